Source: an optimization exercise on an open RTL-to-GDS flow (aim: small area). Production flows keep margins and buffers that such runs may drop. In this exercise RTL edits were held to simulation tests only and were not proved equivalent to the original. Runs are listed by start time; runs that overlapped did not see each other's results, and the first one shown may already differ from the original design. Not every run is shown, and edits may drop behaviour that the tests do not exercise.

[flow/config.mk]
export PLATFORM = sky130hd
export DESIGN_NAME = matrix_alu
export DESIGN_NICKNAME = matrix_alu
export VERILOG_FILES = /design/flow/design.v
export SDC_FILE = /design/flow/constraint.sdc
export NUM_CORES = 4
export LEC_CHECK = 0
export CAP_MARGIN = 20
export CORE_MARGIN = 2
export CORE_UTILIZATION = 30
export PLACE_DENSITY = 0.45
export SLEW_MARGIN = 20
[flow/constraint.sdc]
create_clock -name core_clock -period 12.0 [get_ports {Clk}]
set_input_delay 2.4000 -clock core_clock [delete_from_list [all_inputs] [get_ports {Clk}]]
set_output_delay 2.4000 -clock core_clock [all_outputs]
set_load 0.01 [all_outputs]
[flow/design.v]
module matrix_alu #(
    parameter int ELEM_W     = 16,
    parameter int MUL_CYCLES = 16
) (
    input  logic                 Clk,
    input  logic                 nReset,
    input  logic                 start,
    input  logic [2:0]           opcode,
    input  logic [16*ELEM_W-1:0] operandA,
    input  logic [16*ELEM_W-1:0] operandB,
    output logic [16*ELEM_W-1:0] result,
    output logic                 busy,
    output logic                 done,
    output logic                 err
);
    localparam logic [2:0] OP_ADD = 3'b000;
    localparam logic [2:0] OP_SUB = 3'b001;
    localparam logic [2:0] OP_TRN = 3'b010;
    localparam logic [2:0] OP_SCL = 3'b011;
    localparam logic [2:0] OP_MUL = 3'b100;
    localparam logic [1:0] S_IDLE = 2'd0;
    localparam logic [1:0] S_BUSY = 2'd1;
    localparam logic [1:0] S_DONE = 2'd2;
    logic [15:0] x_q   [16];
    logic [15:0] b_q   [16];
    logic [15:0] r_q   [4];
    logic [15:0] acc_q [4];
    logic [1:0]  st_q;
    logic [7:0]  cnt_q;
    logic [2:0]  op_q;
    logic        valid_q;
    logic        err_q;
    logic        lap_q;
    wire idle   = (st_q == S_IDLE);
    wire accept = start & idle;
    wire legal  = (opcode <= OP_MUL);
    wire [3:0] ph = cnt_q[3:0];
    wire [7:0] n  = cnt_q;
    wire        m_comp  = n[4];
    wire [1:0]  m_tr    = n[6:5] - 2'd1;        
    wire        m_first = (ph[3:2] == 2'd0);    
    wire        m_cwr   = !n[4] && (n[7:5] != 3'd0) && (ph[3:2] == m_tr);
    wire        m_fill  = !n[4] && (ph[3:2] == (m_tr + 2'd1));
    wire        m_last  = (n == 8'd143);
    logic t_visit;
    always_comb begin
        case (n)
            8'd1, 8'd3, 8'd4, 8'd6, 8'd8, 8'd12, 8'd18, 8'd25,
            8'd33, 8'd35, 8'd36, 8'd38,
            8'd49, 8'd52, 8'd55, 8'd59, 8'd66, 8'd72, 8'd77, 8'd78,
            8'd81, 8'd84, 8'd87, 8'd91: t_visit = 1'b1;
            default: t_visit = 1'b0;
        endcase
    end
    wire s_load = (n == 8'd15);
    wire s_shft = (n >= 8'd15) && (n <= 8'd18);
    wire s_pass = (n[7:4] == 4'd2);
    wire ew_pass = (n[7:4] == 4'd0);
    wire is_busy = (st_q == S_BUSY);
    wire op_ill  = op_q[2] & (op_q[1] | op_q[0]);
    logic        x_sel_r, x_one, x_neg;    
    logic        y_sel_b, y_sel_x;         
    logic        a_sel_x, a_sel_acc;       
    logic        xwr;                       
    logic        rsh;                       
    logic        rin_b;                     
    logic        fin;                       
    always_comb begin
        x_sel_r   = 1'b0;
        x_one     = 1'b0;
        x_neg     = 1'b0;
        y_sel_b   = 1'b0;
        y_sel_x   = 1'b0;
        a_sel_x   = 1'b0;
        a_sel_acc = 1'b0;
        xwr       = 1'b0;
        rsh       = 1'b0;
        rin_b     = 1'b0;
        fin       = 1'b0;
        if (is_busy) begin
            if (op_ill) begin
                xwr = !valid_q;
                fin = (ph == 4'd15) && lap_q;
            end else begin
                case (op_q)
                    OP_ADD, OP_SUB: begin
                        a_sel_x = 1'b1;
                        y_sel_b = 1'b1;
                        x_one   = (op_q == OP_ADD);
                        x_neg   = (op_q == OP_SUB);
                        xwr     = ew_pass;
                        fin     = (n == 8'd15);
                    end
                    OP_TRN: begin
                        x_sel_r = 1'b1;
                        rsh     = t_visit;
                        xwr     = t_visit;
                        fin     = (n == 8'd95);
                    end
                    OP_SCL: begin
                        x_sel_r = 1'b1;
                        y_sel_x = 1'b1;
                        rsh     = s_shft;
                        rin_b   = s_load;
                        xwr     = s_pass;
                        fin     = (n == 8'd47);
                    end
                    default: begin  
                        y_sel_b   = 1'b1;
                        if (m_comp) begin
                            x_sel_r   = 1'b1;
                            a_sel_acc = !m_first;
                            rsh       = (ph[1:0] == 2'd3);
                        end else begin
                            a_sel_acc = 1'b1;
                            xwr       = m_cwr;
                            rsh       = m_fill;
                        end
                        fin = m_last;
                    end
                endcase
            end
        end
    end
    logic [15:0] mx, my, ma, mac;
    always_comb begin
        if (x_sel_r)      mx = r_q[0];
        else if (x_one)   mx = 16'd1;
        else if (x_neg)   mx = 16'hffff;
        else              mx = 16'd0;
        if (y_sel_b)      my = b_q[0];
        else if (y_sel_x) my = x_q[0];
        else              my = 16'd1;
        if (a_sel_x)        ma = x_q[0];
        else if (a_sel_acc) ma = acc_q[0];
        else                ma = 16'd0;
        mac = ma + mx * my;
    end
    always_ff @(posedge Clk) begin
        for (int p = 0; p < 16; p++) begin
            if (accept && legal) begin
                x_q[p] <= operandA[255-16*p -: 16];
                b_q[p] <= operandB[255-16*p -: 16];
            end else begin
                x_q[p] <= (p < 15) ? x_q[(p+1)%16] : (xwr ? mac : x_q[0]);
                b_q[p] <= b_q[(p+1)%16];
            end
        end
        if (rsh) begin
            for (int p = 0; p < 3; p++) r_q[p] <= r_q[p+1];
            r_q[3] <= rin_b ? b_q[0] : x_q[0];
        end
        for (int p = 0; p < 3; p++) acc_q[p] <= acc_q[p+1];
        acc_q[3] <= mac;
    end
    always_ff @(posedge Clk or negedge nReset) begin
        if (!nReset) begin
            st_q    <= S_IDLE;
            cnt_q   <= '0;
            op_q    <= '0;
            valid_q <= 1'b0;
            err_q   <= 1'b0;
            lap_q   <= 1'b0;
        end else begin
            cnt_q <= cnt_q + 8'd1;
            case (st_q)
                S_IDLE: begin
                    if (start) begin
                        st_q  <= S_BUSY;
                        op_q  <= opcode;
                        err_q <= !legal;
                        lap_q <= 1'b0;
                        if (legal) begin
                            cnt_q   <= '0;
                            valid_q <= 1'b1;
                        end
                    end
                end
                S_BUSY: begin
                    if (ph == 4'd15) lap_q <= 1'b1;
                    if (fin) begin
                        st_q <= S_DONE;
                        if (op_ill) valid_q <= 1'b1;
                    end
                end
                default: st_q <= S_IDLE;
            endcase
        end
    end
    always_comb begin
        for (int p = 0; p < 16; p++) result[255-16*p -: 16] = x_q[p];
    end
    assign busy = (st_q == S_BUSY);
    assign done = (st_q == S_DONE);
    assign err  = err_q;
endmodule
[flow/run.sh]
#!/bin/bash
# synth_recipe.tcl (not shown) runs the flow's synth.tcl, then flattens the netlist and writes it again
# the make line also repeats each setting of config.mk as NAME=value (left out here)
make -C /OpenROAD-flow-scripts/flow DESIGN_CONFIG=/design/flow/config.mk WORK_HOME=/design/flow/orfs CLKGATE_MAP_FILE= SYNTH_SCRIPT=/design/flow/synth_recipe.tcl finish
==> notes.md, run 1 <==
STA:
- The final-layout setup total negative slack is 0 ps.
- The final number of hold-violating endpoints came to 0.
- The final setup skew is 44.87 ps.
- Setup violations remaining at the end of the flow were counted as 0.
- In the post-route analysis, the smallest setup slack over all paths is 4663 ps.
- The clock period could shrink to 7337 ps.
- The count of pins over their slew limit is 0.
- Timing would allow up to 136.3 MHz.
- Setup repair after global routing left no endpoint under its margin.
- In this run the tightest slew margin relative to its limit is 29.77%.
- The pin slew with the least headroom to its limit is 1054 ps.
- Of the available clock period, the critical path in the final layout requires 61.14%.

Floorplanning:
- The die is 299.1 um tall.
- The core box area is 86480 sq um.
- Once the floorplan was initialized, standard cells occupied 30.21% of the core.
- From left edge to right edge, the die measures 299.1 um.
- The floorplan row count is 108.
- The full die area is 89460 sq um.
- The number of I/O pins is 777.

Yosys:
- The Yosys step of the flow raised 5 warnings.
- The number of instances in the synthesized netlist is 3062.
- Counting flops with an async set or reset pin after synthesis yields a share of 2.439%.
- The portion of the post-synthesis area used by sequential elements is 53.02%.
- The register bit total from synthesis is 656.
- The number of unique standard cell types used by synthesis is 68.
- In this run the mean area of a mapped cell was 8.532 sq um.
- After synthesis the cells add up to 26130 sq um.
- Counting every net in the synthesized netlist gives 3732.
- Among all flip-flop cells after synthesis, the most frequent one is sky130_fd_sc_hd__dfxtp_1.
- The count of flip-flops with a built-in enable after synthesis is 64.

CTS:
- The number of buffers inserted during clock tree synthesis is 76.
- The hold-fix buffer count after cts is 0.
- The clock passes through at most 3 buffers.
- The post-CTS setup buffer count is 0.
- Clock-pin slew was measured on the worst setup and hold paths at 60 ps.
- The number of gates resized after CTS is 0.
- The master cell of the clock root buffer is sky130_fd_sc_hd__clkbuf_16.
- CTS saw 656 sinks.
- TritonCTS built the clock tree.
- The clock tree synthesis step divided the H-tree into 3 levels.
- For the worst-skew pair, the clock arrives at the later sink with an insertion delay of 650 ps.

Worst hold path:
- The origin of the worst min-delay path is acc_q[2][0].
- The min-delay analysis places its worst path in the category flop to flop.
- Along the worst hold path, the cell count comes to 0.
- The worst hold path terminates at acc_q[1][0].

Global routing:
- The aggregate global-route resource usage is 28.54%.
- The total overflow reported by the global router is 0.
- The first global-routing pass estimated 179.6 mm of wire.
- The number of antenna violations at the first check in global routing was 34.
- The via count of the first global-routing pass is 23330.
- Entering global routing, the biggest net connects 190 pins.

Run status:
- The flow ran to the end and the layout has no timing, DRC or antenna violations.

Route:
- The final route contains 22920 vias.
- In this run the remaining antenna-violating nets after routing total 0.
- After detailed routing, the number of remaining DRC violations is 0.
- Using the TritonRoute via totals, the vias-per-cell ratio works out to 4.563.
- The post-detailed-route wirelength per cell is 26.10 um.
- The first detailed-routing pass took 5 iterations.
- The number of DRC markers after the initial detailed-route iteration is 1831.
- The aggregate routed wire length is 131.1 mm.

Place:
- After legalization and detailed placement, the total HPWL measured 106.6 mm.
- Once placement finished, the instance area stood at 35020 sq um.
- Before CTS, the worst setup slack after placement is 4561 ps.
- The count of buffers added on input and output ports is 776.
- At the end of routability-driven placement, the weighted congestion stood at 1.037.

Final layout:
- After routing the design area is 37830 sq um.
- Cells with a size suffix above 1 make up 5.207% of the layout.
- After the last flow step, the layout net total stands at 4468.
- In the layout the commonest cells are sky130_fd_sc_hd__nand2_1, sky130_fd_sc_hd__clkdlybuf4s50_1, sky130_fd_sc_hd__dfxtp_1, sky130_fd_sc_hd__inv_1, sky130_fd_sc_hd__nor2_1.
- From synthesis to final layout, the design area changed by 44.79%.
- After filler insertion, the fill cell instance count of the layout stands at 8686.
- The library cell used most frequently in the layout, excluding fill and tap cells, is sky130_fd_sc_hd__nand2_1.

Worst setup path:
- The launch point of the worst reg-to-reg path is op_q[2].
- The most critical setup path has its startpoint at op_q[2].
- The maximum fanout count along the critical path is 27.
- Across all register-to-register paths, the minimum setup slack is 4660 ps.
- In this run the critical register-to-register path is captured at x_q[15][15].
- The worst endpoint data arrival time is 7880 ps.
- For the worst flop-to-flop path, the logic depth is 20.
- The endpoint kind of the worst setup timing path is a flop.
- The kind of start point of the critical path is a flop.
- For the worst setup path, the data required time is 12550 ps.
- The critical path in this run is classified as flop to flop.

Flow run:
- The tool flagged a number of max-cap violations equal to 0.
Yosys cell counts (11+ instances only):
library cell / n / area, sq um
sky130_fd_sc_hd__fa_1: 94 / 1882
sky130_fd_sc_hd__a22oi_1: 21 / 157.7
sky130_fd_sc_hd__mux2i_1: 18 / 180.2
sky130_fd_sc_hd__dfxtp_1: 576 / 11530
sky130_fd_sc_hd__dfrtp_1: 16 / 400.4
sky130_fd_sc_hd__nand2b_1: 11 / 68.82
sky130_fd_sc_hd__clkbuf_1: 131 / 491.7
sky130_fd_sc_hd__nand2_1: 1552 / 5826
sky130_fd_sc_hd__xnor2_1: 29 / 254.0
sky130_fd_sc_hd__nand3_1: 14 / 70.07
sky130_fd_sc_hd__or2_2: 12 / 75.07
sky130_fd_sc_hd__inv_1: 153 / 574.3
sky130_fd_sc_hd__nor2_1: 103 / 386.6
sky130_fd_sc_hd__mux2_2: 18 / 202.7
sky130_fd_sc_hd__a21oi_1: 17 / 85.08
sky130_fd_sc_hd__ha_1: 58 / 725.7
sky130_fd_sc_hd__o21ai_0: 42 / 210.2
sky130_fd_sc_hd__edfxtp_1: 64 / 1922
layout make-up:
class / instances / area, sq um / area share [%]
Antenna cell: 8 / 20.02 / 0.05292
Tap cell: 1155 / 1445 / 3.820
Clock inverter: 32 / 538.0 / 1.422
Inverter: 154 / 580.6 / 1.535
Timing Repair Buffer: 805 / 8030 / 21.23
Multi-Input combinational cell: 2105 / 11150 / 29.47
Sequential cell: 656 / 13850 / 36.62
Clock buffer: 108 / 2213 / 5.851
routing by layer:
| layer | vias to the layer above | global-route usage [%] | part of all wire [%] | wire (um) |
|---|---|---|---|---|
| met2 | 722 | 47.94 | 48 | 62500 |
| met4 | 26 | 7.310 | 2.7 | 3542 |
| met3 | 200 | 6.835 | 6.5 | 8532 |
| li1 | 10900 | - | - | - |
| met1 | 11070 | 36.78 | 43 | 56320 |
| met5 | - | 0 | 0.14 | 178 |
stage by stage:
stage	hold WS, ps	util, %	cells
after floorplan	309.6	-	3062
after global placement	312.2	40.49	4871
after detailed placement	312.1	40.49	4871
after CTS	324.3	43.67	5011
after global routing	329.0	43.73	5019
final	322.0	43.74	5023
how the worst max path moves through the flow:
stage	to	cells after the start
finish	x_q[15][15]	20
global route	x_q[15][15]	20
CTS	x_q[15][15]	20
detailed placement	x_q[15][15]	20
global placement	x_q[15][15]	20
floorplan	r_q[0][0]	8
kinds of logic after synthesis:
group,Yosys count,share of synthesized area [%]
and+or+nand+nor,1736,25.82
DFF,656,53.02
buffers and inverters,301,4.492
adders and majority gates,152,9.980
AOI/OAI and AO/OA,138,3.563
xor gates and xnor gates,43,1.652
muxes,36,1.465
critical path, cell delays in order (launching register included):
cell	delay, ps
sky130_fd_sc_hd__dfrtp_1	610
sky130_fd_sc_hd__and4bb_2	400
sky130_fd_sc_hd__o21ai_4	630
sky130_fd_sc_hd__o21ai_0	520
sky130_fd_sc_hd__nor2_1	270
sky130_fd_sc_hd__fa_1	460
sky130_fd_sc_hd__inv_1	90
sky130_fd_sc_hd__fa_1	440
sky130_fd_sc_hd__fa_1	540
sky130_fd_sc_hd__fa_1	590
sky130_fd_sc_hd__fa_1	430
sky130_fd_sc_hd__fa_1	390
sky130_fd_sc_hd__xnor2_1	180
sky130_fd_sc_hd__xnor2_1	150
sky130_fd_sc_hd__xnor2_1	160
sky130_fd_sc_hd__xnor2_1	150
sky130_fd_sc_hd__xnor2_1	150
sky130_fd_sc_hd__xnor2_1	180
sky130_fd_sc_hd__xnor3_1	380
sky130_fd_sc_hd__xnor2_1	300
sky130_fd_sc_hd__o221a_1	220
state kept, by name (all words and copies together), names as in the netlist:
name	flops
r_q	64
lap_q	1
st_q	2
err_q	1
cnt_q	8
b_q	256
acc_q	64
valid_q	1
x_q	256
op_q	3
Power of run 1 is not shown: the default activity estimate is doubtful for this run.
==> inputs of run 2 (changes only) <==
--- a/flow/design.v
+++ b/flow/design.v
@@ -31,9 +31,12 @@
     logic        valid_q;
     logic        err_q;
     logic        lap_q;
-    wire idle   = (st_q == S_IDLE);
+    logic        idle_q, nidle_q;    
+    wire idle   = idle_q;
     wire accept = start & idle;
     wire legal  = (opcode <= OP_MUL);
+    wire ld     = start & idle_q & legal;
+    wire ldn    = ~start | nidle_q | ~legal;
     wire [3:0] ph = cnt_q[3:0];
     wire [7:0] n  = cnt_q;
     wire        m_comp  = n[4];
@@ -138,13 +141,10 @@
     end
     always_ff @(posedge Clk) begin
         for (int p = 0; p < 16; p++) begin
-            if (accept && legal) begin
-                x_q[p] <= operandA[255-16*p -: 16];
-                b_q[p] <= operandB[255-16*p -: 16];
-            end else begin
-                x_q[p] <= (p < 15) ? x_q[(p+1)%16] : (xwr ? mac : x_q[0]);
-                b_q[p] <= b_q[(p+1)%16];
-            end
+            x_q[p] <= ({16{ld}}  & operandA[255-16*p -: 16])
+                    | ({16{ldn}} & ((p < 15) ? x_q[(p+1)%16] : (xwr ? mac : x_q[0])));
+            b_q[p] <= ({16{ld}}  & operandB[255-16*p -: 16])
+                    | ({16{ldn}} & b_q[(p+1)%16]);
         end
         if (rsh) begin
             for (int p = 0; p < 3; p++) r_q[p] <= r_q[p+1];
@@ -156,6 +156,8 @@
     always_ff @(posedge Clk or negedge nReset) begin
         if (!nReset) begin
             st_q    <= S_IDLE;
+            idle_q  <= 1'b1;
+            nidle_q <= 1'b0;
             cnt_q   <= '0;
             op_q    <= '0;
             valid_q <= 1'b0;
@@ -166,7 +168,9 @@
             case (st_q)
                 S_IDLE: begin
                     if (start) begin
-                        st_q  <= S_BUSY;
+                        st_q    <= S_BUSY;
+                        idle_q  <= 1'b0;
+                        nidle_q <= 1'b1;
                         op_q  <= opcode;
                         err_q <= !legal;
                         lap_q <= 1'b0;
@@ -183,7 +187,11 @@
                         if (op_ill) valid_q <= 1'b1;
                     end
                 end
-                default: st_q <= S_IDLE;
+                default: begin
+                    st_q    <= S_IDLE;
+                    idle_q  <= 1'b1;
+                    nidle_q <= 1'b0;
+                end
             endcase
         end
     end
==> flow/flow/run.sh (new file) <==
#!/bin/bash
set -euo pipefail
bash standard.sh BUFFER_PORTS_ARGS="-buffer_cell sky130_fd_sc_hd__buf_1" finish > make_finish.log 2>&1
==> flow/standard.sh (new file) <==
#!/bin/bash
# synth_recipe.tcl (not shown) runs the flow's synth.tcl, then flattens the netlist and writes it again
# the make line also repeats each setting of config.mk as NAME=value (left out here)
make -C /OpenROAD-flow-scripts/flow DESIGN_CONFIG=/design/flow/config.mk WORK_HOME=/design/flow/orfs CLKGATE_MAP_FILE= SYNTH_SCRIPT=/design/flow/synth_recipe.tcl "${@:-finish}"
--- a/flow/config.mk
+++ b/flow/config.mk
@@ -7,6 +7,6 @@
 export LEC_CHECK = 0
 export CAP_MARGIN = 20
 export CORE_MARGIN = 2
-export CORE_UTILIZATION = 30
-export PLACE_DENSITY = 0.45
+export CORE_UTILIZATION = 60
+export PLACE_DENSITY = 0.7
 export SLEW_MARGIN = 20
removed: flow/run.sh
==> notes.md, run 2 <==
Yosys:
- The count of flip-flops with a built-in enable after synthesis is 64 (unchanged).
- The synthesized area is 24910 sq um (was 26130 sq um).
- The number of warning messages in the yosys log was 5 (unchanged).
- The register bit total from synthesis is 658 (was 656).
- The most used flip-flop cell after synthesis is sky130_fd_sc_hd__dfxtp_1 (unchanged).
- The portion of the post-synthesis area used by sequential elements was 55.83% (was 53.02%).
- The async set-or-reset flop fraction in the synthesized netlist is 2.736% (was 2.439%).
- The mean post-synth cell area is 12.03 sq um (was 8.532 sq um).
- The top cell type by total area after synthesis is sky130_fd_sc_hd__dfxtp_1 (unchanged).
- The net count after synthesis is 2741 (was 3732).
- Ranking of synthesized cells by area: sky130_fd_sc_hd__dfxtp_1, sky130_fd_sc_hd__a22o_1, sky130_fd_sc_hd__edfxtp_1, sky130_fd_sc_hd__fa_1, sky130_fd_sc_hd__ha_1 (was sky130_fd_sc_hd__dfxtp_1, sky130_fd_sc_hd__nand2_1, sky130_fd_sc_hd__edfxtp_1, sky130_fd_sc_hd__fa_1, sky130_fd_sc_hd__ha_1).
- The number of instances in the synthesized netlist is 2071 (was 3062).
- Most instantiated cells after synthesis: sky130_fd_sc_hd__dfxtp_1, sky130_fd_sc_hd__a22o_1, sky130_fd_sc_hd__inv_1 (was sky130_fd_sc_hd__nand2_1, sky130_fd_sc_hd__dfxtp_1, sky130_fd_sc_hd__inv_1).
- The most frequent cell after synthesis was sky130_fd_sc_hd__dfxtp_1 (was sky130_fd_sc_hd__nand2_1).
- The number of unique standard cell types used by synthesis is 59 (was 68).
- The portion of synthesized cell area occupied by the leading cell type was 46.30% (was 44.14%).

Floorplanning:
- The horizontal die dimension is 207.7 um (was 299.1 um).
- The floorplan row count is 74 (was 108).
- The initial cell density of the core came to 60.86% (was 30.21%).
- The die height is 207.7 um (was 299.1 um).

Run status:
- The stopping stage is 3_2_place_iop.
- Result of the run: did not finish (was finished clean).
- The first error in the log reads "[ERROR PPL-0024] Number of IO pins (777) exceeds maximum number of available positions (746). Increase the die perimeter from 830.94um to 1056.72um".
run 2: cell types whose count changed after synthesis, moves of 8 or more:
| cell | delta |
|---|---|
| sky130_fd_sc_hd__or2_2 | -8 |
| sky130_fd_sc_hd__o21ai_0 | -12 |
| sky130_fd_sc_hd__nor2_1 | +15 |
| sky130_fd_sc_hd__nand2_1 | -1485 |
| sky130_fd_sc_hd__inv_1 | +9 |
| sky130_fd_sc_hd__a22o_1 | +497 |
run 2: kinds of logic after synthesis:
| kind of cell | Yosys count | synth area share, % |
|---|---|---|
| DFF | 658 | 55.83 |
| AOI/OAI and AO/OA | 629 | 21.13 |
| buffers and inverters | 305 | 4.753 |
| and+or+nand+nor | 251 | 4.496 |
| adders and majority gates | 152 | 10.47 |
| xor gates and xnor gates | 42 | 1.864 |
| muxes | 34 | 1.462 |
==> inputs of run 3 (changes only) <==
--- a/flow/design.v
+++ b/flow/design.v
@@ -38,13 +38,15 @@
     wire ld     = start & idle_q & legal;
     wire ldn    = ~start | nidle_q | ~legal;
     wire [3:0] ph = cnt_q[3:0];
+    wire [15:0] x0 = x_q[0] ^ {16{~cnt_q[0]}};
+    wire [15:0] b0 = b_q[0] ^ {16{~cnt_q[0]}};
     wire [7:0] n  = cnt_q;
     wire        m_comp  = n[4];
     wire [1:0]  m_tr    = n[6:5] - 2'd1;        
     wire        m_first = (ph[3:2] == 2'd0);    
     wire        m_cwr   = !n[4] && (n[7:5] != 3'd0) && (ph[3:2] == m_tr);
     wire        m_fill  = !n[4] && (ph[3:2] == (m_tr + 2'd1));
-    wire        m_last  = (n == 8'd143);
+    wire        m_last  = (n == 8'd144);
     logic t_visit;
     always_comb begin
         case (n)
@@ -83,7 +85,7 @@
         if (is_busy) begin
             if (op_ill) begin
                 xwr = !valid_q;
-                fin = (ph == 4'd15) && lap_q;
+                fin = (ph == 4'd0) && lap_q;
             end else begin
                 case (op_q)
                     OP_ADD, OP_SUB: begin
@@ -92,13 +94,13 @@
                         x_one   = (op_q == OP_ADD);
                         x_neg   = (op_q == OP_SUB);
                         xwr     = ew_pass;
-                        fin     = (n == 8'd15);
+                        fin     = (n == 8'd16);
                     end
                     OP_TRN: begin
                         x_sel_r = 1'b1;
                         rsh     = t_visit;
                         xwr     = t_visit;
-                        fin     = (n == 8'd95);
+                        fin     = (n == 8'd96);
                     end
                     OP_SCL: begin
                         x_sel_r = 1'b1;
@@ -106,7 +108,7 @@
                         rsh     = s_shft;
                         rin_b   = s_load;
                         xwr     = s_pass;
-                        fin     = (n == 8'd47);
+                        fin     = (n == 8'd48);
                     end
                     default: begin  
                         y_sel_b   = 1'b1;
@@ -126,29 +128,286 @@
         end
     end
     logic [15:0] mx, my, ma, mac;
+    logic t1, t2, t3, t4, t5, t6, t7, t8, t9, t10, t11, t12, t13, t14, t15, t16, t17, t18, t19, t20, t21, t22, t23, t24, t25, t26, t27, t28, t29, t30, t31, t32, t33, t34, t35, t36, t37, t38, t39, t40, t41, t42, t43, t44, t45, t46, t47, t48, t49, t50, t51, t52, t53, t54, t55, t56, t57, t58, t59, t60, t61, t62, t63, t64, t65, t66, t67, t68, t69, t70, t71, t72, t73, t74, t75, t76, t77, t78, t79, t80, t81, t82, t83, t84, t85, t86, t87, t88, t89, t90, t91, t92, t93, t94, t95, t96, t97, t98, t99, t100, t101, t102, t103, t104, t105, t106, t107, t108, t109, t110, t111, t112, t113, t114, t115, t116, t117, t118, t119, t120, t121, t122, t123, t124, t125, t126, t127, t128, t129, t130, t131, t132, t133, t134, t135, t136, t137, t138, t139, t140, t141, t142, t143, t144, t145, t146, t147, t148, t149, t150, t151, t152, t153, t154, t155, t156, t157, t158, t159, t160, t161, t162, t163, t164, t165, t166, t167, t168, t169, t170, t171, t172, t173, t174, t175, t176, t177, t178, t179, t180, t181, t182, t183, t184, t185, t186, t187, t188, t189, t190, t191, t192, t193, t194, t195, t196, t197, t198, t199, t200, t201, t202, t203, t204, t205, t206, t207, t208, t209, t210, t211, t212, t213, t214, t215, t216, t217, t218, t219, t220, t221, t222, t223, t224, t225, t226, t227, t228, t229, t230, t231, t232, t233, t234, t235, t236, t237, t238, t239, t240, t241, t242, t243, t244, t245, t246, t247, t248, t249, t250, t251, t252, t253, t254, t255, t256;
+    assign t1 = (mx[0] & my[12]) ^ (mx[1] & my[11]);
+    assign t2 = (mx[0] & my[12]) & (mx[1] & my[11]);
+    assign t3 = (mx[0] & my[13]) ^ (mx[1] & my[12]) ^ (mx[2] & my[11]);
+    assign t4 = ((mx[0] & my[13]) & (mx[1] & my[12])) | ((mx[0] & my[13]) & (mx[2] & my[11])) | ((mx[1] & my[12]) & (mx[2] & my[11]));
+    assign t5 = (mx[3] & my[10]) ^ (mx[4] & my[9]);
+    assign t6 = (mx[3] & my[10]) & (mx[4] & my[9]);
+    assign t7 = (mx[0] & my[14]) ^ (mx[1] & my[13]) ^ (mx[2] & my[12]);
+    assign t8 = ((mx[0] & my[14]) & (mx[1] & my[13])) | ((mx[0] & my[14]) & (mx[2] & my[12])) | ((mx[1] & my[13]) & (mx[2] & my[12]));
+    assign t9 = (mx[3] & my[11]) ^ (mx[4] & my[10]) ^ (mx[5] & my[9]);
+    assign t10 = ((mx[3] & my[11]) & (mx[4] & my[10])) | ((mx[3] & my[11]) & (mx[5] & my[9])) | ((mx[4] & my[10]) & (mx[5] & my[9]));
+    assign t11 = (mx[6] & my[8]) ^ (mx[7] & my[7]);
+    assign t12 = (mx[6] & my[8]) & (mx[7] & my[7]);
+    assign t13 = (mx[0] & my[15]) ^ (mx[1] & my[14]) ^ (mx[2] & my[13]);
+    assign t14 = (mx[3] & my[12]) ^ (mx[4] & my[11]) ^ (mx[5] & my[10]);
+    assign t15 = (mx[6] & my[9]) ^ (mx[7] & my[8]) ^ (mx[8] & my[7]);
+    assign t16 = (mx[9] & my[6]) ^ (mx[10] & my[5]);
+    assign t17 = (mx[0] & my[8]) ^ (mx[1] & my[7]);
+    assign t18 = (mx[0] & my[8]) & (mx[1] & my[7]);
+    assign t19 = (mx[0] & my[9]) ^ (mx[1] & my[8]) ^ (mx[2] & my[7]);
+    assign t20 = ((mx[0] & my[9]) & (mx[1] & my[8])) | ((mx[0] & my[9]) & (mx[2] & my[7])) | ((mx[1] & my[8]) & (mx[2] & my[7]));
+    assign t21 = (mx[3] & my[6]) ^ (mx[4] & my[5]);
+    assign t22 = (mx[3] & my[6]) & (mx[4] & my[5]);
+    assign t23 = (mx[0] & my[10]) ^ (mx[1] & my[9]) ^ (mx[2] & my[8]);
+    assign t24 = ((mx[0] & my[10]) & (mx[1] & my[9])) | ((mx[0] & my[10]) & (mx[2] & my[8])) | ((mx[1] & my[9]) & (mx[2] & my[8]));
+    assign t25 = (mx[3] & my[7]) ^ (mx[4] & my[6]) ^ (mx[5] & my[5]);
+    assign t26 = ((mx[3] & my[7]) & (mx[4] & my[6])) | ((mx[3] & my[7]) & (mx[5] & my[5])) | ((mx[4] & my[6]) & (mx[5] & my[5]));
+    assign t27 = (mx[6] & my[4]) ^ (mx[7] & my[3]);
+    assign t28 = (mx[6] & my[4]) & (mx[7] & my[3]);
+    assign t29 = (mx[0] & my[11]) ^ (mx[1] & my[10]) ^ (mx[2] & my[9]);
+    assign t30 = ((mx[0] & my[11]) & (mx[1] & my[10])) | ((mx[0] & my[11]) & (mx[2] & my[9])) | ((mx[1] & my[10]) & (mx[2] & my[9]));
+    assign t31 = (mx[3] & my[8]) ^ (mx[4] & my[7]) ^ (mx[5] & my[6]);
+    assign t32 = ((mx[3] & my[8]) & (mx[4] & my[7])) | ((mx[3] & my[8]) & (mx[5] & my[6])) | ((mx[4] & my[7]) & (mx[5] & my[6]));
+    assign t33 = (mx[6] & my[5]) ^ (mx[7] & my[4]) ^ (mx[8] & my[3]);
+    assign t34 = ((mx[6] & my[5]) & (mx[7] & my[4])) | ((mx[6] & my[5]) & (mx[8] & my[3])) | ((mx[7] & my[4]) & (mx[8] & my[3]));
+    assign t35 = (mx[9] & my[2]) ^ (mx[10] & my[1]);
+    assign t36 = (mx[9] & my[2]) & (mx[10] & my[1]);
+    assign t37 = (mx[2] & my[10]) ^ (mx[3] & my[9]) ^ (mx[4] & my[8]);
+    assign t38 = ((mx[2] & my[10]) & (mx[3] & my[9])) | ((mx[2] & my[10]) & (mx[4] & my[8])) | ((mx[3] & my[9]) & (mx[4] & my[8]));
+    assign t39 = (mx[5] & my[7]) ^ (mx[6] & my[6]) ^ (mx[7] & my[5]);
+    assign t40 = ((mx[5] & my[7]) & (mx[6] & my[6])) | ((mx[5] & my[7]) & (mx[7] & my[5])) | ((mx[6] & my[6]) & (mx[7] & my[5]));
+    assign t41 = (mx[8] & my[4]) ^ (mx[9] & my[3]) ^ (mx[10] & my[2]);
+    assign t42 = ((mx[8] & my[4]) & (mx[9] & my[3])) | ((mx[8] & my[4]) & (mx[10] & my[2])) | ((mx[9] & my[3]) & (mx[10] & my[2]));
+    assign t43 = (mx[11] & my[1]) ^ (mx[12] & my[0]) ^ ma[12];
+    assign t44 = ((mx[11] & my[1]) & (mx[12] & my[0])) | ((mx[11] & my[1]) & ma[12]) | ((mx[12] & my[0]) & ma[12]);
+    assign t45 = (mx[5] & my[8]) ^ (mx[6] & my[7]) ^ (mx[7] & my[6]);
+    assign t46 = ((mx[5] & my[8]) & (mx[6] & my[7])) | ((mx[5] & my[8]) & (mx[7] & my[6])) | ((mx[6] & my[7]) & (mx[7] & my[6]));
+    assign t47 = (mx[8] & my[5]) ^ (mx[9] & my[4]) ^ (mx[10] & my[3]);
+    assign t48 = ((mx[8] & my[5]) & (mx[9] & my[4])) | ((mx[8] & my[5]) & (mx[10] & my[3])) | ((mx[9] & my[4]) & (mx[10] & my[3]));
+    assign t49 = (mx[11] & my[2]) ^ (mx[12] & my[1]) ^ (mx[13] & my[0]);
+    assign t50 = ((mx[11] & my[2]) & (mx[12] & my[1])) | ((mx[11] & my[2]) & (mx[13] & my[0])) | ((mx[12] & my[1]) & (mx[13] & my[0]));
+    assign t51 = ma[13] ^ t3 ^ t5;
+    assign t52 = (ma[13] & t3) | (ma[13] & t5) | (t3 & t5);
+    assign t53 = (mx[8] & my[6]) ^ (mx[9] & my[5]) ^ (mx[10] & my[4]);
+    assign t54 = ((mx[8] & my[6]) & (mx[9] & my[5])) | ((mx[8] & my[6]) & (mx[10] & my[4])) | ((mx[9] & my[5]) & (mx[10] & my[4]));
+    assign t55 = (mx[11] & my[3]) ^ (mx[12] & my[2]) ^ (mx[13] & my[1]);
+    assign t56 = ((mx[11] & my[3]) & (mx[12] & my[2])) | ((mx[11] & my[3]) & (mx[13] & my[1])) | ((mx[12] & my[2]) & (mx[13] & my[1]));
+    assign t57 = (mx[14] & my[0]) ^ ma[14] ^ t7;
+    assign t58 = ((mx[14] & my[0]) & ma[14]) | ((mx[14] & my[0]) & t7) | (ma[14] & t7);
+    assign t59 = t9 ^ t11 ^ t4;
+    assign t60 = (t9 & t11) | (t9 & t4) | (t11 & t4);
+    assign t61 = (mx[11] & my[4]) ^ (mx[12] & my[3]) ^ (mx[13] & my[2]);
+    assign t62 = (mx[14] & my[1]) ^ (mx[15] & my[0]) ^ ma[15];
+    assign t63 = t13 ^ t14 ^ t15;
+    assign t64 = t16 ^ t8 ^ t10;
+    assign t65 = (mx[0] & my[5]) ^ (mx[1] & my[4]);
+    assign t66 = (mx[0] & my[5]) & (mx[1] & my[4]);
+    assign t67 = (mx[0] & my[6]) ^ (mx[1] & my[5]) ^ (mx[2] & my[4]);
+    assign t68 = ((mx[0] & my[6]) & (mx[1] & my[5])) | ((mx[0] & my[6]) & (mx[2] & my[4])) | ((mx[1] & my[5]) & (mx[2] & my[4]));
+    assign t69 = (mx[3] & my[3]) ^ (mx[4] & my[2]);
+    assign t70 = (mx[3] & my[3]) & (mx[4] & my[2]);
+    assign t71 = (mx[0] & my[7]) ^ (mx[1] & my[6]) ^ (mx[2] & my[5]);
+    assign t72 = ((mx[0] & my[7]) & (mx[1] & my[6])) | ((mx[0] & my[7]) & (mx[2] & my[5])) | ((mx[1] & my[6]) & (mx[2] & my[5]));
+    assign t73 = (mx[3] & my[4]) ^ (mx[4] & my[3]) ^ (mx[5] & my[2]);
+    assign t74 = ((mx[3] & my[4]) & (mx[4] & my[3])) | ((mx[3] & my[4]) & (mx[5] & my[2])) | ((mx[4] & my[3]) & (mx[5] & my[2]));
+    assign t75 = (mx[6] & my[1]) ^ (mx[7] & my[0]);
+    assign t76 = (mx[6] & my[1]) & (mx[7] & my[0]);
+    assign t77 = (mx[2] & my[6]) ^ (mx[3] & my[5]) ^ (mx[4] & my[4]);
+    assign t78 = ((mx[2] & my[6]) & (mx[3] & my[5])) | ((mx[2] & my[6]) & (mx[4] & my[4])) | ((mx[3] & my[5]) & (mx[4] & my[4]));
+    assign t79 = (mx[5] & my[3]) ^ (mx[6] & my[2]) ^ (mx[7] & my[1]);
+    assign t80 = ((mx[5] & my[3]) & (mx[6] & my[2])) | ((mx[5] & my[3]) & (mx[7] & my[1])) | ((mx[6] & my[2]) & (mx[7] & my[1]));
+    assign t81 = (mx[8] & my[0]) ^ ma[8] ^ t17;
+    assign t82 = ((mx[8] & my[0]) & ma[8]) | ((mx[8] & my[0]) & t17) | (ma[8] & t17);
+    assign t83 = (mx[5] & my[4]) ^ (mx[6] & my[3]) ^ (mx[7] & my[2]);
+    assign t84 = ((mx[5] & my[4]) & (mx[6] & my[3])) | ((mx[5] & my[4]) & (mx[7] & my[2])) | ((mx[6] & my[3]) & (mx[7] & my[2]));
+    assign t85 = (mx[8] & my[1]) ^ (mx[9] & my[0]) ^ ma[9];
+    assign t86 = ((mx[8] & my[1]) & (mx[9] & my[0])) | ((mx[8] & my[1]) & ma[9]) | ((mx[9] & my[0]) & ma[9]);
+    assign t87 = t19 ^ t21 ^ t18;
+    assign t88 = (t19 & t21) | (t19 & t18) | (t21 & t18);
+    assign t89 = (mx[8] & my[2]) ^ (mx[9] & my[1]) ^ (mx[10] & my[0]);
+    assign t90 = ((mx[8] & my[2]) & (mx[9] & my[1])) | ((mx[8] & my[2]) & (mx[10] & my[0])) | ((mx[9] & my[1]) & (mx[10] & my[0]));
+    assign t91 = ma[10] ^ t23 ^ t25;
+    assign t92 = (ma[10] & t23) | (ma[10] & t25) | (t23 & t25);
+    assign t93 = t27 ^ t20 ^ t22;
+    assign t94 = (t27 & t20) | (t27 & t22) | (t20 & t22);
+    assign t95 = (mx[11] & my[0]) ^ ma[11] ^ t29;
+    assign t96 = ((mx[11] & my[0]) & ma[11]) | ((mx[11] & my[0]) & t29) | (ma[11] & t29);
+    assign t97 = t31 ^ t33 ^ t35;
+    assign t98 = (t31 & t33) | (t31 & t35) | (t33 & t35);
+    assign t99 = t24 ^ t26 ^ t28;
+    assign t100 = (t24 & t26) | (t24 & t28) | (t26 & t28);
+    assign t101 = t1 ^ t37 ^ t39;
+    assign t102 = (t1 & t37) | (t1 & t39) | (t37 & t39);
+    assign t103 = t41 ^ t43 ^ t30;
+    assign t104 = (t41 & t43) | (t41 & t30) | (t43 & t30);
+    assign t105 = t32 ^ t34 ^ t36;
+    assign t106 = (t32 & t34) | (t32 & t36) | (t34 & t36);
+    assign t107 = t2 ^ t45 ^ t47;
+    assign t108 = (t2 & t45) | (t2 & t47) | (t45 & t47);
+    assign t109 = t49 ^ t51 ^ t38;
+    assign t110 = (t49 & t51) | (t49 & t38) | (t51 & t38);
+    assign t111 = t40 ^ t42 ^ t44;
+    assign t112 = (t40 & t42) | (t40 & t44) | (t42 & t44);
+    assign t113 = t6 ^ t53 ^ t55;
+    assign t114 = (t6 & t53) | (t6 & t55) | (t53 & t55);
+    assign t115 = t57 ^ t59 ^ t46;
+    assign t116 = (t57 & t59) | (t57 & t46) | (t59 & t46);
+    assign t117 = t48 ^ t50 ^ t52;
+    assign t118 = (t48 & t50) | (t48 & t52) | (t50 & t52);
+    assign t119 = t12 ^ t61 ^ t62;
+    assign t120 = t63 ^ t64 ^ t54;
+    assign t121 = t56 ^ t58 ^ t60;
+    assign t122 = (mx[0] & my[3]) ^ (mx[1] & my[2]);
+    assign t123 = (mx[0] & my[3]) & (mx[1] & my[2]);
+    assign t124 = (mx[0] & my[4]) ^ (mx[1] & my[3]) ^ (mx[2] & my[2]);
+    assign t125 = ((mx[0] & my[4]) & (mx[1] & my[3])) | ((mx[0] & my[4]) & (mx[2] & my[2])) | ((mx[1] & my[3]) & (mx[2] & my[2]));
+    assign t126 = (mx[3] & my[1]) ^ (mx[4] & my[0]);
+    assign t127 = (mx[3] & my[1]) & (mx[4] & my[0]);
+    assign t128 = (mx[2] & my[3]) ^ (mx[3] & my[2]) ^ (mx[4] & my[1]);
+    assign t129 = ((mx[2] & my[3]) & (mx[3] & my[2])) | ((mx[2] & my[3]) & (mx[4] & my[1])) | ((mx[3] & my[2]) & (mx[4] & my[1]));
+    assign t130 = (mx[5] & my[0]) ^ ma[5] ^ t65;
+    assign t131 = ((mx[5] & my[0]) & ma[5]) | ((mx[5] & my[0]) & t65) | (ma[5] & t65);
+    assign t132 = (mx[5] & my[1]) ^ (mx[6] & my[0]) ^ ma[6];
+    assign t133 = ((mx[5] & my[1]) & (mx[6] & my[0])) | ((mx[5] & my[1]) & ma[6]) | ((mx[6] & my[0]) & ma[6]);
+    assign t134 = t67 ^ t69 ^ t66;
+    assign t135 = (t67 & t69) | (t67 & t66) | (t69 & t66);
+    assign t136 = ma[7] ^ t71 ^ t73;
+    assign t137 = (ma[7] & t71) | (ma[7] & t73) | (t71 & t73);
+    assign t138 = t75 ^ t68 ^ t70;
+    assign t139 = (t75 & t68) | (t75 & t70) | (t68 & t70);
+    assign t140 = t77 ^ t79 ^ t81;
+    assign t141 = (t77 & t79) | (t77 & t81) | (t79 & t81);
+    assign t142 = t72 ^ t74 ^ t76;
+    assign t143 = (t72 & t74) | (t72 & t76) | (t74 & t76);
+    assign t144 = t83 ^ t85 ^ t87;
+    assign t145 = (t83 & t85) | (t83 & t87) | (t85 & t87);
+    assign t146 = t78 ^ t80 ^ t82;
+    assign t147 = (t78 & t80) | (t78 & t82) | (t80 & t82);
+    assign t148 = t89 ^ t91 ^ t93;
+    assign t149 = (t89 & t91) | (t89 & t93) | (t91 & t93);
+    assign t150 = t84 ^ t86 ^ t88;
+    assign t151 = (t84 & t86) | (t84 & t88) | (t86 & t88);
+    assign t152 = t95 ^ t97 ^ t99;
+    assign t153 = (t95 & t97) | (t95 & t99) | (t97 & t99);
+    assign t154 = t90 ^ t92 ^ t94;
+    assign t155 = (t90 & t92) | (t90 & t94) | (t92 & t94);
+    assign t156 = t101 ^ t103 ^ t105;
+    assign t157 = (t101 & t103) | (t101 & t105) | (t103 & t105);
+    assign t158 = t96 ^ t98 ^ t100;
+    assign t159 = (t96 & t98) | (t96 & t100) | (t98 & t100);
+    assign t160 = t107 ^ t109 ^ t111;
+    assign t161 = (t107 & t109) | (t107 & t111) | (t109 & t111);
+    assign t162 = t102 ^ t104 ^ t106;
+    assign t163 = (t102 & t104) | (t102 & t106) | (t104 & t106);
+    assign t164 = t113 ^ t115 ^ t117;
+    assign t165 = (t113 & t115) | (t113 & t117) | (t115 & t117);
+    assign t166 = t108 ^ t110 ^ t112;
+    assign t167 = (t108 & t110) | (t108 & t112) | (t110 & t112);
+    assign t168 = t119 ^ t120 ^ t121;
+    assign t169 = t114 ^ t116 ^ t118;
+    assign t170 = (mx[0] & my[2]) ^ (mx[1] & my[1]);
+    assign t171 = (mx[0] & my[2]) & (mx[1] & my[1]);
+    assign t172 = (mx[2] & my[1]) ^ (mx[3] & my[0]) ^ ma[3];
+    assign t173 = ((mx[2] & my[1]) & (mx[3] & my[0])) | ((mx[2] & my[1]) & ma[3]) | ((mx[3] & my[0]) & ma[3]);
+    assign t174 = ma[4] ^ t124 ^ t126;
+    assign t175 = (ma[4] & t124) | (ma[4] & t126) | (t124 & t126);
+    assign t176 = t128 ^ t130 ^ t125;
+    assign t177 = (t128 & t130) | (t128 & t125) | (t130 & t125);
+    assign t178 = t132 ^ t134 ^ t129;
+    assign t179 = (t132 & t134) | (t132 & t129) | (t134 & t129);
+    assign t180 = t136 ^ t138 ^ t133;
+    assign t181 = (t136 & t138) | (t136 & t133) | (t138 & t133);
+    assign t182 = t140 ^ t142 ^ t137;
+    assign t183 = (t140 & t142) | (t140 & t137) | (t142 & t137);
+    assign t184 = t144 ^ t146 ^ t141;
+    assign t185 = (t144 & t146) | (t144 & t141) | (t146 & t141);
+    assign t186 = t148 ^ t150 ^ t145;
+    assign t187 = (t148 & t150) | (t148 & t145) | (t150 & t145);
+    assign t188 = t152 ^ t154 ^ t149;
+    assign t189 = (t152 & t154) | (t152 & t149) | (t154 & t149);
+    assign t190 = t156 ^ t158 ^ t153;
+    assign t191 = (t156 & t158) | (t156 & t153) | (t158 & t153);
+    assign t192 = t160 ^ t162 ^ t157;
+    assign t193 = (t160 & t162) | (t160 & t157) | (t162 & t157);
+    assign t194 = t164 ^ t166 ^ t161;
+    assign t195 = (t164 & t166) | (t164 & t161) | (t166 & t161);
+    assign t196 = t168 ^ t169 ^ t165;
+    assign t197 = (mx[0] & my[1]) ^ (mx[1] & my[0]);
+    assign t198 = (mx[0] & my[1]) & (mx[1] & my[0]);
+    assign t199 = (mx[2] & my[0]) ^ ma[2] ^ t170;
+    assign t200 = ((mx[2] & my[0]) & ma[2]) | ((mx[2] & my[0]) & t170) | (ma[2] & t170);
+    assign t201 = t122 ^ t172 ^ t171;
+    assign t202 = (t122 & t172) | (t122 & t171) | (t172 & t171);
+    assign t203 = t123 ^ t174 ^ t173;
+    assign t204 = (t123 & t174) | (t123 & t173) | (t174 & t173);
+    assign t205 = t127 ^ t176 ^ t175;
+    assign t206 = (t127 & t176) | (t127 & t175) | (t176 & t175);
+    assign t207 = t131 ^ t178 ^ t177;
+    assign t208 = (t131 & t178) | (t131 & t177) | (t178 & t177);
+    assign t209 = t135 ^ t180 ^ t179;
+    assign t210 = (t135 & t180) | (t135 & t179) | (t180 & t179);
+    assign t211 = t139 ^ t182 ^ t181;
+    assign t212 = (t139 & t182) | (t139 & t181) | (t182 & t181);
+    assign t213 = t143 ^ t184 ^ t183;
+    assign t214 = (t143 & t184) | (t143 & t183) | (t184 & t183);
+    assign t215 = t147 ^ t186 ^ t185;
+    assign t216 = (t147 & t186) | (t147 & t185) | (t186 & t185);
+    assign t217 = t151 ^ t188 ^ t187;
+    assign t218 = (t151 & t188) | (t151 & t187) | (t188 & t187);
+    assign t219 = t155 ^ t190 ^ t189;
+    assign t220 = (t155 & t190) | (t155 & t189) | (t190 & t189);
+    assign t221 = t159 ^ t192 ^ t191;
+    assign t222 = (t159 & t192) | (t159 & t191) | (t192 & t191);
+    assign t223 = t163 ^ t194 ^ t193;
+    assign t224 = (t163 & t194) | (t163 & t193) | (t194 & t193);
+    assign t225 = t167 ^ t196 ^ t195;
+    assign t226 = (mx[0] & my[0]) ^ ma[0];
+    assign t227 = (mx[0] & my[0]) & ma[0];
+    assign t228 = ma[1] ^ t197 ^ t227;
+    assign t229 = (ma[1] & t197) | (ma[1] & t227) | (t197 & t227);
+    assign t230 = t199 ^ t198 ^ t229;
+    assign t231 = (t199 & t198) | (t199 & t229) | (t198 & t229);
+    assign t232 = t201 ^ t200 ^ t231;
+    assign t233 = (t201 & t200) | (t201 & t231) | (t200 & t231);
+    assign t234 = t203 ^ t202 ^ t233;
+    assign t235 = (t203 & t202) | (t203 & t233) | (t202 & t233);
+    assign t236 = t205 ^ t204 ^ t235;
+    assign t237 = (t205 & t204) | (t205 & t235) | (t204 & t235);
+    assign t238 = t207 ^ t206 ^ t237;
+    assign t239 = (t207 & t206) | (t207 & t237) | (t206 & t237);
+    assign t240 = t209 ^ t208 ^ t239;
+    assign t241 = (t209 & t208) | (t209 & t239) | (t208 & t239);
+    assign t242 = t211 ^ t210 ^ t241;
+    assign t243 = (t211 & t210) | (t211 & t241) | (t210 & t241);
+    assign t244 = t213 ^ t212 ^ t243;
+    assign t245 = (t213 & t212) | (t213 & t243) | (t212 & t243);
+    assign t246 = t215 ^ t214 ^ t245;
+    assign t247 = (t215 & t214) | (t215 & t245) | (t214 & t245);
+    assign t248 = t217 ^ t216 ^ t247;
+    assign t249 = (t217 & t216) | (t217 & t247) | (t216 & t247);
+    assign t250 = t219 ^ t218 ^ t249;
+    assign t251 = (t219 & t218) | (t219 & t249) | (t218 & t249);
+    assign t252 = t221 ^ t220 ^ t251;
+    assign t253 = (t221 & t220) | (t221 & t251) | (t220 & t251);
+    assign t254 = t223 ^ t222 ^ t253;
+    assign t255 = (t223 & t222) | (t223 & t253) | (t222 & t253);
+    assign t256 = t225 ^ t224 ^ t255;
+    assign mac = {t256, t254, t252, t250, t248, t246, t244, t242, t240, t238, t236, t234, t232, t230, t228, t226};
     always_comb begin
         if (x_sel_r)      mx = r_q[0];
         else if (x_one)   mx = 16'd1;
         else if (x_neg)   mx = 16'hffff;
         else              mx = 16'd0;
-        if (y_sel_b)      my = b_q[0];
-        else if (y_sel_x) my = x_q[0];
+        if (y_sel_b)      my = b0;
+        else if (y_sel_x) my = x0;
         else              my = 16'd1;
-        if (a_sel_x)        ma = x_q[0];
+        if (a_sel_x)        ma = x0;
         else if (a_sel_acc) ma = acc_q[0];
         else                ma = 16'd0;
-        mac = ma + mx * my;
     end
     always_ff @(posedge Clk) begin
         for (int p = 0; p < 16; p++) begin
-            x_q[p] <= ({16{ld}}  & operandA[255-16*p -: 16])
-                    | ({16{ldn}} & ((p < 15) ? x_q[(p+1)%16] : (xwr ? mac : x_q[0])));
-            b_q[p] <= ({16{ld}}  & operandB[255-16*p -: 16])
-                    | ({16{ldn}} & b_q[(p+1)%16]);
+            x_q[p] <= ({16{ld}}  & ~operandA[255-16*p -: 16])
+                    | ({16{ldn}} & ((p < 15) ? ~x_q[p+1] : (xwr ? (mac ^ {16{cnt_q[0]}}) : ~x_q[0])));
+            b_q[p] <= ({16{ld}}  & ~operandB[255-16*p -: 16])
+                    | ({16{ldn}} & ~b_q[(p+1)%16]);
         end
         if (rsh) begin
             for (int p = 0; p < 3; p++) r_q[p] <= r_q[p+1];
-            r_q[3] <= rin_b ? b_q[0] : x_q[0];
+            r_q[3] <= rin_b ? b0 : x0;
         end
         for (int p = 0; p < 3; p++) acc_q[p] <= acc_q[p+1];
         acc_q[3] <= mac;
@@ -181,7 +440,7 @@
                     end
                 end
                 S_BUSY: begin
-                    if (ph == 4'd15) lap_q <= 1'b1;
+                    if (ph == 4'd0) lap_q <= 1'b1;
                     if (fin) begin
                         st_q <= S_DONE;
                         if (op_ill) valid_q <= 1'b1;
@@ -196,7 +455,7 @@
         end
     end
     always_comb begin
-        for (int p = 0; p < 16; p++) result[255-16*p -: 16] = x_q[p];
+        for (int p = 0; p < 16; p++) result[255-16*p -: 16] = x_q[(p+15)%16];
     end
     assign busy = (st_q == S_BUSY);
     assign done = (st_q == S_DONE);
--- a/flow/config.mk
+++ b/flow/config.mk
@@ -6,7 +6,7 @@
 export NUM_CORES = 4
 export LEC_CHECK = 0
 export CAP_MARGIN = 20
-export CORE_MARGIN = 2
-export CORE_UTILIZATION = 60
-export PLACE_DENSITY = 0.7
+export CORE_AREA = 2 2 418 100
+export DIE_AREA = 0 0 420 102
+export PLACE_DENSITY = 0.75
 export SLEW_MARGIN = 20
==> notes.md, run 3 <==
Run status:
- Result of the run: finished clean (was did not finish).

Route:
- The number of vias in the routed layout is 22160.
- For this run, design rule violations remaining after detail routing come to 0.
- The first detailed-routing pass ran for 7 iterations.
- The routed via count divided by cell count is 6.654.
- The aggregate routed wire length is 112.9 mm.
- For this block, the initial DRC count from the detailed router was 4438.
- The post-detailed-route wirelength per cell is 33.90 um.
- The count of nets left with antenna violations once routing finished came out at 0.

STA:
- The worst hold-check slack is 325.6 ps.
- Setup repair after global routing left no endpoint under its margin.
- The worst path needs 11470 ps of the cycle, external delays included.
- The final-layout setup total negative slack is 0 ps.
- At the pin with the least slew margin, the transition time is 1087 ps.
- Across all setup checks in the final design, the least slack found is 527.7 ps.
- The setup-violating endpoint count in the final report is 0.
- The tightest slew margin relative to the limit is 27.53%.
- The final setup skew is 25.90 ps.
- The final number of hold-violating endpoints is 0.
- The share of the clock period used by the worst path after layout is 95.60%.
- The upper clock frequency limit is 87.17 MHz.
- The count of pins over their slew limit came to 0.

Floorplanning:
- The initial cell density of the core was 59.77% (was 60.86%).
- The die height is 102 um (was 207.7 um).
- The floorplan row count was 35 (was 74).
- The region available for standard cell placement spans 39540 sq um.
- The die covers 42840 sq um.
- 777 I/O pins were placed.
- The horizontal die dimension is 420 um (was 207.7 um).

Yosys:
- The portion of the post-synthesis area used by sequential elements is 58.83% (was 55.83%).
- Ranking of synthesized cells by area: sky130_fd_sc_hd__dfxtp_1, sky130_fd_sc_hd__o22ai_1, sky130_fd_sc_hd__fa_1, sky130_fd_sc_hd__edfxtp_1, sky130_fd_sc_hd__clkbuf_1 (was sky130_fd_sc_hd__dfxtp_1, sky130_fd_sc_hd__a22o_1, sky130_fd_sc_hd__edfxtp_1, sky130_fd_sc_hd__fa_1, sky130_fd_sc_hd__ha_1).
- The top cell type by total area after synthesis is sky130_fd_sc_hd__dfxtp_1 (unchanged).
- The most used flip-flop cell after synthesis is sky130_fd_sc_hd__dfxtp_1 (unchanged).
- Most instantiated cells after synthesis: sky130_fd_sc_hd__dfxtp_1, sky130_fd_sc_hd__o22ai_1, sky130_fd_sc_hd__clkbuf_1 (was sky130_fd_sc_hd__dfxtp_1, sky130_fd_sc_hd__a22o_1, sky130_fd_sc_hd__inv_1).
- The net count after synthesis is 2656 (was 2741).
- The number of instances in the synthesized netlist is 2012 (was 2071).
- The synthesized area is 23630 sq um (was 24910 sq um).
- The count of flip-flops with a built-in enable after synthesis is 64 (unchanged).
- The portion of synthesized cell area occupied by the leading cell type is 48.79% (was 46.30%).
- The number of unique standard cell types used by synthesis came to 70 (was 59).
- The most frequent cell after synthesis is sky130_fd_sc_hd__dfxtp_1 (unchanged).
- The register bit total from synthesis was 658 (unchanged).
- The number of warning messages in the yosys log is 5 (unchanged).
- The async set-or-reset flop fraction in the synthesized netlist was 2.736% (unchanged).
- The mean post-synth cell area is 11.75 sq um (was 12.03 sq um).

CTS:
- The H-tree was split into 2 levels.
- Clock tree synthesis found a total of 658 sinks.
- The number of hold buffers added after CTS was 0.
- TritonCTS built the clock tree.
- The maximum clock path buffer count is 3.
- The post-CTS setup buffer count is 0.
- The number of gates resized after CTS is 0.
- The clock latency at the later pin of the worst-skew pair is 600 ps.
- The master cell of the clock root buffer is sky130_fd_sc_hd__clkbuf_16.
- The clock input transition at the sequential cells of the worst setup and hold paths is 90 ps.
- The number of buffers inserted during clock tree synthesis is 44.

Flow run:
- Max-cap violations in this run came to 0.

Worst setup path:
- The category of the most critical setup path is flop to flop.
- The data required time at the worst endpoint is 12510 ps.
- Among all stages on the critical path, the largest delay is contributed by sky130_fd_sc_hd__dfrtp_1.
- The worst setup path is captured at a flop.
- The kind of start point of the critical path is a flop.
- The delay of the slowest cell on the worst path is 600 ps.
- Of all nets on the critical path, the largest fanout is 11.
- The cell family with the largest share of critical-path delay is adder cells.
- The number of cells on the worst reg-to-reg path is 33.
- The worst path buffer plus inverter count is 4.
- The most numerous cell type found on the critical path is sky130_fd_sc_hd__fa_1.
- The path length in cells of the critical path is 33.
- At the worst endpoint, the arrival time is 11980 ps.
- Across all register-to-register paths, the minimum setup slack is 530 ps.

Worst hold path:
- The worst hold path belongs to the class flop to flop.
- The worst hold path was traced through 0 stages.

Final layout:
- Cells with a size suffix above 1 make up 6.250% of the layout.
- In the layout the commonest cells are sky130_fd_sc_hd__buf_1, sky130_fd_sc_hd__dfxtp_1, sky130_fd_sc_hd__o22ai_1, sky130_fd_sc_hd__nor2_1, sky130_fd_sc_hd__inv_1.
- At the end of the flow, the number of nets in the layout was 3361.
- The post-layout utilization of the core is 72.03%.
- The relative area change from synthesis to final layout is 20.51%.
- The largest registers in the layout are b_q x256, x_q x256.
- Leaving out fill and tap cells, the most frequent cell in the layout is sky130_fd_sc_hd__buf_1.

Place:
- Prior to clock tree synthesis, the placed netlist has a worst setup slack of 614.1 ps.
- The count of buffers inserted at the top-level ports is 776.
- The HPWL after detailed placement is 89.03 mm.
- At the end of routability-driven placement, the weighted congestion stood at 1.224.

Global routing:
- Global routing finished with a remaining overflow of 0.
- The number of antenna violations at the first check in global routing came to 30.
- Entering global routing, the biggest net connects 217 pins.
- The first global-routing pass estimated 149.4 mm of wire.
- The via count of the first global-routing pass is 19520.
- The aggregate global-route resource usage is 51.23%.
-- run 3: layout make-up --
type,instances,area (sq um)
sequential,658,13910
fill,2788,11060
multi-input combinational,1092,8741
timing repair buffer,812,3234
clock buffer,64,1256
tap,555,694.4
inverter,109,411.6
clock inverter,17,181.4
antenna,23,57.56
-- run 3: worst reg2reg max path: cells and delay by family, from the launching register on --
kind	cells	cell delay [ps]
adders and majority gates	14	6340
xor gates and xnor gates	8	2270
and+or+nand+nor	3	980
AOI/OAI and AO/OA	3	670
DFF	1	600
muxes	1	260
buffers and inverters	4	240
-- run 3: logic make-up after synthesis --
logic type                 synth area share, %
DFF                                      58.83
xor gates and xnor gates                 3.304
adders and majority gates                10.01
muxes                                    1.530
and+or+nand+nor                          4.569
buffers and inverters                    4.341
AOI/OAI and AO/OA                        17.42
-- run 3: final timing paths --
check                             start            to
hold reg to reg            acc_q[2][13]  acc_q[1][13]
setup reg to reg                op_q[1]   x_q[15][15]
hold / removal             acc_q[2][13]  acc_q[1][13]
max in group asynchronous        nReset      cnt_q[0]
min in group asynchronous        nReset         err_q
setup / recovery                op_q[1]   x_q[15][15]
-- run 3: layer usage --
metal  share of wire (%)  global-route usage [%]  up-vias
met5                0.33                   3.919        -
li1                    -                       -     8765
met2                  37                   65.40     2162
met1                  39                   70.94    10770
met3                  20                   31.24      442
met4                 4.2                   14.00       20
-- run 3: stage by stage --
step / area (sq um) / instances
final: 28480 / 3330
after global routing: 28440 / 3312
after CTS: 28420 / 3307
after detailed placement: 26990 / 3226
after global placement: 26990 / 3226
after floorplan: 23630 / 2012
Power of run 3 is not shown: the default activity estimate is doubtful for this run.
==> inputs of run 4 (changes only) <==
==> flow/flow/run.sh (replaced) <==
#!/bin/bash
set -euo pipefail
bash standard.sh \
  BUFFER_PORTS_ARGS="-buffer_cell sky130_fd_sc_hd__buf_1" \
  CTS_ARGS="-sink_clustering_enable -repair_clock_nets -buf_list sky130_fd_sc_hd__clkbuf_4 -dont_use_dummy_load" \
  finish > make_finish.log 2>&1
--- a/flow/config.mk
+++ b/flow/config.mk
@@ -6,7 +6,7 @@
 export NUM_CORES = 4
 export LEC_CHECK = 0
 export CAP_MARGIN = 20
-export CORE_AREA = 2 2 418 100
-export DIE_AREA = 0 0 420 102
-export PLACE_DENSITY = 0.75
+export CORE_AREA = 2 2 438 128
+export DIE_AREA = 0 0 440 130
+export PLACE_DENSITY = 0.65
 export SLEW_MARGIN = 20
==> notes.md, run 4 <==
Worst setup path:
- The cell type of the slowest stage on the worst timing path is sky130_fd_sc_hd__fa_1 (was sky130_fd_sc_hd__dfrtp_1).
- The data required time at the worst endpoint is 12750 ps (was 12510 ps).
- The slack of the worst reg-to-reg path is 470 ps (was 530 ps).
- The number of cells on the worst reg-to-reg path is 33 (unchanged).
- The maximum fanout count along the critical path is 10 (was 11).
- The launch point of the worst reg-to-reg path is op_q[2] (was op_q[1]).
- The delay of the slowest cell on the worst path is 590 ps (was 600 ps).
- The endpoint kind of the worst setup timing path is a flop (unchanged).
- The category of the most critical setup path was flop to flop (unchanged).
- The kind of start point of the critical path is a flop (unchanged).
- The worst endpoint data arrival time is 12280 ps (was 11980 ps).
- The worst flop-to-flop path endpoint is x_q[15][15] (unchanged).
- The cell type with the highest occurrence count on the critical path is sky130_fd_sc_hd__fa_1 (unchanged).

Route:
- The antenna violation net count after detailed routing is 0 (unchanged).
- The aggregate routed wire length came to 101.7 mm (was 112.9 mm).
- The number of remaining DRC errors is 0 (unchanged).
- The routed via count divided by cell count came to 5.707 (was 6.654).
- The number of DRC markers after the initial detailed-route iteration is 2806 (was 4438).
- The number of vias in the routed layout came to 20330 (was 22160).
- The post-detailed-route wirelength per cell came to 28.54 um (was 33.90 um).
- The detailed-routing iteration count for the pre-antenna-repair pass is 6 (was 7).

Final layout:
- The non-filler instance count after layout was 3562 (was 3330).
- Most frequent cells in the layout: sky130_fd_sc_hd__buf_1, sky130_fd_sc_hd__dfxtp_1, sky130_fd_sc_hd__o22ai_1, sky130_fd_sc_hd__clkbuf_4 (was sky130_fd_sc_hd__buf_1, sky130_fd_sc_hd__dfxtp_1, sky130_fd_sc_hd__o22ai_1, sky130_fd_sc_hd__nor2_1, sky130_fd_sc_hd__inv_1).
- The most common library cell in the layout ignoring fill and taps is sky130_fd_sc_hd__buf_1 (unchanged).
- The proportion of layout cells with a drive suffix above 1 is 8.683% (was 6.250%).
- The total non-filler cell area in the finished layout was 28280 sq um (was 28480 sq um).
- Largest registers in the final layout: b_q x256, x_q x256 (unchanged).
- The layout net count is 3456 (was 3361).
- The relative area change from synthesis to final layout is 19.66% (was 20.51%).

CTS:
- The hold-fix buffer count after cts was 0 (unchanged).
- The number of H-tree branching levels is 4 (was 2).
- The clock latency at the later pin of the worst-skew pair is 910 ps (was 600 ps).
- The count of clock tree sinks came to 658 (unchanged).
- The clock input transition at the sequential cells of the worst setup and hold paths was 70 ps (was 90 ps).
- The CTS tree was built (unchanged).
- The master cell of the clock root buffer was sky130_fd_sc_hd__clkbuf_4 (was sky130_fd_sc_hd__clkbuf_16).
- The number of buffers inserted during clock tree synthesis is 133 (was 44).
- The maximum clock path buffer count is 3 (unchanged).

Global routing:
- The largest net degree at the start of global routing is 190 (was 217).
- The total overflow reported by the global router was 0 (unchanged).
- The number of antenna violations at the first check in global routing is 14 (was 30).
- The global-route wire length before repair is 137.2 mm (was 149.4 mm).
- The via count of the first global-routing pass is 18610 (was 19520).
- The aggregate global-route resource usage is 34.53% (was 51.23%).

STA:
- The final critical delay including setup and external delays is 11530 ps (was 11470 ps).
- The final number of hold-violating endpoints is 0 (unchanged).
- The final setup skew is 136.3 ps (was 25.90 ps).
- The worst hold-check slack is 268.7 ps (was 325.6 ps).
- The share of the clock period used by the worst path after layout is 96.06% (was 95.60%).
- Unrepaired setup endpoints after global routing: false (unchanged).
- The pin slew with the least headroom to its limit is 1091 ps (was 1087 ps).
- The upper clock frequency limit is 86.75 MHz (was 87.17 MHz).
- The final-layout setup total negative slack was 0 ps (unchanged).
- The tightest slew margin relative to the limit is 27.24% (was 27.53%).
- The setup-violating endpoint count in the final report came to 0 (unchanged).
- The count of pins over their slew limit is 0 (unchanged).

Floorplanning:
- The floorplan row count is 46 (was 35).
- The full die area came to 57200 sq um (was 42840 sq um).
- The core box area was 54500 sq um (was 39540 sq um).
- The die height is 130 um (was 102 um).
- The initial cell density of the core was 43.36% (was 59.77%).
- The horizontal die dimension is 440 um (was 420 um).
- The number of I/O pins was 777 (unchanged).

Yosys:
- The most frequent cell after synthesis is sky130_fd_sc_hd__dfxtp_1 (unchanged).
- The most used flip-flop cell after synthesis is sky130_fd_sc_hd__dfxtp_1 (unchanged).
- The number of instances in the synthesized netlist is 2012 (unchanged).
- Ranking of synthesized cells by area: sky130_fd_sc_hd__dfxtp_1, sky130_fd_sc_hd__o22ai_1, sky130_fd_sc_hd__fa_1, sky130_fd_sc_hd__edfxtp_1, sky130_fd_sc_hd__clkbuf_1 (unchanged).
- The number of unique standard cell types used by synthesis is 70 (unchanged).
- The portion of the post-synthesis area used by sequential elements is 58.83% (unchanged).
- The register bit total from synthesis came to 658 (unchanged).
- The portion of synthesized cell area occupied by the leading cell type is 48.79% (unchanged).
- The count of flip-flops with a built-in enable after synthesis was 64 (unchanged).
- The net count after synthesis came to 2656 (unchanged).
- Most instantiated cells after synthesis: sky130_fd_sc_hd__dfxtp_1, sky130_fd_sc_hd__o22ai_1, sky130_fd_sc_hd__clkbuf_1 (unchanged).
- The mean post-synth cell area is 11.75 sq um (unchanged).
- The synthesized area is 23630 sq um (unchanged).
- The number of warning messages in the yosys log is 5 (unchanged).
- The async set-or-reset flop fraction in the synthesized netlist is 2.736% (unchanged).
- The top cell type by total area after synthesis is sky130_fd_sc_hd__dfxtp_1 (unchanged).

Worst hold path:
- The number of instances on the worst hold path was 0 (unchanged).
- The worst min-delay path class was flop to flop (unchanged).
- The origin of the worst min-delay path is acc_q[2][7] (was acc_q[2][13]).
- The worst min-delay path endpoint was acc_q[1][7] (was acc_q[1][13]).

Place:
- The global placement routability congestion is 1.006 (was 1.224).
- The count of buffers inserted at the top-level ports is 776 (unchanged).
- The HPWL after detailed placement came to 79.40 mm (was 89.03 mm).
- The number of placed instances, taps included came to 3421 (was 3226).
- The standard cell area after detailed placement came to 27260 sq um (was 26990 sq um).

Flow run:
- The number of maximum-capacitance constraint violations is 0 (unchanged).

Run status:
- Result of the run: finished clean (unchanged).
==> run 4: final cells by class <==
type,instances,area (sq um)
Timing Repair Buffer,818,3269
Antenna cell,8,20.02
Clock buffer,133,998.5
Inverter,109,411.6
Fill cell,5063,26220
Multi-Input combinational cell,1092,8743
Tap cell,744,930.9
Sequential cell,658,13910
==> run 4: cell families after synthesis <==
group,count (synthesis),share of synthesized area [%]
flops,658,58.83
mux,34,1.530
fa+ha+maj,126,10.01
simple gates,224,4.569
buf+inv,262,4.341
compound gates,633,17.42
xor+xnor,75,3.304
==> run 4: how the worst max path moves through the flow <==
stage | startpoint | end | cells after the start
3_5_place_dp | op_q[1] | x_q[15][15] | 33
4_1_cts | op_q[1] | x_q[15][15] | 33
3_3_place_gp | op_q[1] | x_q[15][15] | 33
6_report | op_q[2] | x_q[15][15] | 33
2_1_floorplan | st_q[1] | x_q[15][15] | 38
5_1_grt | st_q[0] | x_q[15][15] | 33
==> run 4: per-layer routing <==
layer  GRT usage (%)  part of all wire (%)  up-vias
li1                -                     -     8901
met1           49.90                    44     9862
met2           46.19                    40     1350
met3           14.03                    13      207
met4           11.32                   3.0       10
met5          0.7258                  0.11        -
==> run 4: timing repair <==
action / in CTS / in global routing
setup endpoints to repair: 0 / 1
resized for setup: 0 / 2
hold endpoints to repair: 0 / 0
setup buffers: 0 / 0
==> run 4: stage by stage <==
step                utilization [%]  setup WS, ps
finish                        51.89         472.6
global route                  51.88         72.36
CTS                           51.84         369.6
detailed placement            50.01         398.1
global placement              49.99         544.7
floorplan                         -          1122
==> run 4: critical path, delay by kind of cell (launching register included) <==
kind | cells | cell delay, ps
muxes | 1 | 270
and+or+nand+nor | 3 | 980
buffers and inverters | 4 | 260
xor gates and xnor gates | 8 | 2360
DFF | 1 | 510
adders and majority gates | 14 | 6430
AOI/OAI and AO/OA | 3 | 630
Power of run 4 is not shown: the default activity estimate is doubtful for this run.
==> inputs of run 5 (changes only) <==
==> flow/design.v (replaced) <==
module matrix_alu #(
    parameter int ELEM_W     = 16,
    parameter int MUL_CYCLES = 16
) (
    input  logic                 Clk,
    input  logic                 nReset,
    input  logic                 start,
    input  logic [2:0]           opcode,
    input  logic [16*ELEM_W-1:0] operandA,
    input  logic [16*ELEM_W-1:0] operandB,
    output logic [16*ELEM_W-1:0] result,
    output logic                 busy,
    output logic                 done,
    output logic                 err
);
    localparam logic [2:0] OP_ADD = 3'b000;
    localparam logic [2:0] OP_SUB = 3'b001;
    localparam logic [2:0] OP_TRN = 3'b010;
    localparam logic [2:0] OP_SCL = 3'b011;
    localparam logic [2:0] OP_MUL = 3'b100;
    localparam logic [1:0] S_IDLE = 2'd0;
    localparam logic [1:0] S_BUSY = 2'd1;
    localparam logic [1:0] S_DONE = 2'd2;
    logic [15:0] x_q   [16];
    logic [15:0] b_q   [16];
    logic [15:0] r_q   [4];
    logic [15:0] acc_q [4];
    logic [1:0]  st_q;
    logic [7:0]  cnt_q;
    logic [2:0]  op_q;
    logic        valid_q;
    logic        err_q;
    logic        lap_q;
    logic        idle_q, nidle_q;    
    wire idle   = idle_q;
    wire accept = start & idle;
    wire legal  = (opcode <= OP_MUL);
    wire ld     = start & idle_q & legal;
    wire ldn    = ~start | nidle_q | ~legal;
    wire [3:0] ph = cnt_q[3:0];
    wire [15:0] x0 = x_q[0] ^ {16{~cnt_q[0]}};
    wire [15:0] b0 = b_q[0] ^ {16{~cnt_q[0]}};
    wire [7:0] n  = cnt_q;
    wire [3:0]  rv = n[7:4];
    logic [1:0] m_row;
    logic [1:0] m_kind;                         
    always_comb begin
        case (rv)
            4'd1:  begin m_row = 2'd0; m_kind = 2'd0; end
            4'd2:  begin m_row = 2'd0; m_kind = 2'd1; end
            4'd3:  begin m_row = 2'd0; m_kind = 2'd2; end
            4'd4:  begin m_row = 2'd1; m_kind = 2'd0; end
            4'd5:  begin m_row = 2'd1; m_kind = 2'd1; end
            4'd6:  begin m_row = 2'd1; m_kind = 2'd2; end
            4'd7:  begin m_row = 2'd2; m_kind = 2'd0; end
            4'd8:  begin m_row = 2'd2; m_kind = 2'd1; end
            4'd9:  begin m_row = 2'd2; m_kind = 2'd2; end
            4'd10: begin m_row = 2'd3; m_kind = 2'd0; end
            4'd11: begin m_row = 2'd3; m_kind = 2'd1; end
            4'd12: begin m_row = 2'd3; m_kind = 2'd2; end
            default: begin m_row = 2'd3; m_kind = 2'd3; end
        endcase
    end
    wire        m_first = (m_kind == 2'd0) && (ph[3:2] == 2'd0);   
    wire        m_cwr   = (m_kind == 2'd2) && (ph[3:2] == m_row);
    wire        m_fill  = (m_kind[1]) && (ph[3:2] == (m_row + 2'd1));
    wire        m_last  = (n == 8'd208);
    logic t_visit;
    always_comb begin
        case (n)
            8'd1, 8'd3, 8'd4, 8'd6, 8'd8, 8'd12, 8'd18, 8'd25,
            8'd33, 8'd35, 8'd36, 8'd38,
            8'd49, 8'd52, 8'd55, 8'd59, 8'd66, 8'd72, 8'd77, 8'd78,
            8'd81, 8'd84, 8'd87, 8'd91: t_visit = 1'b1;
            default: t_visit = 1'b0;
        endcase
    end
    wire s_load = (n == 8'd15);
    wire s_shft = (n >= 8'd15) && (n <= 8'd18);
    wire s_hi   = (rv == 4'd2);
    wire s_lo   = (rv == 4'd3);
    wire ew_pass = (n[7:5] == 3'd0);
    wire is_busy = (st_q == S_BUSY);
    wire op_ill  = op_q[2] & (op_q[1] | op_q[0]);
    logic        x_sel_r, x_one, x_neg;    
    logic        y_sel_b, y_sel_x;         
    logic        a_sel_x, a_sel_acc;       
    logic        a_klo, a_khi;             
    logic        hsel;                      
    logic        xwr;                       
    logic        rsh;                       
    logic        rin_b, rin_r;              
    logic        fin;                       
    always_comb begin
        x_sel_r   = 1'b0;
        x_one     = 1'b0;
        x_neg     = 1'b0;
        y_sel_b   = 1'b0;
        y_sel_x   = 1'b0;
        a_sel_x   = 1'b0;
        a_sel_acc = 1'b0;
        a_klo     = 1'b1;
        a_khi     = 1'b1;
        hsel      = 1'b0;
        xwr       = 1'b0;
        rsh       = 1'b0;
        rin_b     = 1'b0;
        rin_r     = 1'b0;
        fin       = 1'b0;
        if (is_busy) begin
            if (op_ill) begin
                xwr = !valid_q;
                fin = (ph == 4'd0) && lap_q;
            end else begin
                case (op_q)
                    OP_ADD, OP_SUB: begin
                        a_sel_x = 1'b1;
                        y_sel_b = 1'b1;
                        x_one   = (op_q == OP_ADD);
                        x_neg   = (op_q == OP_SUB);
                        hsel    = n[4];
                        xwr     = ew_pass;
                        fin     = (n == 8'd32);
                    end
                    OP_TRN: begin
                        x_sel_r = 1'b1;
                        rsh     = t_visit;
                        xwr     = t_visit;
                        fin     = (n == 8'd96);
                    end
                    OP_SCL: begin
                        x_sel_r = 1'b1;
                        y_sel_x = 1'b1;
                        rsh     = s_shft;
                        rin_b   = s_load;
                        a_sel_x = 1'b1;
                        hsel    = s_hi;
                        a_khi   = s_lo;
                        a_klo   = s_hi;
                        xwr     = s_hi | s_lo;
                        fin     = (n == 8'd64);
                    end
                    default: begin  
                        y_sel_b   = 1'b1;
                        if (!m_kind[1]) begin
                            x_sel_r   = 1'b1;
                            a_sel_acc = !m_first;
                            hsel      = m_kind[0];
                            rsh       = (ph[1:0] == 2'd3);
                            rin_r     = 1'b1;
                        end else begin
                            a_sel_acc = 1'b1;
                            xwr       = m_cwr;
                            rsh       = m_fill;
                        end
                        fin = m_last;
                    end
                endcase
            end
        end
    end
    logic [15:0] mx, my, ma, mac;
    logic [15:0] mxs;
    logic [7:0]  y8;
    assign mxs = hsel ? {mx[7:0], 8'd0} : mx;
    assign y8  = hsel ? my[15:8] : my[7:0];
    logic t1, t2, t3, t4, t5, t6, t7, t8, t9, t10, t11, t12, t13, t14, t15, t16, t17, t18, t19, t20, t21, t22, t23, t24, t25, t26, t27, t28, t29, t30, t31, t32, t33, t34, t35, t36, t37, t38, t39, t40, t41, t42, t43, t44, t45, t46, t47, t48, t49, t50, t51, t52, t53, t54, t55, t56, t57, t58, t59, t60, t61, t62, t63, t64, t65, t66, t67, t68, t69, t70, t71, t72, t73, t74, t75, t76, t77, t78, t79, t80, t81, t82, t83, t84, t85, t86, t87, t88, t89, t90, t91, t92, t93, t94, t95, t96, t97, t98, t99, t100, t101, t102, t103, t104, t105, t106, t107, t108, t109, t110, t111, t112, t113, t114, t115, t116, t117, t118, t119, t120, t121, t122, t123, t124, t125, t126, t127, t128, t129, t130, t131, t132, t133, t134, t135, t136, t137, t138, t139, t140, t141, t142, t143, t144, t145, t146, t147, t148, t149, t150, t151, t152, t153, t154, t155, t156, t157, t158, t159, t160, t161, t162, t163, t164, t165, t166, t167, t168, t169, t170, t171, t172, t173, t174, t175, t176, t177, t178, t179, t180, t181, t182, t183, t184, t185, t186, t187, t188, t189, t190, t191, t192;
    assign t1 = (mxs[0] & y8[5]) ^ (mxs[1] & y8[4]);
    assign t2 = (mxs[0] & y8[5]) & (mxs[1] & y8[4]);
    assign t3 = (mxs[0] & y8[6]) ^ (mxs[1] & y8[5]) ^ (mxs[2] & y8[4]);
    assign t4 = ((mxs[0] & y8[6]) & (mxs[1] & y8[5])) | ((mxs[0] & y8[6]) & (mxs[2] & y8[4])) | ((mxs[1] & y8[5]) & (mxs[2] & y8[4]));
    assign t5 = (mxs[3] & y8[3]) ^ (mxs[4] & y8[2]);
    assign t6 = (mxs[3] & y8[3]) & (mxs[4] & y8[2]);
    assign t7 = (mxs[0] & y8[7]) ^ (mxs[1] & y8[6]) ^ (mxs[2] & y8[5]);
    assign t8 = ((mxs[0] & y8[7]) & (mxs[1] & y8[6])) | ((mxs[0] & y8[7]) & (mxs[2] & y8[5])) | ((mxs[1] & y8[6]) & (mxs[2] & y8[5]));
    assign t9 = (mxs[3] & y8[4]) ^ (mxs[4] & y8[3]) ^ (mxs[5] & y8[2]);
    assign t10 = ((mxs[3] & y8[4]) & (mxs[4] & y8[3])) | ((mxs[3] & y8[4]) & (mxs[5] & y8[2])) | ((mxs[4] & y8[3]) & (mxs[5] & y8[2]));
    assign t11 = (mxs[6] & y8[1]) ^ (mxs[7] & y8[0]);
    assign t12 = (mxs[6] & y8[1]) & (mxs[7] & y8[0]);
    assign t13 = (mxs[1] & y8[7]) ^ (mxs[2] & y8[6]) ^ (mxs[3] & y8[5]);
    assign t14 = ((mxs[1] & y8[7]) & (mxs[2] & y8[6])) | ((mxs[1] & y8[7]) & (mxs[3] & y8[5])) | ((mxs[2] & y8[6]) & (mxs[3] & y8[5]));
    assign t15 = (mxs[4] & y8[4]) ^ (mxs[5] & y8[3]) ^ (mxs[6] & y8[2]);
    assign t16 = ((mxs[4] & y8[4]) & (mxs[5] & y8[3])) | ((mxs[4] & y8[4]) & (mxs[6] & y8[2])) | ((mxs[5] & y8[3]) & (mxs[6] & y8[2]));
    assign t17 = (mxs[7] & y8[1]) ^ (mxs[8] & y8[0]) ^ ma[8];
    assign t18 = ((mxs[7] & y8[1]) & (mxs[8] & y8[0])) | ((mxs[7] & y8[1]) & ma[8]) | ((mxs[8] & y8[0]) & ma[8]);
    assign t19 = (mxs[2] & y8[7]) ^ (mxs[3] & y8[6]) ^ (mxs[4] & y8[5]);
    assign t20 = ((mxs[2] & y8[7]) & (mxs[3] & y8[6])) | ((mxs[2] & y8[7]) & (mxs[4] & y8[5])) | ((mxs[3] & y8[6]) & (mxs[4] & y8[5]));
    assign t21 = (mxs[5] & y8[4]) ^ (mxs[6] & y8[3]) ^ (mxs[7] & y8[2]);
    assign t22 = ((mxs[5] & y8[4]) & (mxs[6] & y8[3])) | ((mxs[5] & y8[4]) & (mxs[7] & y8[2])) | ((mxs[6] & y8[3]) & (mxs[7] & y8[2]));
    assign t23 = (mxs[8] & y8[1]) ^ (mxs[9] & y8[0]) ^ ma[9];
    assign t24 = ((mxs[8] & y8[1]) & (mxs[9] & y8[0])) | ((mxs[8] & y8[1]) & ma[9]) | ((mxs[9] & y8[0]) & ma[9]);
    assign t25 = (mxs[3] & y8[7]) ^ (mxs[4] & y8[6]) ^ (mxs[5] & y8[5]);
    assign t26 = ((mxs[3] & y8[7]) & (mxs[4] & y8[6])) | ((mxs[3] & y8[7]) & (mxs[5] & y8[5])) | ((mxs[4] & y8[6]) & (mxs[5] & y8[5]));
    assign t27 = (mxs[6] & y8[4]) ^ (mxs[7] & y8[3]) ^ (mxs[8] & y8[2]);
    assign t28 = ((mxs[6] & y8[4]) & (mxs[7] & y8[3])) | ((mxs[6] & y8[4]) & (mxs[8] & y8[2])) | ((mxs[7] & y8[3]) & (mxs[8] & y8[2]));
    assign t29 = (mxs[9] & y8[1]) ^ (mxs[10] & y8[0]) ^ ma[10];
    assign t30 = ((mxs[9] & y8[1]) & (mxs[10] & y8[0])) | ((mxs[9] & y8[1]) & ma[10]) | ((mxs[10] & y8[0]) & ma[10]);
    assign t31 = (mxs[4] & y8[7]) ^ (mxs[5] & y8[6]) ^ (mxs[6] & y8[5]);
    assign t32 = ((mxs[4] & y8[7]) & (mxs[5] & y8[6])) | ((mxs[4] & y8[7]) & (mxs[6] & y8[5])) | ((mxs[5] & y8[6]) & (mxs[6] & y8[5]));
    assign t33 = (mxs[7] & y8[4]) ^ (mxs[8] & y8[3]) ^ (mxs[9] & y8[2]);
    assign t34 = ((mxs[7] & y8[4]) & (mxs[8] & y8[3])) | ((mxs[7] & y8[4]) & (mxs[9] & y8[2])) | ((mxs[8] & y8[3]) & (mxs[9] & y8[2]));
    assign t35 = (mxs[10] & y8[1]) ^ (mxs[11] & y8[0]) ^ ma[11];
    assign t36 = ((mxs[10] & y8[1]) & (mxs[11] & y8[0])) | ((mxs[10] & y8[1]) & ma[11]) | ((mxs[11] & y8[0]) & ma[11]);
    assign t37 = (mxs[5] & y8[7]) ^ (mxs[6] & y8[6]) ^ (mxs[7] & y8[5]);
    assign t38 = ((mxs[5] & y8[7]) & (mxs[6] & y8[6])) | ((mxs[5] & y8[7]) & (mxs[7] & y8[5])) | ((mxs[6] & y8[6]) & (mxs[7] & y8[5]));
    assign t39 = (mxs[8] & y8[4]) ^ (mxs[9] & y8[3]) ^ (mxs[10] & y8[2]);
    assign t40 = ((mxs[8] & y8[4]) & (mxs[9] & y8[3])) | ((mxs[8] & y8[4]) & (mxs[10] & y8[2])) | ((mxs[9] & y8[3]) & (mxs[10] & y8[2]));
    assign t41 = (mxs[11] & y8[1]) ^ (mxs[12] & y8[0]) ^ ma[12];
    assign t42 = ((mxs[11] & y8[1]) & (mxs[12] & y8[0])) | ((mxs[11] & y8[1]) & ma[12]) | ((mxs[12] & y8[0]) & ma[12]);
    assign t43 = (mxs[6] & y8[7]) ^ (mxs[7] & y8[6]) ^ (mxs[8] & y8[5]);
    assign t44 = ((mxs[6] & y8[7]) & (mxs[7] & y8[6])) | ((mxs[6] & y8[7]) & (mxs[8] & y8[5])) | ((mxs[7] & y8[6]) & (mxs[8] & y8[5]));
    assign t45 = (mxs[9] & y8[4]) ^ (mxs[10] & y8[3]) ^ (mxs[11] & y8[2]);
    assign t46 = ((mxs[9] & y8[4]) & (mxs[10] & y8[3])) | ((mxs[9] & y8[4]) & (mxs[11] & y8[2])) | ((mxs[10] & y8[3]) & (mxs[11] & y8[2]));
    assign t47 = (mxs[12] & y8[1]) ^ (mxs[13] & y8[0]) ^ ma[13];
    assign t48 = ((mxs[12] & y8[1]) & (mxs[13] & y8[0])) | ((mxs[12] & y8[1]) & ma[13]) | ((mxs[13] & y8[0]) & ma[13]);
    assign t49 = (mxs[7] & y8[7]) ^ (mxs[8] & y8[6]) ^ (mxs[9] & y8[5]);
    assign t50 = ((mxs[7] & y8[7]) & (mxs[8] & y8[6])) | ((mxs[7] & y8[7]) & (mxs[9] & y8[5])) | ((mxs[8] & y8[6]) & (mxs[9] & y8[5]));
    assign t51 = (mxs[10] & y8[4]) ^ (mxs[11] & y8[3]) ^ (mxs[12] & y8[2]);
    assign t52 = ((mxs[10] & y8[4]) & (mxs[11] & y8[3])) | ((mxs[10] & y8[4]) & (mxs[12] & y8[2])) | ((mxs[11] & y8[3]) & (mxs[12] & y8[2]));
    assign t53 = (mxs[13] & y8[1]) ^ (mxs[14] & y8[0]) ^ ma[14];
    assign t54 = ((mxs[13] & y8[1]) & (mxs[14] & y8[0])) | ((mxs[13] & y8[1]) & ma[14]) | ((mxs[14] & y8[0]) & ma[14]);
    assign t55 = (mxs[8] & y8[7]) ^ (mxs[9] & y8[6]) ^ (mxs[10] & y8[5]);
    assign t56 = (mxs[11] & y8[4]) ^ (mxs[12] & y8[3]) ^ (mxs[13] & y8[2]);
    assign t57 = (mxs[14] & y8[1]) ^ (mxs[15] & y8[0]) ^ ma[15];
    assign t58 = (mxs[0] & y8[3]) ^ (mxs[1] & y8[2]);
    assign t59 = (mxs[0] & y8[3]) & (mxs[1] & y8[2]);
    assign t60 = (mxs[0] & y8[4]) ^ (mxs[1] & y8[3]) ^ (mxs[2] & y8[2]);
    assign t61 = ((mxs[0] & y8[4]) & (mxs[1] & y8[3])) | ((mxs[0] & y8[4]) & (mxs[2] & y8[2])) | ((mxs[1] & y8[3]) & (mxs[2] & y8[2]));
    assign t62 = (mxs[3] & y8[1]) ^ (mxs[4] & y8[0]);
    assign t63 = (mxs[3] & y8[1]) & (mxs[4] & y8[0]);
    assign t64 = (mxs[2] & y8[3]) ^ (mxs[3] & y8[2]) ^ (mxs[4] & y8[1]);
    assign t65 = ((mxs[2] & y8[3]) & (mxs[3] & y8[2])) | ((mxs[2] & y8[3]) & (mxs[4] & y8[1])) | ((mxs[3] & y8[2]) & (mxs[4] & y8[1]));
    assign t66 = (mxs[5] & y8[0]) ^ ma[5] ^ t1;
    assign t67 = ((mxs[5] & y8[0]) & ma[5]) | ((mxs[5] & y8[0]) & t1) | (ma[5] & t1);
    assign t68 = (mxs[5] & y8[1]) ^ (mxs[6] & y8[0]) ^ ma[6];
    assign t69 = ((mxs[5] & y8[1]) & (mxs[6] & y8[0])) | ((mxs[5] & y8[1]) & ma[6]) | ((mxs[6] & y8[0]) & ma[6]);
    assign t70 = t3 ^ t5 ^ t2;
    assign t71 = (t3 & t5) | (t3 & t2) | (t5 & t2);
    assign t72 = ma[7] ^ t7 ^ t9;
    assign t73 = (ma[7] & t7) | (ma[7] & t9) | (t7 & t9);
    assign t74 = t11 ^ t4 ^ t6;
    assign t75 = (t11 & t4) | (t11 & t6) | (t4 & t6);
    assign t76 = t13 ^ t15 ^ t17;
    assign t77 = (t13 & t15) | (t13 & t17) | (t15 & t17);
    assign t78 = t8 ^ t10 ^ t12;
    assign t79 = (t8 & t10) | (t8 & t12) | (t10 & t12);
    assign t80 = t19 ^ t21 ^ t23;
    assign t81 = (t19 & t21) | (t19 & t23) | (t21 & t23);
    assign t82 = t14 ^ t16 ^ t18;
    assign t83 = (t14 & t16) | (t14 & t18) | (t16 & t18);
    assign t84 = t25 ^ t27 ^ t29;
    assign t85 = (t25 & t27) | (t25 & t29) | (t27 & t29);
    assign t86 = t20 ^ t22 ^ t24;
    assign t87 = (t20 & t22) | (t20 & t24) | (t22 & t24);
    assign t88 = t31 ^ t33 ^ t35;
    assign t89 = (t31 & t33) | (t31 & t35) | (t33 & t35);
    assign t90 = t26 ^ t28 ^ t30;
    assign t91 = (t26 & t28) | (t26 & t30) | (t28 & t30);
    assign t92 = t37 ^ t39 ^ t41;
    assign t93 = (t37 & t39) | (t37 & t41) | (t39 & t41);
    assign t94 = t32 ^ t34 ^ t36;
    assign t95 = (t32 & t34) | (t32 & t36) | (t34 & t36);
    assign t96 = t43 ^ t45 ^ t47;
    assign t97 = (t43 & t45) | (t43 & t47) | (t45 & t47);
    assign t98 = t38 ^ t40 ^ t42;
    assign t99 = (t38 & t40) | (t38 & t42) | (t40 & t42);
    assign t100 = t49 ^ t51 ^ t53;
    assign t101 = (t49 & t51) | (t49 & t53) | (t51 & t53);
    assign t102 = t44 ^ t46 ^ t48;
    assign t103 = (t44 & t46) | (t44 & t48) | (t46 & t48);
    assign t104 = t55 ^ t56 ^ t57;
    assign t105 = t50 ^ t52 ^ t54;
    assign t106 = (mxs[0] & y8[2]) ^ (mxs[1] & y8[1]);
    assign t107 = (mxs[0] & y8[2]) & (mxs[1] & y8[1]);
    assign t108 = (mxs[2] & y8[1]) ^ (mxs[3] & y8[0]) ^ ma[3];
    assign t109 = ((mxs[2] & y8[1]) & (mxs[3] & y8[0])) | ((mxs[2] & y8[1]) & ma[3]) | ((mxs[3] & y8[0]) & ma[3]);
    assign t110 = ma[4] ^ t60 ^ t62;
    assign t111 = (ma[4] & t60) | (ma[4] & t62) | (t60 & t62);
    assign t112 = t64 ^ t66 ^ t61;
    assign t113 = (t64 & t66) | (t64 & t61) | (t66 & t61);
    assign t114 = t68 ^ t70 ^ t65;
    assign t115 = (t68 & t70) | (t68 & t65) | (t70 & t65);
    assign t116 = t72 ^ t74 ^ t69;
    assign t117 = (t72 & t74) | (t72 & t69) | (t74 & t69);
    assign t118 = t76 ^ t78 ^ t73;
    assign t119 = (t76 & t78) | (t76 & t73) | (t78 & t73);
    assign t120 = t80 ^ t82 ^ t77;
    assign t121 = (t80 & t82) | (t80 & t77) | (t82 & t77);
    assign t122 = t84 ^ t86 ^ t81;
    assign t123 = (t84 & t86) | (t84 & t81) | (t86 & t81);
    assign t124 = t88 ^ t90 ^ t85;
    assign t125 = (t88 & t90) | (t88 & t85) | (t90 & t85);
    assign t126 = t92 ^ t94 ^ t89;
    assign t127 = (t92 & t94) | (t92 & t89) | (t94 & t89);
    assign t128 = t96 ^ t98 ^ t93;
    assign t129 = (t96 & t98) | (t96 & t93) | (t98 & t93);
    assign t130 = t100 ^ t102 ^ t97;
    assign t131 = (t100 & t102) | (t100 & t97) | (t102 & t97);
    assign t132 = t104 ^ t105 ^ t101;
    assign t133 = (mxs[0] & y8[1]) ^ (mxs[1] & y8[0]);
    assign t134 = (mxs[0] & y8[1]) & (mxs[1] & y8[0]);
    assign t135 = (mxs[2] & y8[0]) ^ ma[2] ^ t106;
    assign t136 = ((mxs[2] & y8[0]) & ma[2]) | ((mxs[2] & y8[0]) & t106) | (ma[2] & t106);
    assign t137 = t58 ^ t108 ^ t107;
    assign t138 = (t58 & t108) | (t58 & t107) | (t108 & t107);
    assign t139 = t59 ^ t110 ^ t109;
    assign t140 = (t59 & t110) | (t59 & t109) | (t110 & t109);
    assign t141 = t63 ^ t112 ^ t111;
    assign t142 = (t63 & t112) | (t63 & t111) | (t112 & t111);
    assign t143 = t67 ^ t114 ^ t113;
    assign t144 = (t67 & t114) | (t67 & t113) | (t114 & t113);
    assign t145 = t71 ^ t116 ^ t115;
    assign t146 = (t71 & t116) | (t71 & t115) | (t116 & t115);
    assign t147 = t75 ^ t118 ^ t117;
    assign t148 = (t75 & t118) | (t75 & t117) | (t118 & t117);
    assign t149 = t79 ^ t120 ^ t119;
    assign t150 = (t79 & t120) | (t79 & t119) | (t120 & t119);
    assign t151 = t83 ^ t122 ^ t121;
    assign t152 = (t83 & t122) | (t83 & t121) | (t122 & t121);
    assign t153 = t87 ^ t124 ^ t123;
    assign t154 = (t87 & t124) | (t87 & t123) | (t124 & t123);
    assign t155 = t91 ^ t126 ^ t125;
    assign t156 = (t91 & t126) | (t91 & t125) | (t126 & t125);
    assign t157 = t95 ^ t128 ^ t127;
    assign t158 = (t95 & t128) | (t95 & t127) | (t128 & t127);
    assign t159 = t99 ^ t130 ^ t129;
    assign t160 = (t99 & t130) | (t99 & t129) | (t130 & t129);
    assign t161 = t103 ^ t132 ^ t131;
    assign t162 = (mxs[0] & y8[0]) ^ ma[0];
    assign t163 = (mxs[0] & y8[0]) & ma[0];
    assign t164 = ma[1] ^ t133 ^ t163;
    assign t165 = (ma[1] & t133) | (ma[1] & t163) | (t133 & t163);
    assign t166 = t135 ^ t134 ^ t165;
    assign t167 = (t135 & t134) | (t135 & t165) | (t134 & t165);
    assign t168 = t137 ^ t136 ^ t167;
    assign t169 = (t137 & t136) | (t137 & t167) | (t136 & t167);
    assign t170 = t139 ^ t138 ^ t169;
    assign t171 = (t139 & t138) | (t139 & t169) | (t138 & t169);
    assign t172 = t141 ^ t140 ^ t171;
    assign t173 = (t141 & t140) | (t141 & t171) | (t140 & t171);
    assign t174 = t143 ^ t142 ^ t173;
    assign t175 = (t143 & t142) | (t143 & t173) | (t142 & t173);
    assign t176 = t145 ^ t144 ^ t175;
    assign t177 = (t145 & t144) | (t145 & t175) | (t144 & t175);
    assign t178 = t147 ^ t146 ^ t177;
    assign t179 = (t147 & t146) | (t147 & t177) | (t146 & t177);
    assign t180 = t149 ^ t148 ^ t179;
    assign t181 = (t149 & t148) | (t149 & t179) | (t148 & t179);
    assign t182 = t151 ^ t150 ^ t181;
    assign t183 = (t151 & t150) | (t151 & t181) | (t150 & t181);
    assign t184 = t153 ^ t152 ^ t183;
    assign t185 = (t153 & t152) | (t153 & t183) | (t152 & t183);
    assign t186 = t155 ^ t154 ^ t185;
    assign t187 = (t155 & t154) | (t155 & t185) | (t154 & t185);
    assign t188 = t157 ^ t156 ^ t187;
    assign t189 = (t157 & t156) | (t157 & t187) | (t156 & t187);
    assign t190 = t159 ^ t158 ^ t189;
    assign t191 = (t159 & t158) | (t159 & t189) | (t158 & t189);
    assign t192 = t161 ^ t160 ^ t191;
    assign mac = {t192, t190, t188, t186, t184, t182, t180, t178, t176, t174, t172, t170, t168, t166, t164, t162};
    always_comb begin
        if (x_sel_r)      mx = r_q[0];
        else if (x_one)   mx = 16'd1;
        else if (x_neg)   mx = 16'hffff;
        else              mx = 16'd0;
        if (y_sel_b)      my = b0;
        else if (y_sel_x) my = x0;
        else              my = 16'd1;
        if (a_sel_x)        ma = x0 & {{8{a_khi}}, {8{a_klo}}};
        else if (a_sel_acc) ma = acc_q[0];
        else                ma = 16'd0;
    end
    always_ff @(posedge Clk) begin
        for (int p = 0; p < 16; p++) begin
            x_q[p] <= ({16{ld}}  & ~operandA[255-16*p -: 16])
                    | ({16{ldn}} & ((p < 15) ? ~x_q[p+1] : (xwr ? (mac ^ {16{cnt_q[0]}}) : ~x_q[0])));
            b_q[p] <= ({16{ld}}  & ~operandB[255-16*p -: 16])
                    | ({16{ldn}} & ~b_q[(p+1)%16]);
        end
        if (rsh) begin
            for (int p = 0; p < 3; p++) r_q[p] <= r_q[p+1];
            r_q[3] <= rin_b ? b0 : (rin_r ? r_q[0] : x0);
        end
        for (int p = 0; p < 3; p++) acc_q[p] <= acc_q[p+1];
        acc_q[3] <= mac;
    end
    always_ff @(posedge Clk or negedge nReset) begin
        if (!nReset) begin
            st_q    <= S_IDLE;
            idle_q  <= 1'b1;
            nidle_q <= 1'b0;
            cnt_q   <= '0;
            op_q    <= '0;
            valid_q <= 1'b0;
            err_q   <= 1'b0;
            lap_q   <= 1'b0;
        end else begin
            cnt_q <= cnt_q + 8'd1;
            case (st_q)
                S_IDLE: begin
                    if (start) begin
                        st_q    <= S_BUSY;
                        idle_q  <= 1'b0;
                        nidle_q <= 1'b1;
                        op_q  <= opcode;
                        err_q <= !legal;
                        lap_q <= 1'b0;
                        if (legal) begin
                            cnt_q   <= '0;
                            valid_q <= 1'b1;
                        end
                    end
                end
                S_BUSY: begin
                    if (ph == 4'd0) lap_q <= 1'b1;
                    if (fin) begin
                        st_q <= S_DONE;
                        if (op_ill) valid_q <= 1'b1;
                    end
                end
                default: begin
                    st_q    <= S_IDLE;
                    idle_q  <= 1'b1;
                    nidle_q <= 1'b0;
                end
            endcase
        end
    end
    always_comb begin
        for (int p = 0; p < 16; p++) result[255-16*p -: 16] = x_q[(p+15)%16];
    end
    assign busy = (st_q == S_BUSY);
    assign done = (st_q == S_DONE);
    assign err  = err_q;
endmodule
--- a/flow/config.mk
+++ b/flow/config.mk
@@ -6,7 +6,7 @@
 export NUM_CORES = 4
 export LEC_CHECK = 0
 export CAP_MARGIN = 20
-export CORE_AREA = 2 2 438 128
-export DIE_AREA = 0 0 440 130
-export PLACE_DENSITY = 0.65
+export CORE_AREA = 2 2 428 110
+export DIE_AREA = 0 0 430 112
+export PLACE_DENSITY = 0.7
 export SLEW_MARGIN = 20
==> notes.md, run 5 <==
Floorplanning:
- The die height is 112 um (was 130 um).
- The core box area is 45140 sq um (was 54500 sq um).
- The floorplan row count was 39 (was 46).
- The number of I/O pins is 777 (unchanged).
- The horizontal die dimension came to 430 um (was 440 um).
- The initial cell density of the core came to 51.00% (was 43.36%).
- The full die area was 48160 sq um (was 57200 sq um).

STA:
- The share of the clock period used by the worst path after layout is 95.65% (was 96.06%).
- The pin slew with the least headroom to its limit came to 1113 ps (was 1091 ps).
- The final number of hold-violating endpoints was 0 (unchanged).
- The upper clock frequency limit is 87.13 MHz (was 86.75 MHz).
- The final-layout setup total negative slack is 0 ps (unchanged).
- The final critical delay including setup and external delays is 11480 ps (was 11530 ps).
- The final setup skew was 144.5 ps (was 136.3 ps).
- The setup-violating endpoint count in the final report is 0 (unchanged).
- The tightest slew margin relative to the limit is 25.81% (was 27.24%).
- Unrepaired setup endpoints after global routing: false (unchanged).
- The count of pins over their slew limit is 0 (unchanged).

Worst setup path:
- The worst endpoint data arrival time was 12180 ps (was 12280 ps).
- The maximum fanout count along the critical path is 10 (unchanged).
- The cell type of the slowest stage on the worst timing path was sky130_fd_sc_hd__mux4_2 (was sky130_fd_sc_hd__fa_1).
- The category of the most critical setup path is flop to flop (unchanged).
- The cell type with the highest occurrence count on the critical path is sky130_fd_sc_hd__fa_1 (unchanged).
- The delay of the slowest cell on the worst path is 550 ps (was 590 ps).
- The launch point of the worst reg-to-reg path is cnt_q[5] (was op_q[2]).
- The kind of start point of the critical path is a flop (unchanged).
- The worst setup path endpoint is x_q[15][15] (unchanged).
- The number of cells on the worst reg-to-reg path is 35 (was 33).
- The first element of the critical path is cnt_q[5] (was op_q[2]).
- The worst flop-to-flop path endpoint was x_q[15][15] (unchanged).
- The endpoint kind of the worst setup timing path is a flop (unchanged).
- The slack of the worst reg-to-reg path is 520 ps (was 470 ps).
- The data required time at the worst endpoint is 12710 ps (was 12750 ps).

Yosys:
- The portion of the post-synthesis area used by sequential elements is 60.40% (was 58.83%).
- Most instantiated cells after synthesis: sky130_fd_sc_hd__dfxtp_1, sky130_fd_sc_hd__o22ai_1, sky130_fd_sc_hd__clkbuf_1 (unchanged).
- The number of unique standard cell types used by synthesis is 68 (was 70).
- The mean post-synth cell area was 11.53 sq um (was 11.75 sq um).
- The count of flip-flops with a built-in enable after synthesis is 64 (unchanged).
- The net count after synthesis is 2615 (was 2656).
- The synthesized area is 23020 sq um (was 23630 sq um).
- The async set-or-reset flop fraction in the synthesized netlist was 2.736% (unchanged).
- Ranking of synthesized cells by area: sky130_fd_sc_hd__dfxtp_1, sky130_fd_sc_hd__o22ai_1, sky130_fd_sc_hd__edfxtp_1, sky130_fd_sc_hd__fa_1, sky130_fd_sc_hd__clkbuf_1 (was sky130_fd_sc_hd__dfxtp_1, sky130_fd_sc_hd__o22ai_1, sky130_fd_sc_hd__fa_1, sky130_fd_sc_hd__edfxtp_1, sky130_fd_sc_hd__clkbuf_1).
- The most frequent cell after synthesis is sky130_fd_sc_hd__dfxtp_1 (unchanged).
- The top cell type by total area after synthesis is sky130_fd_sc_hd__dfxtp_1 (unchanged).
- The number of instances in the synthesized netlist is 1996 (was 2012).
- The number of warning messages in the yosys log came to 5 (unchanged).
- The most used flip-flop cell after synthesis is sky130_fd_sc_hd__dfxtp_1 (unchanged).
- The portion of synthesized cell area occupied by the leading cell type was 50.09% (was 48.79%).
- The register bit total from synthesis came to 658 (unchanged).

Final layout:
- The layout net count is 3394 (was 3456).
- The proportion of layout cells with a drive suffix above 1 is 6.491% (was 8.683%).
- The most common library cell in the layout ignoring fill and taps is sky130_fd_sc_hd__buf_1 (unchanged).
- The fill cell instance count of the final layout came to 3900 (was 5063).
- Most frequent cells in the layout: sky130_fd_sc_hd__buf_1, sky130_fd_sc_hd__dfxtp_1, sky130_fd_sc_hd__o22ai_1, sky130_fd_sc_hd__clkbuf_4, sky130_fd_sc_hd__nor2_1 (was sky130_fd_sc_hd__buf_1, sky130_fd_sc_hd__dfxtp_1, sky130_fd_sc_hd__o22ai_1, sky130_fd_sc_hd__clkbuf_4).
- The relative area change from synthesis to final layout was 18.87% (was 19.66%).
- Largest registers in the final layout: b_q x256, x_q x256 (unchanged).

CTS:
- The number of buffers inserted during clock tree synthesis is 120 (was 133).
- The number of H-tree branching levels came to 3 (was 4).
- The hold-fix buffer count after cts is 0 (unchanged).
- The clock input transition at the sequential cells of the worst setup and hold paths came to 80 ps (was 70 ps).
- The master cell of the clock root buffer is sky130_fd_sc_hd__clkbuf_4 (unchanged).
- The maximum clock path buffer count is 3 (unchanged).
- The count of clock tree sinks came to 658 (unchanged).
- The clock latency at the later pin of the worst-skew pair is 960 ps (was 910 ps).
- The CTS tree is built (unchanged).

Route:
- The antenna violation net count after detailed routing was 0 (unchanged).
- The number of vias in the routed layout is 20520 (was 20330).
- The number of DRC markers after the initial detailed-route iteration is 2854 (was 2806).
- The post-detailed-route wirelength per cell is 28.91 um (was 28.54 um).
- The routed via count divided by cell count is 6.046 (was 5.707).
- The number of remaining DRC errors is 0 (unchanged).
- The detailed-routing iteration count for the pre-antenna-repair pass came to 7 (was 6).
- The aggregate routed wire length is 98.11 mm (was 101.7 mm).

Global routing:
- The total overflow reported by the global router is 0 (unchanged).
- The global-route wire length before repair is 136.7 mm (was 137.2 mm).
- The number of antenna violations at the first check in global routing is 12 (was 14).
- The aggregate global-route resource usage was 39.93% (was 34.53%).
- The largest net degree at the start of global routing is 258 (was 190).
- The via count of the first global-routing pass is 19410 (was 18610).

Place:
- The count of buffers inserted at the top-level ports is 776 (unchanged).
- The global placement routability congestion came to 1.181 (was 1.006).
- The HPWL after detailed placement is 76.01 mm (was 79.40 mm).

Worst hold path:
- The worst min-delay path class is flop to flop (unchanged).
- The number of instances on the worst hold path was 0 (unchanged).

Run status:
- Result of the run: finished clean (unchanged).

Flow run:
- The number of maximum-capacitance constraint violations is 0 (unchanged).
[run 5: cell count changes after synthesis, sizes merged, moves of 11 or more]
cell and change:
nor2b +11, inv -33, a221o +15, fa -21, xnor2 -13, nand2 +49
a22oi +17, a21oi +13, mux2 -14, o22ai +16, or2 -27, nor2 -22
[run 5: logic make-up after synthesis]
logic type	share of synthesized area (%)
flops	60.40
simple gates	4.712
fa+ha+maj	8.228
compound gates	19.35
xor+xnor	2.516
buf+inv	3.897
mux	0.8967
[run 5: layout make-up]
cell class / count / area, sq um / share of cell area [%]
inverter: 77 / 289.0 / 1.056
sequential: 658 / 13910 / 50.81
timing repair buffer: 811 / 3227 / 11.79
antenna: 6 / 15.01 / 0.05486
clock buffer: 120 / 900.9 / 3.292
multi-input combinational: 1107 / 8259 / 30.18
tap: 615 / 769.5 / 2.812
[run 5: per-stage QoR]
| stage | hold slack (ps) | instance area, sq um | setup WS (ps) | std cells | utilization (%) |
|---|---|---|---|---|---|
| after floorplan | 309.6 | 23020 | 1027 | 1996 | - |
| after global placement | 310.2 | 26400 | 543.0 | 3265 | 58.49 |
| after detailed placement | 312.1 | 26400 | 131.8 | 3265 | 58.50 |
| after CTS | 305.4 | 27300 | 161.5 | 3385 | 60.49 |
| after global routing | 304.1 | 27360 | 45.74 | 3390 | 60.61 |
| final | 298.3 | 27370 | 522.6 | 3394 | 60.63 |
[run 5: critical path: cells and delay by family (launching register included)]
kind,cells,cell delay [ps]
adder cells (fa/ha/maj),16,6780
XOR/XNOR,8,1610
multiplexers,3,970
AO/OA/AOI/OAI,3,740
buffers and inverters,3,480
flip-flops,1,450
AND/OR/NAND/NOR,2,290
[run 5: how the worst min path moves through the flow]
stage,start,to,slack [ps]
after floorplan,acc_q[1][0],acc_q[0][0],310
after global placement,acc_q[3][9],acc_q[2][9],310
after detailed placement,acc_q[2][8],acc_q[1][8],310
after CTS,acc_q[1][12],acc_q[0][12],310
after global routing,acc_q[1][12],acc_q[0][12],300
final,acc_q[1][12],acc_q[0][12],300
[run 5: timing repair]
| item | 4_1_cts | 5_1_grt |
|---|---|---|
| setup buffers | 0 | 2 |
| gates resized for setup | 0 | 2 |
| setup endpoints to repair | 0 | 2 |
[run 5: routing by layer]
metal  GRT usage, %  part of all wire (%)  wire (um)
met2          55.52                    41      40680
met4          9.249                   2.3       2244
met5              0                 0.041         40
met1          58.09                    43      41970
met3          15.61                    13      13170
Power of run 5 is not shown: the default activity estimate is doubtful for this run.
==> inputs of run 6 (changes only) <==
--- a/flow/config.mk
+++ b/flow/config.mk
@@ -6,7 +6,7 @@
 export NUM_CORES = 4
 export LEC_CHECK = 0
 export CAP_MARGIN = 20
-export CORE_AREA = 2 2 428 110
-export DIE_AREA = 0 0 430 112
-export PLACE_DENSITY = 0.7
+export CORE_AREA = 2 2 438 128
+export DIE_AREA = 0 0 440 130
+export PLACE_DENSITY = 0.65
 export SLEW_MARGIN = 20
==> notes.md, run 6 <==
STA:
- The count of pins over their slew limit was 0 (unchanged).
- The final critical delay including setup and external delays is 11650 ps (was 11480 ps).
- Unrepaired setup endpoints after global routing: false (unchanged).
- The final setup skew is 105.4 ps (was 144.5 ps).
- The setup-violating endpoint count in the final report is 0 (unchanged).
- The pin slew with the least headroom to its limit came to 1170 ps (was 1113 ps).
- The share of the clock period used by the worst path after layout is 97.11% (was 95.65%).
- The final-layout setup total negative slack was 0 ps (unchanged).
- The tightest slew margin relative to the limit is 22.01% (was 25.81%).
- The final number of hold-violating endpoints is 0 (unchanged).
- The upper clock frequency limit is 85.82 MHz (was 87.13 MHz).

Floorplanning:
- The horizontal die dimension is 440 um (was 430 um).
- The full die area is 57200 sq um (was 48160 sq um).
- The core box area is 54500 sq um (was 45140 sq um).
- The initial cell density of the core is 42.24% (was 51.00%).
- The number of I/O pins is 777 (unchanged).
- The die height is 130 um (was 112 um).
- The floorplan row count is 46 (was 39).

Worst setup path:
- The worst flop-to-flop path endpoint is x_q[15][15] (unchanged).
- The slack of the worst reg-to-reg path came to 350 ps (was 520 ps).
- The data required time at the worst endpoint is 12800 ps (was 12710 ps).
- The cell type with the highest occurrence count on the critical path is sky130_fd_sc_hd__fa_1 (unchanged).
- The category of the most critical setup path is flop to flop (unchanged).
- The number of cells on the worst reg-to-reg path is 38 (was 35).
- The launch point of the worst reg-to-reg path is cnt_q[5] (unchanged).
- The worst endpoint data arrival time is 12460 ps (was 12180 ps).
- The kind of start point of the critical path is a flop (unchanged).
- The cell type of the slowest stage on the worst timing path is sky130_fd_sc_hd__mux4_2 (unchanged).
- The endpoint kind of the worst setup timing path is a flop (unchanged).
- The maximum fanout count along the critical path is 6 (was 10).
- The delay of the slowest cell on the worst path is 590 ps (was 550 ps).

Yosys:
- The register bit total from synthesis is 658 (unchanged).
- The mean post-synth cell area is 11.53 sq um (unchanged).
- Ranking of synthesized cells by area: sky130_fd_sc_hd__dfxtp_1, sky130_fd_sc_hd__o22ai_1, sky130_fd_sc_hd__edfxtp_1, sky130_fd_sc_hd__fa_1, sky130_fd_sc_hd__clkbuf_1 (unchanged).
- The synthesized area is 23020 sq um (unchanged).
- The top cell type by total area after synthesis is sky130_fd_sc_hd__dfxtp_1 (unchanged).
- Most instantiated cells after synthesis: sky130_fd_sc_hd__dfxtp_1, sky130_fd_sc_hd__o22ai_1, sky130_fd_sc_hd__clkbuf_1 (unchanged).
- The number of warning messages in the yosys log was 5 (unchanged).
- The count of flip-flops with a built-in enable after synthesis is 64 (unchanged).
- The portion of synthesized cell area occupied by the leading cell type is 50.09% (unchanged).
- The async set-or-reset flop fraction in the synthesized netlist is 2.736% (unchanged).
- The net count after synthesis was 2615 (unchanged).
- The portion of the post-synthesis area used by sequential elements is 60.40% (unchanged).
- The number of unique standard cell types used by synthesis came to 68 (unchanged).
- The most frequent cell after synthesis was sky130_fd_sc_hd__dfxtp_1 (unchanged).
- The most used flip-flop cell after synthesis is sky130_fd_sc_hd__dfxtp_1 (unchanged).
- The number of instances in the synthesized netlist is 1996 (unchanged).

Place:
- The count of buffers inserted at the top-level ports is 776 (unchanged).
- The HPWL after detailed placement came to 78.21 mm (was 76.01 mm).
- The global placement routability congestion is 1.060 (was 1.181).

CTS:
- The maximum clock path buffer count is 3 (unchanged).
- The clock input transition at the sequential cells of the worst setup and hold paths is 80 ps (about the same).
- The clock latency at the later pin of the worst-skew pair is 960 ps (about the same).
- The number of H-tree branching levels is 4 (was 3).
- The master cell of the clock root buffer is sky130_fd_sc_hd__clkbuf_4 (unchanged).
- The CTS tree was built (unchanged).
- The hold-fix buffer count after cts is 0 (unchanged).
- The count of clock tree sinks came to 658 (unchanged).
- The number of buffers inserted during clock tree synthesis was 134 (was 120).

Final layout:
- The proportion of layout cells with a drive suffix above 1 came to 7.993% (was 6.491%).
- Largest registers in the final layout: b_q x256, x_q x256 (unchanged).
- Most frequent cells in the layout: sky130_fd_sc_hd__buf_1, sky130_fd_sc_hd__dfxtp_1, sky130_fd_sc_hd__o22ai_1, sky130_fd_sc_hd__clkbuf_4, sky130_fd_sc_hd__fa_1 (was sky130_fd_sc_hd__buf_1, sky130_fd_sc_hd__dfxtp_1, sky130_fd_sc_hd__o22ai_1, sky130_fd_sc_hd__clkbuf_4, sky130_fd_sc_hd__nor2_1).
- The most common library cell in the layout ignoring fill and taps is sky130_fd_sc_hd__buf_1 (unchanged).
- The relative area change from synthesis to final layout is 21.04% (was 18.87%).
- The layout net count is 3436 (was 3394).

Route:
- The number of vias in the routed layout came to 20410 (was 20520).
- The detailed-routing iteration count for the pre-antenna-repair pass is 9 (was 7).
- The aggregate routed wire length was 101.2 mm (was 98.11 mm).
- The post-detailed-route wirelength per cell is 28.36 um (was 28.91 um).
- The antenna violation net count after detailed routing is 0 (unchanged).
- The number of DRC markers after the initial detailed-route iteration was 2323 (was 2854).
- The routed via count divided by cell count was 5.719 (was 6.046).
- The number of remaining DRC errors is 0 (unchanged).

Global routing:
- The largest net degree at the start of global routing is 184 (was 258).
- The total overflow reported by the global router came to 0 (unchanged).
- The number of antenna violations at the first check in global routing came to 14 (was 12).
- The via count of the first global-routing pass is 18340 (was 19410).
- The global-route wire length before repair is 136.1 mm (was 136.7 mm).
- The aggregate global-route resource usage is 34.31% (was 39.93%).

Flow run:
- The number of maximum-capacitance constraint violations is 0 (unchanged).

Worst hold path:
- The origin of the worst min-delay path is acc_q[2][2] (was acc_q[1][12]).
- The number of instances on the worst hold path is 0 (unchanged).
- The worst min-delay path endpoint is acc_q[1][2] (was acc_q[0][12]).
- The worst min-delay path class is flop to flop (unchanged).

Run status:
- Result of the run: finished clean (unchanged).
## run 6: changes by cell type in the layout (fill, tap and decap cells not counted), sizes merged
cell,previous run,this run
clkbuf,121,134
buf,810,838
o32ai,2,3
diode,6,10
## run 6: through the flow
stage / util (%) / hold WS [ps] / cell area [sq um] / instances / worst slack, ps
3_3_place_gp: 49.10 / 309.8 / 26760 / 3418 / 432.8
2_1_floorplan: - / 309.6 / 23020 / 1996 / 1027
4_1_cts: 50.95 / 316.4 / 27770 / 3552 / 316.3
3_5_place_dp: 49.10 / 312.1 / 26760 / 3418 / 363.6
6_report: 51.13 / 318.6 / 27870 / 3569 / 347.2
5_1_grt: 51.12 / 309.0 / 27860 / 3567 / 71.98
## run 6: routing by layer
metal,vias up,wire (um),track usage [%]
li1,9033,-,-
met5,-,47,0
met3,147,12580,13.92
met4,6,2122,8.944
met2,1171,40900,46.49
met1,10050,45570,50.03
## run 6: repair_timing
item,4_1_cts,5_1_grt
gates resized for setup,0,0
setup buffers,0,6
endpoints found under the setup margin,0,1
## run 6: worst max path at each step
stage | start | cells after the start | end
4_1_cts | cnt_q[4] | 34 | x_q[15][15]
6_report | cnt_q[5] | 38 | x_q[15][15]
5_1_grt | cnt_q[5] | 38 | x_q[15][15]
3_5_place_dp | cnt_q[4] | 34 | x_q[15][15]
3_3_place_gp | cnt_q[4] | 34 | x_q[15][15]
2_1_floorplan | cnt_q[5] | 38 | x_q[15][15]
## run 6: final cells by class
type / instances / area, sq um
fill: 5064 / 26640
multi-input combinational: 1108 / 8280
tap: 744 / 930.9
timing repair buffer: 838 / 3430
inverter: 77 / 289.0
antenna: 10 / 25.02
clock buffer: 134 / 1006
sequential: 658 / 13910
## run 6: worst max-delay path, delay by kind of cell (launching register included)
kind                     cells  cell delay [ps]
flip-flops                   1              380
AND/OR/NAND/NOR              1              130
adder cells (fa/ha/maj)     15             6680
multiplexers                 3              980
AO/OA/AOI/OAI                3              930
XOR/XNOR                     8             1530
buffers and inverters        8              900
## run 6: logic make-up (layout without fill, tap and decap cells)
family          Yosys count  in the layout  synth area share [%]
compound gates          683            684                 19.35
fa+ha+maj               101            101                 8.228
other cells               0             10                     0
mux                      19             19                0.8967
simple gates            242            242                 4.712
flops                   658            658                 60.40
xor+xnor                 62             62                 2.516
buf+inv                 231           1049                 3.897
Power of run 6 is not shown: the default activity estimate is doubtful for this run.
==> inputs of run 7 (changes only) <==
==> flow/flow/run.sh (replaced) <==
#!/bin/bash
set -euo pipefail
bash standard.sh \
  BUFFER_PORTS_ARGS="-buffer_cell sky130_fd_sc_hd__buf_1" \
  CTS_ARGS="-sink_clustering_enable -repair_clock_nets -buf_list sky130_fd_sc_hd__clkbuf_4 -sink_clustering_buffer sky130_fd_sc_hd__clkbuf_8 -sink_clustering_size 12 -sink_clustering_max_diameter 40 -dont_use_dummy_load" \
  finish > make_finish.log 2>&1
==> notes.md, run 7 <==
Route:
- The aggregate routed wire length came to 100.3 mm (was 101.2 mm).
- The number of vias in the routed layout was 20080 (was 20410).
- The number of remaining DRC errors came to 0 (unchanged).
- The antenna violation net count after detailed routing is 0 (unchanged).
- The number of DRC markers after the initial detailed-route iteration is 2413 (was 2323).
- The post-detailed-route wirelength per cell is 28.61 um (was 28.36 um).
- The routed via count divided by cell count is 5.729 (was 5.719).
- The detailed-routing iteration count for the pre-antenna-repair pass is 7 (was 9).

CTS:
- The clock input transition at the sequential cells of the worst setup and hold paths is 90 ps (was 80 ps).
- The post-CTS setup buffer count is 0 (unchanged).
- The number of buffers inserted during clock tree synthesis is 67 (was 134).
- The count of clock tree sinks is 658 (unchanged).
- The master cell of the clock root buffer is sky130_fd_sc_hd__clkbuf_4 (unchanged).
- The maximum clock path buffer count came to 3 (unchanged).
- The CTS tree is built (unchanged).
- The hold-fix buffer count after cts is 0 (unchanged).
- The clock latency at the later pin of the worst-skew pair is 940 ps (was 960 ps).
- The number of gates resized after CTS is 0 (unchanged).
- The number of H-tree branching levels was 3 (was 4).

Worst setup path:
- The launch point of the worst reg-to-reg path was cnt_q[4] (was cnt_q[5]).
- The first element of the critical path is cnt_q[4] (was cnt_q[5]).
- The worst endpoint data arrival time is 12360 ps (was 12460 ps).
- The data required time at the worst endpoint was 12770 ps (was 12800 ps).
- The delay of the slowest cell on the worst path is 580 ps (was 590 ps).
- The maximum fanout count along the critical path is 10 (was 6).
- The cell type of the slowest stage on the worst timing path is sky130_fd_sc_hd__o31ai_4 (was sky130_fd_sc_hd__mux4_2).
- The endpoint kind of the worst setup timing path is a flop (unchanged).
- The category of the most critical setup path was flop to flop (unchanged).
- The kind of start point of the critical path is a flop (unchanged).
- The cell type with the highest occurrence count on the critical path is sky130_fd_sc_hd__fa_1 (unchanged).

Floorplanning:
- The core box area was 54500 sq um (unchanged).
- The initial cell density of the core is 42.24% (unchanged).
- The full die area is 57200 sq um (unchanged).
- The number of I/O pins was 777 (unchanged).
- The die height is 130 um (unchanged).
- The floorplan row count is 46 (unchanged).
- The horizontal die dimension came to 440 um (unchanged).

Place:
- The HPWL after detailed placement came to 78.21 mm (unchanged).
- The worst slack after detailed placement was 363.6 ps (unchanged).
- The count of buffers inserted at the top-level ports came to 776 (unchanged).
- The global placement routability congestion was 1.060 (unchanged).
- The standard cell area after detailed placement is 26760 sq um (unchanged).

Yosys:
- Most instantiated cells after synthesis: sky130_fd_sc_hd__dfxtp_1, sky130_fd_sc_hd__o22ai_1, sky130_fd_sc_hd__clkbuf_1 (unchanged).
- The number of warning messages in the yosys log is 5 (unchanged).
- The portion of synthesized cell area occupied by the leading cell type is 50.09% (unchanged).
- The number of unique standard cell types used by synthesis is 68 (unchanged).
- The register bit total from synthesis came to 658 (unchanged).
- The async set-or-reset flop fraction in the synthesized netlist is 2.736% (unchanged).
- The net count after synthesis is 2615 (unchanged).
- The mean post-synth cell area is 11.53 sq um (unchanged).
- Ranking of synthesized cells by area: sky130_fd_sc_hd__dfxtp_1, sky130_fd_sc_hd__o22ai_1, sky130_fd_sc_hd__edfxtp_1, sky130_fd_sc_hd__fa_1, sky130_fd_sc_hd__clkbuf_1 (unchanged).
- The portion of the post-synthesis area used by sequential elements is 60.40% (unchanged).
- The count of flip-flops with a built-in enable after synthesis is 64 (unchanged).
- The synthesized area is 23020 sq um (unchanged).
- The most frequent cell after synthesis is sky130_fd_sc_hd__dfxtp_1 (unchanged).
- The top cell type by total area after synthesis is sky130_fd_sc_hd__dfxtp_1 (unchanged).
- The number of instances in the synthesized netlist is 1996 (unchanged).
- The most used flip-flop cell after synthesis is sky130_fd_sc_hd__dfxtp_1 (unchanged).

STA:
- The setup-violating endpoint count in the final report is 0 (unchanged).
- The final setup skew is 132.3 ps (was 105.4 ps).
- The pin slew with the least headroom to its limit came to 1150 ps (was 1170 ps).
- The final critical delay including setup and external delays is 11590 ps (was 11650 ps).
- Unrepaired setup endpoints after global routing: false (unchanged).
- The upper clock frequency limit is 86.26 MHz (was 85.82 MHz).
- The final-layout setup total negative slack came to 0 ps (unchanged).
- The final worst setup slack was 407.8 ps (was 347.2 ps).
- The share of the clock period used by the worst path after layout is 96.60% (was 97.11%).
- The final number of hold-violating endpoints is 0 (unchanged).
- The count of pins over their slew limit is 0 (unchanged).
- The tightest slew margin relative to the limit is 23.07% (was 22.01%).

Final layout:
- The area of the multi-input gates is 8278 sq um (was 8280 sq um).
- The proportion of layout cells with a drive suffix above 1 is 5.713% (was 7.993%).
- Largest registers in the final layout: b_q x256, x_q x256 (unchanged).
- The relative area change from synthesis to final layout is 20.51% (was 21.04%).
- The most common library cell in the layout ignoring fill and taps was sky130_fd_sc_hd__buf_1 (unchanged).
- The total non-filler cell area in the finished layout is 27740 sq um (was 27870 sq um).
- The fill cell instance count of the final layout came to 5035 (was 5064).
- The layout net count is 3369 (was 3436).
- The register area is 13910 sq um (unchanged).
- The post-layout utilization of the core was 50.90% (was 51.13%).
- Most frequent cells in the layout: sky130_fd_sc_hd__buf_1, sky130_fd_sc_hd__dfxtp_1, sky130_fd_sc_hd__o22ai_1, sky130_fd_sc_hd__nor2_1, sky130_fd_sc_hd__fa_1 (was sky130_fd_sc_hd__buf_1, sky130_fd_sc_hd__dfxtp_1, sky130_fd_sc_hd__o22ai_1, sky130_fd_sc_hd__clkbuf_4, sky130_fd_sc_hd__fa_1).

Worst hold path:
- The worst min-delay path class was flop to flop (unchanged).
- The origin of the worst min-delay path is acc_q[2][2] (unchanged).

Global routing:
- The number of antenna violations at the first check in global routing came to 14 (unchanged).
- The global-route wire length before repair was 135.3 mm (was 136.1 mm).
- The via count of the first global-routing pass came to 17890 (was 18340).
- The total overflow reported by the global router was 0 (unchanged).
- The largest net degree at the start of global routing is 184 (unchanged).
- The aggregate global-route resource usage is 34.02% (was 34.31%).

Run status:
- Result of the run: finished clean (unchanged).

Flow run:
- The number of maximum-capacitance constraint violations is 0 (unchanged).
run 7: cell type report:
class,count,area share (%)
repair buffers,838,12.41
multi-input cells,1108,29.84
well taps,744,3.355
inverters,77,1.042
flip-flops and latches,658,50.12
clock buffers,67,3.121
diodes,13,0.1173
run 7: per-stage QoR:
step | instances | hold WS, ps
after floorplan | 1996 | 309.6
after global placement | 3418 | 309.8
after detailed placement | 3418 | 312.1
after CTS | 3485 | 312.8
after global routing | 3502 | 317.8
final | 3505 | 317.3
run 7: cell families (layout without fill, tap and decap cells):
| logic type | after synthesis | count (layout) | synth area share [%] |
|---|---|---|---|
| AOI/OAI and AO/OA | 683 | 684 | 19.35 |
| DFF | 658 | 658 | 60.40 |
| and+or+nand+nor | 242 | 242 | 4.712 |
| buffers and inverters | 231 | 982 | 3.897 |
| adders and majority gates | 101 | 101 | 8.228 |
| xor gates and xnor gates | 62 | 62 | 2.516 |
| muxes | 19 | 19 | 0.8967 |
| other | 0 | 13 | 0 |
run 7: path summary, 6_finish.rpt:
check / endpoint / slack [ps] / depth (start not counted)
max: x_q[15][15] / 410 / 39
min: acc_q[1][2] / 320 / 0
max reg2reg: x_q[15][15] / 410 / 39
min reg2reg: acc_q[1][2] / 320 / 0
max in group asynchronous: op_q[2] / 10150 / 1
min in group asynchronous: cnt_q[2] / 1480 / 1
run 7: critical path: cells and delay by family, from the launching register on:
kind	cells	cell delay, ps
fa+ha+maj	15	6690
mux	2	280
buf+inv	8	910
simple gates	2	280
flops	1	490
compound gates	4	1220
xor+xnor	8	1580
run 7: per-layer routing:
metal,routed length (um),GRT usage (%)
met2,40720,46.43
met5,34,0
met1,44700,49.79
met4,2225,8.521
met3,12580,13.31
Power of run 7 is not shown: the default activity estimate is doubtful for this run.
==> inputs of run 8 (changes only) <==
--- a/flow/config.mk
+++ b/flow/config.mk
@@ -6,7 +6,7 @@
 export NUM_CORES = 4
 export LEC_CHECK = 0
 export CAP_MARGIN = 20
-export CORE_AREA = 2 2 438 128
-export DIE_AREA = 0 0 440 130
-export PLACE_DENSITY = 0.65
+export CORE_AREA = 2 2 428 110
+export DIE_AREA = 0 0 430 112
+export PLACE_DENSITY = 0.8
 export SLEW_MARGIN = 20
==> notes.md, run 8 <==
Yosys:
- The number of instances in the synthesized netlist came to 1996 (unchanged).
- The most frequent cell after synthesis is sky130_fd_sc_hd__dfxtp_1 (unchanged).
- The number of unique standard cell types used by synthesis is 68 (unchanged).
- The portion of the post-synthesis area used by sequential elements is 60.40% (unchanged).
- The portion of synthesized cell area occupied by the leading cell type is 50.09% (unchanged).
- The synthesized area is 23020 sq um (unchanged).
- The register bit total from synthesis came to 658 (unchanged).
- Ranking of synthesized cells by area: sky130_fd_sc_hd__dfxtp_1, sky130_fd_sc_hd__o22ai_1, sky130_fd_sc_hd__edfxtp_1, sky130_fd_sc_hd__fa_1, sky130_fd_sc_hd__clkbuf_1 (unchanged).
- The number of warning messages in the yosys log was 5 (unchanged).
- The count of flip-flops with a built-in enable after synthesis is 64 (unchanged).
- The async set-or-reset flop fraction in the synthesized netlist is 2.736% (unchanged).
- The most used flip-flop cell after synthesis is sky130_fd_sc_hd__dfxtp_1 (unchanged).
- The net count after synthesis is 2615 (unchanged).
- Most instantiated cells after synthesis: sky130_fd_sc_hd__dfxtp_1, sky130_fd_sc_hd__o22ai_1, sky130_fd_sc_hd__clkbuf_1 (unchanged).
- The mean post-synth cell area is 11.53 sq um (unchanged).
- The top cell type by total area after synthesis is sky130_fd_sc_hd__dfxtp_1 (unchanged).

Floorplanning:
- The die height is 112 um (was 130 um).
- The floorplan row count is 39 (was 46).
- The horizontal die dimension is 430 um (was 440 um).
- The core box area is 45140 sq um (was 54500 sq um).
- The full die area is 48160 sq um (was 57200 sq um).
- The number of I/O pins is 777 (unchanged).
- The initial cell density of the core is 51.00% (was 42.24%).

STA:
- The final number of hold-violating endpoints is 0 (unchanged).
- The count of pins over their slew limit is 0 (unchanged).
- The pin slew with the least headroom to its limit is 1113 ps (was 1150 ps).
- The tightest slew margin relative to the limit came to 25.82% (was 23.07%).
- The setup-violating endpoint count in the final report is 0 (unchanged).
- The final-layout setup total negative slack is 0 ps (unchanged).
- The final critical delay including setup and external delays is 11450 ps (was 11590 ps).
- The final setup skew is 141.7 ps (was 132.3 ps).
- The final worst setup slack was 550.5 ps (was 407.8 ps).
- The share of the clock period used by the worst path after layout came to 95.41% (was 96.60%).
- The upper clock frequency limit is 87.34 MHz (was 86.26 MHz).

CTS:
- The clock latency at the later pin of the worst-skew pair came to 950 ps (was 940 ps).
- The CTS tree is built (unchanged).
- The master cell of the clock root buffer is sky130_fd_sc_hd__clkbuf_4 (unchanged).
- The clock input transition at the sequential cells of the worst setup and hold paths is 90 ps (about the same).
- The maximum clock path buffer count was 3 (unchanged).
- The count of clock tree sinks was 658 (unchanged).
- The number of buffers inserted during clock tree synthesis is 61 (was 67).
- The number of H-tree branching levels came to 2 (was 3).
- The hold-fix buffer count after cts is 0 (unchanged).

Global routing:
- The largest net degree at the start of global routing is 227 (was 184).
- The aggregate global-route resource usage came to 40.99% (was 34.02%).
- The most heavily used metal layer in global routing is met1 (unchanged).
- The met3 usage in global routing is 15.08% (was 13.31%).
- The total overflow reported by the global router is 0 (unchanged).
- The fraction of met2 tracks used by global routing was 56.37% (was 46.43%).
- The global-route wire length before repair is 139.6 mm (was 135.3 mm).
- The via count of the first global-routing pass was 18870 (was 17890).
- The global-route track usage on met1 is 61.15% (was 49.79%).
- The number of antenna violations at the first check in global routing was 20 (was 14).

Worst setup path:
- The cell type of the slowest stage on the worst timing path is sky130_fd_sc_hd__mux4_2 (was sky130_fd_sc_hd__o31ai_4).
- The category of the most critical setup path is flop to flop (unchanged).
- The data required time at the worst endpoint is 12730 ps (was 12770 ps).
- The worst endpoint data arrival time is 12180 ps (was 12360 ps).
- The cell type with the highest occurrence count on the critical path was sky130_fd_sc_hd__fa_1 (unchanged).
- The maximum fanout count along the critical path is 7 (was 10).
- The endpoint kind of the worst setup timing path is a flop (unchanged).
- The delay of the slowest cell on the worst path is 540 ps (was 580 ps).
- The cell family with the largest share of critical-path delay is adder cells (unchanged).
- The kind of start point of the critical path is a flop (unchanged).
- The worst path buffer plus inverter count is 4 (was 8).

Final layout:
- Most frequent cells in the layout: sky130_fd_sc_hd__buf_1, sky130_fd_sc_hd__dfxtp_1, sky130_fd_sc_hd__o22ai_1, sky130_fd_sc_hd__nor2_1, sky130_fd_sc_hd__fa_1 (unchanged).
- The proportion of layout cells with a drive suffix above 1 is 4.465% (was 5.713%).
- The layout net count was 3331 (was 3369).
- Largest registers in the final layout: b_q x256, x_q x256 (unchanged).
- The post-layout utilization of the core came to 60.40% (was 50.90%).
- The fill cell instance count of the final layout is 3837 (was 5035).
- The relative area change from synthesis to final layout came to 18.42% (was 20.51%).
- The most common library cell in the layout ignoring fill and taps is sky130_fd_sc_hd__buf_1 (unchanged).

Route:
- The routed via count divided by cell count is 6.189 (was 5.729).
- The antenna violation net count after detailed routing came to 0 (unchanged).
- The number of DRC markers after the initial detailed-route iteration came to 2957 (was 2413).
- The detailed-routing iteration count for the pre-antenna-repair pass came to 6 (was 7).
- The post-detailed-route wirelength per cell is 30.54 um (was 28.61 um).
- The aggregate routed wire length was 101.8 mm (was 100.3 mm).
- The number of remaining DRC errors is 0 (unchanged).
- The number of vias in the routed layout was 20630 (was 20080).

Flow run:
- The number of maximum-capacitance constraint violations was 0 (unchanged).

Worst hold path:
- The worst min-delay path class was flop to flop (unchanged).

Run status:
- Result of the run: finished clean (unchanged).

Place:
- The HPWL after detailed placement is 78.81 mm (was 78.21 mm).
- The count of buffers inserted at the top-level ports is 776 (unchanged).
- The worst slack after detailed placement came to 442.2 ps (was 363.6 ps).
- The global placement routability congestion is 1.229 (was 1.060).
-- run 8: worst paths after layout --
path / startpoint / to / slack [ps] / depth (start not counted)
max: cnt_q[5] / x_q[15][15] / 550 / 35
max in group asynchronous: nReset / idle_q / 10200 / 1
min: acc_q[2][13] / acc_q[1][13] / 280 / 0
min in group asynchronous: nReset / nidle_q / 1450 / 1
min reg2reg: acc_q[2][13] / acc_q[1][13] / 280 / 0
max reg2reg: cnt_q[5] / x_q[15][15] / 550 / 35
-- run 8: per-layer routing --
metal / part of all wire, % / vias up
met5: 0.19 / -
met1: 43 / 10130
met3: 14 / 227
met4: 2.4 / 16
met2: 41 / 1503
li1: - / 8763
-- run 8: cell families (layout without fill, tap and decap cells) --
| family | Yosys count | in the layout | synth area share (%) |
|---|---|---|---|
| flip-flops | 658 | 658 | 60.40 |
| AND/OR/NAND/NOR | 242 | 242 | 4.712 |
| adder cells (fa/ha/maj) | 101 | 101 | 8.228 |
| multiplexers | 19 | 19 | 0.8967 |
| XOR/XNOR | 62 | 62 | 2.516 |
| AO/OA/AOI/OAI | 683 | 683 | 19.35 |
| other | 0 | 9 | 0 |
| buffers and inverters | 231 | 945 | 3.897 |
-- run 8: stage by stage --
stage / hold WS [ps] / area [sq um] / std cells
6_report: 277.2 / 27260 / 3334
5_1_grt: 296.1 / 27250 / 3327
4_1_cts: 261.3 / 27190 / 3322
3_5_place_dp: 312.1 / 26380 / 3261
3_3_place_gp: 310.0 / 26380 / 3261
2_1_floorplan: 309.6 / 23020 / 1996
-- run 8: what timing repair did --
action / 4_1_cts / 5_1_grt
setup buffers: 0 / 3
resized for setup: 0 / 8
endpoints found under the setup margin: 0 / 1
-- run 8: area by class of cell --
cell class / instances / area, sq um / share of cell area (%)
tap: 615 / 769.5 / 2.822
inverter: 77 / 289.0 / 1.060
clock buffer: 61 / 808.3 / 2.965
sequential: 658 / 13910 / 51.01
timing repair buffer: 807 / 3201 / 11.74
antenna: 9 / 22.52 / 0.08261
multi-input combinational: 1107 / 8268 / 30.33
Power of run 8 is not shown: the default activity estimate is doubtful for this run.
==> inputs of run 9 (changes only) <==
==> flow/flow/run.sh (replaced) <==
#!/bin/bash
set -euo pipefail
bash standard.sh \
  BUFFER_PORTS_ARGS="-buffer_cell sky130_fd_sc_hd__buf_1" \
  CTS_ARGS="-sink_clustering_enable -repair_clock_nets -buf_list sky130_fd_sc_hd__clkbuf_4 -dont_use_dummy_load" \
  finish > make_finish.log 2>&1
--- a/flow/config.mk
+++ b/flow/config.mk
@@ -6,7 +6,7 @@
 export NUM_CORES = 4
 export LEC_CHECK = 0
 export CAP_MARGIN = 20
-export CORE_AREA = 2 2 428 110
-export DIE_AREA = 0 0 430 112
+export CORE_AREA = 2 2 418 98
+export DIE_AREA = 0 0 420 100
 export PLACE_DENSITY = 0.8
 export SLEW_MARGIN = 20
==> notes.md, run 9 <==
Yosys:
- The number of warning messages in the yosys log was 5 (unchanged).
- The number of unique standard cell types used by synthesis is 68 (unchanged).
- The top cell type by total area after synthesis is sky130_fd_sc_hd__dfxtp_1 (unchanged).
- Most instantiated cells after synthesis: sky130_fd_sc_hd__dfxtp_1, sky130_fd_sc_hd__o22ai_1, sky130_fd_sc_hd__clkbuf_1 (unchanged).
- The count of flip-flops with a built-in enable after synthesis is 64 (unchanged).
- Ranking of synthesized cells by area: sky130_fd_sc_hd__dfxtp_1, sky130_fd_sc_hd__o22ai_1, sky130_fd_sc_hd__edfxtp_1, sky130_fd_sc_hd__fa_1, sky130_fd_sc_hd__clkbuf_1 (unchanged).
- The number of instances in the synthesized netlist is 1996 (unchanged).
- The synthesized area is 23020 sq um (unchanged).
- The portion of synthesized cell area occupied by the leading cell type came to 50.09% (unchanged).
- The net count after synthesis is 2615 (unchanged).
- The most frequent cell after synthesis is sky130_fd_sc_hd__dfxtp_1 (unchanged).
- The most used flip-flop cell after synthesis is sky130_fd_sc_hd__dfxtp_1 (unchanged).
- The register bit total from synthesis is 658 (unchanged).
- The async set-or-reset flop fraction in the synthesized netlist is 2.736% (unchanged).
- The mean post-synth cell area was 11.53 sq um (unchanged).
- The portion of the post-synthesis area used by sequential elements came to 60.40% (unchanged).

Floorplanning:
- The die height was 100 um (was 112 um).
- The floorplan row count is 35 (was 39).
- The full die area is 42000 sq um (was 48160 sq um).
- The horizontal die dimension is 420 um (was 430 um).
- The number of I/O pins is 777 (unchanged).
- The core box area is 39540 sq um (was 45140 sq um).
- The initial cell density of the core is 58.22% (was 51.00%).

Route:
- The antenna violation net count after detailed routing is 0 (unchanged).
- The detailed-routing iteration count for the pre-antenna-repair pass was 7 (was 6).
- The aggregate routed wire length is 104.1 mm (was 101.8 mm).
- The number of DRC markers after the initial detailed-route iteration is 3875 (was 2957).
- The post-detailed-route wirelength per cell came to 31.25 um (was 30.54 um).
- The number of vias in the routed layout was 21560 (was 20630).
- The routed via count divided by cell count came to 6.474 (was 6.189).
- The number of remaining DRC errors is 0 (unchanged).

CTS:
- The number of H-tree branching levels is 3 (was 2).
- The CTS tree is built (unchanged).
- The number of buffers inserted during clock tree synthesis is 115 (was 61).
- The clock latency at the later pin of the worst-skew pair is 910 ps (was 950 ps).
- The master cell of the clock root buffer is sky130_fd_sc_hd__clkbuf_4 (unchanged).
- The clock input transition at the sequential cells of the worst setup and hold paths is 120 ps (was 90 ps).
- The maximum clock path buffer count is 3 (unchanged).
- The hold-fix buffer count after cts came to 0 (unchanged).
- The count of clock tree sinks is 658 (unchanged).

Final layout:
- Largest registers in the final layout: b_q x256, x_q x256 (unchanged).
- Most frequent cells in the layout: sky130_fd_sc_hd__buf_1, sky130_fd_sc_hd__dfxtp_1, sky130_fd_sc_hd__o22ai_1, sky130_fd_sc_hd__clkbuf_4, sky130_fd_sc_hd__nor2_1 (was sky130_fd_sc_hd__buf_1, sky130_fd_sc_hd__dfxtp_1, sky130_fd_sc_hd__o22ai_1, sky130_fd_sc_hd__nor2_1, sky130_fd_sc_hd__fa_1).
- The most common library cell in the layout ignoring fill and taps is sky130_fd_sc_hd__buf_1 (unchanged).
- The proportion of layout cells with a drive suffix above 1 is 6.044% (was 4.465%).
- The area of the multi-input gates was 8242 sq um (was 8268 sq um).
- The post-layout utilization of the core is 68.88% (was 60.40%).
- The fill cell instance count of the final layout was 3022 (was 3837).
- The register area is 13910 sq um (unchanged).
- The relative area change from synthesis to final layout is 18.30% (was 18.42%).
- The layout net count came to 3384 (was 3331).

STA:
- The final setup skew is 133.3 ps (was 141.7 ps).
- The share of the clock period used by the worst path after layout is 95.67% (was 95.41%).
- The upper clock frequency limit is 87.10 MHz (was 87.34 MHz).
- The count of pins over their slew limit is 0 (unchanged).
- The final critical delay including setup and external delays is 11480 ps (was 11450 ps).
- The pin slew with the least headroom to its limit was 1153 ps (was 1113 ps).
- The setup-violating endpoint count in the final report is 0 (unchanged).
- Setup repair after global routing left no endpoint under its margin.
- The final-layout setup total negative slack is 0 ps (unchanged).
- The final number of hold-violating endpoints is 0 (unchanged).
- The tightest slew margin relative to the limit is 23.16% (was 25.82%).

Global routing:
- The met3 usage in global routing is 30.59% (was 15.08%).
- The number of antenna violations at the first check in global routing is 17 (was 20).
- The global-route track usage on met1 is 69.80% (was 61.15%).
- The total overflow reported by the global router came to 0 (unchanged).
- The most heavily used metal layer in global routing was met1 (unchanged).
- The global-route wire length before repair was 139.6 mm (about the same).
- The aggregate global-route resource usage is 48.30% (was 40.99%).
- The fraction of met2 tracks used by global routing was 57.88% (was 56.37%).
- The largest net degree at the start of global routing was 262 (was 227).
- The via count of the first global-routing pass is 19050 (was 18870).

Place:
- The count of buffers inserted at the top-level ports is 776 (unchanged).
- The HPWL after detailed placement was 80.84 mm (was 78.81 mm).
- The global placement routability congestion came to 1.214 (was 1.229).

Worst setup path:
- The first element of the critical path is cnt_q[5] (unchanged).
- The worst flop-to-flop path endpoint is x_q[15][15] (unchanged).
- The slack of the worst reg-to-reg path is 520 ps (was 550 ps).
- The category of the most critical setup path was flop to flop (unchanged).
- The worst endpoint data arrival time was 12230 ps (was 12180 ps).
- The endpoint kind of the worst setup timing path is a flop (unchanged).
- The number of cells on the worst reg-to-reg path was 39 (was 35).
- The cell type of the slowest stage on the worst timing path is sky130_fd_sc_hd__mux4_2 (unchanged).
- The maximum fanout count along the critical path is 12 (was 7).
- The worst setup path endpoint is x_q[15][15] (unchanged).
- The launch point of the worst reg-to-reg path is cnt_q[5] (unchanged).
- The cell type with the highest occurrence count on the critical path is sky130_fd_sc_hd__fa_1 (unchanged).
- The kind of start point of the critical path is a flop (unchanged).
- The data required time at the worst endpoint was 12750 ps (was 12730 ps).
- The delay of the slowest cell on the worst path is 560 ps (was 540 ps).

Run status:
- Result of the run: finished clean (unchanged).

Flow run:
- The number of maximum-capacitance constraint violations came to 0 (unchanged).

Worst hold path:
- The number of instances on the worst hold path is 0 (unchanged).
- The worst min-delay path class is flop to flop (unchanged).
## run 9: cell counts after synthesis
Identical to the previous run, type by type.
## run 9: cells by family (layout without fill, tap and decap cells)
| group | Yosys count | in the layout | synth area share, % |
|---|---|---|---|
| other | 0 | 13 | 0 |
| xor gates and xnor gates | 62 | 62 | 2.516 |
| and+or+nand+nor | 242 | 242 | 4.712 |
| AOI/OAI and AO/OA | 683 | 683 | 19.35 |
| DFF | 658 | 658 | 60.40 |
| adders and majority gates | 101 | 101 | 8.228 |
| muxes | 19 | 19 | 0.8967 |
| buffers and inverters | 231 | 998 | 3.897 |
## run 9: worst min-delay path by stage
stage                       startpoint      endpoint
after detailed placement  acc_q[2][10]  acc_q[1][10]
after CTS                 acc_q[3][14]  acc_q[2][14]
after floorplan            acc_q[1][0]   acc_q[0][0]
after global routing      acc_q[3][14]  acc_q[2][14]
after global placement     acc_q[1][9]   acc_q[0][9]
final                     acc_q[3][14]  acc_q[2][14]
## run 9: metal layers
metal  vias up  wire [um]  share of wire (%)
li1       8921          -                  -
met3       345      20680                 20
met5         -        423               0.41
met2      1922      37570                 36
met4        12       3193                3.1
met1     10360      42210                 41
## run 9: per-stage QoR
| stage | instance area, sq um | setup slack, ps | hold WS [ps] | cells |
|---|---|---|---|---|
| after global placement | 26280 | 631.8 | 309.9 | 3200 |
| after global routing | 27210 | 18.30 | 325.2 | 3322 |
| final | 27240 | 519.5 | 318.9 | 3331 |
| after detailed placement | 26280 | 363.8 | 312.1 | 3200 |
| after floorplan | 23020 | 1027 | 309.6 | 1996 |
| after CTS | 27150 | 376.6 | 319.6 | 3315 |
## run 9: final cells by class
| class | count | area share, % |
|---|---|---|
| repair buffers | 806 | 11.78 |
| clock buffers | 115 | 3.170 |
| diodes | 13 | 0.1194 |
| well taps | 555 | 2.550 |
| flip-flops and latches | 658 | 51.06 |
| multi-input cells | 1107 | 30.26 |
| inverters | 77 | 1.061 |
## run 9: what timing repair did
| action | 4_1_cts | 5_1_grt |
|---|---|---|
| gates resized for setup | 0 | 0 |
| setup buffers | 0 | 2 |
| endpoints found under the hold margin | 0 | 0 |
| endpoints found under the setup margin | 0 | 1 |
## run 9: critical path, delay by kind of cell (launching register included)
kind / cells / cell delay [ps]
buffers and inverters: 8 / 1000
AO/OA/AOI/OAI: 3 / 620
flip-flops: 1 / 460
adder cells (fa/ha/maj): 15 / 6640
multiplexers: 3 / 960
AND/OR/NAND/NOR: 2 / 180
XOR/XNOR: 8 / 1510
Power of run 9 is not shown: the default activity estimate is doubtful for this run.
==> inputs of run 10 (changes only) <==
==> flow/flow/run.sh (replaced) <==
#!/bin/bash
set -euo pipefail
bash standard.sh \
  BUFFER_PORTS_ARGS="-buffer_cell sky130_fd_sc_hd__buf_1" \
  CTS_ARGS="-sink_clustering_enable -repair_clock_nets -buf_list sky130_fd_sc_hd__clkbuf_4 -sink_clustering_buffer sky130_fd_sc_hd__clkbuf_8 -sink_clustering_size 12 -sink_clustering_max_diameter 40 -dont_use_dummy_load" \
  finish > make_finish.log 2>&1
--- a/flow/config.mk
+++ b/flow/config.mk
@@ -6,7 +6,7 @@
 export NUM_CORES = 4
 export LEC_CHECK = 0
 export CAP_MARGIN = 20
-export CORE_AREA = 2 2 418 98
-export DIE_AREA = 0 0 420 100
-export PLACE_DENSITY = 0.8
+export CORE_AREA = 2 2 428 110
+export DIE_AREA = 0 0 430 112
+export PLACE_DENSITY = 0.9
 export SLEW_MARGIN = 20
==> notes.md, run 10 <==
CTS:
- The maximum clock path buffer count is 3 (unchanged).
- The clock latency at the later pin of the worst-skew pair came to 910 ps (about the same).
- The number of H-tree branching levels is 2 (was 3).
- The number of gates resized after CTS is 0 (unchanged).
- The clock input transition at the sequential cells of the worst setup and hold paths is 100 ps (was 120 ps).
- The number of buffers inserted during clock tree synthesis is 61 (was 115).
- The count of clock tree sinks is 658 (unchanged).
- The master cell of the clock root buffer is sky130_fd_sc_hd__clkbuf_4 (unchanged).
- The CTS tree is built (unchanged).

Yosys:
- The count of flip-flops with a built-in enable after synthesis is 64 (unchanged).
- The number of warning messages in the yosys log came to 5 (unchanged).
- The synthesized area is 23020 sq um (unchanged).
- Ranking of synthesized cells by area: sky130_fd_sc_hd__dfxtp_1, sky130_fd_sc_hd__o22ai_1, sky130_fd_sc_hd__edfxtp_1, sky130_fd_sc_hd__fa_1, sky130_fd_sc_hd__clkbuf_1 (unchanged).
- Most instantiated cells after synthesis: sky130_fd_sc_hd__dfxtp_1, sky130_fd_sc_hd__o22ai_1, sky130_fd_sc_hd__clkbuf_1 (unchanged).
- The number of unique standard cell types used by synthesis came to 68 (unchanged).
- The top cell type by total area after synthesis is sky130_fd_sc_hd__dfxtp_1 (unchanged).
- The number of instances in the synthesized netlist was 1996 (unchanged).
- The mean post-synth cell area is 11.53 sq um (unchanged).
- The net count after synthesis is 2615 (unchanged).
- The portion of the post-synthesis area used by sequential elements is 60.40% (unchanged).
- The portion of synthesized cell area occupied by the leading cell type is 50.09% (unchanged).
- The async set-or-reset flop fraction in the synthesized netlist is 2.736% (unchanged).
- The register bit total from synthesis was 658 (unchanged).
- The most used flip-flop cell after synthesis is sky130_fd_sc_hd__dfxtp_1 (unchanged).
- The most frequent cell after synthesis is sky130_fd_sc_hd__dfxtp_1 (unchanged).

Worst setup path:
- The data required time at the worst endpoint is 12700 ps (was 12750 ps).
- The cell type of the slowest stage on the worst timing path was sky130_fd_sc_hd__mux4_2 (unchanged).
- The worst endpoint data arrival time is 12120 ps (was 12230 ps).
- The worst flop-to-flop path endpoint was x_q[15][15] (unchanged).
- The worst setup path endpoint was x_q[15][15] (unchanged).
- The slack of the worst reg-to-reg path is 580 ps (was 520 ps).
- The cell type with the highest occurrence count on the critical path is sky130_fd_sc_hd__fa_1 (unchanged).
- The endpoint kind of the worst setup timing path is a flop (unchanged).
- The kind of start point of the critical path is a flop (unchanged).
- The launch point of the worst reg-to-reg path is cnt_q[5] (unchanged).
- The number of cells on the worst reg-to-reg path is 35 (was 39).
- The delay of the slowest cell on the worst path is 540 ps (was 560 ps).
- The first element of the critical path is cnt_q[5] (unchanged).
- The maximum fanout count along the critical path came to 10 (was 12).
- The category of the most critical setup path is flop to flop (unchanged).

Floorplanning:
- The floorplan row count came to 39 (was 35).
- The full die area is 48160 sq um (was 42000 sq um).
- The horizontal die dimension came to 430 um (was 420 um).
- The core box area is 45140 sq um (was 39540 sq um).
- The die height is 112 um (was 100 um).
- The initial cell density of the core is 51.00% (was 58.22%).
- The number of I/O pins is 777 (unchanged).

Place:
- The HPWL after detailed placement is 81.57 mm (was 80.84 mm).
- The global placement routability congestion is 1.193 (was 1.214).
- The count of buffers inserted at the top-level ports is 776 (unchanged).

Route:
- The number of remaining DRC errors is 0 (unchanged).
- The number of DRC markers after the initial detailed-route iteration is 3469 (was 3875).
- The routed via count divided by cell count is 6.271 (was 6.474).
- The aggregate routed wire length is 104.4 mm (was 104.1 mm).
- The post-detailed-route wirelength per cell came to 31.35 um (was 31.25 um).
- The number of vias in the routed layout is 20890 (was 21560).
- The antenna violation net count after detailed routing is 0 (unchanged).
- The detailed-routing iteration count for the pre-antenna-repair pass is 8 (was 7).

Final layout:
- Largest registers in the final layout: b_q x256, x_q x256 (unchanged).
- The proportion of layout cells with a drive suffix above 1 came to 4.208% (was 6.044%).
- The fill cell instance count of the final layout came to 3798 (was 3022).
- The layout net count came to 3330 (was 3384).
- The relative area change from synthesis to final layout was 18.20% (was 18.30%).
- The most common library cell in the layout ignoring fill and taps is sky130_fd_sc_hd__buf_1 (unchanged).
- Most frequent cells in the layout: sky130_fd_sc_hd__buf_1, sky130_fd_sc_hd__dfxtp_1, sky130_fd_sc_hd__o22ai_1, sky130_fd_sc_hd__nor2_1, sky130_fd_sc_hd__fa_1 (was sky130_fd_sc_hd__buf_1, sky130_fd_sc_hd__dfxtp_1, sky130_fd_sc_hd__o22ai_1, sky130_fd_sc_hd__clkbuf_4, sky130_fd_sc_hd__nor2_1).
- The post-layout utilization of the core was 60.29% (was 68.88%).

Run status:
- Result of the run: finished clean (unchanged).

Global routing:
- The via count of the first global-routing pass is 18920 (was 19050).
- The global-route wire length before repair is 141.7 mm (was 139.6 mm).
- The aggregate global-route resource usage was 41.95% (was 48.30%).
- The number of antenna violations at the first check in global routing was 11 (was 17).
- The total overflow reported by the global router was 0 (unchanged).
- The largest net degree at the start of global routing is 192 (was 262).

STA:
- The setup-violating endpoint count in the final report came to 0 (unchanged).
- The share of the clock period used by the worst path after layout was 95.19% (was 95.67%).
- The final setup skew is 70.86 ps (was 133.3 ps).
- The final number of hold-violating endpoints is 0 (unchanged).
- Unrepaired setup endpoints after global routing: false (unchanged).
- The upper clock frequency limit is 87.54 MHz (was 87.10 MHz).
- The pin slew with the least headroom to its limit is 1161 ps (was 1153 ps).
- The count of pins over their slew limit came to 0 (unchanged).
- The tightest slew margin relative to the limit is 22.23% (was 23.16%).
- The final-layout setup total negative slack is 0 ps (unchanged).
- The final critical delay including setup and external delays is 11420 ps (was 11480 ps).

Flow run:
- The number of maximum-capacitance constraint violations is 0 (unchanged).

Worst hold path:
- The worst min-delay path class is flop to flop (unchanged).
==> run 10: cell families after synthesis <==
family | Yosys count | share of synthesized area [%]
AO/OA/AOI/OAI | 683 | 19.35
flip-flops | 658 | 60.40
AND/OR/NAND/NOR | 242 | 4.712
buffers and inverters | 231 | 3.897
adder cells (fa/ha/maj) | 101 | 8.228
XOR/XNOR | 62 | 2.516
multiplexers | 19 | 0.8967
==> run 10: worst max-delay path: cells and delay by family, from the launching register on <==
| family | cells | cell delay [ps] |
|---|---|---|
| mux | 3 | 980 |
| buf+inv | 3 | 480 |
| xor+xnor | 8 | 1550 |
| simple gates | 2 | 180 |
| flops | 1 | 460 |
| fa+ha+maj | 16 | 6830 |
| compound gates | 3 | 740 |
==> run 10: worst min path at each step <==
stage | cells after the start | startpoint | slack [ps] | to
2_1_floorplan | 0 | acc_q[1][0] | 310 | acc_q[0][0]
3_3_place_gp | 0 | acc_q[2][6] | 310 | acc_q[1][6]
3_5_place_dp | 0 | acc_q[3][2] | 310 | acc_q[2][2]
4_1_cts | 0 | acc_q[2][2] | 320 | acc_q[1][2]
5_1_grt | 0 | acc_q[3][5] | 330 | acc_q[2][5]
6_report | 0 | acc_q[2][2] | 320 | acc_q[1][2]
==> run 10: metal layers <==
layer  vias to the layer above  GRT usage, %  part of all wire, %  wire length, um
met2                      1545         58.63                   41            42660
met5                         -         2.025                 0.17              180
met1                     10360         63.08                   43            45010
met4                         8         5.845                  2.0             2063
met3                       204         14.83                   14            14510
li1                       8772             -                    -                -
==> run 10: through the flow <==
step	instances	hold WS (ps)	worst slack, ps	cell area [sq um]
floorplan	1996	309.6	1027	23020
global placement	3261	309.7	719.0	26350
detailed placement	3261	312.1	454.0	26350
CTS	3322	323.8	413.3	27160
global route	3326	333.1	122.9	27200
finish	3331	319.1	576.9	27210
==> run 10: layout make-up <==
cell class | instances | area [sq um] | share of cell area (%)
clock buffers | 61 | 808.3 | 2.970
flip-flops and latches | 658 | 13910 | 51.10
diodes | 7 | 17.52 | 0.06437
multi-input cells | 1107 | 8245 | 30.30
inverters | 77 | 289.0 | 1.062
repair buffers | 806 | 3177 | 11.67
well taps | 615 | 769.5 | 2.828
==> run 10: timing repair <==
action / in CTS / in global routing
setup buffers: 0 / 2
endpoints found under the setup margin: 0 / 1
hold buffers: 0 / 0
Power of run 10 is not shown: the default activity estimate is doubtful for this run.
==> inputs of run 11 (changes only) <==
==> flow/flow/run.sh (replaced) <==
#!/bin/bash
set -euo pipefail
bash standard.sh \
  BUFFER_PORTS_ARGS="-buffer_cell sky130_fd_sc_hd__buf_1" \
  CTS_ARGS="-sink_clustering_enable -repair_clock_nets -buf_list sky130_fd_sc_hd__clkbuf_4 -sink_clustering_buffer sky130_fd_sc_hd__clkbuf_8 -sink_clustering_size 14 -sink_clustering_max_diameter 40 -dont_use_dummy_load" \
  finish > make_finish.log 2>&1
--- a/flow/config.mk
+++ b/flow/config.mk
@@ -8,5 +8,5 @@
 export CAP_MARGIN = 20
 export CORE_AREA = 2 2 428 110
 export DIE_AREA = 0 0 430 112
-export PLACE_DENSITY = 0.9
+export PLACE_DENSITY = 0.8
 export SLEW_MARGIN = 20
==> notes.md, run 11 <==
Place:
- The global placement routability congestion was 1.229 (was 1.193).
- The HPWL after detailed placement is 78.81 mm (was 81.57 mm).
- The number of placed instances, taps included is 3261 (unchanged).
- The count of buffers inserted at the top-level ports is 776 (unchanged).

CTS:
- The number of H-tree branching levels is 2 (unchanged).
- The clock input transition at the sequential cells of the worst setup and hold paths is 90 ps (was 100 ps).
- The clock latency at the later pin of the worst-skew pair came to 880 ps (was 910 ps).
- The CTS tree is built (unchanged).
- The maximum clock path buffer count is 3 (unchanged).
- The count of clock tree sinks is 658 (unchanged).
- The master cell of the clock root buffer is sky130_fd_sc_hd__clkbuf_4 (unchanged).
- The number of buffers inserted during clock tree synthesis is 53 (was 61).

Floorplanning:
- The number of I/O pins is 777 (unchanged).
- The die height was 112 um (unchanged).
- The full die area is 48160 sq um (unchanged).
- The horizontal die dimension is 430 um (unchanged).
- The core box area is 45140 sq um (unchanged).
- The initial cell density of the core is 51.00% (unchanged).
- The floorplan row count is 39 (unchanged).

STA:
- The final critical delay including setup and external delays is 11490 ps (was 11420 ps).
- The count of pins over their slew limit is 0 (unchanged).
- The final number of hold-violating endpoints is 0 (unchanged).
- The upper clock frequency limit is 87.03 MHz (was 87.54 MHz).
- The setup-violating endpoint count in the final report is 0 (unchanged).
- The share of the clock period used by the worst path after layout is 95.75% (was 95.19%).
- The pin slew with the least headroom to its limit is 1114 ps (was 1161 ps).
- The tightest slew margin relative to the limit came to 25.76% (was 22.23%).
- The final setup skew was 110.3 ps (was 70.86 ps).

Final layout:
- The register area is 13910 sq um (unchanged).
- The most common library cell in the layout ignoring fill and taps is sky130_fd_sc_hd__buf_1 (unchanged).
- The non-filler instance count after layout is 3324 (was 3331).
- The relative area change from synthesis to final layout came to 17.92% (was 18.20%).
- The layout net count was 3323 (was 3330).
- The fill cell instance count of the final layout is 3865 (was 3798).
- The area of the multi-input gates is 8268 sq um (was 8245 sq um).
- Most frequent cells in the layout: sky130_fd_sc_hd__buf_1, sky130_fd_sc_hd__dfxtp_1, sky130_fd_sc_hd__o22ai_1, sky130_fd_sc_hd__nor2_1, sky130_fd_sc_hd__fa_1 (unchanged).
- The proportion of layout cells with a drive suffix above 1 is 4.182% (was 4.208%).
- Largest registers in the final layout: b_q x256, x_q x256 (unchanged).

Yosys:
- The register bit total from synthesis is 658 (unchanged).
- The most used flip-flop cell after synthesis is sky130_fd_sc_hd__dfxtp_1 (unchanged).
- The count of flip-flops with a built-in enable after synthesis is 64 (unchanged).
- The area fraction in compound gates after synthesis came to 19.35% (unchanged).
- The post-synthesis xor/xnor area fraction is 2.516% (unchanged).
- The portion of synthesized cell area occupied by the leading cell type was 50.09% (unchanged).
- The synthesized area is 23020 sq um (unchanged).
- The portion of the post-synthesis area used by sequential elements is 60.40% (unchanged).
- The number of unique standard cell types used by synthesis came to 68 (unchanged).
- The most frequent cell after synthesis was sky130_fd_sc_hd__dfxtp_1 (unchanged).
- The net count after synthesis is 2615 (unchanged).
- The number of instances in the synthesized netlist is 1996 (unchanged).
- Ranking of synthesized cells by area: sky130_fd_sc_hd__dfxtp_1, sky130_fd_sc_hd__o22ai_1, sky130_fd_sc_hd__edfxtp_1, sky130_fd_sc_hd__fa_1, sky130_fd_sc_hd__clkbuf_1 (unchanged).
- The number of warning messages in the yosys log is 5 (unchanged).
- Most instantiated cells after synthesis: sky130_fd_sc_hd__dfxtp_1, sky130_fd_sc_hd__o22ai_1, sky130_fd_sc_hd__clkbuf_1 (unchanged).
- The post-synthesis simple-gate area fraction is 4.712% (unchanged).
- The top cell type by total area after synthesis was sky130_fd_sc_hd__dfxtp_1 (unchanged).
- The mean post-synth cell area was 11.53 sq um (unchanged).
- The combinational family with the most area after synthesis is compound AO/OA/AOI/OAI gates (unchanged).
- The async set-or-reset flop fraction in the synthesized netlist was 2.736% (unchanged).
- The mux contribution to synthesized area is 0.8967% (unchanged).
- The adder-cell share of the synthesized area is 8.228% (unchanged).

Global routing:
- The total overflow reported by the global router is 0 (unchanged).
- The global-route wire length before repair came to 139.3 mm (was 141.7 mm).
- The largest net degree at the start of global routing is 227 (was 192).
- The aggregate global-route resource usage is 40.82% (was 41.95%).
- The number of antenna violations at the first check in global routing came to 16 (was 11).
- The via count of the first global-routing pass is 18980 (was 18920).

Route:
- The post-detailed-route wirelength per cell is 30.56 um (was 31.35 um).
- The aggregate routed wire length is 101.6 mm (was 104.4 mm).
- The routed via count divided by cell count came to 6.186 (was 6.271).
- The number of vias in the routed layout is 20560 (was 20890).
- The number of remaining DRC errors came to 0 (unchanged).
- The detailed-routing iteration count for the pre-antenna-repair pass came to 6 (was 8).
- The antenna violation net count after detailed routing is 0 (unchanged).
- The number of DRC markers after the initial detailed-route iteration is 3158 (was 3469).

Worst setup path:
- The kind of start point of the critical path is a flop (unchanged).
- The cell type with the highest occurrence count on the critical path is sky130_fd_sc_hd__fa_1 (unchanged).
- The worst endpoint data arrival time was 12200 ps (was 12120 ps).
- The category of the most critical setup path is flop to flop (unchanged).
- The cell type of the slowest stage on the worst timing path is sky130_fd_sc_hd__mux4_2 (unchanged).
- The endpoint kind of the worst setup timing path is a flop (unchanged).
- The data required time at the worst endpoint came to 12710 ps (was 12700 ps).
- The worst path buffer plus inverter count is 3 (unchanged).
- The delay of the slowest cell on the worst path is 560 ps (was 540 ps).
- The maximum fanout count along the critical path came to 7 (was 10).
- The cell family with the largest share of critical-path delay is adder cells (unchanged).

Worst hold path:
- The worst min-delay path class is flop to flop (unchanged).

Flow run:
- The number of maximum-capacitance constraint violations is 0 (unchanged).

Run status:
- Result of the run: finished clean (unchanged).
[run 11: layer usage]
metal / vias up / track usage [%] / wire length (um)
met5: - / 1.157 / 129
met4: 10 / 7.347 / 2232
met3: 219 / 15.71 / 13290
met2: 1421 / 56.94 / 41760
met1: 10160 / 60.12 / 44180
li1: 8748 / - / -
[run 11: worst paths after layout]
| check | slack (ps) | cells past startpoint | endpoint | startpoint |
|---|---|---|---|---|
| worst max-delay path | 510 | 34 | x_q[15][15] | cnt_q[5] |
| worst min-delay path | 290 | 0 | acc_q[1][13] | acc_q[2][13] |
| worst max register to register | 510 | 34 | x_q[15][15] | cnt_q[5] |
| worst min register to register | 290 | 0 | acc_q[1][13] | acc_q[2][13] |
| max in group asynchronous | 10170 | 1 | idle_q | nReset |
| min in group asynchronous | 1480 | 1 | cnt_q[1] | nReset |
[run 11: cell families after synthesis]
kind of cell / after synthesis
muxes: 19
and+or+nand+nor: 242
xor gates and xnor gates: 62
buffers and inverters: 231
adders and majority gates: 101
DFF: 658
AOI/OAI and AO/OA: 683
[run 11: layout make-up]
type / instances / share of cell area (%)
Antenna cell: 7 / 0.06452
Clock buffer: 53 / 2.572
Inverter: 77 / 1.065
Multi-Input combinational cell: 1107 / 30.45
Sequential cell: 658 / 51.22
Tap cell: 615 / 2.834
Timing Repair Buffer: 807 / 11.79
[run 11: per-stage QoR]
step / setup TNS (ps) / utilization [%] / setup slack [ps] / instance area (sq um) / hold WS [ps]
5_1_grt: -13.54 / 60.11 / -13.54 / 27130 / 283.8
3_3_place_gp: 0 / 58.44 / 684.4 / 26380 / 310.0
2_1_floorplan: 0 / - / 1027 / 23020 / 309.6
3_5_place_dp: 0 / 58.44 / 442.2 / 26380 / 312.1
4_1_cts: 0 / 59.99 / 412.4 / 27080 / 269.3
6_report: 0 / 60.15 / 509.7 / 27150 / 290.0
[run 11: timing repair]
item | CTS | global route
resized for setup | 0 | 8
setup buffers | 0 | 3
endpoints found under the setup margin | 0 | 1
hold endpoints to repair | 0 | 0
hold buffers | 0 | 0
Power of run 11 is not shown: the default activity estimate is doubtful for this run.
==> inputs of run 12 (changes only) <==
--- a/flow/config.mk
+++ b/flow/config.mk
@@ -8,5 +8,5 @@
 export CAP_MARGIN = 20
 export CORE_AREA = 2 2 428 110
 export DIE_AREA = 0 0 430 112
-export PLACE_DENSITY = 0.8
+export PLACE_DENSITY = 0.9
 export SLEW_MARGIN = 20
==> notes.md, run 12 <==
Run status:
- Result of the run: finished clean (unchanged).

STA:
- The tightest slew margin relative to the limit is 20.83% (was 25.76%).
- The final worst setup slack is 545.4 ps (was 509.7 ps).
- The final setup skew was 88.67 ps (was 110.3 ps).
- The share of the clock period used by the worst path after layout was 95.46% (was 95.75%).
- The setup-violating endpoint count in the final report is 0 (unchanged).
- Setup repair after global routing left no endpoint under its margin.
- The final critical delay including setup and external delays came to 11450 ps (was 11490 ps).
- The final-layout setup total negative slack was 0 ps (unchanged).
- The count of pins over their slew limit is 0 (unchanged).
- The pin slew with the least headroom to its limit is 1182 ps (was 1114 ps).
- The final number of hold-violating endpoints is 0 (unchanged).
- The upper clock frequency limit is 87.30 MHz (was 87.03 MHz).

Worst hold path:
- The origin of the worst min-delay path is acc_q[2][2] (was acc_q[2][13]).
- The worst min-delay path class is flop to flop (unchanged).
- The number of instances on the worst hold path is 0 (unchanged).
- The worst min-delay path endpoint is acc_q[1][2] (was acc_q[1][13]).

Yosys:
- The synthesized area is 23020 sq um (unchanged).
- The net count after synthesis came to 2615 (unchanged).
- Most instantiated cells after synthesis: sky130_fd_sc_hd__dfxtp_1, sky130_fd_sc_hd__o22ai_1, sky130_fd_sc_hd__clkbuf_1 (unchanged).
- The number of unique standard cell types used by synthesis came to 68 (unchanged).
- The async set-or-reset flop fraction in the synthesized netlist is 2.736% (unchanged).
- Ranking of synthesized cells by area: sky130_fd_sc_hd__dfxtp_1, sky130_fd_sc_hd__o22ai_1, sky130_fd_sc_hd__edfxtp_1, sky130_fd_sc_hd__fa_1, sky130_fd_sc_hd__clkbuf_1 (unchanged).
- The most used flip-flop cell after synthesis is sky130_fd_sc_hd__dfxtp_1 (unchanged).
- The number of instances in the synthesized netlist is 1996 (unchanged).
- The portion of the post-synthesis area used by sequential elements is 60.40% (unchanged).
- The portion of synthesized cell area occupied by the leading cell type is 50.09% (unchanged).
- The number of warning messages in the yosys log is 5 (unchanged).
- The count of flip-flops with a built-in enable after synthesis is 64 (unchanged).
- The most frequent cell after synthesis is sky130_fd_sc_hd__dfxtp_1 (unchanged).
- The mean post-synth cell area came to 11.53 sq um (unchanged).
- The top cell type by total area after synthesis is sky130_fd_sc_hd__dfxtp_1 (unchanged).
- The register bit total from synthesis is 658 (unchanged).

Worst setup path:
- The worst flop-to-flop path endpoint was x_q[15][15] (unchanged).
- The maximum fanout count along the critical path is 11 (was 7).
- The endpoint kind of the worst setup timing path is a flop (unchanged).
- The cell type of the slowest stage on the worst timing path is sky130_fd_sc_hd__mux4_2 (unchanged).
- The worst endpoint data arrival time was 12100 ps (was 12200 ps).
- The number of cells on the worst reg-to-reg path is 38 (was 34).
- The slack of the worst reg-to-reg path is 550 ps (was 510 ps).
- The kind of start point of the critical path is a flop (unchanged).
- The launch point of the worst reg-to-reg path is cnt_q[5] (unchanged).
- The category of the most critical setup path was flop to flop (unchanged).
- The delay of the slowest cell on the worst path was 550 ps (was 560 ps).
- The cell type with the highest occurrence count on the critical path is sky130_fd_sc_hd__fa_1 (unchanged).
- The data required time at the worst endpoint is 12640 ps (was 12710 ps).

Route:
- The number of DRC markers after the initial detailed-route iteration is 3307 (was 3158).
- The number of vias in the routed layout is 20730 (was 20560).
- The aggregate routed wire length is 103.8 mm (was 101.6 mm).
- The detailed-routing iteration count for the pre-antenna-repair pass is 9 (was 6).
- The post-detailed-route wirelength per cell was 31.24 um (was 30.56 um).
- The routed via count divided by cell count is 6.235 (was 6.186).
- The antenna violation net count after detailed routing came to 0 (unchanged).
- The number of remaining DRC errors came to 0 (unchanged).

Final layout:
- The post-layout utilization of the core came to 60.05% (was 60.15%).
- The fill cell instance count of the final layout is 3796 (was 3865).
- The most common library cell in the layout ignoring fill and taps is sky130_fd_sc_hd__buf_1 (unchanged).
- Most frequent cells in the layout: sky130_fd_sc_hd__buf_1, sky130_fd_sc_hd__dfxtp_1, sky130_fd_sc_hd__o22ai_1, sky130_fd_sc_hd__nor2_1, sky130_fd_sc_hd__fa_1 (unchanged).
- The layout net count came to 3322 (was 3323).
- The relative area change from synthesis to final layout came to 17.73% (was 17.92%).
- Largest registers in the final layout: b_q x256, x_q x256 (unchanged).
- The proportion of layout cells with a drive suffix above 1 came to 3.924% (was 4.182%).

Place:
- The count of buffers inserted at the top-level ports is 776 (unchanged).
- The HPWL after detailed placement is 81.57 mm (was 78.81 mm).
- The worst slack after detailed placement was 454.0 ps (was 442.2 ps).
- The global placement routability congestion is 1.193 (was 1.229).

Floorplanning:
- The floorplan row count is 39 (unchanged).
- The core box area is 45140 sq um (unchanged).
- The full die area is 48160 sq um (unchanged).
- The die height was 112 um (unchanged).
- The initial cell density of the core is 51.00% (unchanged).
- The number of I/O pins is 777 (unchanged).
- The horizontal die dimension is 430 um (unchanged).

Global routing:
- The number of antenna violations at the first check in global routing came to 11 (was 16).
- The via count of the first global-routing pass is 18900 (was 18980).
- The total overflow reported by the global router was 0 (unchanged).
- The global-route wire length before repair is 141.4 mm (was 139.3 mm).
- The largest net degree at the start of global routing is 192 (was 227).
- The aggregate global-route resource usage is 41.82% (was 40.82%).

CTS:
- The master cell of the clock root buffer is sky130_fd_sc_hd__clkbuf_4 (unchanged).
- The clock input transition at the sequential cells of the worst setup and hold paths is 100 ps (was 90 ps).
- The number of buffers inserted during clock tree synthesis is 53 (unchanged).
- The count of clock tree sinks is 658 (unchanged).
- The clock latency at the later pin of the worst-skew pair was 880 ps (about the same).
- The number of H-tree branching levels is 2 (unchanged).
- The maximum clock path buffer count is 3 (unchanged).
- The hold-fix buffer count after cts is 0 (unchanged).
- The CTS tree is built (unchanged).

Flow run:
- The number of maximum-capacitance constraint violations is 0 (unchanged).
-- run 12: critical path: cells and delay by family, from the launching register on --
| family | cells | cell delay [ps] |
|---|---|---|
| simple gates | 2 | 240 |
| buf+inv | 7 | 970 |
| mux | 3 | 970 |
| flops | 1 | 460 |
| fa+ha+maj | 15 | 6360 |
| xor+xnor | 8 | 1500 |
| compound gates | 3 | 730 |
-- run 12: cells by family (layout without fill, tap and decap cells) --
family                   Yosys count  after routing  synth area share, %
AO/OA/AOI/OAI                    683            683                19.35
XOR/XNOR                          62             62                2.516
adder cells (fa/ha/maj)          101            101                8.228
buffers and inverters            231            936                3.897
flip-flops                       658            658                60.40
multiplexers                      19             19               0.8967
other                              0              8                    0
AND/OR/NAND/NOR                  242            242                4.712
-- run 12: worst max-delay path by stage --
stage	slack [ps]	cells past startpoint	endpoint	from
finish	550	38	x_q[15][15]	cnt_q[5]
global route	110	38	x_q[15][15]	cnt_q[5]
CTS	370	37	x_q[15][15]	cnt_q[5]
detailed placement	450	37	x_q[15][15]	cnt_q[5]
global placement	720	37	x_q[15][15]	cnt_q[5]
floorplan	1030	38	x_q[15][15]	cnt_q[5]
-- run 12: area by class of cell --
cell class	count	area [sq um]	share of cell area, %
diodes	8	20.02	0.07386
well taps	615	769.5	2.839
inverters	77	289.0	1.066
repair buffers	806	3177	11.72
multi-input cells	1107	8245	30.42
flip-flops and latches	658	13910	51.30
clock buffers	53	698.2	2.576
-- run 12: routing by layer --
layer  up-vias  global-route usage, %  part of all wire, %
li1       8763                      -                    -
met1     10240                  62.40                   43
met2      1519                  58.31                   41
met3       195                  15.71                   14
met4         8                  5.775                  1.6
met5         -                  2.025                 0.17
-- run 12: what timing repair did --
action | CTS | global route
endpoints found under the hold margin | 0 | 0
endpoints found under the setup margin | 0 | 1
setup buffers | 0 | 2
gates resized for setup | 0 | 0
-- run 12: per-stage QoR --
stage / instances / hold WS (ps) / instance area (sq um)
floorplan: 1996 / 309.6 / 23020
global placement: 3261 / 309.7 / 26350
detailed placement: 3261 / 312.1 / 26350
CTS: 3314 / 325.9 / 27050
global route: 3319 / 331.0 / 27090
finish: 3324 / 324.5 / 27100
Power of run 12 is not shown: the default activity estimate is doubtful for this run.
==> inputs of run 13 (changes only) <==
--- a/flow/config.mk
+++ b/flow/config.mk
@@ -8,5 +8,5 @@
 export CAP_MARGIN = 20
 export CORE_AREA = 2 2 428 110
 export DIE_AREA = 0 0 430 112
-export PLACE_DENSITY = 0.9
+export PLACE_DENSITY = 0.95
 export SLEW_MARGIN = 20
==> notes.md, run 13 <==
Final layout:
- The most common library cell in the layout ignoring fill and taps is sky130_fd_sc_hd__buf_1 (unchanged).
- The proportion of layout cells with a drive suffix above 1 is 3.926% (was 3.924%).
- The layout net count is 3321 (was 3322).
- Most frequent cells in the layout: sky130_fd_sc_hd__buf_1, sky130_fd_sc_hd__dfxtp_1, sky130_fd_sc_hd__o22ai_1, sky130_fd_sc_hd__fa_1, sky130_fd_sc_hd__nor2_1 (was sky130_fd_sc_hd__buf_1, sky130_fd_sc_hd__dfxtp_1, sky130_fd_sc_hd__o22ai_1, sky130_fd_sc_hd__nor2_1, sky130_fd_sc_hd__fa_1).
- Largest registers in the final layout: b_q x256, x_q x256 (unchanged).
- The relative area change from synthesis to final layout came to 17.95% (was 17.73%).

Worst setup path:
- The cell family with the largest share of critical-path delay is adder cells (unchanged).
- The cell type with the highest occurrence count on the critical path is sky130_fd_sc_hd__fa_1 (unchanged).
- The data required time at the worst endpoint came to 12620 ps (was 12640 ps).
- The worst endpoint data arrival time is 12040 ps (was 12100 ps).
- The cell type of the slowest stage on the worst timing path is sky130_fd_sc_hd__mux4_2 (unchanged).
- The maximum fanout count along the critical path is 7 (was 11).
- The worst path buffer plus inverter count was 4 (was 7).
- The slack of the worst reg-to-reg path is 580 ps (was 550 ps).
- The kind of start point of the critical path is a flop (unchanged).
- The endpoint kind of the worst setup timing path is a flop (unchanged).
- The category of the most critical setup path is flop to flop (unchanged).
- The delay of the slowest cell on the worst path was 550 ps (about the same).

STA:
- The share of the clock period used by the worst path after layout is 95.15% (was 95.46%).
- The final critical delay including setup and external delays came to 11420 ps (was 11450 ps).
- The upper clock frequency limit came to 87.58 MHz (was 87.30 MHz).
- Unrepaired setup endpoints after global routing: false (unchanged).
- The count of pins over their slew limit is 0 (unchanged).
- The final number of hold-violating endpoints is 0 (unchanged).
- The final setup skew is 148.8 ps (was 88.67 ps).
- The pin slew with the least headroom to its limit was 1183 ps (was 1182 ps).
- The setup-violating endpoint count in the final report is 0 (unchanged).
- The final worst setup slack is 582.0 ps (was 545.4 ps).
- The final-layout setup total negative slack is 0 ps (unchanged).
- The tightest slew margin relative to the limit is 20.28% (was 20.83%).

Floorplanning:
- The die height was 112 um (unchanged).
- The horizontal die dimension is 430 um (unchanged).
- The core box area is 45140 sq um (unchanged).
- The floorplan row count is 39 (unchanged).
- The full die area is 48160 sq um (unchanged).
- The number of I/O pins was 777 (unchanged).
- The initial cell density of the core is 51.00% (unchanged).

Place:
- The count of buffers inserted at the top-level ports is 776 (unchanged).
- The HPWL after detailed placement is 85.77 mm (was 81.57 mm).
- The global placement routability congestion was 1.203 (was 1.193).
- The worst slack after detailed placement came to 478.0 ps (was 454.0 ps).

Flow run:
- The number of maximum-capacitance constraint violations came to 0 (unchanged).

Yosys:
- The portion of synthesized cell area occupied by the leading cell type was 50.09% (unchanged).
- The register bit total from synthesis is 658 (unchanged).
- The top cell type by total area after synthesis is sky130_fd_sc_hd__dfxtp_1 (unchanged).
- Ranking of synthesized cells by area: sky130_fd_sc_hd__dfxtp_1, sky130_fd_sc_hd__o22ai_1, sky130_fd_sc_hd__edfxtp_1, sky130_fd_sc_hd__fa_1, sky130_fd_sc_hd__clkbuf_1 (unchanged).
- The mean post-synth cell area is 11.53 sq um (unchanged).
- The most frequent cell after synthesis is sky130_fd_sc_hd__dfxtp_1 (unchanged).
- The portion of the post-synthesis area used by sequential elements is 60.40% (unchanged).
- The number of unique standard cell types used by synthesis was 68 (unchanged).
- The synthesized area is 23020 sq um (unchanged).
- The count of flip-flops with a built-in enable after synthesis is 64 (unchanged).
- The most used flip-flop cell after synthesis was sky130_fd_sc_hd__dfxtp_1 (unchanged).
- The number of instances in the synthesized netlist is 1996 (unchanged).
- The async set-or-reset flop fraction in the synthesized netlist is 2.736% (unchanged).
- The number of warning messages in the yosys log was 5 (unchanged).
- Most instantiated cells after synthesis: sky130_fd_sc_hd__dfxtp_1, sky130_fd_sc_hd__o22ai_1, sky130_fd_sc_hd__clkbuf_1 (unchanged).
- The net count after synthesis is 2615 (unchanged).

Worst hold path:
- The worst min-delay path class is flop to flop (unchanged).

Global routing:
- The via count of the first global-routing pass came to 18870 (was 18900).
- The total overflow reported by the global router was 0 (unchanged).
- The largest net degree at the start of global routing is 197 (was 192).
- The global-route wire length before repair is 144.8 mm (was 141.4 mm).
- The number of antenna violations at the first check in global routing is 18 (was 11).
- The aggregate global-route resource usage is 43.48% (was 41.82%).

Route:
- The number of remaining DRC errors came to 0 (unchanged).
- The detailed-routing iteration count for the pre-antenna-repair pass was 7 (was 9).
- The number of DRC markers after the initial detailed-route iteration is 3599 (was 3307).
- The aggregate routed wire length is 107.9 mm (was 103.8 mm).
- The routed via count divided by cell count came to 6.450 (was 6.235).
- The antenna violation net count after detailed routing came to 0 (unchanged).
- The post-detailed-route wirelength per cell is 32.35 um (was 31.24 um).
- The number of vias in the routed layout is 21520 (was 20730).

CTS:
- The number of buffers inserted during clock tree synthesis was 54 (was 53).
- The clock latency at the later pin of the worst-skew pair is 890 ps (was 880 ps).
- The master cell of the clock root buffer was sky130_fd_sc_hd__clkbuf_4 (unchanged).
- The maximum clock path buffer count was 3 (unchanged).
- The number of H-tree branching levels is 2 (unchanged).
- The CTS tree was built (unchanged).
- The clock input transition at the sequential cells of the worst setup and hold paths is 90 ps (was 100 ps).
- The count of clock tree sinks is 658 (unchanged).
- The hold-fix buffer count after cts came to 0 (unchanged).

Run status:
- Result of the run: finished clean (unchanged).
==> run 13: cell counts after synthesis <==
No cell type changed its count.
==> run 13: layer usage <==
layer	track usage [%]	up-vias	share of wire (%)
met5	5.304	-	0.43
met4	8.427	18	2.9
met1	61.37	10560	40
met2	55.85	1852	38
met3	25.94	329	19
li1	-	8758	-
==> run 13: logic make-up after synthesis <==
kind of cell,Yosys count,synth area share [%]
compound gates,683,19.35
flops,658,60.40
simple gates,242,4.712
buf+inv,231,3.897
fa+ha+maj,101,8.228
xor+xnor,62,2.516
mux,19,0.8967
==> run 13: final cells by class <==
class                      count  area, sq um
sequential                   658        13910
tap                          615        769.5
clock buffer                  54        711.9
fill                        3806        17980
timing repair buffer         804         3178
inverter                      77        289.0
antenna                       21        52.55
multi-input combinational   1107         8247
==> run 13: worst paths after layout <==
check,startpoint,to,cells after the start
worst max-delay path,cnt_q[5],x_q[15][15],36
worst min-delay path,acc_q[1][1],acc_q[0][1],0
worst max register to register,cnt_q[5],x_q[15][15],36
worst min register to register,acc_q[1][1],acc_q[0][1],0
max in group asynchronous,nReset,cnt_q[0],1
min in group asynchronous,nReset,err_q,1
==> run 13: worst reg2reg max path, delay by kind of cell (launching register included) <==
kind / cells / cell delay (ps)
flip-flops: 1 / 470
AND/OR/NAND/NOR: 2 / 150
AO/OA/AOI/OAI: 3 / 650
multiplexers: 3 / 930
adder cells (fa/ha/maj): 16 / 6820
XOR/XNOR: 8 / 1550
buffers and inverters: 4 / 680
==> run 13: through the flow <==
step | cell area [sq um] | instances | hold slack (ps) | util (%)
global placement | 26350 | 3258 | 309.9 | 58.37
floorplan | 23020 | 1996 | 309.6 | -
detailed placement | 26350 | 3258 | 312.1 | 58.37
CTS | 27060 | 3312 | 223.1 | 59.95
finish | 27150 | 3336 | 227.1 | 60.16
global route | 27110 | 3317 | 231.0 | 60.05
==> run 13: what timing repair did <==
item	CTS	global route
setup buffers	0	3
endpoints found under the hold margin	0	0
endpoints found under the setup margin	0	1
resized for setup	0	0
Power of run 13 is not shown: the default activity estimate is doubtful for this run.
==> inputs of run 14 (changes only) <==
==> flow/flow/run.sh (replaced) <==
#!/bin/bash
set -euo pipefail
bash standard.sh \
  BUFFER_PORTS_ARGS="-buffer_cell sky130_fd_sc_hd__buf_1" \
  CTS_ARGS="-sink_clustering_enable -repair_clock_nets -buf_list sky130_fd_sc_hd__clkbuf_4 -sink_clustering_buffer sky130_fd_sc_hd__clkbuf_8 -sink_clustering_size 14 -sink_clustering_max_diameter 50 -dont_use_dummy_load" \
  finish > make_finish.log 2>&1
--- a/flow/config.mk
+++ b/flow/config.mk
@@ -8,5 +8,5 @@
 export CAP_MARGIN = 20
 export CORE_AREA = 2 2 428 110
 export DIE_AREA = 0 0 430 112
-export PLACE_DENSITY = 0.95
+export PLACE_DENSITY = 0.9
 export SLEW_MARGIN = 20
==> notes.md, run 14 <==
Yosys:
- Most instantiated cells after synthesis: sky130_fd_sc_hd__dfxtp_1, sky130_fd_sc_hd__o22ai_1, sky130_fd_sc_hd__clkbuf_1 (unchanged).
- The top cell type by total area after synthesis was sky130_fd_sc_hd__dfxtp_1 (unchanged).
- The most used flip-flop cell after synthesis is sky130_fd_sc_hd__dfxtp_1 (unchanged).
- The portion of the post-synthesis area used by sequential elements came to 60.40% (unchanged).
- Ranking of synthesized cells by area: sky130_fd_sc_hd__dfxtp_1, sky130_fd_sc_hd__o22ai_1, sky130_fd_sc_hd__edfxtp_1, sky130_fd_sc_hd__fa_1, sky130_fd_sc_hd__clkbuf_1 (unchanged).
- The most frequent cell after synthesis is sky130_fd_sc_hd__dfxtp_1 (unchanged).
- The number of unique standard cell types used by synthesis is 68 (unchanged).
- The number of warning messages in the yosys log is 5 (unchanged).
- The count of flip-flops with a built-in enable after synthesis is 64 (unchanged).
- The mean post-synth cell area was 11.53 sq um (unchanged).
- The net count after synthesis is 2615 (unchanged).
- The number of instances in the synthesized netlist is 1996 (unchanged).
- The register bit total from synthesis is 658 (unchanged).
- The synthesized area is 23020 sq um (unchanged).
- The portion of synthesized cell area occupied by the leading cell type is 50.09% (unchanged).
- The async set-or-reset flop fraction in the synthesized netlist was 2.736% (unchanged).

Worst setup path:
- The maximum fanout count along the critical path is 11 (was 7).
- The cell type with the highest occurrence count on the critical path was sky130_fd_sc_hd__fa_1 (unchanged).
- The worst path buffer plus inverter count is 3 (was 4).
- The cell family with the largest share of critical-path delay is adder cells (unchanged).
- The data required time at the worst endpoint is 12660 ps (was 12620 ps).
- The category of the most critical setup path is flop to flop (unchanged).
- The cell type of the slowest stage on the worst timing path is sky130_fd_sc_hd__mux4_2 (unchanged).
- The delay of the slowest cell on the worst path is 550 ps (about the same).
- The kind of start point of the critical path was a flop (unchanged).
- The worst endpoint data arrival time came to 12100 ps (was 12040 ps).
- The endpoint kind of the worst setup timing path is a flop (unchanged).

Route:
- The aggregate routed wire length is 103.7 mm (was 107.9 mm).
- The routed via count divided by cell count is 6.179 (was 6.450).
- The antenna violation net count after detailed routing is 0 (unchanged).
- The number of remaining DRC errors was 0 (unchanged).
- The post-detailed-route wirelength per cell came to 31.24 um (was 32.35 um).
- The number of vias in the routed layout came to 20520 (was 21520).
- The number of DRC markers after the initial detailed-route iteration is 3260 (was 3599).
- The detailed-routing iteration count for the pre-antenna-repair pass is 7 (unchanged).

CTS:
- The number of buffers inserted during clock tree synthesis is 52 (was 54).
- The hold-fix buffer count after cts is 0 (unchanged).
- The number of H-tree branching levels is 2 (unchanged).
- The clock input transition at the sequential cells of the worst setup and hold paths is 110 ps (was 90 ps).
- The CTS tree is built (unchanged).
- The count of clock tree sinks was 658 (unchanged).
- The number of gates resized after CTS is 0 (unchanged).
- The post-CTS setup buffer count is 0 (unchanged).
- The clock latency at the later pin of the worst-skew pair is 880 ps (was 890 ps).
- The master cell of the clock root buffer is sky130_fd_sc_hd__clkbuf_4 (unchanged).
- The maximum clock path buffer count came to 3 (unchanged).

Final layout:
- The layout net count came to 3321 (unchanged).
- The most common library cell in the layout ignoring fill and taps is sky130_fd_sc_hd__buf_1 (unchanged).
- The proportion of layout cells with a drive suffix above 1 came to 3.889% (was 3.926%).
- Largest registers in the final layout: b_q x256, x_q x256 (unchanged).
- The relative area change from synthesis to final layout is 17.65% (was 17.95%).
- Most frequent cells in the layout: sky130_fd_sc_hd__buf_1, sky130_fd_sc_hd__dfxtp_1, sky130_fd_sc_hd__o22ai_1, sky130_fd_sc_hd__nor2_1, sky130_fd_sc_hd__fa_1 (was sky130_fd_sc_hd__buf_1, sky130_fd_sc_hd__dfxtp_1, sky130_fd_sc_hd__o22ai_1, sky130_fd_sc_hd__fa_1, sky130_fd_sc_hd__nor2_1).

Place:
- The count of buffers inserted at the top-level ports is 776 (unchanged).
- The HPWL after detailed placement was 81.57 mm (was 85.77 mm).
- The global placement routability congestion is 1.193 (was 1.203).

STA:
- The tightest slew margin relative to the limit is 25.66% (was 20.28%).
- The share of the clock period used by the worst path after layout is 95.35% (was 95.15%).
- The upper clock frequency limit came to 87.40 MHz (was 87.58 MHz).
- The final-layout setup total negative slack is 0 ps (unchanged).
- Unrepaired setup endpoints after global routing: false (unchanged).
- The count of pins over their slew limit is 0 (unchanged).
- The final critical delay including setup and external delays is 11440 ps (was 11420 ps).
- The setup-violating endpoint count in the final report is 0 (unchanged).
- The pin slew with the least headroom to its limit is 1110 ps (was 1183 ps).
- The final number of hold-violating endpoints was 0 (unchanged).
- The final setup skew is 77.51 ps (was 148.8 ps).

Floorplanning:
- The die height came to 112 um (unchanged).
- The core box area is 45140 sq um (unchanged).
- The horizontal die dimension is 430 um (unchanged).
- The full die area is 48160 sq um (unchanged).
- The number of I/O pins is 777 (unchanged).
- The floorplan row count is 39 (unchanged).
- The initial cell density of the core came to 51.00% (unchanged).

Global routing:
- The largest net degree at the start of global routing was 192 (was 197).
- The aggregate global-route resource usage is 41.80% (was 43.48%).
- The via count of the first global-routing pass came to 18870 (about the same).
- The total overflow reported by the global router is 0 (unchanged).
- The number of antenna violations at the first check in global routing came to 9 (was 18).
- The global-route wire length before repair is 141.3 mm (was 144.8 mm).

Worst hold path:
- The worst min-delay path class is flop to flop (unchanged).

Run status:
- Result of the run: finished clean (unchanged).

Flow run:
- The number of maximum-capacitance constraint violations is 0 (unchanged).
run 14: cell count changes in the layout (fill, tap and decap cells not counted):
cell | previous run | this run
sky130_fd_sc_hd__buf_12 | 4 | 3
sky130_fd_sc_hd__buf_6 | 1 | 0
sky130_fd_sc_hd__diode_2 | 21 | 6
sky130_fd_sc_hd__o21ai_1 | 4 | 3
sky130_fd_sc_hd__o21ai_2 | 0 | 1
sky130_fd_sc_hd__nor2_2 | 2 | 0
sky130_fd_sc_hd__buf_4 | 23 | 27
sky130_fd_sc_hd__nor2_1 | 83 | 85
sky130_fd_sc_hd__clkbuf_8 | 49 | 47
run 14: final timing paths:
path | start | end | slack (ps) | cells after the start
max | cnt_q[5] | x_q[15][15] | 560 | 35
min | acc_q[3][10] | acc_q[2][10] | 320 | 0
max reg2reg | cnt_q[5] | x_q[15][15] | 560 | 35
min reg2reg | acc_q[3][10] | acc_q[2][10] | 320 | 0
max in group asynchronous | nReset | idle_q | 10170 | 1
min in group asynchronous | nReset | cnt_q[0] | 1470 | 1
run 14: layer usage:
layer	wire, um	up-vias	track usage [%]
met5	169	-	2.025
met4	1563	8	4.906
met3	13940	166	15.42
met2	42740	1415	58.74
met1	45330	10180	62.51
li1	-	8751	-
run 14: kinds of logic after synthesis:
| group | after synthesis | share of synthesized area (%) |
|---|---|---|
| simple gates | 242 | 4.712 |
| mux | 19 | 0.8967 |
| xor+xnor | 62 | 2.516 |
| buf+inv | 231 | 3.897 |
| flops | 658 | 60.40 |
| fa+ha+maj | 101 | 8.228 |
| compound gates | 683 | 19.35 |
run 14: cell type report:
type,instances,area [sq um]
clock buffer,52,684.4
timing repair buffer,806,3177
antenna,6,15.01
tap,615,769.5
multi-input combinational,1107,8245
fill,3809,18050
sequential,658,13910
inverter,77,289.0
run 14: through the flow:
stage / instances / cell area [sq um] / utilization (%) / setup slack, ps / hold slack (ps)
detailed placement: 3261 / 26350 / 58.39 / 454.0 / 312.1
global placement: 3261 / 26350 / 58.39 / 719.0 / 309.7
floorplan: 1996 / 23020 / - / 1027 / 309.6
finish: 3321 / 27090 / 60.01 / 558.0 / 318.2
global route: 3318 / 27080 / 59.99 / 116.2 / 333.7
CTS: 3313 / 27040 / 59.90 / 379.8 / 331.2
Power of run 14 is not shown: the default activity estimate is doubtful for this run.

[re-timing with driven ports]
How much do the figures lean on ideal ports? The routed layouts below were timed once more, with nothing changed but the port constraints. Step 1 (the two cells are an assumption about what drives the block):
set clk [get_ports {Clk}]
set_driving_cell -lib_cell sky130_fd_sc_hd__clkbuf_16 $clk
set_driving_cell -lib_cell sky130_fd_sc_hd__buf_2 [delete_from_list [all_inputs] $clk]
Step 2 also shifts input and output timing later by t, the mid clock arrival at the registers, as if the neighbouring blocks saw the same clock. a / b / c = ideal / step 1 / step 2; a / b = the first two.
run	shift t [ns]	setup WS [ns]	worst hold slack (ns)	worst setup path at the end	cell pins on the clock port's net
run 1	0.695	4.663 / 4.663 / 4.663	0.322 / 0.322 / 0.322	register to register	1
run 3	0.653	0.528 / 0.528 / 0.528	0.326 / 0.326 / 0.326	register to register	1
run 4	0.932	0.473 / 0.473 / 0.473	0.269 / 0.269 / 0.269	register to register	1
run 5	0.948	0.523 / 0.523 / 0.523	0.298 / 0.298 / 0.298	register to register	1
run 6	0.963	0.347 / 0.347 / 0.347	0.319 / 0.319 / 0.319	register to register	1
run 7	0.938	0.408 / 0.408 / 0.408	0.317 / 0.317 / 0.317	register to register	1
run 8	0.946	0.551 / 0.551 / 0.551	0.277 / 0.277 / 0.277	register to register	1
run 9	0.905	0.519 / 0.519 / 0.519	0.319 / 0.319 / 0.319	register to register	1
run 10	0.942	0.577 / 0.577 / 0.577	0.319 / 0.319 / 0.319	register to register	1
run 11	0.895	0.510 / 0.510 / 0.510	0.290 / 0.290 / 0.290	register to register	1
run 12	0.894	0.545 / 0.545 / 0.545	0.325 / 0.325 / 0.325	register to register	1
run 13	0.891	0.582 / 0.582 / 0.582	0.227 / 0.227 / 0.227	register to register	1
run 14	0.907	0.558 / 0.558 / 0.558	0.318 / 0.318 / 0.318	register to register	1
After both steps every run listed still meets setup and hold.
